What follows belongs to an exercise in optimizing a design on an open flow for small area and a short achievable clock period; a production flow would make more cautious choices. Where RTL was checked, it was by simulation tests only, not by an equivalence proof against the original. The runs stand in the order in which they began. Some may have run side by side, so a run need not build on the results above it, and the first need not be the original design. Some runs may be left out. An edit can pass the tests and still lose a function that they never use. Only the layout flow was run in runs 12 and 17; the RTL was not checked for function there. No activity file was given, so power comes from the tool's default toggle rates.

===== design/flow/design.v =====
module fir_filter #(
   parameter int                 NUM_TAPS = 32,
   parameter logic [16*NUM_TAPS-1:0] COEFFS = {
      16'sd47, 16'sd12, -16'sd58, -16'sd136, -16'sd129, 16'sd55, 16'sd366, 16'sd536,
      16'sd242, -16'sd563, -16'sd1397, -16'sd1388, 16'sd166, 16'sd3179, 16'sd6591, 16'sd8858,
      16'sd8858, 16'sd6591, 16'sd3179, 16'sd166, -16'sd1388, -16'sd1397, -16'sd563, 16'sd242,
      16'sd536, 16'sd366, 16'sd55, -16'sd129, -16'sd136, -16'sd58, 16'sd12, 16'sd47
   }
) (
   input  logic               clk,
   input  logic               rst,
   input  logic signed [15:0] inp,
   output logic signed [39:0] outp
);
   logic signed [15:0] x_q;
   logic signed [15:0] x_d;
   logic signed [39:0] s_q [NUM_TAPS];
   logic signed [39:0] s_d [NUM_TAPS];
   logic signed [31:0] prod_s [NUM_TAPS];
   logic signed [39:0] s_ext_s [NUM_TAPS+1];
   always_comb begin
      x_d = inp;
      for (int k = 0; k <= NUM_TAPS; k++) begin
         if (k < NUM_TAPS) begin
            s_ext_s[k] = s_q[k];
         end else begin
            s_ext_s[k] = 40'sd0;
         end
      end
      for (int k = 0; k < NUM_TAPS; k++) begin
         prod_s[k] = 32'($signed(COEFFS[16*k +: 16])) * 32'(x_q);
         s_d[k]    = 40'(prod_s[k]) + s_ext_s[k+1];
      end
   end
   always_ff @(posedge clk) begin
      if (rst) begin
         x_q <= 16'sd0;
         for (int k = 0; k < NUM_TAPS; k++) begin
            s_q[k] <= 40'sd0;
         end
      end else begin
         x_q <= x_d;
         for (int k = 0; k < NUM_TAPS; k++) begin
            s_q[k] <= s_d[k];
         end
      end
   end
   assign outp = s_q[0];
endmodule

===== design/flow/run.sh =====
#!/bin/bash
# synth_recipe.tcl (not shown) runs the flow's synth.tcl, then flattens the netlist and writes it again
# the make line also repeats each setting of config.mk as NAME=value (left out here)
make -C /OpenROAD-flow-scripts/flow DESIGN_CONFIG=/design/flow/config.mk WORK_HOME=/design/flow/orfs CLKGATE_MAP_FILE= SYNTH_SCRIPT=/design/flow/synth_recipe.tcl finish

===== design/flow/config.mk =====
export PLATFORM = sky130hd
export DESIGN_NAME = fir_filter
export DESIGN_NICKNAME = fir_filter
export VERILOG_FILES = /design/flow/design.v
export SDC_FILE = /design/flow/constraint.sdc
export NUM_CORES = 4
export LEC_CHECK = 0
export CAP_MARGIN = 20
export CORE_MARGIN = 2
export CORE_UTILIZATION = 40
export SLEW_MARGIN = 20

===== design/flow/constraint.sdc =====
create_clock -name core_clock -period 9.0 [get_ports {clk}]
set_input_delay 1.8000 -clock core_clock [delete_from_list [all_inputs] [get_ports {clk}]]
set_output_delay 1.8000 -clock core_clock [all_outputs]
set_load 0.01 [all_outputs]

==> run notes, run 1 <==
status complete, no violations; post-route insts no fill between 15000 and 20000; Reg-to-Reg End s_q[18][39]; CP top delay family compound AO/OA/AOI/OAI gates; f_max ~110 MHz; top_reg_cell synth dfxtp_1; vias per cell 5.58; crit path from x_q[6]; simple-gate area share of the yosys netlist roughly 14%; Slew Viols, Final 0; worst min path class reg -> reg; Slew Limit Headroom ~6.7%; first-pass GRT wire length between 600 and 700 mm; die height approximately 560 µm; via count 103915; DIE WIDTH between 500 and 600 µm; instance count on the critical path 32; synthesized area per cell 8.59 µm²; row count approximately 200; unique cell type count in the Yosys netlist 99; cell area after placement approximately 130000 µm²; clock-pin slew on the worst setup and hold paths around 0.07 ns; Critical Path End s_q[18][39]; routability cong. between 1 and 1.5; post-synthesis xor/xnor area fraction 9.91%; TritonCTS Sinks 1263; WS Path Type reg -> reg; worst-path maximum fanout 6; reg-to-reg critical path startpoint x_q[6]; largest net degree at the start of global routing 225; mux contribution to synthesized area 0.200%; #FFs+latches synth 1263; largest family of logic cells by synthesized area adder cells; critical path's slowest cell o31ai_1; CP Data Arrival Time around 9.5 ns; CTS root buf clkbuf_16; yosys warns 5; setup skew after layout just over 0.07 ns; DRC Markers 0; Hold Fails Final Rpt 0; cell area after layout ~140000 µm²; Skew-Pair Late Insertion Delay just under 0.9 ns; TritonCTS clock tree built; area grow syn2layout 11.3%; Crit. End Element register; CTS buffer count around 160; DRT Wirelength roughly 450 mm; sequential share of the synthesized area roughly a fifth; Synth top area share a little over a fifth; most common cell in the netlist ha_1; worst slew pin tran between 1 and 1.5 ns; Final Util approximately 45%; final net count about 17000; Final setup viols 0; Post-synth EDFFs 0; Critical Path Source Type register; Final Cycle Share about 98%; minimum clock period 8.79 ns; area share of fa/ha/maj cells after synthesis 30.6%; total track usage between 20% and 30%; remaining global-route overflow 0; 1st-iter DRT viols around 9400; CP Buf/Inv Count 8; Post-DRT Antenna Nets 0; TritonRoute pass-1 iters 6; top cells by area, synth dfxtp_1, ha_1, fa_1; CTS max path bufs 4; initial antenna violation count 28; slowest stage delay, CP between 0.7 and 0.8 ns; Crit path required time slightly below 10 ns; Post-Syn Instances ~14000; Synth async-reset ratio 0%; initial core utilization between 40 and 50%; flop-to-flop setup slack around 0.21 ns; DIE AREA 308000 µm²; H-tree depth 4; Post-Syn Area approximately 120000 µm²; Buffers on Ports between 50 and 60; I/O Pins 58; Compound-Gate Fraction of Synth Area around a fifth; post-placement cell count between 15000 and 20000; vias in the first global route a little under 100k; share of layout cells above drive strength 1 under 10%; Synth area leader dfxtp_1; DP HPWL ~380 mm; MaxCap Viol Count 0; top post-synthesis cells by count ha_1, nor2_1, inv_1; WL/cell approximately 24 µm; core box area between 300000 and 400000 µm²; R2R cell count 32
==> area by class of cell <==
cell class,instances,area (µm²)
Clock inverter,72,982
Fill cell,30049,167000
Inverter,1282,4820
Tap cell,3978,4980
Sequential cell,1263,25300
Multi-Input combinational cell,11350,90800
Clock buffer,208,4510
Antenna cell,15,37.5
Timing Repair Buffer,459,3700
==> worst register-to-register path: cells and delay by family, from the launching register on <==
kind	cells	cell delay (ns)
AOI/OAI and AO/OA	13	3.44
xor gates and xnor gates	2	0.26
adders and majority gates	7	2.90
buffers and inverters	8	1.22
DFF	1	0.40
and+or+nand+nor	2	0.41
==> layout by cell type, fill, tap and decap left out, types with 186 or more instances in the layout <==
cell and instances:
o21ai_1 238, xnor2_1 795, xor2_1 550, inv_1 1278, nand2_1 600, o21a_1 186, nand3_1 219, nor2_1 1636
o21ai_0 442, dfxtp_1 1253, buf_4 391, fa_1 688, nand2b_1 198, a21o_1 735, ha_1 1864, nor2b_1 313
a21oi_1 1140, nor3_1 222
==> timing repair <==
item	4_1_cts	5_1_grt
setup endpoints to repair	0	23
setup buffers	0	7
hold buffers	0	0
resized for setup	0	29
==> through the flow <==
step / hold WS, ns / worst slack (ns) / setup TNS, ns
finish: 0.433 / 0.214 / 0
global route: 0.453 / -0.0137 / -0.0156
CTS: 0.439 / 0.0636 / 0
detailed placement: 0.424 / 0.154 / 0
global placement: 0.416 / 0.178 / 0
floorplan: 0.414 / 0.0121 / 0
==> how the worst min path moves through the flow <==
stage,end,startpoint,cells past startpoint
finish,s_q[24][0],s_q[25][0],1
global route,s_q[24][0],s_q[25][0],1
CTS,s_q[30][1],s_q[31][1],1
detailed placement,s_q[30][1],s_q[31][1],1
global placement,s_q[30][1],s_q[31][1],1
floorplan,s_q[11][0],s_q[12][0],1
==> flip-flops by register name, summed over array words and instances (netlist names) <==
signal	cells
s_q	1247
x_q	16
==> metal layers <==
metal / part of all wire [%] / wire length (µm) / GRT usage [%]
met1: 47 / 211000 / 41.4
met2: 40 / 180000 / 41.1
met3: 8.8 / 39800 / 6.23
met4: 4.4 / 20000 / 10.8
met5: 0.020 / 92 / 0
==> logic make-up after synthesis <==
kind of cell,Yosys count
AO/OA/AOI/OAI,3737
AND/OR/NAND/NOR,3659
multiplexers,23
adder cells (fa/ha/maj),2560
flip-flops,1263
XOR/XNOR,1370
buffers and inverters,1526
Power of run 1 is left out: the tool's default activity adds up to more than one toggle a clock period on the data nets, which glitch-free logic cannot reach.
## Run 2: large edit since run 1, in outline
design/flow/design.v: 49 -> 4264 lines; modules unchanged: 0
  fir_filter: edited, 49 -> 4256 lines, shown in part
  fa: new, 4 lines
  ha: new, 4 lines
==> module fir_filter, changes in run 2, first 60 of 4295 lines <==
@@ -1,49 +1,4256 @@
-module fir_filter #(
-   parameter int                 NUM_TAPS = 32,
-   parameter logic [16*NUM_TAPS-1:0] COEFFS = {
-      16'sd47, 16'sd12, -16'sd58, -16'sd136, -16'sd129, 16'sd55, 16'sd366, 16'sd536,
-      16'sd242, -16'sd563, -16'sd1397, -16'sd1388, 16'sd166, 16'sd3179, 16'sd6591, 16'sd8858,
-      16'sd8858, 16'sd6591, 16'sd3179, 16'sd166, -16'sd1388, -16'sd1397, -16'sd563, 16'sd242,
-      16'sd536, 16'sd366, 16'sd55, -16'sd129, -16'sd136, -16'sd58, 16'sd12, 16'sd47
-   }
-) (
+module fir_filter (
    input  logic               clk,
    input  logic               rst,
    input  logic signed [15:0] inp,
    output logic signed [39:0] outp
 );
-   logic signed [15:0] x_q;
-   logic signed [15:0] x_d;
-   logic signed [39:0] s_q [NUM_TAPS];
-   logic signed [39:0] s_d [NUM_TAPS];
-   logic signed [31:0] prod_s [NUM_TAPS];
-   logic signed [39:0] s_ext_s [NUM_TAPS+1];
-   always_comb begin
-      x_d = inp;
-      for (int k = 0; k <= NUM_TAPS; k++) begin
-         if (k < NUM_TAPS) begin
-            s_ext_s[k] = s_q[k];
-         end else begin
-            s_ext_s[k] = 40'sd0;
-         end
-      end
-      for (int k = 0; k < NUM_TAPS; k++) begin
-         prod_s[k] = 32'($signed(COEFFS[16*k +: 16])) * 32'(x_q);
-         s_d[k]    = 40'(prod_s[k]) + s_ext_s[k+1];
-      end
-   end
+   logic [15:0] d [31];
+   logic [31:0] y_q;
+   logic r4_0_0;
+   logic r4_0_1;
+   logic r4_1_0;
+   logic r4_1_1;
+   logic r4_2_0;
+   logic r4_2_1;
+   logic r4_3_0;
+   logic r4_3_1;
+   logic r4_4_0;
+   logic r4_4_1;
+   logic r4_5_0;
+   logic r4_5_1;
+   logic r4_6_0;
+   logic r4_6_1;
+   logic r4_7_0;
+   logic r4_7_1;
+   logic r4_8_0;
+   logic r4_8_1;
+   logic r4_9_0;
+   logic r4_9_1;
+   logic r4_10_0;
+   logic r4_10_1;
==> module fa as of run 2 <==
module fa (input logic a, input logic b, input logic c, output logic s, output logic co);
   assign s = a ^ b ^ c;
   assign co = (a & b) | (a & c) | (b & c);
endmodule
==> module ha as of run 2 <==
module ha (input logic a, input logic b, output logic s, output logic co);
   assign s = a ^ b;
   assign co = a & b;
endmodule
--- a/design/flow/config.mk
+++ b/design/flow/config.mk
@@ -9,3 +9,5 @@
 export CORE_MARGIN = 2
 export CORE_UTILIZATION = 40
 export SLEW_MARGIN = 20
+export SYNTH_HIERARCHICAL = 1
+export SYNTH_MINIMUM_KEEP_SIZE = 0
==> run notes, run 2 <==
status complete, no violations (unchanged); DRC Markers 0 (unchanged); Slew Viols, Final 0 (unchanged); largest registers d: 496 flops, y_q: 32 flops (was s_q: 1247 flops, x_q: 16 flops); worst min path class reg -> reg (unchanged); Post-Syn Instances 3794 (was 14138); Skew-Pair Late Insertion Delay 0.72 ns (was 0.89 ns); Buffers on Ports 57 (unchanged); H-tree depth 3 (was 4); CTS max path bufs 3 (was 4); row count 134 (was 202); DRT Wirelength 125 mm (was 451 mm); Synth area leader fa_1 (was dfxtp_1); Post-DRT Antenna Nets 0 (unchanged); Synth top area share 52.3% (was 20.8%); cts hold-fix bufs 0 (unchanged); vias per cell 4.70 (was 5.58); first-pass GRT wire length 198 mm (was 658 mm); Crit path required time 9.60 ns (was 9.74 ns); die height 371 µm (was 555 µm); DIE AREA 138000 µm² (was 308000 µm²); Final Cycle Share 59.3% (was 97.6%); Post-synth EDFFs 0 (unchanged); worst-path maximum fanout 3 (was 6); TritonCTS Sinks 781 (was 1263); 1st-iter DRT viols 1605 (was 9372); MaxCap Viol Count 0 (unchanged); minimum clock period 5.34 ns (was 8.79 ns); Slew Limit Headroom 27.8% (was 6.74%); largest net degree at the start of global routing 192 (was 225); cell area after placement 56500 µm² (was 129000 µm²); final net count 5489 (was 17092); CP top delay family adder cells (was compound AO/OA/AOI/OAI gates); leakage power around 23 nW; RSZ-0062 raised after global routing no; most common cell in the netlist fa_1 (was ha_1); hold path endpoint d[25][1] (was s_q[24][0]); post-cts sizing count 0 (unchanged); max reg flops 496 (was 1247); core box area 134000 µm² (was 303000 µm²); I/O Pins 58 (unchanged); Post-CTS Setup Bufs 0 (unchanged); vias in the first global route 32435 (was 98979); cell area after layout 59700 µm² (was 135000 µm²); unique cell type count in the Yosys netlist 51 (was 99); HP Start d[24][1] (was s_q[25][0]); DP HPWL 108 mm (was 377 mm); f_max 187 MHz (was 114 MHz); total track usage 19.8% (was 28.6%); worst slew pin tran 1.07 ns (was 1.39 ns); CTS buffer count 90 (was 158); synthesized area per cell 14.2 µm² (was 8.59 µm²); TritonRoute pass-1 iters 5 (was 6); DIE WIDTH 371 µm (was 555 µm); Largest Register d (was s_q); setup tns final 0 ns (unchanged); Reg-to-Reg End r2_17_0 (was s_q[18][39]); Final Util 44.6% (was 44.7%); CP Data Arrival Time 5.94 ns (was 9.52 ns); flop-to-flop setup slack 3.66 ns (was 0.21 ns); yosys warns 9 (was 5); top post-synthesis cells by count fa_1, dfxtp_1, nor2b_1 (was ha_1, nor2_1, inv_1); CP most frequent cell fa_1; commonest non-fill, non-tap cell in the layout fa_1 (was ha_1); leading cell types in the layout, fill and taps excluded fa_1, dfxtp_1, nor2b_1 (was ha_1, nor2_1, inv_1); routability cong. 0.912 (was 1.07); initial core utilization 40.4% (was 40.1%); top_reg_cell synth dfxtp_1 (unchanged); initial antenna violation count 1 (was 28); Critical Path Source Type register (unchanged); total power between 10 and 15 mW; area grow syn2layout 10.5% (was 11.3%); TritonCTS clock tree built (unchanged); R2R cell count 12 (was 32); via count 26817 (was 103915); WS Path Type reg -> reg (unchanged); Max IR drop VDD roughly 310 µV; setup skew after layout 0.0572 ns (was 0.0724 ns); slowest stage delay, CP 0.66 ns (was 0.74 ns); fill count 12122 (was 30049); Crit. End Element register (unchanged); remaining global-route overflow 0 (unchanged); reg-to-reg critical path startpoint d[7][4] (was x_q[6]); CTS root buf clkbuf_16 (unchanged); clock-pin slew on the worst setup and hold paths 0.06 ns (was 0.07 ns); sequential share of the synthesized area 29.0% (was 20.8%); crit path cell chain ha_1 -> fa_1 -> fa_1 -> fa_1 -> inv_1 -> fa_1 -> fa_1 -> fa_1 -> fa_1 -> fa_1 -> fa_1 -> or2_2; Hold Fails Final Rpt 0 (unchanged); Post-Syn Area 54000 µm² (was 121000 µm²); critical path's slowest cell fa_1 (was o31ai_1); #FFs+latches synth 781 (was 1263); top cells by area, synth fa_1, dfxtp_1, nor2b_1 (was dfxtp_1, ha_1, fa_1); WL/cell 21.8 µm (was 24.2 µm); share of layout cells above drive strength 1 7.43% (was 5.60%); Power Density 243 nW/µm²; CP Buf/Inv Count 1 (was 8); Synth async-reset ratio 0% (unchanged); Final setup viols 0 (unchanged); Min-Delay Path Depth 1 (unchanged)
run 2: through the flow:
step	hold WS [ns]	worst slack, ns	std cells
2_1_floorplan	0.414	3.99	3813
5_1_grt	0.442	3.49	5709
3_5_place_dp	0.420	3.63	5542
6_report	0.410	3.66	5710
4_1_cts	0.402	3.64	5709
3_3_place_gp	0.418	3.63	5542
run 2: Yosys stat by module (local to each module, per instance):
| module | flip-flops and latches | copies in the design | cell area, µm² |
|---|---|---|---|
| fir_filter | 781 | 1 | 23700 |
| fa | 0 | 1410 | 20.0 |
| ha | 0 | 163 | 12.5 |
run 2: kinds of logic (layout without fill, tap and decap cells):
family	Yosys count	in the layout	share of synthesized area [%]
XOR/XNOR	27	27	0.438
multiplexers	2	2	0.0486
AND/OR/NAND/NOR	838	838	9.32
buffers and inverters	448	576	3.17
adder cells (fa/ha/maj)	1605	1605	56.8
other	1	21	0.00694
flip-flops	781	781	29.0
AO/OA/AOI/OAI	92	92	1.26
run 2: worst max-delay path by stage:
stage,slack (ns),to,start,cells after the start
after floorplan,3.99,r2_17_0,d[7][4],12
after detailed placement,3.63,r2_17_0,d[7][4],12
after global routing,3.49,r4_18_0,d[9][8],12
after CTS,3.64,r2_17_0,d[7][4],12
after global placement,3.63,r2_17_0,d[7][4],12
final,3.66,r2_17_0,d[7][4],12
run 2: routing by layer:
layer,global-route usage [%],part of all wire (%)
met5,0.280,0.055
met4,3.68,1.8
met3,5.80,7.0
met2,31.3,47
met1,27.3,44
run 2: layout make-up:
cell class	instances	area, µm²	share of cell area [%]
diodes	1	2.50	0.00419
clock buffers	125	2600	4.35
flip-flops and latches	781	15600	26.2
multi-input cells	2584	36700	61.5
clock inverters	42	574	0.962
well taps	1768	2210	3.71
inverters	348	1310	2.19
repair buffers	61	643	1.08
run 2: where the power goes:
part / internal [mW] / total [mW] / switching [mW] / leakage, nW
clock: 2.28 / 3.86 / 1.58 / 1.52
sequential: 3.77 / 3.89 / 0.122 / 6.34
combinational: 3.11 / 6.77 / 3.65 / 15.5
total: 9.16 / 14.5 / 5.36 / 23.4
==> inputs of run 3 (changes only) <==
--- a/design/flow/config.mk
+++ b/design/flow/config.mk
@@ -8,6 +8,7 @@
 export CAP_MARGIN = 20
 export CORE_MARGIN = 2
 export CORE_UTILIZATION = 40
+export SETUP_SLACK_MARGIN = 4.2
 export SLEW_MARGIN = 20
 export SYNTH_HIERARCHICAL = 1
 export SYNTH_MINIMUM_KEEP_SIZE = 0
==> run notes, run 3 <==
status complete, no violations (unchanged); leakage power 23.8 nW (was 23.4 nW); initial core utilization 40.4% (unchanged); MaxCap Viol Count 0 (unchanged); Hold Fails Final Rpt 0 (unchanged); Slew Viols, Final 0 (unchanged); WS Path Type reg -> reg (unchanged); Critical Path Source Type register (unchanged); minimum clock period 4.98 ns (was 5.34 ns); CTS max path bufs 3 (unchanged); Post-DRT Antenna Nets 0 (unchanged); Post-Syn Instances 3794 (unchanged); Crit path required time 9.56 ns (was 9.60 ns); max reg flops 496 (unchanged); Buffers on Ports 57 (unchanged); Max IR drop VDD 323 µV (was 311 µV); CP most frequent cell fa_2 (was fa_1); DRT Wirelength 130 mm (was 125 mm); vias per cell 4.70 (about the same); total power 14.9 mW (was 14.5 mW); final net count 5659 (was 5489); cell area after placement 56600 µm² (was 56500 µm²); Synth top area share 52.3% (unchanged); Synth async-reset ratio 0% (unchanged); area grow syn2layout 15.5% (was 10.5%); Skew-Pair Late Insertion Delay 0.71 ns (was 0.72 ns); largest registers d: 496 flops, y_q: 32 flops (unchanged); row count 134 (unchanged); Met3 Wirelength 8.76 mm (about the same); clock-pin slew on the worst setup and hold paths 0.06 ns (about the same); DP HPWL 109 mm (was 108 mm); TritonRoute pass-1 iters 5 (unchanged); f_max 201 MHz (was 187 MHz); reg-to-reg critical path startpoint d[11][8] (was d[7][4]); unique cell type count in the Yosys netlist 51 (unchanged); RSZ-0062 raised after global routing yes (was no); H-tree depth 3 (unchanged); top cells by area, synth fa_1, dfxtp_1, nor2b_1 (unchanged); 1st-iter DRT viols 1451 (was 1605); WL/cell 22.1 µm (was 21.8 µm); setup skew after layout 0.0337 ns (was 0.0572 ns); setup tns final 0 ns (unchanged); worst min path class reg -> reg (unchanged); cts hold-fix bufs 0 (unchanged); total track usage 20.4% (was 19.8%); Post-Syn Area 54000 µm² (unchanged); DRT met1 WL 57.6 mm (was 54.9 mm); R2R cell count 11 (was 12); synthesized area per cell 14.2 µm² (unchanged); top post-synthesis cells by count fa_1, dfxtp_1, nor2b_1 (unchanged); WL met2 61.2 mm (was 58.7 mm); routability cong. 0.953 (was 0.912); vias in the first global route 33605 (was 32435); Final setup viols 0 (unchanged); largest net degree at the start of global routing 192 (unchanged); Post-synth EDFFs 0 (unchanged); #FFs+latches synth 781 (unchanged); flop-to-flop setup slack 4.02 ns (was 3.66 ns); core box area 134000 µm² (unchanged); via count 27618 (was 26817); share of layout cells above drive strength 1 22.9% (was 7.43%); Crit. End Element register (unchanged); TritonCTS Sinks 781 (unchanged); commonest non-fill, non-tap cell in the layout fa_1 (unchanged); DIE AREA 138000 µm² (unchanged); Critical Path End r4_17_0 (was r2_17_0); Reg-to-Reg End r4_17_0 (was r2_17_0); die height 371 µm (unchanged); slowest stage delay, CP 0.66 ns (about the same); remaining global-route overflow 0 (unchanged); sequential share of the synthesized area 29.0% (unchanged); top sig layer met4 (was met5); Synth area leader fa_1 (unchanged); critical path's slowest cell fa_2 (was fa_1); DIE WIDTH 371 µm (unchanged); first-pass GRT wire length 205 mm (was 198 mm); Slew Limit Headroom 34.4% (was 27.8%); initial antenna violation count 0 (was 1); CTS buffer count 90 (unchanged); leading cell types in the layout, fill and taps excluded fa_1, dfxtp_1, nor2b_1 (unchanged); I/O Pins 58 (unchanged); DRC Markers 0 (unchanged); most common cell in the netlist fa_1 (unchanged); Largest Register d (unchanged); crit path from d[11][8] (was d[7][4]); TritonCTS clock tree built (unchanged); cell area after layout 62400 µm² (was 59700 µm²); top_reg_cell synth dfxtp_1 (unchanged); crit path cell chain ha_2 -> fa_2 -> fa_2 -> fa_2 -> fa_2 -> fa_2 -> fa_2 -> fa_2 -> fa_2 -> fa_2 -> nor2b_4 (was ha_1 -> fa_1 -> fa_1 -> fa_1 -> inv_1 -> fa_1 -> fa_1 -> fa_1 -> fa_1 -> fa_1 -> fa_1 -> or2_2); worst-path maximum fanout 3 (unchanged); Final Cycle Share 55.3% (was 59.3%); CP Data Arrival Time 5.54 ns (was 5.94 ns); yosys warns 9 (unchanged); worst slew pin tran 0.985 ns (was 1.07 ns); CTS root buf clkbuf_16 (unchanged); Power Density 239 nW/µm² (was 243 nW/µm²)
run 3: changes by cell type in the layout (fill, tap and decap cells not counted), sizes merged:
cell / change
clkbuf: -10
bufinv: +4
clkinvlp: +13
inv: -19
clkinv: +9
diode: +1
buf: +170
run 3: logic make-up after synthesis:
logic type	count (synthesis)	share of synthesized area [%]
other cells	1	0.00694
simple gates	838	9.32
fa+ha+maj	1605	56.8
xor+xnor	27	0.438
buf+inv	448	3.17
compound gates	92	1.26
flops	781	29.0
mux	2	0.0486
run 3: what timing repair did:
action                                  in CTS  in global routing
resized for setup                          327                183
endpoints found under the setup margin      96                 89
pin swaps                                  137                164
endpoints found under the hold margin        0                  0
setup buffers                              114                 56
run 3: worst min path at each step:
stage,from,to,depth (start not counted)
2_1_floorplan,d[15][0],d[16][0],1
3_3_place_gp,d[24][3],d[25][3],1
3_5_place_dp,d[24][0],d[25][0],1
4_1_cts,d[24][12],d[25][12],1
5_1_grt,d[24][12],d[25][12],1
6_report,d[24][12],d[25][12],1
run 3: routing by layer:
metal	vias to the layer above	track usage (%)
li1	11897	-
met1	14940	28.4
met3	133	5.64
met2	648	32.4
met5	-	0
met4	0	3.75
run 3: final cells by class:
class	instances	area, µm²
fillers	11837	71400
multi-input cells	2584	37800
flip-flops and latches	781	15700
clock buffers	115	2490
well taps	1768	2210
repair buffers	231	2050
inverters	348	1430
clock inverters	49	651
diodes	2	5.00
run 3: power breakdown:
group,internal [mW],switching [mW]
logic,3.33,3.82
registers,3.77,0.125
clock network,2.32,1.57
total,9.41,5.52
run 3: critical path: cells and delay by family (launching register included):
kind	cells	cell delay [ns]
AND/OR/NAND/NOR	1	0.13
flip-flops	1	0.32
adder cells (fa/ha/maj)	10	4.37
run 3: Yosys stat by module (local to each module, per instance):
module | copies in the design | flops+latches
fa | 1410 | 0
ha | 163 | 0
fir_filter | 1 | 781
run 3: through the flow:
step,utilization [%],worst slack [ns],hold WS (ns),instances
floorplan,-,4.13,0.414,3813
global placement,42.3,3.86,0.417,5542
detailed placement,42.3,3.82,0.420,5542
CTS,45.9,4.01,0.419,5820
global route,46.6,3.92,0.435,5876
finish,46.6,4.02,0.413,5878
==> inputs of run 4 (changes only) <==
--- a/design/flow/config.mk
+++ b/design/flow/config.mk
@@ -7,8 +7,8 @@
 export LEC_CHECK = 0
 export CAP_MARGIN = 20
 export CORE_MARGIN = 2
-export CORE_UTILIZATION = 40
-export SETUP_SLACK_MARGIN = 4.2
+export CORE_UTILIZATION = 65
+export PLACE_DENSITY = 0.75
 export SLEW_MARGIN = 20
 export SYNTH_HIERARCHICAL = 1
 export SYNTH_MINIMUM_KEEP_SIZE = 0
==> run notes, run 4 <==
Final Cycle Share 59.6% (was 55.3%); top cells by area, synth fa_1, dfxtp_1, nor2b_1 (unchanged); top_reg_cell synth dfxtp_1 (unchanged); Largest Register d (unchanged); DIE WIDTH 292 µm (was 371 µm); 1st-iter DRT viols 1811 (was 1451); top post-synthesis cells by count fa_1, dfxtp_1, nor2b_1 (unchanged); number of diodes 0 (was 2); via count 27173 (was 27618); cell area after placement 55600 µm² (was 56600 µm²); remaining global-route overflow 0 (unchanged); CP Data Arrival Time 5.89 ns (was 5.54 ns); mux contribution to synthesized area 0.0487% (unchanged); Post-Syn Instances 3794 (unchanged); Final setup viols 0 (unchanged); row count 105 (was 134); die height 292 µm (was 371 µm); area grow syn2layout 8.07% (was 15.5%); TritonRoute pass-1 iters 5 (unchanged); clock-pin slew on the worst setup and hold paths 0.07 ns (was 0.06 ns); Post-Syn Area 54000 µm² (unchanged); first-pass GRT wire length 198 mm (was 205 mm); Pint 8.79 mW (was 9.41 mW); I/O Pins 58 (unchanged); sequential share of power 28.0% (was 26.1%); DRC Markers 0 (unchanged); R2R cell count 12 (was 11); Buffers on Ports 57 (unchanged); TritonCTS clock tree built (unchanged); RSZ-0062 raised after global routing no (was yes); Crit path required time 9.53 ns (was 9.56 ns); area share of fa/ha/maj cells after synthesis 56.8% (unchanged); Slew Viols, Final 0 (unchanged); TritonCTS Sinks 781 (unchanged); worst min path class reg -> reg (unchanged); worst slack, placed 3.64 ns (was 3.82 ns); largest net degree at the start of global routing 242 (was 192); total track usage 32.2% (was 20.4%); status complete, no violations (unchanged); Post-DRT Antenna Nets 0 (unchanged); MaxCap Viol Count 0 (unchanged); Critical Path End r4_20_0 (was r4_17_0); setup tns final 0 ns (unchanged); max reg flops 496 (unchanged); post-cts sizing count 0 (was 327); leading cell types in the layout, fill and taps excluded fa_1, dfxtp_1, nor2b_1 (unchanged); synthesized area per cell 14.2 µm² (unchanged); final worst setup slack 3.63 ns (was 4.02 ns); reg-to-reg critical path startpoint d[10][8] (was d[11][8]); critical path's slowest cell fa_1 (was fa_2); final net count 5480 (was 5659); fill count 5630 (was 11837); crit path cell chain ha_1 -> fa_1 -> fa_1 -> fa_1 -> inv_1 -> fa_1 -> fa_1 -> fa_1 -> fa_1 -> fa_1 -> fa_1 -> or2_2 (was ha_2 -> fa_2 -> fa_2 -> fa_2 -> fa_2 -> fa_2 -> fa_2 -> fa_2 -> fa_2 -> fa_2 -> nor2b_4); DP HPWL 106 mm (was 109 mm); simple-gate area share of the yosys netlist 9.32% (unchanged); crit path from d[10][8] (was d[11][8]); flop-to-flop setup slack 3.63 ns (was 4.02 ns); initial core utilization 65.8% (was 40.4%); unique cell type count in the Yosys netlist 51 (unchanged); setup skew after layout 0.0282 ns (was 0.0337 ns); routability cong. 0.964 (was 0.953); most common cell in the netlist fa_1 (unchanged); WL/cell 24.8 µm (was 22.1 µm); f_max 186 MHz (was 201 MHz); worst-path maximum fanout 3 (unchanged); share of layout cells above drive strength 1 7.04% (was 22.9%); Hold Fails Final Rpt 0 (unchanged); initial antenna violation count 0 (unchanged); CP most frequent cell fa_1 (was fa_2); Crit. End Element register (unchanged); WS Path Type reg -> reg (unchanged); DIE AREA 85400 µm² (was 138000 µm²); Slew Limit Headroom 15.9% (was 34.4%); yosys warns 9 (unchanged); CTS buffer count 82 (was 90); CTS root buf clkbuf_16 (unchanged); largest family of logic cells by synthesized area adder cells (unchanged); Post-CTS Setup Bufs 0 (was 114); leakage power 23.2 nW (was 23.8 nW); total power 13.9 mW (was 14.9 mW); Power Density 238 nW/µm² (was 239 nW/µm²); H-tree depth 3 (unchanged); Synth area leader fa_1 (unchanged); Fin Hold WS 0.435 ns (was 0.413 ns); Compound-Gate Fraction of Synth Area 1.26% (unchanged); Max IR drop VDD 323 µV (about the same); CTS max path bufs 3 (unchanged); Sw Ratio 36.8% (was 36.9%); Post-synth EDFFs 0 (unchanged); clock power share 24.5% (was 26.0%); sequential share of the synthesized area 29.0% (unchanged); core box area 82100 µm² (was 134000 µm²); commonest non-fill, non-tap cell in the layout fa_1 (unchanged); vias in the first global route 32579 (was 33605); post-synthesis xor/xnor area fraction 0.438% (unchanged); Reg-to-Reg End r4_20_0 (was r4_17_0); Synth async-reset ratio 0% (unchanged); slowest stage delay, CP 0.68 ns (was 0.66 ns); cts hold-fix bufs 0 (unchanged); Critical Path Source Type register (unchanged); worst slew pin tran 1.26 ns (was 0.985 ns); DRT Wirelength 124 mm (was 130 mm); #FFs+latches synth 781 (unchanged); largest registers d: 496 flops, y_q: 32 flops (unchanged); vias per cell 5.45 (was 4.70); Combinational Power Share 47.5% (was 47.9%); cell area after layout 58400 µm² (was 62400 µm²); Sw Pwr 5.11 mW (was 5.52 mW); Skew-Pair Late Insertion Delay 0.65 ns (was 0.71 ns); minimum clock period 5.37 ns (was 4.98 ns); Synth top area share 52.3% (unchanged)
==> run 4: cell counts after synthesis <==
Identical to the previous run, type by type.
==> run 4: power groups by stage <==
| stage | combinational (mW) | sequential, mW | clock (mW) |
|---|---|---|---|
| 2_1_floorplan | 4.97 | 3.97 | 0 |
| 6_report | 6.60 | 3.90 | 3.40 |
| 3_3_place_gp | 6.46 | 3.97 | 0 |
| 3_5_place_dp | 6.57 | 3.98 | 0 |
| 5_1_grt | 7.57 | 3.93 | 3.60 |
| 4_1_cts | 6.63 | 3.90 | 3.47 |
==> run 4: how the worst min path moves through the flow <==
| stage | from | slack (ns) | depth (start not counted) | to |
|---|---|---|---|---|
| 3_5_place_dp | d[24][14] | 0.42 | 1 | d[25][14] |
| 2_1_floorplan | d[15][0] | 0.41 | 1 | d[16][0] |
| 5_1_grt | d[24][10] | 0.45 | 1 | d[25][10] |
| 3_3_place_gp | d[24][8] | 0.42 | 1 | d[25][8] |
| 4_1_cts | d[24][14] | 0.44 | 1 | d[25][14] |
| 6_report | d[24][14] | 0.44 | 1 | d[25][14] |
==> run 4: metrics by stage <==
step           util, %  instances
5_1_grt           71.1       4990
2_1_floorplan        -       3813
6_report          71.1       4990
4_1_cts           71.1       4990
3_5_place_dp      67.8       4843
3_3_place_gp      67.8       4843
==> run 4: layout make-up <==
class / instances / area [µm²] / area share, %
Tap cell: 1070 / 1340 / 2.29
Clock inverter: 36 / 363 / 0.622
Timing Repair Buffer: 60 / 636 / 1.09
Clock buffer: 111 / 2350 / 4.03
Inverter: 348 / 1310 / 2.24
Multi-Input combinational cell: 2584 / 36700 / 62.9
Sequential cell: 781 / 15600 / 26.8
==> run 4: worst max-delay path: cells and delay by family (launching register included) <==
kind	cells	cell delay [ns]
adder cells (fa/ha/maj)	10	4.42
buffers and inverters	1	0.24
flip-flops	1	0.32
AND/OR/NAND/NOR	1	0.27
==> run 4: layer usage <==
layer | GRT usage [%] | vias up | part of all wire, %
met1 | 48.7 | 14631 | 45
li1 | - | 11520 | -
met4 | 6.01 | 0 | 1.9
met5 | 0 | - | 0
met3 | 10.8 | 146 | 9.9
met2 | 46.7 | 876 | 43
==> run 4: cells by family after synthesis <==
group | count (synthesis)
AO/OA/AOI/OAI | 92
adder cells (fa/ha/maj) | 1605
flip-flops | 781
AND/OR/NAND/NOR | 838
multiplexers | 2
XOR/XNOR | 27
other | 1
buffers and inverters | 448
==> run 4: per-module statistics from Yosys (local to each module, per instance) <==
module | flops+latches | cells | area, µm² | times used
ha | 0 | 1 | 12.5 | 163
fir_filter | 781 | 2221 | 23700 | 1
fa | 0 | 1 | 20.0 | 1410
==> inputs of run 5 (changes only) <==
--- a/design/flow/config.mk
+++ b/design/flow/config.mk
@@ -7,8 +7,8 @@
 export LEC_CHECK = 0
 export CAP_MARGIN = 20
 export CORE_MARGIN = 2
-export CORE_UTILIZATION = 65
-export PLACE_DENSITY = 0.75
+export CORE_UTILIZATION = 40
+export CTS_BUF_LIST = sky130_fd_sc_hd__clkbuf_4 sky130_fd_sc_hd__clkbuf_8
 export SLEW_MARGIN = 20
 export SYNTH_HIERARCHICAL = 1
 export SYNTH_MINIMUM_KEEP_SIZE = 0
==> run notes, run 5 <==
status complete, no violations (unchanged); TritonCTS Sinks 781 (unchanged); Crit. End Element register (unchanged); commonest non-fill, non-tap cell in the layout fa_1 (unchanged); WL/cell 21.6 µm (was 24.8 µm); core box area 134000 µm² (was 82100 µm²); #FFs+latches synth 781 (unchanged); area share of fa/ha/maj cells after synthesis 56.8% (unchanged); worst min path class reg -> reg (unchanged); first-pass GRT wire length 201 mm (was 198 mm); CP Buf/Inv Count 1 (unchanged); top cells by area, synth fa_1, dfxtp_1, nor2b_1 (unchanged); most common cell in the netlist fa_1 (unchanged); 1st-iter DRT viols 1682 (was 1811); initial core utilization 40.4% (was 65.8%); Critical Path Source Type register (unchanged); Sw Pwr 5.36 mW (was 5.11 mW); Max IR drop VDD 312 µV (was 323 µV); post-synthesis xor/xnor area fraction 0.438% (unchanged); share of layout cells above drive strength 1 9.67% (was 7.04%); WS Path Type reg -> reg (unchanged); Post-synth EDFFs 0 (unchanged); CTS buffer count 140 (was 82); TritonCTS clock tree built (unchanged); clock-pin slew on the worst setup and hold paths 0.05 ns (was 0.07 ns); Hold Fails Final Rpt 0 (unchanged); cts hold-fix bufs 0 (unchanged); area grow syn2layout 10.4% (was 8.07%); largest net degree at the start of global routing 192 (was 242); post-placement cell count 5542 (was 4843); Final setup viols 0 (unchanged); fill count 12162 (was 5630); sequential share of the synthesized area 29.0% (unchanged); Pint 8.99 mW (was 8.79 mW); die height 371 µm (was 292 µm); Final Cycle Share 59.7% (was 59.6%); Synth async-reset ratio 0% (unchanged); DIE WIDTH 371 µm (was 292 µm); CP most frequent cell fa_1 (unchanged); DIE AREA 138000 µm² (was 85400 µm²); CP Data Arrival Time 6.11 ns (was 5.89 ns); via count 27171 (was 27173); largest family of logic cells by synthesized area adder cells (unchanged); mux contribution to synthesized area 0.0487% (unchanged); leakage power 23.5 nW (was 23.2 nW); post-route insts no fill 5792 (was 4990); TritonRoute pass-1 iters 5 (unchanged); Slew Viols, Final 0 (unchanged); simple-gate area share of the yosys netlist 9.32% (unchanged); setup skew after layout 0.0768 ns (was 0.0282 ns); I/O Pins 58 (unchanged); sequential share of power 27.1% (was 28.0%); RSZ-0062 raised after global routing no (unchanged); DRC Markers 0 (unchanged); Largest Register d (unchanged); Fin Hold WS 0.406 ns (was 0.435 ns); Compound-Gate Fraction of Synth Area 1.26% (unchanged); Sw Ratio 37.4% (was 36.8%); vias per cell 4.69 (was 5.45); Combinational Power Share 47.2% (was 47.5%); unique cell type count in the Yosys netlist 51 (unchanged); routability cong. 0.912 (was 0.964); Slew Limit Headroom 25.9% (was 15.9%); Crit path required time 9.73 ns (was 9.53 ns); worst slew pin tran 1.10 ns (was 1.26 ns); Post-Syn Area 54000 µm² (unchanged); remaining global-route overflow 0 (unchanged); total track usage 20.0% (was 32.2%); worst-path maximum fanout 3 (unchanged); post-cts sizing count 0 (unchanged); max reg flops 496 (unchanged); Synth top area share 52.3% (unchanged); DRT Wirelength 125 mm (was 124 mm); initial antenna violation count 2 (was 0); setup tns final 0 ns (unchanged); Power Density 241 nW/µm² (was 238 nW/µm²); final worst setup slack 3.63 ns (about the same); leading cell types in the layout, fill and taps excluded fa_1, dfxtp_1, nor2b_1 (unchanged); crit path cell chain ha_1 -> fa_1 -> fa_1 -> fa_1 -> inv_1 -> fa_1 -> fa_1 -> fa_1 -> fa_1 -> fa_1 -> fa_1 -> or2_2 (unchanged); largest registers d: 496 flops, y_q: 32 flops (unchanged); row count 134 (was 105); top post-synthesis cells by count fa_1, dfxtp_1, nor2b_1 (unchanged); f_max 186 MHz (about the same); MaxCap Viol Count 0 (unchanged); final net count 5539 (was 5480); minimum clock period 5.37 ns (about the same); Post-DRT Antenna Nets 0 (unchanged); H-tree depth 4 (was 3); vias in the first global route 33092 (was 32579); Synth area leader fa_1 (unchanged); Post-Syn Instances 3794 (unchanged); Post-CTS Setup Bufs 0 (unchanged); synthesized area per cell 14.2 µm² (unchanged); critical path's slowest cell fa_1 (unchanged); DP HPWL 108 mm (was 106 mm); slowest stage delay, CP 0.67 ns (was 0.68 ns); clock power share 25.7% (was 24.5%); CTS root buf clkbuf_8 (was clkbuf_16); CTS max path bufs 3 (unchanged); top_reg_cell synth dfxtp_1 (unchanged); CP top delay family adder cells (unchanged); Skew-Pair Late Insertion Delay 0.88 ns (was 0.65 ns); Buffers on Ports 57 (unchanged); yosys warns 9 (unchanged); worst slack, placed 3.63 ns (was 3.64 ns)
==> run 5: routing by layer <==
metal | up-vias | global-route usage [%] | wire length (µm)
li1 | 11688 | - | -
met5 | - | 0 | 0
met1 | 14718 | 27.7 | 55600
met4 | 0 | 3.78 | 1780
met2 | 641 | 31.7 | 59400
met3 | 124 | 5.72 | 8550
==> run 5: power groups by stage <==
stage	Sequential [mW]	Clock, mW	Combinational [mW]
after detailed placement	3.98	0	6.86
after global routing	3.93	3.96	7.86
after global placement	3.97	0	6.84
final	3.89	3.69	6.77
after floorplan	3.97	0	4.97
after CTS	3.90	3.82	6.90
==> run 5: cell type report <==
class	count	area, µm²	area share (%)
antenna	3	7.51	0.0126
sequential	781	15600	26.2
timing repair buffer	61	643	1.08
multi-input combinational	2584	36700	61.6
tap	1768	2210	3.71
clock buffer	202	2550	4.28
inverter	348	1310	2.19
clock inverter	45	556	0.932
==> run 5: final timing paths <==
path / slack (ns) / startpoint / to / cells past startpoint
max: 3.63 / d[7][4] / r2_17_0 / 12
min: 0.41 / d[24][1] / d[25][1] / 1
max reg2reg: 3.63 / d[7][4] / r2_17_0 / 12
min reg2reg: 0.41 / d[24][1] / d[25][1] / 1
==> run 5: per-module statistics from Yosys, one instance, submodules excluded <==
| module | cells inside | flip-flops and latches |
|---|---|---|
| ha | 1 | 0 |
| fa | 1 | 0 |
| fir_filter | 2221 | 781 |
==> run 5: cells by family after synthesis <==
kind of cell | after synthesis
fa+ha+maj | 1605
compound gates | 92
flops | 781
simple gates | 838
other cells | 1
buf+inv | 448
xor+xnor | 27
mux | 2
==> run 5: metrics by stage <==
step | instance area (µm²) | utilization [%] | total power [mW]
3_5_place_dp | 56500 | 42.2 | 10.8
6_report | 59600 | 44.6 | 14.4
2_1_floorplan | 54100 | - | 8.95
4_1_cts | 59600 | 44.6 | 14.6
3_3_place_gp | 56500 | 42.2 | 10.8
5_1_grt | 59600 | 44.6 | 15.8
==> inputs of run 6 (changes only) <==
--- a/design/flow/config.mk
+++ b/design/flow/config.mk
@@ -8,7 +8,9 @@
 export CAP_MARGIN = 20
 export CORE_MARGIN = 2
 export CORE_UTILIZATION = 40
-export CTS_BUF_LIST = sky130_fd_sc_hd__clkbuf_4 sky130_fd_sc_hd__clkbuf_8
+export CTS_BUF_LIST = sky130_fd_sc_hd__clkbuf_8
+export CTS_CLUSTER_DIAMETER = 60
+export CTS_CLUSTER_SIZE = 20
 export SLEW_MARGIN = 20
 export SYNTH_HIERARCHICAL = 1
 export SYNTH_MINIMUM_KEEP_SIZE = 0
==> run notes, run 6 <==
status complete, no violations (unchanged); sequential share of the synthesized area 29.0% (unchanged); routability cong. 0.912 (unchanged); via count 26756 (was 27171); Slew Viols, Final 0 (unchanged); Fin Hold WS 0.408 ns (was 0.406 ns); Power Density 228 nW/µm² (was 241 nW/µm²); Slew Limit Headroom 33.5% (was 25.9%); Post-DRT Antenna Nets 0 (unchanged); total track usage 19.7% (was 20.0%); Post-synth EDFFs 0 (unchanged); RSZ-0062 raised after global routing no (unchanged); CP Data Arrival Time 5.99 ns (was 6.11 ns); clock-pin slew on the worst setup and hold paths 0.11 ns (was 0.05 ns); TritonRoute pass-1 iters 5 (unchanged); Buffers on Ports 57 (unchanged); Skew-Pair Late Insertion Delay 0.81 ns (was 0.88 ns); initial core utilization 40.4% (unchanged); Max IR drop VDD 313 µV (was 312 µV); leakage power 22.8 nW (was 23.5 nW); setup tns final 0 ns (unchanged); Post-CTS Setup Bufs 0 (unchanged); Synth area leader fa_1 (unchanged); WL/cell 21.8 µm (was 21.6 µm); leading cell types in the layout, fill and taps excluded fa_1, dfxtp_1, nor2b_1 (unchanged); Largest Register d (unchanged); MaxCap Viol Count 0 (unchanged); Critical Path Source Type register (unchanged); final worst setup slack 3.67 ns (was 3.63 ns); Hold Fails Final Rpt 0 (unchanged); unique cell type count in the Yosys netlist 51 (unchanged); TritonCTS Sinks 781 (unchanged); DRC Markers 0 (unchanged); post-cts sizing count 0 (unchanged); minimum clock period 5.33 ns (was 5.37 ns); DIE AREA 138000 µm² (unchanged); Post-Syn Instances 3794 (unchanged); vias in the first global route 32294 (was 33092); CTS root buf clkbuf_8 (unchanged); core box area 134000 µm² (unchanged); cts hold-fix bufs 0 (unchanged); Final setup viols 0 (unchanged); worst min path class reg -> reg (unchanged); total power 13.3 mW (was 14.4 mW); largest net degree at the start of global routing 192 (unchanged); top_reg_cell synth dfxtp_1 (unchanged); Crit path required time 9.65 ns (was 9.73 ns); Synth top area share 52.3% (unchanged); Post-Syn Area 54000 µm² (unchanged); #FFs+latches synth 781 (unchanged); final net count 5477 (was 5539); row count 134 (unchanged); CTS max path bufs 3 (unchanged); H-tree depth 3 (was 4); first-pass GRT wire length 198 mm (was 201 mm); remaining global-route overflow 0 (unchanged); WS Path Type reg -> reg (unchanged); vias per cell 4.70 (was 4.69); 1st-iter DRT viols 1592 (was 1682); setup skew after layout 0.0740 ns (was 0.0768 ns); post-placement cell count 5542 (unchanged); synthesized area per cell 14.2 µm² (unchanged); worst-path maximum fanout 3 (unchanged); DRT Wirelength 124 mm (was 125 mm); TritonCTS clock tree built (unchanged); top cells by area, synth fa_1, dfxtp_1, nor2b_1 (unchanged); area grow syn2layout 8.26% (was 10.4%); Crit. End Element register (unchanged); share of layout cells above drive strength 1 7.30% (was 9.67%); I/O Pins 58 (unchanged); Synth async-reset ratio 0% (unchanged); Final Cycle Share 59.2% (was 59.7%); worst slack, placed 3.63 ns (unchanged); post-route insts no fill 5690 (was 5792); most common cell in the netlist fa_1 (unchanged); top post-synthesis cells by count fa_1, dfxtp_1, nor2b_1 (unchanged); commonest non-fill, non-tap cell in the layout fa_1 (unchanged); yosys warns 9 (unchanged); initial antenna violation count 3 (was 2); DP HPWL 108 mm (unchanged); worst slew pin tran 0.987 ns (was 1.10 ns); die height 371 µm (unchanged); CTS buffer count 78 (was 140); DIE WIDTH 371 µm (unchanged); largest registers d: 496 flops, y_q: 32 flops (unchanged); max reg flops 496 (unchanged); f_max 188 MHz (was 186 MHz)
[run 6: cell type report]
type                            instances  area (µm²)
Clock buffer                           83        1140
Fill cell                           12243       75300
Antenna cell                            2        5.00
Clock inverter                         63         790
Tap cell                             1768        2210
Timing Repair Buffer                   61         643
Multi-Input combinational cell       2584       36700
Sequential cell                       781       15600
Inverter                              348        1310
[run 6: per-module statistics from Yosys, one instance, submodules excluded]
module	copies in the design	cell area, µm²	cells	flops+latches
fa	1410	20.0	1	0
fir_filter	1	23700	2221	781
ha	163	12.5	1	0
[run 6: path summary, 6_finish.rpt]
kind / start / to / slack, ns / cells past startpoint
setup / recovery: d[7][4] / r2_18_0 / 3.67 / 12
hold / removal: d[24][1] / d[25][1] / 0.41 / 1
setup reg to reg: d[7][4] / r2_18_0 / 3.67 / 12
hold reg to reg: d[24][1] / d[25][1] / 0.41 / 1
[run 6: cells by family after synthesis]
| logic type | share of synthesized area [%] |
|---|---|
| AND/OR/NAND/NOR | 9.32 |
| other | 0.00694 |
| adder cells (fa/ha/maj) | 56.8 |
| multiplexers | 0.0486 |
| XOR/XNOR | 0.438 |
| buffers and inverters | 3.17 |
| AO/OA/AOI/OAI | 1.26 |
| flip-flops | 29.0 |
[run 6: worst max-delay path, stage by stage, from the launching register on]
cell and delay (ns):
dfxtp_1 0.34, ha_1 0.21, fa_1 0.38, fa_1 0.42, fa_1 0.66, inv_1 0.20, fa_1 0.57, fa_1 0.44
fa_1 0.40, fa_1 0.41, fa_1 0.50, fa_1 0.40, or2_2 0.27
[run 6: per-layer routing]
metal / GRT usage (%) / up-vias / wire [µm] / share of wire, %
met4: 3.61 / 2 / 2150 / 1.7
met2: 31.1 / 616 / 58300 / 47
met1: 27.4 / 14495 / 54800 / 44
li1: - / 11523 / - / -
met3: 5.48 / 120 / 8610 / 7.0
met5: 0 / - / 13 / 0.010
[run 6: per-stage QoR]
stage	utilization, %	cell area [µm²]
after floorplan	-	54100
after global placement	42.2	56500
after detailed placement	42.2	56500
after CTS	43.7	58500
after global routing	43.7	58500
final	43.7	58500
[run 6: where the power goes]
part           switching [mW]  internal, mW  total [mW]
Sequential              0.122          3.77        3.89
Combinational            3.66          3.11        6.77
Clock                    1.54          1.11        2.65
Total                    5.32          7.98        13.3
==> run 7: too many edits to list; what changed since run 6 <==
design/flow/design.v: 4264 -> 5075 lines; modules unchanged: 2
  fir_filter: edited, 4256 -> 5067 lines, shown in part
==> module fir_filter, changes in run 7, first 90 of 7768 lines <==
@@ -4,4253 +4,5064 @@
    input  logic signed [15:0] inp,
    output logic signed [39:0] outp
 );
-   logic [15:0] d [31];
+   logic [15:0] d [26];
    logic [31:0] y_q;
+   logic r6_0_0;
+   logic m_r6_0_0;
+   logic r6_0_1;
+   logic m_r6_0_1;
+   logic r6_1_0;
+   logic m_r6_1_0;
+   logic r6_1_1;
+   logic m_r6_1_1;
+   logic r6_2_0;
+   logic m_r6_2_0;
+   logic r6_2_1;
+   logic m_r6_2_1;
+   logic r6_3_0;
+   logic m_r6_3_0;
+   logic r6_3_1;
+   logic m_r6_3_1;
+   logic r6_4_0;
+   logic m_r6_4_0;
+   logic r6_4_1;
+   logic m_r6_4_1;
+   logic r6_5_0;
+   logic m_r6_5_0;
+   logic r6_5_1;
+   logic m_r6_5_1;
+   logic r6_6_0;
+   logic m_r6_6_0;
+   logic r6_6_1;
+   logic m_r6_6_1;
+   logic r6_7_0;
+   logic m_r6_7_0;
+   logic r6_7_1;
+   logic m_r6_7_1;
+   logic r6_8_0;
+   logic m_r6_8_0;
+   logic r6_8_1;
+   logic m_r6_8_1;
+   logic r6_9_0;
+   logic m_r6_9_0;
+   logic r6_9_1;
+   logic m_r6_9_1;
+   logic r6_10_0;
+   logic m_r6_10_0;
+   logic r6_10_1;
+   logic m_r6_10_1;
+   logic r6_11_0;
+   logic m_r6_11_0;
+   logic r6_11_1;
+   logic m_r6_11_1;
+   logic r6_12_0;
+   logic m_r6_12_0;
+   logic r6_12_1;
+   logic m_r6_12_1;
+   logic r6_13_0;
+   logic m_r6_13_0;
+   logic r6_13_1;
+   logic m_r6_13_1;
+   logic r6_14_0;
+   logic m_r6_14_0;
+   logic r6_14_1;
+   logic m_r6_14_1;
+   logic r6_15_0;
+   logic m_r6_15_0;
+   logic r6_15_1;
+   logic m_r6_15_1;
+   logic r6_16_0;
+   logic m_r6_16_0;
+   logic r6_16_1;
+   logic m_r6_16_1;
+   logic r6_17_0;
+   logic m_r6_17_0;
+   logic r6_17_1;
+   logic m_r6_17_1;
+   logic r6_18_0;
+   logic m_r6_18_0;
+   logic r6_18_1;
+   logic m_r6_18_1;
+   logic r6_19_0;
+   logic m_r6_19_0;
+   logic r6_19_1;
+   logic m_r6_19_1;
+   logic r6_20_0;
+   logic m_r6_20_0;
+   logic r6_20_1;
--- a/design/flow/config.mk
+++ b/design/flow/config.mk
@@ -8,9 +8,9 @@
 export CAP_MARGIN = 20
 export CORE_MARGIN = 2
 export CORE_UTILIZATION = 40
-export CTS_BUF_LIST = sky130_fd_sc_hd__clkbuf_8
-export CTS_CLUSTER_DIAMETER = 60
-export CTS_CLUSTER_SIZE = 20
+export CTS_BUF_LIST = sky130_fd_sc_hd__clkbuf_16
+export CTS_CLUSTER_DIAMETER = 80
+export CTS_CLUSTER_SIZE = 30
 export SLEW_MARGIN = 20
 export SYNTH_HIERARCHICAL = 1
 export SYNTH_MINIMUM_KEEP_SIZE = 0
==> run notes, run 7 <==
Min-Delay Path Depth 1 (unchanged); Critical Path Source Type register (unchanged); commonest non-fill, non-tap cell in the layout fa_1 (unchanged); sequential share of the synthesized area 29.3% (was 29.0%); number of diodes 0 (was 2); RSZ-0062 raised after global routing no (unchanged); WS Path Type reg -> reg (unchanged); flop-to-flop setup slack 3.59 ns (was 3.67 ns); R2R cell count 12 (unchanged); row count 136 (was 134); critical path's slowest cell dfxtp_1 (was fa_1); instance count on the critical path 12 (unchanged); Post-CTS Setup Bufs 0 (unchanged); Post-Syn Instances 3911 (was 3794); crit path cell chain inv_1 -> fa_1 -> fa_1 -> fa_1 -> ha_1 -> a21oi_1 -> o211ai_1 -> o31ai_1 -> a31oi_1 -> a31oi_1 -> xor2_1 -> nor2_1 (was ha_1 -> fa_1 -> fa_1 -> fa_1 -> inv_1 -> fa_1 -> fa_1 -> fa_1 -> fa_1 -> fa_1 -> fa_1 -> or2_2); share of layout cells above drive strength 1 6.96% (was 7.30%); final net count 5595 (was 5477); most common cell in the netlist fa_1 (unchanged); leading cell types in the layout, fill and taps excluded fa_1, dfxtp_1, nor2b_1 (unchanged); clock power share 18.2% (was 19.9%); area grow syn2layout 7.82% (was 8.26%); MaxCap Viol Count 0 (unchanged); largest net degree at the start of global routing 207 (was 192); vias in the first global route 33285 (was 32294); CP Data Arrival Time 5.96 ns (was 5.99 ns); DRC Markers 0 (unchanged); CP Buf/Inv Count 1 (unchanged); Crit path required time 9.54 ns (was 9.65 ns); Synth area leader fa_1 (unchanged); top cells by area, synth fa_1, dfxtp_1, nor2b_1 (unchanged); via count 27716 (was 26756); TritonCTS Sinks 814 (was 781); DP HPWL 124 mm (was 108 mm); CTS root buf clkbuf_16 (was clkbuf_8); Final Cycle Share 60.1% (was 59.2%); Combinational Power Share 51.0% (was 50.9%); Sw Ratio 38.8% (was 40.0%); Sw Pwr 5.77 mW (was 5.32 mW); Synth top area share 52.0% (was 52.3%); Max IR drop VDD 210 µV (was 313 µV); top post-synthesis cells by count fa_1, dfxtp_1, nor2b_1 (unchanged); Pint 9.11 mW (was 7.98 mW); slowest stage delay, CP 0.80 ns (was 0.66 ns); routability cong. 0.891 (was 0.912); total power 14.9 mW (was 13.3 mW); clock-pin slew on the worst setup and hold paths 0.11 ns (about the same); Reg-to-Reg End y_q[21] (was r2_18_0); DRT Wirelength 142 mm (was 124 mm); Hold Fails Final Rpt 0 (unchanged); largest registers d: 416 flops, y_q: 32 flops (was d: 496 flops, y_q: 32 flops); CP most frequent cell fa_1 (unchanged); DIE AREA 142000 µm² (was 138000 µm²); Slew Limit Headroom 20.0% (was 33.5%); Skew-Pair Late Insertion Delay 0.70 ns (was 0.81 ns); Post-Syn Area 55600 µm² (was 54000 µm²); Post-DRT Antenna Nets 0 (unchanged); initial core utilization 40.4% (about the same); unique cell type count in the Yosys netlist 57 (was 51); Buffers on Ports 57 (unchanged); worst-path maximum fanout 6 (was 3); TritonCTS clock tree built (unchanged); remaining global-route overflow 0 (unchanged); worst min path class reg -> reg (unchanged); max reg flops 416 (was 496); DIE WIDTH 377 µm (was 371 µm); cts hold-fix bufs 0 (unchanged); 1st-iter DRT viols 1899 (was 1592); sequential share of power 30.8% (was 29.2%); #FFs+latches synth 814 (was 781); H-tree depth 2 (was 3); I/O Pins 58 (unchanged); TritonRoute pass-1 iters 5 (unchanged); setup tns final 0 ns (unchanged); f_max 185 MHz (was 188 MHz); post-cts sizing count 0 (unchanged); Synth async-reset ratio 0% (unchanged); Power Density 248 nW/µm² (was 228 nW/µm²); CTS buffer count 48 (was 78); Final setup viols 0 (unchanged); first-pass GRT wire length 219 mm (was 198 mm); total track usage 21.7% (was 19.7%); Slew Viols, Final 0 (unchanged); status complete, no violations (unchanged); CTS max path bufs 3 (unchanged); leakage power 23.7 nW (was 22.8 nW); core box area 138000 µm² (was 134000 µm²); Post-synth EDFFs 0 (unchanged); crit path from d[0][14] (was d[7][4]); Largest Register d (unchanged); reg-to-reg critical path startpoint d[0][14] (was d[7][4]); synthesized area per cell 14.2 µm² (about the same); die height 377 µm (was 371 µm); yosys warns 9 (unchanged); Crit. End Element register (unchanged); WL/cell 24.7 µm (was 21.8 µm); CP top delay family adder cells (unchanged); worst slew pin tran 1.20 ns (was 0.987 ns); Critical Path End y_q[21] (was r2_18_0); setup skew after layout 0.0418 ns (was 0.0740 ns); minimum clock period 5.41 ns (was 5.33 ns); vias per cell 4.81 (was 4.70); initial antenna violation count 0 (was 3); top_reg_cell synth dfxtp_1 (unchanged)
run 7: power groups by stage:
| stage | Combinational, mW | Clock (mW) | Sequential (mW) |
|---|---|---|---|
| detailed placement | 7.72 | 0 | 4.67 |
| CTS | 7.75 | 2.78 | 4.59 |
| finish | 7.58 | 2.71 | 4.58 |
| global route | 8.93 | 2.92 | 4.65 |
| global placement | 7.66 | 0 | 4.68 |
| floorplan | 5.76 | 0 | 4.61 |
run 7: cells by family (layout without fill, tap and decap cells):
| group | Yosys count | after routing | synth area share (%) |
|---|---|---|---|
| AO/OA/AOI/OAI | 107 | 107 | 1.30 |
| XOR/XNOR | 27 | 27 | 0.425 |
| adder cells (fa/ha/maj) | 1646 | 1646 | 56.5 |
| buffers and inverters | 432 | 474 | 3.00 |
| flip-flops | 814 | 814 | 29.3 |
| other | 1 | 16 | 0.00674 |
| AND/OR/NAND/NOR | 884 | 884 | 9.49 |
run 7: modules after synthesis (local to each module, per instance):
module / area, µm² / flops+latches
fir_filter: 24600 / 814
ha: 12.5 / 0
fa: 20.0 / 0
run 7: how the worst min path moves through the flow:
stage	start	slack, ns	endpoint
floorplan	d[9][0]	0.41	d[10][0]
global placement	d[10][7]	0.41	d[11][7]
detailed placement	d[6][1]	0.42	d[7][1]
CTS	d[23][10]	0.40	d[24][10]
global route	d[23][10]	0.41	d[24][10]
finish	d[23][10]	0.40	d[24][10]
run 7: layout make-up:
type                    count  area, µm²
fillers                 12541      77800
repair buffers             64        653
multi-input cells        2680      37700
inverters                 323       1210
flip-flops and latches    814      16300
well taps                1794       2240
clock inverters            38        622
clock buffers              49       1230
run 7: metal layers:
layer  part of all wire, %  GRT usage (%)
met5                     0              0
met4                   3.3           6.06
met3                   7.4           6.06
met2                    46           34.2
met1                    43           29.3
run 7: metrics by stage:
| stage | std cells | hold WS (ns) | utilization (%) | cell area [µm²] | setup WS, ns |
|---|---|---|---|---|---|
| 2_1_floorplan | 3926 | 0.414 | - | 55700 | 4.69 |
| 3_3_place_gp | 5675 | 0.415 | 42.2 | 58100 | 3.77 |
| 3_5_place_dp | 5675 | 0.420 | 42.2 | 58100 | 3.78 |
| 4_1_cts | 5762 | 0.404 | 43.5 | 60000 | 3.74 |
| 5_1_grt | 5762 | 0.405 | 43.5 | 60000 | 3.32 |
| 6_report | 5762 | 0.404 | 43.5 | 60000 | 3.59 |
==> inputs of run 8 (changes only) <==
--- a/design/flow/config.mk
+++ b/design/flow/config.mk
@@ -11,6 +11,7 @@
 export CTS_BUF_LIST = sky130_fd_sc_hd__clkbuf_16
 export CTS_CLUSTER_DIAMETER = 80
 export CTS_CLUSTER_SIZE = 30
+export SETUP_SLACK_MARGIN = 4.6
 export SLEW_MARGIN = 20
 export SYNTH_HIERARCHICAL = 1
 export SYNTH_MINIMUM_KEEP_SIZE = 0
==> run notes, run 8 <==
area grow syn2layout 12.8% (was 7.82%); I/O Pins 58 (unchanged); 1st-iter DRT viols 1787 (was 1899); unique cell type count in the Yosys netlist 57 (unchanged); max reg flops 416 (unchanged); H-tree depth 2 (unchanged); top cells by area, synth fa_1, dfxtp_1, nor2b_1 (unchanged); flop-to-flop setup slack 4.35 ns (was 3.59 ns); largest registers d: 416 flops, y_q: 32 flops (unchanged); Slew Limit Headroom 18.4% (was 20.0%); Final setup viols 0 (unchanged); initial core utilization 40.4% (unchanged); worst-path maximum fanout 3 (was 6); setup tns final 0 ns (unchanged); Synth top area share 52.0% (unchanged); sequential share of power 29.9% (was 30.8%); Combinational Power Share 52.3% (was 51.0%); worst min path class reg -> reg (unchanged); instance count on the critical path 11 (was 12); Post-Syn Area 55600 µm² (unchanged); GR peak layer met2 (unchanged); final net count 5777 (was 5595); Crit path required time 9.55 ns (was 9.54 ns); post-placement cell count 5675 (unchanged); Slew Viols, Final 0 (unchanged); clock power share 17.8% (was 18.2%); via count 28617 (was 27716); commonest non-fill, non-tap cell in the layout fa_1 (unchanged); first-pass GRT wire length 223 mm (was 219 mm); WL/cell 24.7 µm (about the same); #FFs+latches synth 814 (unchanged); top_reg_cell synth dfxtp_1 (unchanged); Largest Register d (unchanged); Power Density 243 nW/µm² (was 248 nW/µm²); slowest stage delay, CP 0.64 ns (was 0.80 ns); critical path's slowest cell fa_2 (was dfxtp_1); core box area 138000 µm² (unchanged); Sw Pwr 5.94 mW (was 5.77 mW); largest net degree at the start of global routing 195 (was 207); most common cell in the netlist fa_1 (unchanged); CP top delay family adder cells (unchanged); synthesized area per cell 14.2 µm² (unchanged); Buffers on Ports 57 (unchanged); Skew-Pair Late Insertion Delay 0.70 ns (about the same); vias in the first global route 33729 (was 33285); worst slew pin tran 1.22 ns (was 1.20 ns); f_max 215 MHz (was 185 MHz); DIE WIDTH 377 µm (unchanged); remaining global-route overflow 0 (unchanged); CP most frequent cell fa_2 (was fa_1); vias per cell 4.81 (about the same); cell area after layout 62800 µm² (was 60000 µm²); Final Util 45.5% (was 43.5%); sequential share of the synthesized area 29.3% (unchanged); CTS max path bufs 3 (unchanged); Synth area leader fa_1 (unchanged); row count 136 (unchanged); minimum clock period 4.65 ns (was 5.41 ns); routability cong. 0.891 (unchanged); CP Buf/Inv Count 2 (was 1); Post-synth EDFFs 0 (unchanged); RSZ-0062 raised after global routing yes (was no); setup skew after layout 0.0463 ns (was 0.0418 ns); CTS root buf clkbuf_16 (unchanged); die height 377 µm (unchanged); Max IR drop VDD 215 µV (was 210 µV); status complete, no violations (unchanged); Sw Ratio 38.9% (was 38.8%); TritonRoute pass-1 iters 5 (unchanged); leading cell types in the layout, fill and taps excluded fa_1, dfxtp_1, nor2b_1 (unchanged); DRT Wirelength 147 mm (was 142 mm); Hold Fails Final Rpt 0 (unchanged); met2 usage 35.2% (was 34.2%); cts hold-fix bufs 0 (unchanged); R2R cell count 11 (was 12); DRC Markers 0 (unchanged); Crit. End Element register (unchanged); DP HPWL 124 mm (unchanged); GR Util met3 5.27% (was 6.06%); WS Path Type reg -> reg (unchanged); CP Data Arrival Time 5.20 ns (was 5.96 ns); post-route insts no fill 5945 (was 5762); TritonCTS Sinks 814 (unchanged); total track usage 22.2% (was 21.7%); leakage power 24.3 nW (was 23.7 nW); Fin Hold WS 0.402 ns (was 0.404 ns); share of layout cells above drive strength 1 20.4% (was 6.96%); TritonCTS clock tree built (unchanged); MaxCap Viol Count 0 (unchanged); top post-synthesis cells by count fa_1, dfxtp_1, nor2b_1 (unchanged); Post-Syn Instances 3911 (unchanged); initial antenna violation count 2 (was 0); Final Cycle Share 51.6% (was 60.1%); cell area after placement 58100 µm² (unchanged); Critical Path Source Type register (unchanged); yosys warns 9 (unchanged); Synth async-reset ratio 0% (unchanged); clock-pin slew on the worst setup and hold paths 0.11 ns (about the same); CTS buffer count 48 (unchanged); DIE AREA 142000 µm² (unchanged); crit path cell chain ha_4 -> fa_2 -> fa_2 -> fa_2 -> clkinvlp_4 -> buf_4 -> fa_2 -> fa_2 -> fa_2 -> fa_2 -> fa_1 (was inv_1 -> fa_1 -> fa_1 -> fa_1 -> ha_1 -> a21oi_1 -> o211ai_1 -> o31ai_1 -> a31oi_1 -> a31oi_1 -> xor2_1 -> nor2_1); met1 Track Usage GR 30.6% (was 29.3%); Pint 9.34 mW (was 9.11 mW); Min-Delay Path Depth 1 (unchanged); Post-DRT Antenna Nets 0 (unchanged)
-- run 8: cell counts after synthesis --
No cell type changed its count.
-- run 8: timing repair --
| item | 4_1_cts | 5_1_grt |
|---|---|---|
| pin swaps | 68 | 124 |
| gates cloned | 1 | 0 |
| gates resized for setup | 301 | 169 |
| endpoints found under the setup margin | 158 | 125 |
| setup buffers | 95 | 86 |
-- run 8: power by group through the flow --
| stage | Clock [mW] | Sequential [mW] | Combinational [mW] |
|---|---|---|---|
| global route | 2.92 | 4.64 | 9.32 |
| global placement | 0 | 4.68 | 7.66 |
| finish | 2.71 | 4.57 | 7.99 |
| CTS | 2.78 | 4.59 | 7.89 |
| floorplan | 0 | 4.61 | 5.76 |
| detailed placement | 0 | 4.67 | 7.72 |
-- run 8: logic make-up after synthesis --
kind of cell,after synthesis,synth area share [%]
adder cells (fa/ha/maj),1646,56.5
AND/OR/NAND/NOR,884,9.49
flip-flops,814,29.3
buffers and inverters,432,3.00
AO/OA/AOI/OAI,107,1.30
XOR/XNOR,27,0.425
other,1,0.00674
-- run 8: stage by stage --
stage,total power [mW],setup slack (ns)
3_5_place_dp,12.4,3.78
2_1_floorplan,10.4,4.69
6_report,15.3,4.35
5_1_grt,16.9,4.26
4_1_cts,15.3,4.34
3_3_place_gp,12.3,3.77
-- run 8: Yosys stat by module (local to each module, per instance) --
module      times used  flip-flops and latches
ha                 171                       0
fir_filter           1                     814
fa                1443                       0
-- run 8: cell type report --
cell class / count / area, µm²
antenna: 1 / 2.50
timing repair buffer: 246 / 2230
inverter: 323 / 1370
fill: 12328 / 75100
clock buffer: 49 / 1230
clock inverter: 38 / 622
sequential: 814 / 16400
tap: 1794 / 2240
multi-input combinational: 2680 / 38600
-- run 8: path summary, 6_finish.rpt --
path | from | endpoint
worst max register to register | d[13][8] | r5_16_0
worst min-delay path | d[23][10] | d[24][10]
worst max-delay path | d[13][8] | r5_16_0
worst min register to register | d[23][10] | d[24][10]
-- run 8: layer usage --
layer	share of wire, %	vias up
met2	47	687
met1	44	15592
met5	0	-
met4	3.0	0
li1	-	12198
met3	6.4	140
==> inputs of run 9 (changes only) <==
--- a/design/flow/config.mk
+++ b/design/flow/config.mk
@@ -11,7 +11,7 @@
 export CTS_BUF_LIST = sky130_fd_sc_hd__clkbuf_16
 export CTS_CLUSTER_DIAMETER = 80
 export CTS_CLUSTER_SIZE = 30
-export SETUP_SLACK_MARGIN = 4.6
+export SETUP_SLACK_MARGIN = 4.3
 export SLEW_MARGIN = 20
 export SYNTH_HIERARCHICAL = 1
 export SYNTH_MINIMUM_KEEP_SIZE = 0
==> run notes, run 9 <==
top cells by area, synth fa_1, dfxtp_1, nor2b_1 (unchanged); Post-DRT Antenna Nets 0 (unchanged); vias per cell 4.82 (was 4.81); area share of fa/ha/maj cells after synthesis 56.5% (unchanged); WS Path Type reg -> reg (unchanged); Power Density 247 nW/µm² (was 243 nW/µm²); DRT Wirelength 144 mm (was 147 mm); worst slew pin tran 1.16 ns (was 1.22 ns); minimum clock period 4.65 ns (about the same); initial antenna violation count 0 (was 2); Final Cycle Share 51.6% (about the same); instance count on the critical path 13 (was 11); Synth area leader fa_1 (unchanged); setup tns final 0 ns (unchanged); top_reg_cell synth dfxtp_1 (unchanged); remaining global-route overflow 0 (unchanged); core box area 138000 µm² (unchanged); worst slack, placed 3.78 ns (unchanged); critical path's slowest cell dfxtp_2 (was fa_2); Post-Syn Area 55600 µm² (unchanged); worst-path maximum fanout 7 (was 3); initial core utilization 40.4% (unchanged); TritonRoute pass-1 iters 5 (unchanged); die height 377 µm (unchanged); routability cong. 0.891 (unchanged); largest net degree at the start of global routing 195 (unchanged); CP top delay family adder cells (unchanged); Post-Syn Instances 3911 (unchanged); TritonCTS clock tree built (unchanged); CTS root buf clkbuf_16 (unchanged); crit path from d[0][4] (was d[13][8]); Reg area 16300 µm² (was 16400 µm²); final worst setup slack 4.35 ns (about the same); Fin Hold WS 0.403 ns (was 0.402 ns); Synth async-reset ratio 0% (unchanged); fill count 12487 (was 12328); crit path cell chain clkinvlp_4 -> buf_4 -> fa_1 -> fa_1 -> fa_1 -> ha_1 -> a21o_1 -> a221o_1 -> a21oi_1 -> nand3_1 -> a21oi_1 -> xor2_1 -> nor2_1 (was ha_4 -> fa_2 -> fa_2 -> fa_2 -> clkinvlp_4 -> buf_4 -> fa_2 -> fa_2 -> fa_2 -> fa_2 -> fa_1); sequential share of the synthesized area 29.3% (unchanged); status complete, no violations (unchanged); via count 28036 (was 28617); R2R cell count 13 (was 11); setup skew after layout 0.0425 ns (was 0.0463 ns); number of diodes 0 (was 1); DIE AREA 142000 µm² (unchanged); CP Data Arrival Time 5.19 ns (was 5.20 ns); yosys warns 9 (unchanged); Post-synth EDFFs 0 (unchanged); Reg-to-Reg End y_q[29] (was r5_16_0); DIE WIDTH 377 µm (unchanged); leading cell types in the layout, fill and taps excluded fa_1, dfxtp_1, nor2b_1 (unchanged); H-tree depth 2 (unchanged); reg-to-reg critical path startpoint d[0][4] (was d[13][8]); unique cell type count in the Yosys netlist 57 (unchanged); DP HPWL 124 mm (unchanged); TritonCTS Sinks 814 (unchanged); share of layout cells above drive strength 1 10.8% (was 20.4%); simple-gate area share of the yosys netlist 9.49% (unchanged); RSZ-0062 raised after global routing yes (unchanged); largest family of logic cells by synthesized area adder cells (unchanged); Crit path required time 9.54 ns (was 9.55 ns); f_max 215 MHz (about the same); #FFs+latches synth 814 (unchanged); commonest non-fill, non-tap cell in the layout fa_1 (unchanged); flop-to-flop setup slack 4.35 ns (about the same); CP most frequent cell fa_1 (was fa_2); row count 136 (unchanged); 1st-iter DRT viols 1796 (was 1787); mux contribution to synthesized area 0% (unchanged); clock-pin slew on the worst setup and hold paths 0.11 ns (about the same); I/O Pins 58 (unchanged); Crit. End Element register (unchanged); worst min path class reg -> reg (unchanged); largest registers d: 416 flops, y_q: 32 flops (unchanged); total power 15.0 mW (was 15.3 mW); slowest stage delay, CP 0.58 ns (was 0.64 ns); first-pass GRT wire length 221 mm (was 223 mm); Sw Pwr 5.82 mW (was 5.94 mW); WL/cell 24.8 µm (was 24.7 µm); Critical Path Source Type register (unchanged); Compound-Gate Fraction of Synth Area 1.30% (unchanged); DRC Markers 0 (unchanged); Sw Ratio 38.8% (was 38.9%); total track usage 21.9% (was 22.2%); max reg flops 416 (unchanged); Critical Path End y_q[29] (was r5_16_0); sequential share of power 30.6% (was 29.9%); Largest Register d (unchanged); leakage power 23.9 nW (was 24.3 nW); post-synthesis xor/xnor area fraction 0.425% (unchanged); most common cell in the netlist fa_1 (unchanged); Max IR drop VDD 208 µV (was 215 µV); area grow syn2layout 9.15% (was 12.8%); CTS max path bufs 3 (unchanged); top post-synthesis cells by count fa_1, dfxtp_1, nor2b_1 (unchanged); MaxCap Viol Count 0 (unchanged); Final Util 44.1% (was 45.5%); synthesized area per cell 14.2 µm² (unchanged); Pint 9.17 mW (was 9.34 mW); CP Buf/Inv Count 2 (unchanged); vias in the first global route 33439 (was 33729); Slew Viols, Final 0 (unchanged); Final setup viols 0 (unchanged); Slew Limit Headroom 22.9% (was 18.4%); Buffers on Ports 57 (unchanged); Hold Fails Final Rpt 0 (unchanged); final net count 5654 (was 5777); CTS buffer count 48 (unchanged); Synth top area share 52.0% (unchanged); Combinational Power Share 51.3% (was 52.3%); clock power share 18.1% (was 17.8%); footprint of the multi-input gates 37900 µm² (was 38600 µm²); Skew-Pair Late Insertion Delay 0.70 ns (about the same)
[run 9: logic make-up (layout without fill, tap and decap cells)]
logic type	count (synthesis)	after routing
AND/OR/NAND/NOR	884	884
flip-flops	814	814
other	1	16
XOR/XNOR	27	27
AO/OA/AOI/OAI	107	107
buffers and inverters	432	533
adder cells (fa/ha/maj)	1646	1646
[run 9: final cells by class]
cell class	count	area share, %
clock inverters	38	1.02
well taps	1794	3.70
inverters	323	2.11
repair buffers	123	1.92
multi-input cells	2680	62.3
flip-flops and latches	814	26.9
clock buffers	49	2.02
[run 9: what timing repair did]
item	in CTS	in global routing
hold buffers	0	0
pin swaps	4	14
resized for setup	49	63
endpoints found under the setup margin	85	80
gates cloned	1	0
endpoints found under the hold margin	0	0
setup buffers	30	28
[run 9: worst min path at each step]
stage	from	to	depth (start not counted)
detailed placement	d[6][1]	d[7][1]	1
floorplan	d[9][0]	d[10][0]	1
global route	d[23][10]	d[24][10]	1
finish	d[23][10]	d[24][10]	1
CTS	d[23][10]	d[24][10]	1
global placement	d[10][7]	d[11][7]	1
[run 9: routing by layer]
layer / part of all wire [%] / track usage, % / vias up / routed length [µm]
li1: - / - / 11944 / -
met1: 43 / 29.6 / 15230 / 61800
met2: 46 / 34.6 / 695 / 67000
met3: 7.4 / 6.04 / 167 / 10700
met4: 3.3 / 6.17 / 0 / 4810
met5: 0 / 0 / - / 0
[run 9: metrics by stage]
stage                     instance area (µm²)  std cells
after floorplan                         55700       3926
after global placement                  58100       5675
after detailed placement                58100       5675
after CTS                               60400       5793
after global routing                    60700       5821
final                                   60700       5821
[run 9: per-module statistics from Yosys (local to each module, per instance)]
| module | times used | cells |
|---|---|---|
| fir_filter | 1 | 2297 |
| fa | 1443 | 1 |
| ha | 171 | 1 |
[run 9: power by group through the flow]
stage | Clock [mW] | Combinational, mW | Sequential, mW
3_3_place_gp | 0 | 7.66 | 4.68
3_5_place_dp | 0 | 7.72 | 4.67
2_1_floorplan | 0 | 5.76 | 4.61
5_1_grt | 2.92 | 9.04 | 4.65
4_1_cts | 2.78 | 7.77 | 4.60
6_report | 2.71 | 7.70 | 4.58
==> inputs of run 10 (changes only) <==
--- a/design/flow/config.mk
+++ b/design/flow/config.mk
@@ -11,7 +11,7 @@
 export CTS_BUF_LIST = sky130_fd_sc_hd__clkbuf_16
 export CTS_CLUSTER_DIAMETER = 80
 export CTS_CLUSTER_SIZE = 30
-export SETUP_SLACK_MARGIN = 4.3
+export SETUP_SLACK_MARGIN = 4.9
 export SLEW_MARGIN = 20
 export SYNTH_HIERARCHICAL = 1
 export SYNTH_MINIMUM_KEEP_SIZE = 0
==> run notes, run 10 <==
unique cell type count in the Yosys netlist 57 (unchanged); largest registers d: 416 flops, y_q: 32 flops (unchanged); leakage power 24.6 nW (was 23.9 nW); leading cell types in the layout, fill and taps excluded fa_1, dfxtp_1, nor2b_1 (unchanged); worst min path class reg -> reg (unchanged); vias in the first global route 34423 (was 33439); row count 136 (unchanged); vias per cell 4.82 (about the same); minimum clock period 4.50 ns (was 4.65 ns); routability cong. 0.899 (was 0.891); Final setup viols 0 (unchanged); HP Start d[23][14] (was d[23][10]); Sw Ratio 38.9% (was 38.8%); DIE AREA 142000 µm² (unchanged); Final Cycle Share 50.0% (was 51.6%); RSZ-0062 raised after global routing yes (unchanged); core box area 138000 µm² (unchanged); worst-path maximum fanout 3 (was 7); Buffers on Ports 57 (unchanged); f_max 222 MHz (was 215 MHz); Sw Pwr 6.32 mW (was 5.82 mW); share of layout cells above drive strength 1 28.4% (was 10.8%); Largest Register d (unchanged); I/O Pins 58 (unchanged); Critical Path Source Type register (unchanged); worst slew pin tran 1.07 ns (was 1.16 ns); Min-Delay Path Depth 1 (unchanged); synthesized area per cell 14.2 µm² (unchanged); flop-to-flop setup slack 4.50 ns (was 4.35 ns); R2R cell count 12 (was 13); Crit. End Element register (unchanged); Hold Fails Final Rpt 0 (unchanged); sequential share of the synthesized area 29.3% (unchanged); initial antenna violation count 2 (was 0); commonest non-fill, non-tap cell in the layout fa_1 (unchanged); area grow syn2layout 16.5% (was 9.15%); WL/cell 25.2 µm (was 24.8 µm); CTS max path bufs 3 (unchanged); WS Path Type reg -> reg (unchanged); DP HPWL 125 mm (was 124 mm); worst slack, placed 3.74 ns (was 3.78 ns); die height 377 µm (unchanged); Post-Syn Area 55600 µm² (unchanged); Synth async-reset ratio 0% (unchanged); clock-pin slew on the worst setup and hold paths 0.11 ns (about the same); top_reg_cell synth dfxtp_1 (unchanged); Power Density 251 nW/µm² (was 247 nW/µm²); Slew Viols, Final 0 (unchanged); DRC Markers 0 (unchanged); Final Util 47.0% (was 44.1%); fill count 12114 (was 12487); DRT Wirelength 152 mm (was 144 mm); Critical Path End r2_19_0 (was y_q[29]); largest net degree at the start of global routing 218 (was 195); yosys warns 9 (unchanged); most common cell in the netlist fa_1 (unchanged); Post-synth EDFFs 0 (unchanged); 1st-iter DRT viols 1749 (was 1796); Reg-to-Reg End r2_19_0 (was y_q[29]); setup tns final 0 ns (unchanged); top cells by area, synth fa_1, dfxtp_1, nor2b_1 (unchanged); TritonCTS clock tree built (unchanged); reg-to-reg critical path startpoint d[8][8] (was d[0][4]); max reg flops 416 (unchanged); setup skew after layout 0.0434 ns (was 0.0425 ns); MaxCap Viol Count 0 (unchanged); total power 16.3 mW (was 15.0 mW); TritonRoute pass-1 iters 5 (unchanged); DIE WIDTH 377 µm (unchanged); clock power share 17.1% (was 18.1%); CP Data Arrival Time 5.05 ns (was 5.19 ns); remaining global-route overflow 0 (unchanged); Post-Syn Instances 3911 (unchanged); CTS buffer count 50 (was 48); total track usage 22.8% (was 21.9%); Synth area leader fa_1 (unchanged); Pint 9.94 mW (was 9.17 mW); #FFs+latches synth 814 (unchanged); via count 29136 (was 28036); CTS root buf clkbuf_16 (unchanged); Max IR drop VDD 302 µV (was 208 µV); first-pass GRT wire length 231 mm (was 221 mm); Slew Limit Headroom 28.9% (was 22.9%); TritonCTS Sinks 814 (unchanged); H-tree depth 2 (unchanged); crit path from d[8][8] (was d[0][4]); sequential share of power 28.2% (was 30.6%); final net count 5873 (was 5654); final worst setup slack 4.50 ns (was 4.35 ns); Post-DRT Antenna Nets 0 (unchanged); Crit path required time 9.55 ns (was 9.54 ns); top post-synthesis cells by count fa_1, dfxtp_1, nor2b_1 (unchanged); status complete, no violations (unchanged); Combinational Power Share 54.6% (was 51.3%); initial core utilization 40.4% (unchanged); Synth top area share 52.0% (unchanged); Skew-Pair Late Insertion Delay 0.70 ns (about the same)
run 10: cell families (layout without fill, tap and decap cells):
| group | after synthesis | after routing | share of synthesized area (%) |
|---|---|---|---|
| simple gates | 884 | 884 | 9.49 |
| compound gates | 107 | 107 | 1.30 |
| fa+ha+maj | 1646 | 1646 | 56.5 |
| other cells | 1 | 17 | 0.00674 |
| buf+inv | 432 | 755 | 3.00 |
| flops | 814 | 814 | 29.3 |
| xor+xnor | 27 | 27 | 0.425 |
run 10: worst max-delay path, cell delays in order (launching register included):
cell	delay, ns
dfxtp_4	0.38
buf_6	0.12
ha_4	0.15
fa_2	0.34
fa_2	0.36
fa_2	0.48
buf_6	0.14
buf_6	0.11
fa_2	0.52
fa_2	0.44
fa_2	0.36
fa_2	0.54
fa_2	0.42
run 10: final cells by class:
cell class	instances	area, µm²	share of cell area [%]
multi-input cells	2680	39600	61.1
flip-flops and latches	814	16500	25.4
repair buffers	340	3200	4.93
well taps	1794	2240	3.46
inverters	323	1420	2.19
clock buffers	51	1280	1.97
clock inverters	41	622	0.959
diodes	1	2.50	0.00386
run 10: worst min-delay path by stage:
stage                      to  slack (ns)
global route         d[24][0]        0.44
detailed placement   d[24][6]        0.42
global placement    d[11][13]        0.42
CTS                  d[24][0]        0.43
finish              d[24][14]        0.43
floorplan            d[22][4]        0.41
run 10: per-stage QoR:
step           instance area [µm²]  instances  hold WS (ns)
6_report                     64800       6044         0.434
5_1_grt                      64800       6044         0.440
4_1_cts                      63600       5963         0.434
3_5_place_dp                 58500       5674         0.420
3_3_place_gp                 58500       5674         0.415
2_1_floorplan                56000       3926         0.414
run 10: power groups by stage:
stage          clock network [mW]  registers (mW)  logic (mW)
2_1_floorplan                   0            4.61        5.79
3_3_place_gp                    0            4.70        7.62
3_5_place_dp                    0            4.69        7.76
4_1_cts                      2.86            4.60        8.46
5_1_grt                      3.00            4.65        10.2
6_report                     2.78            4.59        8.88
run 10: routing by layer:
layer / track usage, % / vias up / wire length, µm
li1: - / 12398 / -
met1: 32.1 / 15994 / 67400
met2: 36.5 / 623 / 71900
met3: 4.67 / 121 / 9000
met4: 5.09 / 0 / 3700
met5: 0 / - / 0
run 10: timing repair:
| action | 4_1_cts | 5_1_grt |
|---|---|---|
| pin swaps | 178 | 136 |
| hold buffers | 0 | 0 |
| endpoints found under the setup margin | 217 | 184 |
| setup buffers | 195 | 80 |
| gates resized for setup | 501 | 176 |
| cloned | 2 | 0 |
run 10: Yosys stat by module (local to each module, per instance):
module,flops+latches,cell area [µm²]
fir_filter,814,24600
ha,0,12.5
fa,0,20.0
## Run 11: large edit since run 10, in outline
design/flow/design.v: 5075 -> 4910 lines; modules unchanged: 2
  fir_filter: edited, 5067 -> 4902 lines, shown in part
==> module fir_filter, changes in run 11, first 94 of 5883 lines <==
@@ -6,38 +6,27 @@
 );
    logic [15:0] d [26];
    logic [31:0] y_q;
+   logic [15:0] d0n;   
    logic r6_0_0;
    logic m_r6_0_0;
-   logic r6_0_1;
-   logic m_r6_0_1;
    logic r6_1_0;
    logic m_r6_1_0;
-   logic r6_1_1;
-   logic m_r6_1_1;
    logic r6_2_0;
    logic m_r6_2_0;
-   logic r6_2_1;
-   logic m_r6_2_1;
    logic r6_3_0;
    logic m_r6_3_0;
-   logic r6_3_1;
-   logic m_r6_3_1;
    logic r6_4_0;
    logic m_r6_4_0;
-   logic r6_4_1;
-   logic m_r6_4_1;
    logic r6_5_0;
    logic m_r6_5_0;
-   logic r6_5_1;
-   logic m_r6_5_1;
    logic r6_6_0;
    logic m_r6_6_0;
-   logic r6_6_1;
-   logic m_r6_6_1;
    logic r6_7_0;
    logic m_r6_7_0;
    logic r6_7_1;
    logic m_r6_7_1;
+   logic r6_7_2;
+   logic m_r6_7_2;
    logic r6_8_0;
    logic m_r6_8_0;
    logic r6_8_1;
@@ -120,36 +109,24 @@
    logic m_r6_27_1;
    logic r5_0_0;
    logic m_r5_0_0;
-   logic r5_0_1;
-   logic m_r5_0_1;
    logic r5_1_0;
    logic m_r5_1_0;
-   logic r5_1_1;
-   logic m_r5_1_1;
    logic r5_2_0;
    logic m_r5_2_0;
-   logic r5_2_1;
-   logic m_r5_2_1;
    logic r5_3_0;
    logic m_r5_3_0;
-   logic r5_3_1;
-   logic m_r5_3_1;
    logic r5_4_0;
    logic m_r5_4_0;
-   logic r5_4_1;
-   logic m_r5_4_1;
    logic r5_5_0;
    logic m_r5_5_0;
-   logic r5_5_1;
-   logic m_r5_5_1;
    logic r5_6_0;
    logic m_r5_6_0;
-   logic r5_6_1;
-   logic m_r5_6_1;
    logic r5_7_0;
    logic m_r5_7_0;
    logic r5_7_1;
    logic m_r5_7_1;
+   logic r5_7_2;
+   logic m_r5_7_2;
    logic r5_8_0;
    logic m_r5_8_0;
    logic r5_8_1;
@@ -238,36 +215,24 @@
    logic m_r5_29_0;
    logic r4_0_0;
    logic m_r4_0_0;
-   logic r4_0_1;
-   logic m_r4_0_1;
    logic r4_1_0;
    logic m_r4_1_0;
-   logic r4_1_1;
-   logic m_r4_1_1;
    logic r4_2_0;
    logic m_r4_2_0;
-   logic r4_2_1;
--- a/design/flow/config.mk
+++ b/design/flow/config.mk
@@ -11,7 +11,7 @@
 export CTS_BUF_LIST = sky130_fd_sc_hd__clkbuf_16
 export CTS_CLUSTER_DIAMETER = 80
 export CTS_CLUSTER_SIZE = 30
-export SETUP_SLACK_MARGIN = 4.9
+export SETUP_SLACK_MARGIN = 4.3
 export SLEW_MARGIN = 20
 export SYNTH_HIERARCHICAL = 1
 export SYNTH_MINIMUM_KEEP_SIZE = 0
==> run notes, run 11 <==
Final setup viols 0 (unchanged); H-tree depth 2 (unchanged); DIE WIDTH 375 µm (was 377 µm); 1st-iter DRT viols 1854 (was 1749); fill count 12361 (was 12114); vias in the first global route 32619 (was 34423); total track usage 21.6% (was 22.8%); Synth async-reset ratio 0% (unchanged); remaining global-route overflow 0 (unchanged); f_max 214 MHz (was 222 MHz); Hold Fails Final Rpt 0 (unchanged); vias per cell 4.83 (was 4.82); flop-to-flop setup slack 4.33 ns (was 4.50 ns); DRT Wirelength 142 mm (was 152 mm); Post-Syn Instances 3851 (was 3911); Buffers on Ports 57 (unchanged); Slew Limit Headroom 34.7% (was 28.9%); area grow syn2layout 9.43% (was 16.5%); Post-Syn Area 55100 µm² (was 55600 µm²); CP most frequent cell fa_2 (unchanged); Crit path required time 9.56 ns (was 9.55 ns); initial core utilization 40.2% (was 40.4%); setup tns final 0 ns (unchanged); CTS buffer count 55 (was 50); cell area after placement 57700 µm² (was 58500 µm²); I/O Pins 58 (unchanged); share of layout cells above drive strength 1 9.84% (was 28.4%); CTS max path bufs 3 (unchanged); Post-synth EDFFs 0 (unchanged); setup skew after layout 0.0416 ns (was 0.0434 ns); TritonCTS clock tree built (unchanged); sequential share of the synthesized area 28.8% (was 29.3%); die height 375 µm (was 377 µm); Slew Viols, Final 0 (unchanged); initial antenna violation count 1 (was 2); worst-path maximum fanout 3 (unchanged); Post-DRT Antenna Nets 0 (unchanged); worst min path class reg -> reg (unchanged); WL/cell 24.7 µm (was 25.2 µm); cell area after layout 60300 µm² (was 64800 µm²); post-placement cell count 5628 (was 5674); row count 136 (unchanged); critical path's slowest cell fa_2 (unchanged); status complete, no violations (unchanged); top post-synthesis cells by count fa_1, dfxtp_1, nor2b_1 (unchanged); TritonRoute pass-1 iters 5 (unchanged); final net count 5593 (was 5873); DP HPWL 123 mm (was 125 mm); DIE AREA 141000 µm² (was 142000 µm²); R2R cell count 11 (was 12); hold path endpoint d[16][7] (was d[24][14]); commonest non-fill, non-tap cell in the layout fa_1 (unchanged); first-pass GRT wire length 217 mm (was 231 mm); top cells by area, synth fa_1, dfxtp_1, nor2b_1 (unchanged); unique cell type count in the Yosys netlist 54 (was 57); slowest stage delay, CP 0.68 ns (was 0.54 ns); via count 27781 (was 29136); Skew-Pair Late Insertion Delay 0.70 ns (about the same); TritonCTS Sinks 794 (was 814); reg-to-reg critical path startpoint d[8][8] (unchanged); post-route insts no fill 5756 (was 6044); core box area 137000 µm² (was 138000 µm²); Final Cycle Share 51.9% (was 50.0%); CTS root buf clkbuf_16 (unchanged); worst slew pin tran 0.980 ns (was 1.07 ns); max reg flops 416 (unchanged); Critical Path Source Type register (unchanged); number of diodes 0 (was 1); Min-Delay Path Depth 1 (unchanged); #FFs+latches synth 794 (was 814); HP Start d[15][7] (was d[23][14]); Final Util 44.0% (was 47.0%); largest net degree at the start of global routing 166 (was 218); leakage power 23.8 nW (was 24.6 nW); largest registers d: 416 flops, y_q: 32 flops, d0n: 16 flops (was d: 416 flops, y_q: 32 flops); Max IR drop VDD 218 µV (was 302 µV); DRC Markers 0 (unchanged); routability cong. 0.926 (was 0.899); Crit. End Element register (unchanged); CP Data Arrival Time 5.23 ns (was 5.05 ns); Reg-to-Reg End r5_14_0 (was r2_19_0); yosys warns 9 (unchanged); Power Density 250 nW/µm² (was 251 nW/µm²); MaxCap Viol Count 0 (unchanged); top_reg_cell synth dfxtp_1 (unchanged); minimum clock period 4.67 ns (was 4.50 ns); clock-pin slew on the worst setup and hold paths 0.11 ns (about the same); Largest Register d (unchanged); most common cell in the netlist fa_1 (unchanged); Synth top area share 52.4% (was 52.0%); crit path cell chain ha_4 -> fa_2 -> fa_2 -> fa_2 -> clkinvlp_4 -> buf_12 -> fa_1 -> fa_2 -> fa_2 -> fa_1 -> fa_1 (was buf_6 -> ha_4 -> fa_2 -> fa_2 -> fa_2 -> buf_6 -> buf_6 -> fa_2 -> fa_2 -> fa_2 -> fa_2 -> fa_2); Synth area leader fa_1 (unchanged); WS Path Type reg -> reg (unchanged); RSZ-0062 raised after global routing yes (unchanged); synthesized area per cell 14.3 µm² (was 14.2 µm²); leading cell types in the layout, fill and taps excluded fa_1, dfxtp_1, nor2b_1 (unchanged)
==> run 11: cell type report <==
type	count	area, µm²	share of cell area (%)
clock buffer	56	1400	2.32
clock inverter	46	766	1.27
inverter	324	1240	2.06
multi-input combinational	2647	37800	62.6
sequential	794	15900	26.4
tap	1794	2240	3.72
timing repair buffer	95	963	1.60
==> run 11: worst max path at each step <==
| stage | endpoint | slack [ns] | startpoint | depth (start not counted) |
|---|---|---|---|---|
| final | r5_14_0 | 4.33 | d[8][8] | 11 |
| after global routing | r6_13_0 | 4.22 | d[3][0] | 10 |
| after CTS | r5_14_0 | 4.26 | d[8][8] | 11 |
| after detailed placement | y_q[29] | 4.04 | d0n[7] | 12 |
| after global placement | y_q[29] | 4.03 | d0n[7] | 12 |
| after floorplan | r4_15_0 | 4.71 | d[11][8] | 10 |
==> run 11: worst max-delay path: cells and delay by family, from the launching register on <==
family	cells	cell delay, ns
adder cells (fa/ha/maj)	9	3.78
buffers and inverters	2	0.38
flip-flops	1	0.38
==> run 11: cell families after synthesis <==
family                   after synthesis  synth area share [%]
buffers and inverters                425                  2.96
flip-flops                           794                  28.8
XOR/XNOR                              26                 0.413
AND/OR/NAND/NOR                      840                  9.18
AO/OA/AOI/OAI                        106                  1.31
adder cells (fa/ha/maj)             1658                  57.3
other                                  1               0.00680
multiplexers                           1                0.0204
==> run 11: what timing repair did <==
item / 4_1_cts / 5_1_grt
resized for setup: 35 / 56
gates cloned: 1 / 0
hold buffers: 0 / 0
endpoints found under the setup margin: 65 / 77
pin swaps: 10 / 11
setup buffers: 3 / 22
==> run 11: modules after synthesis (local to each module, per instance) <==
module,cells inside,flip-flops and latches
fir_filter,2225,794
ha,1,0
fa,1,0
==> run 11: power by group <==
part           switching (mW)  internal [mW]  total [mW]
clock network            1.66           1.32        2.98
registers               0.192           4.33        4.52
logic                    4.05           3.51        7.56
total                    5.90           9.15        15.1
==> run 11: through the flow <==
| stage | total power [mW] | setup WS, ns | hold WS [ns] |
|---|---|---|---|
| finish | 15.1 | 4.33 | 0.397 |
| global route | 16.7 | 4.22 | 0.406 |
| CTS | 15.3 | 4.26 | 0.404 |
| detailed placement | 12.3 | 4.04 | 0.420 |
| global placement | 12.2 | 4.03 | 0.415 |
| floorplan | 10.2 | 4.71 | 0.414 |
==> run 11: layer usage <==
layer | GRT usage [%] | wire, µm
met5 | 0 | 0
met4 | 6.65 | 5180
met3 | 5.59 | 10100
met2 | 34.4 | 66900
met1 | 29.1 | 59900
--- run 12: outline of the changes from run 11 ---
design/flow/design.v: 4910 -> 4945 lines; modules unchanged: 2
  fir_filter: edited, 4902 -> 4937 lines, shown in part
==> module fir_filter, changes in run 12, first 91 of 6992 lines <==
@@ -97,16 +97,6 @@
    logic m_r6_24_1;
    logic r6_25_0;
    logic m_r6_25_0;
-   logic r6_25_1;
-   logic m_r6_25_1;
-   logic r6_26_0;
-   logic m_r6_26_0;
-   logic r6_26_1;
-   logic m_r6_26_1;
-   logic r6_27_0;
-   logic m_r6_27_0;
-   logic r6_27_1;
-   logic m_r6_27_1;
    logic r5_0_0;
    logic m_r5_0_0;
    logic r5_1_0;
@@ -207,12 +197,6 @@
    logic m_r5_27_0;
    logic r5_27_1;
    logic m_r5_27_1;
-   logic r5_28_0;
-   logic m_r5_28_0;
-   logic r5_28_1;
-   logic m_r5_28_1;
-   logic r5_29_0;
-   logic m_r5_29_0;
    logic r4_0_0;
    logic m_r4_0_0;
    logic r4_1_0;
@@ -315,14 +299,6 @@
    logic m_r4_27_1;
    logic r4_28_0;
    logic m_r4_28_0;
-   logic r4_28_1;
-   logic m_r4_28_1;
-   logic r4_29_0;
-   logic m_r4_29_0;
-   logic r4_29_1;
-   logic m_r4_29_1;
-   logic r4_30_0;
-   logic m_r4_30_0;
    logic r3_0_0;
    logic m_r3_0_0;
    logic r3_1_0;
@@ -433,8 +409,6 @@
    logic m_r3_29_1;
    logic r3_30_0;
    logic m_r3_30_0;
-   logic r3_30_1;
-   logic m_r3_30_1;
    logic r2_0_0;
    logic m_r2_0_0;
    logic r2_1_0;
@@ -449,12 +423,14 @@
    logic m_r2_5_0;
    logic r2_6_0;
    logic m_r2_6_0;
+   logic r2_6_1;
+   logic m_r2_6_1;
+   logic r2_6_2;
+   logic m_r2_6_2;
    logic r2_7_0;
    logic m_r2_7_0;
    logic r2_7_1;
    logic m_r2_7_1;
-   logic r2_7_2;
-   logic m_r2_7_2;
    logic r2_8_0;
    logic m_r2_8_0;
    logic r2_8_1;
@@ -547,8 +523,6 @@
    logic m_r2_30_0;
    logic r2_30_1;
    logic m_r2_30_1;
-   logic r2_31_0;
-   logic m_r2_31_0;
    logic r1_0_0;
    logic m_r1_0_0;
    logic r1_1_0;
@@ -565,14 +539,12 @@
    logic m_r1_6_0;
    logic r1_7_0;
    logic m_r1_7_0;
-   logic r1_7_1;
-   logic m_r1_7_1;
-   logic r1_7_2;
-   logic m_r1_7_2;
    logic r1_8_0;
    logic m_r1_8_0;
    logic r1_8_1;
==> run notes, run 12 <==
status complete, no violations (unchanged); H-tree depth 2 (unchanged); CTS root buf clkbuf_16 (unchanged); synthesized area per cell 14.4 µm² (was 14.3 µm²); worst slew pin tran 1.02 ns (was 0.980 ns); max reg flops 416 (unchanged); WL/cell 25.6 µm (was 24.7 µm); die height 377 µm (was 375 µm); remaining global-route overflow 0 (unchanged); routability cong. 0.924 (was 0.926); WS Path Type reg -> reg (unchanged); core box area 138000 µm² (was 137000 µm²); Post-Syn Area 55700 µm² (was 55100 µm²); worst-path maximum fanout 4 (was 3); Slew Limit Headroom 32.0% (was 34.7%); first-pass GRT wire length 222 mm (was 217 mm); slowest stage delay, CP 0.70 ns (was 0.68 ns); clock-pin slew on the worst setup and hold paths 0.11 ns (about the same); DIE AREA 142000 µm² (was 141000 µm²); setup skew after layout 0.0394 ns (was 0.0416 ns); largest net degree at the start of global routing 162 (was 166); setup tns final 0 ns (unchanged); CP top delay family adder cells (unchanged); Crit path required time 9.52 ns (was 9.56 ns); top post-synthesis cells by count fa_1, dfxtp_1, nor2b_1 (unchanged); yosys warns 9 (unchanged); crit path cell chain ha_1 -> fa_1 -> fa_1 -> inv_1 -> fa_1 -> fa_1 -> fa_1 -> fa_1 -> fa_1 -> fa_1 (was ha_4 -> fa_2 -> fa_2 -> fa_2 -> clkinvlp_4 -> buf_12 -> fa_1 -> fa_2 -> fa_2 -> fa_1 -> fa_1); DRC Markers 0 (unchanged); vias in the first global route 33229 (was 32619); CTS max path bufs 3 (unchanged); fill count 12572 (was 12361); row count 136 (unchanged); Hold Fails Final Rpt 0 (unchanged); CTS buffer count 45 (was 55); leakage power 23.6 nW (was 23.8 nW); leading cell types in the layout, fill and taps excluded fa_1, dfxtp_1, nor2b_1 (unchanged); TritonCTS clock tree built (unchanged); final net count 5633 (was 5593); Critical Path Source Type register (unchanged); top_reg_cell synth dfxtp_1 (unchanged); Largest Register d (unchanged); Post-DRT Antenna Nets 0 (unchanged); Crit. End Element register (unchanged); vias per cell 4.91 (was 4.83); TritonRoute pass-1 iters 5 (unchanged); Synth top area share 53.6% (was 52.4%); TritonCTS Sinks 779 (was 794); Post-Syn Instances 3875 (was 3851); DP HPWL 128 mm (was 123 mm); Post-synth EDFFs 0 (unchanged); Max IR drop VDD 158 µV (was 218 µV); share of layout cells above drive strength 1 7.65% (was 9.84%); number of diodes 0 (unchanged); worst min path class reg -> reg (unchanged); initial core utilization 40.4% (was 40.2%); MaxCap Viol Count 0 (unchanged); cts hold-fix bufs 0 (unchanged); Final Util 43.6% (was 44.0%); 1st-iter DRT viols 1972 (was 1854); Buffers on Ports 57 (unchanged); #FFs+latches synth 779 (was 794); RSZ-0062 raised after global routing yes (unchanged); Power Density 266 nW/µm² (was 250 nW/µm²); top cells by area, synth fa_1, dfxtp_1, nor2b_1 (unchanged); Final setup viols 0 (unchanged); CP most frequent cell fa_1 (was fa_2); CP Buf/Inv Count 1 (was 2); minimum clock period 4.60 ns (was 4.67 ns); via count 28211 (was 27781); CP Data Arrival Time 5.12 ns (was 5.23 ns); Synth area leader fa_1 (unchanged); Final Cycle Share 51.1% (was 51.9%); Synth async-reset ratio 0% (unchanged); unique cell type count in the Yosys netlist 54 (unchanged); f_max 217 MHz (was 214 MHz); sequential share of the synthesized area 28.0% (was 28.8%); total track usage 21.7% (was 21.6%); DRT Wirelength 147 mm (was 142 mm); critical path's slowest cell fa_1 (was fa_2); Skew-Pair Late Insertion Delay 0.67 ns (was 0.70 ns); I/O Pins 58 (unchanged); initial antenna violation count 4 (was 1); commonest non-fill, non-tap cell in the layout fa_1 (unchanged); most common cell in the netlist fa_1 (unchanged); Slew Viols, Final 0 (unchanged); area grow syn2layout 7.88% (was 9.43%); largest registers d: 416 flops, y_q: 32 flops, d0n: 16 flops (unchanged); DIE WIDTH 377 µm (was 375 µm)
run 12: path summary, 6_finish.rpt:
kind / startpoint / endpoint / slack, ns / cells after the start
worst min-delay path: d[6][13] / d[7][13] / 0.42 / 1
worst max register to register: d[14][0] / r3_6_0 / 4.40 / 10
worst max-delay path: d[14][0] / r3_6_0 / 4.40 / 10
worst min register to register: d[6][13] / d[7][13] / 0.42 / 1
run 12: where the power goes:
part           internal [mW]  switching (mW)
logic                   4.14            4.80
clock network           1.03            1.44
registers               4.34           0.228
run 12: cell families after synthesis:
kind of cell / after synthesis / synth area share (%)
adders and majority gates: 1699 / 58.3
AOI/OAI and AO/OA: 107 / 1.30
other: 1 / 0.00674
DFF: 779 / 28.0
buffers and inverters: 438 / 3.02
and+or+nand+nor: 824 / 8.93
muxes: 1 / 0.0202
xor gates and xnor gates: 26 / 0.409
run 12: metal layers:
| layer | part of all wire (%) | track usage (%) |
|---|---|---|
| met1 | 44 | 29.4 |
| met2 | 48 | 36.5 |
| met3 | 4.7 | 3.10 |
| met5 | 0 | 0 |
| met4 | 3.4 | 6.32 |
run 12: cell type report:
class / instances / area [µm²] / share of cell area [%]
Clock buffer: 45 / 1130 / 1.88
Clock inverter: 36 / 504 / 0.840
Inverter: 338 / 1280 / 2.13
Multi-Input combinational cell: 2676 / 38500 / 64.2
Sequential cell: 779 / 15600 / 26.0
Tap cell: 1794 / 2240 / 3.74
Timing Repair Buffer: 76 / 758 / 1.26
run 12: Yosys stat by module, one instance, submodules excluded:
| module | copies in the design | flip-flops and latches |
|---|---|---|
| fa | 1488 | 0 |
| ha | 179 | 0 |
| fir_filter | 1 | 779 |
run 12: through the flow:
step	setup slack (ns)	total power [mW]	cell area (µm²)	std cells	hold WS (ns)
4_1_cts	4.26	16.2	59900	5738	0.427
3_3_place_gp	4.17	13.5	58200	5656	0.415
5_1_grt	4.23	17.6	60000	5744	0.432
6_report	4.40	16.0	60000	5744	0.418
2_1_floorplan	4.52	10.9	55700	3893	0.414
3_5_place_dp	4.07	13.7	58200	5656	0.420
run 12: timing repair:
action / 4_1_cts / 5_1_grt
resized for setup: 5 / 39
setup endpoints to repair: 8 / 53
setup buffers: 1 / 6
pin swaps: 0 / 3
hold endpoints to repair: 0 / 0
==> inputs of run 13 (changes only) <==
--- a/design/flow/design.v
+++ b/design/flow/design.v
@@ -635,6 +635,45 @@
    logic m_r1_30_1;
    logic r1_31_0;
    logic m_r1_31_0;
+   logic p0_0_0;
+   logic p0_1_0;
+   logic p0_2_0;
+   logic p0_3_0;
+   logic p0_4_0;
+   logic p0_4_1;
+   logic p0_5_0;
+   logic p0_5_1;
+   logic p0_6_0;
+   logic p0_6_1;
+   logic p0_7_0;
+   logic p0_7_1;
+   logic p0_8_0;
+   logic p0_8_1;
+   logic p0_9_0;
+   logic p0_9_1;
+   logic p0_10_0;
+   logic p0_10_1;
+   logic p0_11_0;
+   logic p0_11_1;
+   logic p0_12_0;
+   logic p0_12_1;
+   logic p0_13_0;
+   logic p0_13_1;
+   logic p0_14_0;
+   logic p0_14_1;
+   logic p0_15_0;
+   logic p0_15_1;
+   logic p0_16_0;
+   logic p0_16_1;
+   logic p0_17_0;
+   logic p0_17_1;
+   logic p0_18_0;
+   logic p0_18_1;
+   logic p0_19_0;
+   logic p0_19_1;
+   logic p0_20_0;
+   logic p0_20_1;
+   logic p0_21_0;
    wire n0 = ~d[25][0];
    wire n1 = ~d[25][1];
    wire n2 = ~d[25][2];
@@ -4142,163 +4181,267 @@
    fa u1910 (c1879, s1880, c1909, s1910, c1910);
    wire s1911, c1911;
    fa u1911 (c1880, s1881, c1910, s1911, c1911);
-   wire s1912, c1912;
-   ha u1912 (d0n[7], d0n[3], s1912, c1912);
-   wire s1913, c1913;
-   fa u1913 (d0n[8], d0n[4], d[0][2], s1913, c1913);
-   wire s1914, c1914;
-   ha u1914 (m_r1_8_0, m_r1_8_1, s1914, c1914);
-   wire s1915, c1915;
-   fa u1915 (d0n[9], d0n[5], d[0][3], s1915, c1915);
-   wire s1916, c1916;
-   fa u1916 (1'b1, m_r1_9_0, m_r1_9_1, s1916, c1916);
-   wire s1917, c1917;
-   fa u1917 (d0n[10], d0n[6], d[0][4], s1917, c1917);
-   wire s1918, c1918;
-   ha u1918 (m_r1_10_0, m_r1_10_1, s1918, c1918);
-   wire s1919, c1919;
-   fa u1919 (d0n[11], d0n[7], d[0][5], s1919, c1919);
-   wire s1920, c1920;
-   fa u1920 (1'b1, m_r1_11_0, m_r1_11_1, s1920, c1920);
-   wire s1921, c1921;
-   fa u1921 (d0n[12], d0n[8], d[0][6], s1921, c1921);
-   wire s1922, c1922;
-   ha u1922 (m_r1_12_0, m_r1_12_1, s1922, c1922);
-   wire s1923, c1923;
-   fa u1923 (d0n[13], d0n[9], d[0][7], s1923, c1923);
-   wire s1924, c1924;
-   fa u1924 (1'b1, m_r1_13_0, m_r1_13_1, s1924, c1924);
-   wire s1925, c1925;
-   fa u1925 (d0n[14], d0n[10], d[0][8], s1925, c1925);
-   wire s1926, c1926;
-   fa u1926 (1'b1, m_r1_14_0, m_r1_14_1, s1926, c1926);
-   wire s1927, c1927;
-   fa u1927 (d[0][15], d0n[11], d[0][9], s1927, c1927);
+   wire n1912 = ~inp[0];
+   wire n1913 = ~inp[1];
+   wire n1914 = ~inp[2];
+   wire n1915 = ~inp[3];
+   wire n1916 = ~inp[4];
+   wire n1917 = ~inp[5];
+   wire n1918 = ~inp[6];
+   wire n1919 = ~inp[7];
+   wire n1920 = ~inp[8];
+   wire n1921 = ~inp[9];
+   wire n1922 = ~inp[10];
+   wire n1923 = ~inp[11];
+   wire n1924 = ~inp[12];
+   wire n1925 = ~inp[13];
+   wire n1926 = ~inp[14];
+   wire n1927 = ~inp[15];
    wire s1928, c1928;
-   fa u1928 (1'b1, m_r1_15_0, m_r1_15_1, s1928, c1928);
+   ha u1928 (n1918, n1914, s1928, c1928);
    wire s1929, c1929;
-   fa u1929 (d0n[12], d[0][10], m_r1_16_0, s1929, c1929);
+   fa u1929 (n1919, n1915, inp[1], s1929, c1929);
    wire s1930, c1930;
-   fa u1930 (d0n[13], d[0][11], 1'b1, s1930, c1930);
+   fa u1930 (n1920, n1916, inp[2], s1930, c1930);
    wire s1931, c1931;
-   ha u1931 (d0n[14], d[0][12], s1931, c1931);
+   fa u1931 (n1921, n1917, inp[3], s1931, c1931);
    wire s1932, c1932;
-   fa u1932 (d[0][15], d[0][13], 1'b1, s1932, c1932);
+   fa u1932 (n1922, n1918, inp[4], s1932, c1932);
    wire s1933, c1933;
-   ha u1933 (d[0][14], 1'b1, s1933, c1933);
+   fa u1933 (n1923, n1919, inp[5], s1933, c1933);
    wire s1934, c1934;
-   ha u1934 (d0n[15], 1'b1, s1934, c1934);
+   fa u1934 (n1924, n1920, inp[6], s1934, c1934);
    wire s1935, c1935;
-   ha u1935 (d0n[5], d0n[1], s1935, c1935);
+   fa u1935 (n1925, n1921, inp[7], s1935, c1935);
    wire s1936, c1936;
-   fa u1936 (d0n[6], d0n[2], d[0][0], s1936, c1936);
+   fa u1936 (n1926, n1922, inp[8], s1936, c1936);
    wire s1937, c1937;
-   fa u1937 (d[0][1], 1'b1, m_r1_7_0, s1937, c1937);
+   fa u1937 (inp[15], n1923, inp[9], s1937, c1937);
    wire s1938, c1938;
-   fa u1938 (c1912, m_r1_8_2, s1913, s1938, c1938);
+   ha u1938 (n1924, inp[10], s1938, c1938);
    wire s1939, c1939;
-   fa u1939 (c1913, s1915, c1914, s1939, c1939);
+   ha u1939 (n1925, inp[11], s1939, c1939);
    wire s1940, c1940;
-   fa u1940 (c1915, s1917, s1918, s1940, c1940);
+   ha u1940 (n1926, inp[12], s1940, c1940);
    wire s1941, c1941;
-   fa u1941 (c1917, s1919, c1918, s1941, c1941);
+   ha u1941 (inp[15], inp[13], s1941, c1941);
    wire s1942, c1942;
-   fa u1942 (c1919, s1921, s1922, s1942, c1942);
+   ha u1942 (p0_8_0, p0_8_1, s1942, c1942);
    wire s1943, c1943;
-   fa u1943 (c1921, s1923, c1922, s1943, c1943);
+   fa u1943 (p0_9_0, p0_9_1, 1'b1, s1943, c1943);
    wire s1944, c1944;
-   fa u1944 (c1923, s1925, c1924, s1944, c1944);
+   ha u1944 (p0_10_0, p0_10_1, s1944, c1944);
    wire s1945, c1945;
-   fa u1945 (c1925, s1927, c1926, s1945, c1945);
+   fa u1945 (p0_11_0, p0_11_1, 1'b1, s1945, c1945);
    wire s1946, c1946;
-   fa u1946 (m_r1_16_1, c1927, c1928, s1946, c1946);
+   ha u1946 (p0_12_0, p0_12_1, s1946, c1946);
    wire s1947, c1947;
-   fa u1947 (m_r1_17_0, m_r1_17_1, s1930, s1947, c1947);
+   fa u1947 (p0_13_0, p0_13_1, 1'b1, s1947, c1947);
    wire s1948, c1948;
-   fa u1948 (m_r1_18_0, m_r1_18_1, s1931, s1948, c1948);
+   fa u1948 (p0_14_0, p0_14_1, 1'b1, s1948, c1948);
    wire s1949, c1949;
-   fa u1949 (c1931, m_r1_19_0, m_r1_19_1, s1949, c1949);
+   fa u1949 (p0_15_0, p0_15_1, 1'b1, s1949, c1949);
    wire s1950, c1950;
-   fa u1950 (m_r1_20_0, m_r1_20_1, s1933, s1950, c1950);
+   ha u1950 (p0_16_0, p0_16_1, s1950, c1950);
    wire s1951, c1951;
-   fa u1951 (c1933, m_r1_21_0, m_r1_21_1, s1951, c1951);
+   fa u1951 (p0_17_0, p0_17_1, 1'b1, s1951, c1951);
    wire s1952, c1952;
-   ha u1952 (c1934, m_r1_22_0, s1952, c1952);
+   ha u1952 (p0_18_0, p0_18_1, s1952, c1952);
    wire s1953, c1953;
-   ha u1953 (d0n[0], 1'b1, s1953, c1953);
+   fa u1953 (p0_19_0, p0_19_1, 1'b1, s1953, c1953);
    wire s1954, c1954;
-   fa u1954 (d0n[1], 1'b1, m_r1_1_0, s1954, c1954);
+   fa u1954 (p0_20_0, p0_20_1, 1'b1, s1954, c1954);
    wire s1955, c1955;
-   ha u1955 (d0n[2], m_r1_2_0, s1955, c1955);
+   ha u1955 (p0_21_0, 1'b1, s1955, c1955);
    wire s1956, c1956;
-   fa u1956 (d0n[3], 1'b1, m_r1_3_0, s1956, c1956);
+   ha u1956 (p0_5_0, p0_5_1, s1956, c1956);
    wire s1957, c1957;
-   fa u1957 (d0n[4], d0n[0], m_r1_4_0, s1957, c1957);
+   ha u1957 (p0_6_0, p0_6_1, s1957, c1957);
    wire s1958, c1958;
-   fa u1958 (1'b1, m_r1_5_0, s1935, s1958, c1958);
+   fa u1958 (p0_7_0, p0_7_1, 1'b1, s1958, c1958);
    wire s1959, c1959;
-   fa u1959 (c1935, m_r1_6_0, s1936, s1959, c1959);
+   fa u1959 (m_r1_8_0, m_r1_8_1, m_r1_8_2, s1959, c1959);
    wire s1960, c1960;
-   fa u1960 (s1912, c1936, s1937, s1960, c1960);
+   fa u1960 (c1942, m_r1_9_0, m_r1_9_1, s1960, c1960);
    wire s1961, c1961;
-   fa u1961 (s1914, c1937, s1938, s1961, c1961);
+   fa u1961 (m_r1_10_0, m_r1_10_1, s1944, s1961, c1961);
    wire s1962, c1962;
-   fa u1962 (s1916, c1938, s1939, s1962, c1962);
+   fa u1962 (c1944, m_r1_11_0, m_r1_11_1, s1962, c1962);
    wire s1963, c1963;
-   fa u1963 (c1916, c1939, s1940, s1963, c1963);
+   fa u1963 (m_r1_12_0, m_r1_12_1, s1946, s1963, c1963);
    wire s1964, c1964;
-   fa u1964 (s1920, s1941, c1940, s1964, c1964);
+   fa u1964 (c1946, m_r1_13_0, m_r1_13_1, s1964, c1964);
    wire s1965, c1965;
-   fa u1965 (c1920, c1941, s1942, s1965, c1965);
+   fa u1965 (m_r1_14_0, m_r1_14_1, c1947, s1965, c1965);
    wire s1966, c1966;
-   fa u1966 (s1924, s1943, c1942, s1966, c1966);
+   fa u1966 (m_r1_15_0, m_r1_15_1, c1948, s1966, c1966);
    wire s1967, c1967;
-   fa u1967 (s1926, c1943, s1944, s1967, c1967);
+   fa u1967 (m_r1_16_0, m_r1_16_1, s1950, s1967, c1967);
    wire s1968, c1968;
-   fa u1968 (s1928, c1944, s1945, s1968, c1968);
+   fa u1968 (c1950, m_r1_17_0, m_r1_17_1, s1968, c1968);
    wire s1969, c1969;
-   fa u1969 (s1929, c1945, s1946, s1969, c1969);
+   fa u1969 (m_r1_18_0, m_r1_18_1, s1952, s1969, c1969);
    wire s1970, c1970;
-   fa u1970 (c1929, s1947, c1946, s1970, c1970);
+   fa u1970 (c1952, m_r1_19_0, m_r1_19_1, s1970, c1970);
    wire s1971, c1971;
-   fa u1971 (c1930, s1948, c1947, s1971, c1971);
+   fa u1971 (m_r1_20_0, m_r1_20_1, c1953, s1971, c1971);
    wire s1972, c1972;
-   fa u1972 (s1932, c1948, s1949, s1972, c1972);
+   fa u1972 (m_r1_21_0, m_r1_21_1, s1955, s1972, c1972);
    wire s1973, c1973;
-   fa u1973 (c1932, c1949, s1950, s1973, c1973);
+   ha u1973 (c1955, m_r1_22_0, s1973, c1973);
    wire s1974, c1974;
-   fa u1974 (s1934, c1950, s1951, s1974, c1974);
+   ha u1974 (p0_0_0, 1'b1, s1974, c1974);
    wire s1975, c1975;
-   fa u1975 (m_r1_22_1, s1952, c1951, s1975, c1975);
+   fa u1975 (p0_1_0, 1'b1, m_r1_1_0, s1975, c1975);
    wire s1976, c1976;
-   fa u1976 (m_r1_23_0, m_r1_23_1, c1952, s1976, c1976);
+   ha u1976 (p0_2_0, m_r1_2_0, s1976, c1976);
    wire s1977, c1977;
-   ha u1977 (m_r1_24_0, m_r1_24_1, s1977, c1977);
+   fa u1977 (p0_3_0, 1'b1, m_r1_3_0, s1977, c1977);
    wire s1978, c1978;
-   ha u1978 (m_r1_25_0, m_r1_25_1, s1978, c1978);
+   fa u1978 (p0_4_0, p0_4_1, m_r1_4_0, s1978, c1978);
    wire s1979, c1979;
-   fa u1979 (1'b1, m_r1_26_0, m_r1_26_1, s1979, c1979);
+   fa u1979 (1'b1, m_r1_5_0, s1956, s1979, c1979);
    wire s1980, c1980;
-   fa u1980 (1'b1, m_r1_27_0, m_r1_27_1, s1980, c1980);
+   fa u1980 (c1956, m_r1_6_0, s1957, s1980, c1980);
    wire s1981, c1981;
-   fa u1981 (1'b1, m_r1_28_0, m_r1_28_1, s1981, c1981);
+   fa u1981 (c1957, m_r1_7_0, s1958, s1981, c1981);
    wire s1982, c1982;
-   fa u1982 (1'b1, m_r1_29_0, m_r1_29_1, s1982, c1982);
+   fa u1982 (s1942, c1958, s1959, s1982, c1982);
    wire s1983, c1983;
-   fa u1983 (1'b1, m_r1_30_0, m_r1_30_1, s1983, c1983);
-   wire [31:0] fa_a = {m_r1_31_0, s1983, s1982, s1981, s1980, s1979, s1978, s1977, s1976, s1975, s1974, s1973, s1972, s1971, s1970, s1969, s1968, s1967, s1966, s1965, s1964, s1963, s1962, s1961, s1960, s1959, s1958, s1957, s1956, s1955, s1954, m_r1_0_0};
-   wire [31:0] fa_b = {c1983, c1982, c1981, c1980, c1979, c1978, c1977, c1976, c1975, c1974, c1973, c1972, c1971, c1970, c1969, c1968, c1967, c1966, c1965, c1964, c1963, c1962, c1961, c1960, c1959, c1958, c1957, c1956, c1955, c1954, c1953, s1953};
+   fa u1983 (s1943, c1959, s1960, s1983, c1983);
+   wire s1984, c1984;
+   fa u1984 (c1943, c1960, s1961, s1984, c1984);
+   wire s1985, c1985;
+   fa u1985 (s1945, c1961, s1962, s1985, c1985);
+   wire s1986, c1986;
+   fa u1986 (c1945, c1962, s1963, s1986, c1986);
+   wire s1987, c1987;
+   fa u1987 (s1947, c1963, s1964, s1987, c1987);
+   wire s1988, c1988;
+   fa u1988 (s1948, c1964, s1965, s1988, c1988);
+   wire s1989, c1989;
+   fa u1989 (s1949, c1965, s1966, s1989, c1989);
+   wire s1990, c1990;
+   fa u1990 (c1949, s1967, c1966, s1990, c1990);
+   wire s1991, c1991;
+   fa u1991 (s1951, c1967, s1968, s1991, c1991);
+   wire s1992, c1992;
+   fa u1992 (c1951, c1968, s1969, s1992, c1992);
+   wire s1993, c1993;
+   fa u1993 (s1953, c1969, s1970, s1993, c1993);
+   wire s1994, c1994;
+   fa u1994 (s1954, c1970, s1971, s1994, c1994);
+   wire s1995, c1995;
+   fa u1995 (c1954, s1972, c1971, s1995, c1995);
+   wire s1996, c1996;
+   fa u1996 (m_r1_22_1, s1973, c1972, s1996, c1996);
+   wire s1997, c1997;
+   fa u1997 (m_r1_23_0, m_r1_23_1, c1973, s1997, c1997);
+   wire s1998, c1998;
+   ha u1998 (m_r1_24_0, m_r1_24_1, s1998, c1998);
+   wire s1999, c1999;
+   ha u1999 (m_r1_25_0, m_r1_25_1, s1999, c1999);
+   wire s2000, c2000;
+   fa u2000 (1'b1, m_r1_26_0, m_r1_26_1, s2000, c2000);
+   wire s2001, c2001;
+   fa u2001 (1'b1, m_r1_27_0, m_r1_27_1, s2001, c2001);
+   wire s2002, c2002;
+   fa u2002 (1'b1, m_r1_28_0, m_r1_28_1, s2002, c2002);
+   wire s2003, c2003;
+   fa u2003 (1'b1, m_r1_29_0, m_r1_29_1, s2003, c2003);
+   wire s2004, c2004;
+   fa u2004 (1'b1, m_r1_30_0, m_r1_30_1, s2004, c2004);
+   wire [31:0] fa_a = {m_r1_31_0, s2004, s2003, s2002, s2001, s2000, s1999, s1998, s1997, s1996, s1995, s1994, s1993, s1992, s1991, s1990, s1989, s1988, s1987, s1986, s1985, s1984, s1983, s1982, s1981, s1980, s1979, s1978, s1977, s1976, s1975, m_r1_0_0};
+   wire [31:0] fa_b = {c2004, c2003, c2002, c2001, c2000, c1999, c1998, c1997, c1996, c1995, c1994, c1993, c1992, c1991, c1990, c1989, c1988, c1987, c1986, c1985, c1984, c1983, c1982, c1981, c1980, c1979, c1978, c1977, c1976, c1975, c1974, s1974};
    wire [31:0] y_d = fa_a + fa_b;
    always_ff @(posedge clk) begin
       if (rst) begin
          for (int i = 0; i < 26; i++) d[i] <= 16'd0;
          d0n <= '1;
          y_q <= '0;
+         p0_0_0 <= 1'b1;
+         p0_1_0 <= 1'b1;
+         p0_2_0 <= 1'b1;
+         p0_3_0 <= 1'b1;
+         p0_4_0 <= 1'b1;
+         p0_4_1 <= 1'b1;
+         p0_5_0 <= 1'b1;
+         p0_5_1 <= 1'b1;
+         p0_6_0 <= 1'b0;
+         p0_6_1 <= 1'b0;
+         p0_7_0 <= 1'b0;
+         p0_7_1 <= 1'b1;
+         p0_8_0 <= 1'b0;
+         p0_8_1 <= 1'b1;
+         p0_9_0 <= 1'b0;
+         p0_9_1 <= 1'b1;
+         p0_10_0 <= 1'b0;
+         p0_10_1 <= 1'b1;
+         p0_11_0 <= 1'b0;
+         p0_11_1 <= 1'b1;
+         p0_12_0 <= 1'b0;
+         p0_12_1 <= 1'b1;
+         p0_13_0 <= 1'b0;
+         p0_13_1 <= 1'b1;
+         p0_14_0 <= 1'b0;
+         p0_14_1 <= 1'b1;
+         p0_15_0 <= 1'b1;
+         p0_15_1 <= 1'b1;
+         p0_16_0 <= 1'b1;
+         p0_16_1 <= 1'b0;
+         p0_17_0 <= 1'b1;
+         p0_17_1 <= 1'b0;
+         p0_18_0 <= 1'b1;
+         p0_18_1 <= 1'b0;
+         p0_19_0 <= 1'b0;
+         p0_19_1 <= 1'b0;
+         p0_20_0 <= 1'b0;
+         p0_20_1 <= 1'b0;
+         p0_21_0 <= 1'b1;
       end else begin
          d[0] <= inp;
          d0n <= ~inp;
          for (int i = 1; i < 26; i++) d[i] <= d[i-1];
          y_q <= y_d;
+         p0_0_0 <= n1912;
+         p0_1_0 <= n1913;
+         p0_2_0 <= n1914;
+         p0_3_0 <= n1915;
+         p0_4_0 <= n1916;
+         p0_4_1 <= n1912;
+         p0_5_0 <= n1917;
+         p0_5_1 <= n1913;
+         p0_6_0 <= inp[0];
+         p0_6_1 <= s1928;
+         p0_7_0 <= s1929;
+         p0_7_1 <= c1928;
+         p0_8_0 <= s1930;
+         p0_8_1 <= c1929;
+         p0_9_0 <= s1931;
+         p0_9_1 <= c1930;
+         p0_10_0 <= s1932;
+         p0_10_1 <= c1931;
+         p0_11_0 <= s1933;
+         p0_11_1 <= c1932;
+         p0_12_0 <= s1934;
+         p0_12_1 <= c1933;
+         p0_13_0 <= s1935;
+         p0_13_1 <= c1934;
+         p0_14_0 <= s1936;
+         p0_14_1 <= c1935;
+         p0_15_0 <= s1937;
+         p0_15_1 <= c1936;
+         p0_16_0 <= s1938;
+         p0_16_1 <= c1937;
+         p0_17_0 <= s1939;
+         p0_17_1 <= c1938;
+         p0_18_0 <= s1940;
+         p0_18_1 <= c1939;
+         p0_19_0 <= s1941;
+         p0_19_1 <= c1940;
+         p0_20_0 <= inp[14];
+         p0_20_1 <= c1941;
+         p0_21_0 <= n1927;
       end
    end
    logic rq;
--- a/design/flow/config.mk
+++ b/design/flow/config.mk
@@ -11,7 +11,7 @@
 export CTS_BUF_LIST = sky130_fd_sc_hd__clkbuf_16
 export CTS_CLUSTER_DIAMETER = 80
 export CTS_CLUSTER_SIZE = 30
-export SETUP_SLACK_MARGIN = 4.3
+export SETUP_SLACK_MARGIN = 4.6
 export SLEW_MARGIN = 20
 export SYNTH_HIERARCHICAL = 1
 export SYNTH_MINIMUM_KEEP_SIZE = 0
==> run notes, run 13 <==
largest net degree at the start of global routing 185 (was 162); via count 29072 (was 28211); Crit. End Element register (unchanged); post-route insts no fill 6028 (was 5744); DIE WIDTH 380 µm (was 377 µm); most common cell in the netlist fa_1 (unchanged); TritonCTS clock tree built (unchanged); top post-synthesis cells by count fa_1, dfxtp_1, nor2b_1 (unchanged); core box area 140000 µm² (was 138000 µm²); RSZ-0062 raised after global routing yes (unchanged); Synth async-reset ratio 0% (unchanged); Largest Register d (unchanged); commonest non-fill, non-tap cell in the layout fa_1 (unchanged); vias in the first global route 34202 (was 33229); largest registers d: 416 flops, y_q: 32 flops, d0n: 16 flops (unchanged); 1st-iter DRT viols 1699 (was 1972); Post-synth EDFFs 0 (unchanged); number of diodes 0 (unchanged); Slew Limit Headroom 33.2% (was 32.0%); DP HPWL 131 mm (was 128 mm); post-placement cell count 5827 (was 5656); setup tns final 0 ns (unchanged); Slew Viols, Final 0 (unchanged); CTS buffer count 47 (was 45); clock-pin slew on the worst setup and hold paths 0.12 ns (was 0.11 ns); R2R cell count 10 (unchanged); leading cell types in the layout, fill and taps excluded fa_1, dfxtp_1, nor2b_1 (unchanged); routability cong. 0.908 (was 0.924); row count 137 (was 136); yosys warns 9 (unchanged); synthesized area per cell 14.2 µm² (was 14.4 µm²); Skew-Pair Late Insertion Delay 0.70 ns (was 0.67 ns); DIE AREA 144000 µm² (was 142000 µm²); I/O Pins 58 (unchanged); Hold Fails Final Rpt 0 (unchanged); TritonCTS Sinks 807 (was 779); die height 380 µm (was 377 µm); leakage power 24.6 nW (was 23.6 nW); status complete, no violations (unchanged); WS Path Type reg -> reg (unchanged); max reg flops 416 (unchanged); initial antenna violation count 2 (was 4); unique cell type count in the Yosys netlist 60 (was 54); Power Density 257 nW/µm² (was 266 nW/µm²); Post-DRT Antenna Nets 0 (unchanged); TritonRoute pass-1 iters 5 (unchanged); final net count 5842 (was 5633); top_reg_cell synth dfxtp_1 (unchanged); DRT Wirelength 154 mm (was 147 mm); Crit path required time 9.58 ns (was 9.52 ns); share of layout cells above drive strength 1 14.6% (was 7.65%); Reg-to-Reg End r5_16_0 (was r3_6_0); Synth top area share 52.7% (was 53.6%); total track usage 22.1% (was 21.7%); Post-Syn Area 56500 µm² (was 55700 µm²); minimum clock period 4.44 ns (was 4.60 ns); cell area after layout 62700 µm² (was 60000 µm²); Critical Path End r5_16_0 (was r3_6_0); MaxCap Viol Count 0 (unchanged); reg-to-reg critical path startpoint d[16][3] (was d[14][0]); Synth area leader fa_1 (unchanged); cell area after placement 59200 µm² (was 58200 µm²); Post-Syn Instances 3968 (was 3875); CTS max path bufs 3 (unchanged); Final Cycle Share 49.4% (was 51.1%); worst min path class reg -> reg (unchanged); area grow syn2layout 10.8% (was 7.88%); vias per cell 4.82 (was 4.91); #FFs+latches synth 807 (was 779); first-pass GRT wire length 230 mm (was 222 mm); setup skew after layout 0.0622 ns (was 0.0394 ns); top cells by area, synth fa_1, dfxtp_1, nor2b_1 (unchanged); Critical Path Source Type register (unchanged); H-tree depth 2 (unchanged); Max IR drop VDD 228 µV (was 158 µV); worst slew pin tran 1.00 ns (was 1.02 ns); crit path from d[16][3] (was d[14][0]); CP Data Arrival Time 5.02 ns (was 5.12 ns); WL/cell 25.5 µm (was 25.6 µm); f_max 225 MHz (was 217 MHz); flop-to-flop setup slack 4.56 ns (was 4.40 ns); Final setup viols 0 (unchanged); Buffers on Ports 57 (unchanged); sequential share of the synthesized area 28.6% (was 28.0%); initial core utilization 40.4% (about the same); CTS root buf clkbuf_16 (unchanged); remaining global-route overflow 0 (unchanged); DRC Markers 0 (unchanged); worst-path maximum fanout 3 (was 4)
## run 13: cell count changes in the layout (fill, tap and decap cells not counted), sizes merged, moves of 6 or more
| cell | before | now |
|---|---|---|
| nand2 | 19 | 28 |
| buf | 20 | 127 |
| or2 | 159 | 171 |
| a21oi | 33 | 39 |
| dfxtp | 779 | 807 |
| o21ai | 18 | 24 |
| inv | 353 | 346 |
| clkinvlp | 6 | 24 |
| nor2 | 54 | 77 |
## run 13: cells by family (layout without fill, tap and decap cells)
family | Yosys count | in the layout | synth area share, %
adders and majority gates | 1704 | 1704 | 57.5
and+or+nand+nor | 880 | 880 | 9.29
other | 1 | 19 | 0.00663
xor gates and xnor gates | 23 | 23 | 0.356
DFF | 807 | 807 | 28.6
buffers and inverters | 454 | 620 | 3.08
muxes | 4 | 4 | 0.0797
AOI/OAI and AO/OA | 95 | 95 | 1.14
## run 13: how the worst min path moves through the flow
stage,start,endpoint,slack [ns],depth (start not counted)
5_1_grt,d[4][9],d[5][9],0.44,1
3_3_place_gp,d[24][5],d[25][5],0.42,1
3_5_place_dp,d[4][4],d[5][4],0.42,1
4_1_cts,d[13][7],d[14][7],0.43,1
6_report,d[4][9],d[5][9],0.42,1
2_1_floorplan,d[9][0],d[10][0],0.41,1
## run 13: Yosys stat by module (local to each module, per instance)
module,cells inside,flops+latches,area [µm²],times used
ha,1,0,12.5,184
fa,1,0,20.0,1488
fir_filter,2296,807,24500,1
## run 13: layer usage
metal	vias to the layer above	track usage (%)	part of all wire [%]
met5	-	0	0.0071
met4	2	5.40	2.9
met3	218	3.20	4.6
met2	636	37.0	49
met1	15980	30.2	44
li1	12236	-	-
## run 13: where the power goes
group / internal, mW / total (mW) / switching, mW / leakage [nW]
registers: 4.47 / 4.70 / 0.226 / 6.65
logic: 4.12 / 8.76 / 4.64 / 17.1
clock network: 1.11 / 2.65 / 1.53 / 0.837
total: 9.70 / 16.1 / 6.40 / 24.6
## run 13: through the flow
step | power [mW] | setup slack, ns | utilization [%] | hold slack [ns]
finish | 16.1 | 4.56 | 44.8 | 0.424
detailed placement | 13.6 | 3.78 | 42.3 | 0.420
global placement | 13.3 | 3.84 | 42.3 | 0.415
global route | 17.7 | 4.52 | 44.8 | 0.437
floorplan | 11.1 | 4.55 | - | 0.414
CTS | 16.2 | 4.57 | 44.3 | 0.426
## run 13: final cells by class
type / count / area (µm²)
fill: 12637 / 77200
multi-input combinational: 2725 / 39100
sequential: 807 / 16200
tap: 1876 / 2350
timing repair buffer: 188 / 1860
inverter: 351 / 1410
clock buffer: 47 / 1180
clock inverter: 34 / 574
## run 13: repair_timing
item | in CTS | in global routing
cloned | 2 | 3
pin swaps | 41 | 66
endpoints found under the setup margin | 137 | 82
hold buffers | 0 | 0
setup buffers | 65 | 50
gates resized for setup | 145 | 90
## run 13: critical path, cell delays in order (launching register included)
cell and delay, ns:
dfxtp_1 0.37, ha_4 0.17, fa_2 0.69, clkinvlp_4 0.15, buf_4 0.17, fa_2 0.58
fa_1 0.44, fa_1 0.49, fa_2 0.36, fa_2 0.54, fa_1 0.40
==> inputs of run 14 (changes only) <==
--- a/design/flow/config.mk
+++ b/design/flow/config.mk
@@ -11,7 +11,7 @@
 export CTS_BUF_LIST = sky130_fd_sc_hd__clkbuf_16
 export CTS_CLUSTER_DIAMETER = 80
 export CTS_CLUSTER_SIZE = 30
-export SETUP_SLACK_MARGIN = 4.6
+export SETUP_SLACK_MARGIN = 4.9
 export SLEW_MARGIN = 20
 export SYNTH_HIERARCHICAL = 1
 export SYNTH_MINIMUM_KEEP_SIZE = 0
==> run notes, run 14 <==
final worst setup slack 4.60 ns (was 4.56 ns); clock-pin slew on the worst setup and hold paths 0.11 ns (was 0.12 ns); TritonRoute pass-1 iters 5 (unchanged); status complete, no violations (unchanged); CP top delay family adder cells (unchanged); Synth async-reset ratio 0% (unchanged); worst slack, placed 3.97 ns (was 3.78 ns); Reg-to-Reg End r5_17_0 (was r5_16_0); TritonCTS Sinks 807 (unchanged); Crit path required time 9.55 ns (was 9.58 ns); worst-path maximum fanout 3 (unchanged); R2R cell count 9 (was 10); row count 137 (unchanged); post-synthesis xor/xnor area fraction 0.356% (unchanged); routability cong. 0.900 (was 0.908); fill count 12388 (was 12637); initial core utilization 40.4% (unchanged); cell area after layout 65200 µm² (was 62700 µm²); leading cell types in the layout, fill and taps excluded fa_1, dfxtp_1, nor2b_1 (unchanged); TritonCTS clock tree built (unchanged); largest family of logic cells by synthesized area adder cells (unchanged); CP Buf/Inv Count 0 (was 2); Synth area leader fa_1 (unchanged); critical path's slowest cell fa_2 (unchanged); 1st-iter DRT viols 1959 (was 1699); DRC Markers 0 (unchanged); Post-Syn Instances 3968 (unchanged); flop-to-flop setup slack 4.60 ns (was 4.56 ns); CTS buffer count 45 (was 47); Crit. End Element register (unchanged); largest registers d: 416 flops, y_q: 32 flops, d0n: 16 flops (unchanged); initial antenna violation count 3 (was 2); f_max 227 MHz (was 225 MHz); Min-Delay Path Depth 1 (unchanged); worst min path class reg -> reg (unchanged); Post-synth EDFFs 0 (unchanged); HP Start d[24][2] (was d[4][9]); reg-to-reg critical path startpoint d[16][6] (was d[16][3]); max reg flops 416 (unchanged); RSZ-0062 raised after global routing yes (unchanged); sequential share of the synthesized area 28.6% (unchanged); Skew-Pair Late Insertion Delay 0.68 ns (was 0.70 ns); hold path endpoint d[25][2] (was d[5][9]); Reg area 16300 µm² (was 16200 µm²); WL/cell 25.5 µm (about the same); most common cell in the netlist fa_1 (unchanged); CP most frequent cell fa_2 (unchanged); yosys warns 9 (unchanged); via count 29863 (was 29072); Largest Register d (unchanged); Critical Path Source Type register (unchanged); area grow syn2layout 15.3% (was 10.8%); vias per cell 4.85 (was 4.82); area share of fa/ha/maj cells after synthesis 57.5% (unchanged); MaxCap Viol Count 0 (unchanged); Compound-Gate Fraction of Synth Area 1.14% (unchanged); die height 380 µm (unchanged); final net count 5965 (was 5842); slowest stage delay, CP 0.57 ns (was 0.69 ns); setup tns final 0 ns (unchanged); DP HPWL 130 mm (was 131 mm); Max IR drop VDD 223 µV (was 228 µV); CTS root buf clkbuf_16 (unchanged); DRT Wirelength 157 mm (was 154 mm); setup skew after layout 0.0381 ns (was 0.0622 ns); worst slew pin tran 0.918 ns (was 1.00 ns); Buffers on Ports 57 (unchanged); unique cell type count in the Yosys netlist 60 (unchanged); DIE AREA 144000 µm² (unchanged); CP Data Arrival Time 4.95 ns (was 5.02 ns); Power Density 252 nW/µm² (was 257 nW/µm²); cell area after placement 59400 µm² (was 59200 µm²); #FFs+latches synth 807 (unchanged); Post-Syn Area 56500 µm² (unchanged); Synth top area share 52.7% (unchanged); first-pass GRT wire length 231 mm (was 230 mm); core box area 140000 µm² (unchanged); WS Path Type reg -> reg (unchanged); Post-DRT Antenna Nets 0 (unchanged); top cells by area, synth fa_1, dfxtp_1, nor2b_1 (unchanged); top_reg_cell synth dfxtp_1 (unchanged); share of layout cells above drive strength 1 25.1% (was 14.6%); H-tree depth 2 (unchanged); Hold Fails Final Rpt 0 (unchanged); footprint of the multi-input gates 40100 µm² (was 39100 µm²); DIE WIDTH 380 µm (unchanged); synthesized area per cell 14.2 µm² (unchanged); total track usage 22.3% (was 22.1%); CTS max path bufs 3 (unchanged); Slew Viols, Final 0 (unchanged); Slew Limit Headroom 38.8% (was 33.2%); top post-synthesis cells by count fa_1, dfxtp_1, nor2b_1 (unchanged); Final Cycle Share 48.9% (was 49.4%); vias in the first global route 34638 (was 34202); mux contribution to synthesized area 0.0797% (unchanged); cts hold-fix bufs 0 (unchanged); leakage power 25.0 nW (was 24.6 nW); simple-gate area share of the yosys netlist 9.29% (unchanged); remaining global-route overflow 0 (unchanged); Final setup viols 0 (unchanged); commonest non-fill, non-tap cell in the layout fa_1 (unchanged); largest net degree at the start of global routing 182 (was 185); minimum clock period 4.40 ns (was 4.44 ns); crit path cell chain ha_4 -> fa_2 -> fa_2 -> fa_2 -> fa_2 -> fa_2 -> fa_2 -> fa_2 -> fa_2 (was ha_4 -> fa_2 -> clkinvlp_4 -> buf_4 -> fa_2 -> fa_1 -> fa_1 -> fa_2 -> fa_2 -> fa_1); I/O Pins 58 (unchanged)
[run 14: cell types whose count changed in the layout (fill, tap and decap cells not counted), sizes merged]
| cell | previous run | this run |
|---|---|---|
| diode | 0 | 4 |
| inv | 346 | 334 |
| clkinvlp | 24 | 36 |
| clkinv | 14 | 11 |
| bufinv | 1 | 2 |
| bufbuf | 2 | 0 |
| clkbuf | 50 | 54 |
| buf | 127 | 250 |
[run 14: kinds of logic (layout without fill, tap and decap cells)]
| logic type | after synthesis | after routing |
|---|---|---|
| DFF | 807 | 807 |
| buffers and inverters | 454 | 743 |
| adders and majority gates | 1704 | 1704 |
| and+or+nand+nor | 880 | 880 |
| xor gates and xnor gates | 23 | 23 |
| AOI/OAI and AO/OA | 95 | 95 |
| other | 1 | 23 |
| muxes | 4 | 4 |
[run 14: worst register-to-register path, cell delays in order (launching register included)]
cell and delay, ns:
dfxtp_4 0.41, ha_4 0.18, fa_2 0.34, fa_2 0.51, fa_2 0.51, fa_2 0.57
fa_2 0.45, fa_2 0.35, fa_2 0.54, fa_2 0.42
[run 14: cell type report]
| class | instances | area share [%] |
|---|---|---|
| inverter | 351 | 2.28 |
| clock inverter | 32 | 0.806 |
| antenna | 4 | 0.0154 |
| sequential | 807 | 25.0 |
| clock buffer | 47 | 1.80 |
| timing repair buffer | 313 | 4.94 |
| multi-input combinational | 2725 | 61.6 |
| tap | 1876 | 3.60 |
[run 14: how the worst max path moves through the flow]
| stage | startpoint | to | slack [ns] | depth (start not counted) |
|---|---|---|---|---|
| 6_report | d[16][6] | r5_17_0 | 4.60 | 9 |
| 4_1_cts | d[14][0] | r1_17_0 | 4.57 | 11 |
| 5_1_grt | d[14][0] | r1_17_0 | 4.54 | 11 |
| 2_1_floorplan | d[14][0] | r1_7_0 | 4.76 | 10 |
| 3_5_place_dp | rq | r1_19_0 | 3.97 | 8 |
| 3_3_place_gp | rq | r1_19_0 | 4.00 | 8 |
[run 14: per-stage QoR]
step / power (mW) / hold WS [ns] / utilization, % / std cells
finish: 16.5 / 0.422 / 46.6 / 6155
global route: 18.0 / 0.442 / 46.6 / 6151
CTS: 16.3 / 0.428 / 45.5 / 6057
detailed placement: 13.5 / 0.420 / 42.5 / 5828
global placement: 13.3 / 0.416 / 42.5 / 5828
floorplan: 11.1 / 0.414 / - / 3986
[run 14: modules after synthesis, one instance, submodules excluded]
module	copies in the design	flops+latches	cells	area [µm²]
fa	1488	0	1	20.0
fir_filter	1	807	2296	24500
ha	184	0	1	12.5
[run 14: layer usage]
| metal | up-vias | part of all wire, % | GRT usage [%] |
|---|---|---|---|
| li1 | 12491 | - | - |
| met1 | 16412 | 43 | 30.2 |
| met2 | 750 | 49 | 37.5 |
| met3 | 210 | 5.1 | 3.26 |
| met4 | 0 | 3.1 | 5.85 |
| met5 | - | 0 | 0 |
[run 14: what timing repair did]
item | 4_1_cts | 5_1_grt
endpoints found under the setup margin | 208 | 160
setup buffers | 150 | 86
resized for setup | 431 | 200
pin swaps | 163 | 197
gates cloned | 0 | 7
[run 14: where the power goes]
part           switching [mW]  leakage, nW  internal [mW]
clock network            1.48        0.821           1.12
logic                    4.76         17.6           4.39
registers               0.241         6.67           4.47
total                    6.48         25.0           9.98
==> inputs of run 15 (changes only) <==
--- a/design/flow/config.mk
+++ b/design/flow/config.mk
@@ -11,7 +11,7 @@
 export CTS_BUF_LIST = sky130_fd_sc_hd__clkbuf_16
 export CTS_CLUSTER_DIAMETER = 80
 export CTS_CLUSTER_SIZE = 30
-export SETUP_SLACK_MARGIN = 4.9
+export SETUP_SLACK_MARGIN = 4.4
 export SLEW_MARGIN = 20
 export SYNTH_HIERARCHICAL = 1
 export SYNTH_MINIMUM_KEEP_SIZE = 0
==> run notes, run 15 <==
Synth top area share 52.7% (unchanged); top sig layer met4 (unchanged); critical path's slowest cell fa_2 (unchanged); first-pass GRT wire length 228 mm (was 231 mm); status complete, no violations (unchanged); commonest non-fill, non-tap cell in the layout fa_1 (unchanged); crit path cell chain ha_2 -> fa_2 -> inv_1 -> fa_1 -> fa_1 -> fa_1 -> fa_1 -> fa_1 -> fa_1 (was ha_4 -> fa_2 -> fa_2 -> fa_2 -> fa_2 -> fa_2 -> fa_2 -> fa_2 -> fa_2); leakage power 24.2 nW (was 25.0 nW); Met3 Wirelength 7.75 mm (was 8.00 mm); row count 137 (unchanged); initial core utilization 40.4% (unchanged); via count 28829 (was 29863); Hold Fails Final Rpt 0 (unchanged); Crit path required time 9.59 ns (was 9.55 ns); Synth area leader fa_1 (unchanged); Synth async-reset ratio 0% (unchanged); largest registers d: 416 flops, y_q: 32 flops, d0n: 16 flops (unchanged); initial antenna violation count 4 (was 3); synthesized area per cell 14.2 µm² (unchanged); RSZ-0062 raised after global routing yes (unchanged); slowest stage delay, CP 0.71 ns (was 0.57 ns); 1st-iter DRT viols 1915 (was 1959); sequential share of the synthesized area 28.6% (unchanged); CP most frequent cell fa_1 (was fa_2); cts hold-fix bufs 0 (unchanged); Power Density 264 nW/µm² (was 252 nW/µm²); CP top delay family adder cells (unchanged); Post-Syn Area 56500 µm² (unchanged); leading cell types in the layout, fill and taps excluded fa_1, dfxtp_1, nor2b_1 (unchanged); Largest Register d (unchanged); Buffers on Ports 57 (unchanged); Post-Syn Instances 3968 (unchanged); final net count 5744 (was 5965); Final Cycle Share 50.4% (was 48.9%); WS Path Type reg -> reg (unchanged); Slew Limit Headroom 32.8% (was 38.8%); area grow syn2layout 8.75% (was 15.3%); WL/cell 25.4 µm (was 25.5 µm); number of diodes 0 (was 4); core box area 140000 µm² (unchanged); TritonCTS clock tree built (unchanged); H-tree depth 2 (unchanged); DP HPWL 131 mm (was 130 mm); top cells by area, synth fa_1, dfxtp_1, nor2b_1 (unchanged); DIE WIDTH 380 µm (unchanged); vias per cell 4.85 (about the same); Post-DRT Antenna Nets 0 (unchanged); total track usage 21.8% (was 22.3%); most common cell in the netlist fa_1 (unchanged); MaxCap Viol Count 0 (unchanged); largest net degree at the start of global routing 199 (was 182); minimum clock period 4.54 ns (was 4.40 ns); Slew Viols, Final 0 (unchanged); Max IR drop VDD 189 µV (was 223 µV); yosys warns 9 (unchanged); TritonCTS Sinks 807 (unchanged); worst min path class reg -> reg (unchanged); Fin Hold WS 0.423 ns (was 0.422 ns); DIE AREA 144000 µm² (unchanged); DRT Wirelength 151 mm (was 157 mm); unique cell type count in the Yosys netlist 60 (unchanged); top post-synthesis cells by count fa_1, dfxtp_1, nor2b_1 (unchanged); worst-path maximum fanout 4 (was 3); f_max 220 MHz (was 227 MHz); remaining global-route overflow 0 (unchanged); setup tns final 0 ns (unchanged); TritonRoute pass-1 iters 5 (unchanged); Skew-Pair Late Insertion Delay 0.72 ns (was 0.68 ns); Critical Path Source Type register (unchanged); Crit. End Element register (unchanged); worst slew pin tran 1.01 ns (was 0.918 ns); DRC Markers 0 (unchanged); post-placement cell count 5824 (was 5828); I/O Pins 58 (unchanged); CTS max path bufs 3 (unchanged); die height 380 µm (unchanged); #FFs+latches synth 807 (unchanged); max reg flops 416 (unchanged); DRT met1 WL 66.2 mm (was 67.9 mm); WL met2 71.9 mm (was 76.3 mm); CTS buffer count 50 (was 45); routability cong. 0.912 (was 0.900); setup skew after layout 0.0625 ns (was 0.0381 ns); share of layout cells above drive strength 1 8.79% (was 25.1%); vias in the first global route 33996 (was 34638); top_reg_cell synth dfxtp_1 (unchanged); CP Data Arrival Time 5.13 ns (was 4.95 ns); CTS root buf clkbuf_16 (unchanged); clock-pin slew on the worst setup and hold paths 0.11 ns (about the same); post-route insts no fill 5939 (was 6155); Post-synth EDFFs 0 (unchanged); Final setup viols 0 (unchanged); CP Buf/Inv Count 1 (was 0)
[run 15: cell counts after synthesis]
Identical to the previous run, type by type.
[run 15: final timing paths]
kind         slack [ns]  startpoint  endpoint  cells after the start
max                4.46     d[5][3]   r5_16_0                      9
min reg2reg        0.42    d[21][6]  d[22][6]                      1
min                0.42    d[21][6]  d[22][6]                      1
max reg2reg        4.46     d[5][3]   r5_16_0                      9
[run 15: power by group]
group,leakage (nW),switching [mW],internal (mW)
sequential,6.64,0.218,4.47
combinational,16.7,4.68,4.08
clock,0.943,1.61,1.20
[run 15: metrics by stage]
step / total power [mW] / setup WS [ns] / util (%) / instance area [µm²]
2_1_floorplan: 11.1 / 4.52 / - / 56600
3_3_place_gp: 13.4 / 4.21 / 42.3 / 59200
3_5_place_dp: 13.7 / 4.18 / 42.3 / 59200
4_1_cts: 16.5 / 4.37 / 43.8 / 61200
5_1_grt: 17.9 / 4.39 / 44.0 / 61500
6_report: 16.3 / 4.46 / 44.0 / 61500
[run 15: kinds of logic (layout without fill, tap and decap cells)]
| group | count (synthesis) | after routing | share of synthesized area, % |
|---|---|---|---|
| adder cells (fa/ha/maj) | 1704 | 1704 | 57.5 |
| AND/OR/NAND/NOR | 880 | 880 | 9.29 |
| flip-flops | 807 | 807 | 28.6 |
| buffers and inverters | 454 | 531 | 3.08 |
| AO/OA/AOI/OAI | 95 | 95 | 1.14 |
| XOR/XNOR | 23 | 23 | 0.356 |
| multiplexers | 4 | 4 | 0.0797 |
| other | 1 | 19 | 0.00663 |
[run 15: per-module statistics from Yosys (local to each module, per instance)]
module      flops+latches  times used
fir_filter            807           1
fa                      0        1488
ha                      0         184
[run 15: layer usage]
layer / vias up / GRT usage (%)
met4: 0 / 6.39
met2: 746 / 35.6
li1: 12037 / -
met5: - / 0
met3: 237 / 3.41
met1: 15809 / 30.2
[run 15: what timing repair did]
action,CTS,global route
pin swaps,0,7
resized for setup,21,32
setup buffers,1,21
endpoints found under the hold margin,0,0
endpoints found under the setup margin,41,52
[run 15: layout make-up]
cell class / instances / area [µm²]
clock buffer: 50 / 1250
clock inverter: 43 / 714
fill: 12602 / 78400
inverter: 351 / 1340
multi-input combinational: 2725 / 38800
sequential: 807 / 16200
tap: 1876 / 2350
timing repair buffer: 87 / 871
==> inputs of run 16 (changes only) <==
--- a/design/flow/config.mk
+++ b/design/flow/config.mk
@@ -7,10 +7,11 @@
 export LEC_CHECK = 0
 export CAP_MARGIN = 20
 export CORE_MARGIN = 2
-export CORE_UTILIZATION = 40
+export CORE_UTILIZATION = 60
 export CTS_BUF_LIST = sky130_fd_sc_hd__clkbuf_16
 export CTS_CLUSTER_DIAMETER = 80
 export CTS_CLUSTER_SIZE = 30
+export PLACE_DENSITY = 0.72
 export SETUP_SLACK_MARGIN = 4.4
 export SLEW_MARGIN = 20
 export SYNTH_HIERARCHICAL = 1
==> run notes, run 16 <==
status complete, no violations (unchanged); row count 112 (was 137); Critical Path Source Type register (unchanged); routability cong. 0.952 (was 0.912); area grow syn2layout 7.34% (was 8.75%); Final setup viols 0 (unchanged); Post-Syn Instances 3968 (unchanged); Power Density 265 nW/µm² (was 264 nW/µm²); post-placement cell count 5203 (was 5824); CP top delay family adder cells (unchanged); post-route insts no fill 5326 (was 5939); Slew Viols, Final 0 (unchanged); unique cell type count in the Yosys netlist 60 (unchanged); Fin Hold WS 0.439 ns (was 0.423 ns); #FFs+latches synth 807 (unchanged); top_reg_cell synth dfxtp_1 (unchanged); top post-synthesis cells by count fa_1, dfxtp_1, nor2b_1 (unchanged); worst slack, placed 3.99 ns (was 4.18 ns); leakage power 24.2 nW (about the same); Post-DRT Antenna Nets 0 (unchanged); yosys warns 9 (unchanged); final worst setup slack 4.42 ns (was 4.46 ns); Slew Limit Headroom 28.3% (was 32.8%); via count 29100 (was 28829); setup tns final 0 ns (unchanged); slowest stage delay, CP 0.78 ns (was 0.71 ns); Post-synth EDFFs 0 (unchanged); first-pass GRT wire length 223 mm (was 228 mm); Post-Syn Area 56500 µm² (unchanged); worst min path class reg -> reg (unchanged); DIE WIDTH 311 µm (was 380 µm); leading cell types in the layout, fill and taps excluded fa_1, dfxtp_1, nor2b_1 (unchanged); Final Cycle Share 50.9% (was 50.4%); TritonCTS clock tree built (unchanged); post-synthesis xor/xnor area fraction 0.356% (unchanged); mux contribution to synthesized area 0.0797% (unchanged); cts hold-fix bufs 0 (unchanged); CP most frequent cell fa_1 (unchanged); Buffers on Ports 57 (unchanged); commonest non-fill, non-tap cell in the layout fa_1 (unchanged); vias per cell 5.46 (was 4.85); DRC Markers 0 (unchanged); initial antenna violation count 1 (was 4); Max IR drop VDD 188 µV (was 189 µV); core box area 93300 µm² (was 140000 µm²); Crit path required time 9.55 ns (was 9.59 ns); cell area after layout 60700 µm² (was 61500 µm²); cell area after placement 58400 µm² (was 59200 µm²); Synth async-reset ratio 0% (unchanged); synthesized area per cell 14.2 µm² (unchanged); H-tree depth 2 (unchanged); largest registers d: 416 flops, y_q: 32 flops, d0n: 16 flops (unchanged); TritonRoute pass-1 iters 5 (unchanged); worst slew pin tran 1.06 ns (was 1.01 ns); critical path's slowest cell fa_1 (was fa_2); DP HPWL 125 mm (was 131 mm); CTS buffer count 45 (was 50); DRT Wirelength 145 mm (was 151 mm); minimum clock period 4.58 ns (was 4.54 ns); share of layout cells above drive strength 1 9.60% (was 8.79%); final net count 5762 (was 5744); MaxCap Viol Count 0 (unchanged); Final Util 65.0% (was 44.0%); f_max 218 MHz (was 220 MHz); DIE AREA 96700 µm² (was 144000 µm²); setup skew after layout 0.0365 ns (was 0.0625 ns); Hold Fails Final Rpt 0 (unchanged); worst-path maximum fanout 4 (unchanged); WL/cell 27.2 µm (was 25.4 µm); simple-gate area share of the yosys netlist 9.29% (unchanged); flop-to-flop setup slack 4.42 ns (was 4.46 ns); crit path cell chain ha_1 -> fa_1 -> inv_2 -> fa_1 -> fa_1 -> fa_1 -> fa_1 -> fa_1 -> fa_1 (was ha_2 -> fa_2 -> inv_1 -> fa_1 -> fa_1 -> fa_1 -> fa_1 -> fa_1 -> fa_1); Skew-Pair Late Insertion Delay 0.68 ns (was 0.72 ns); Largest Register d (unchanged); most common cell in the netlist fa_1 (unchanged); largest net degree at the start of global routing 182 (was 199); remaining global-route overflow 0 (unchanged); clock-pin slew on the worst setup and hold paths 0.11 ns (about the same); WS Path Type reg -> reg (unchanged); largest family of logic cells by synthesized area adder cells (unchanged); CP Data Arrival Time 5.13 ns (about the same); Compound-Gate Fraction of Synth Area 1.14% (unchanged); CTS max path bufs 3 (unchanged); I/O Pins 58 (unchanged); Synth area leader fa_1 (unchanged); die height 311 µm (was 380 µm); TritonCTS Sinks 807 (unchanged); sequential share of the synthesized area 28.6% (unchanged); Crit. End Element register (unchanged); total power 16.1 mW (was 16.3 mW); 1st-iter DRT viols 2206 (was 1915); CP Buf/Inv Count 1 (unchanged); RSZ-0062 raised after global routing yes (unchanged); vias in the first global route 33924 (was 33996); total track usage 32.5% (was 21.8%); max reg flops 416 (unchanged); Synth top area share 52.7% (unchanged); number of diodes 0 (unchanged); CTS root buf clkbuf_16 (unchanged); top cells by area, synth fa_1, dfxtp_1, nor2b_1 (unchanged); area share of fa/ha/maj cells after synthesis 57.5% (unchanged); initial core utilization 60.6% (was 40.4%)
[run 16: cell counts after synthesis]
No cell type changed its count.
[run 16: repair_timing]
action,4_1_cts,5_1_grt
gates cloned,1,0
pin swaps,0,15
endpoints found under the setup margin,71,51
resized for setup,30,43
setup buffers,8,35
[run 16: logic make-up (layout without fill, tap and decap cells)]
logic type / count (synthesis) / after routing
AOI/OAI and AO/OA: 95 / 95
buffers and inverters: 454 / 540
DFF: 807 / 807
and+or+nand+nor: 880 / 880
adders and majority gates: 1704 / 1704
xor gates and xnor gates: 23 / 23
muxes: 4 / 4
other: 1 / 19
[run 16: Yosys stat by module (local to each module, per instance)]
module      cells  times used  flops+latches
fir_filter   2296           1            807
fa              1        1488              0
ha              1         184              0
[run 16: report_power, final]
group	internal, mW	switching (mW)	leakage (nW)	total, mW
combinational	4.07	4.72	16.8	8.80
clock	1.13	1.45	0.812	2.58
sequential	4.48	0.218	6.64	4.69
total	9.68	6.39	24.2	16.1
[run 16: worst paths after layout]
path              startpoint       end  cells past startpoint
setup reg to reg    d[14][3]   r3_16_0                      9
hold reg to reg     d[13][4]  d[14][4]                      1
hold / removal      d[13][4]  d[14][4]                      1
setup / recovery    d[14][3]   r3_16_0                      9
[run 16: layout make-up]
class | count | area, µm²
repair buffers | 110 | 1090
flip-flops and latches | 807 | 16200
multi-input cells | 2725 | 38800
well taps | 1254 | 1570
fillers | 6941 | 32600
clock inverters | 32 | 512
clock buffers | 47 | 1180
inverters | 351 | 1350
[run 16: per-layer routing]
metal	share of wire (%)	track usage [%]	vias to the layer above
li1	-	-	12065
met1	43	47.7	15844
met2	45	48.3	1022
met3	9.0	9.28	167
met4	2.9	8.40	2
met5	0.0090	0	-
## Run 17: large edit since run 16, in outline
design/flow/design.v: 5088 -> 5080 lines; modules unchanged: 2
  fir_filter: edited, 5080 -> 5072 lines, shown in part
==> module fir_filter as of run 17, first 99 of 5072 lines <==
module fir_filter (
   input  logic               clk,
   input  logic               rst,
   input  logic signed [15:0] inp,
   output logic signed [39:0] outp
);
   logic [15:0] d [27];
   logic [31:0] y_q;
   logic [15:0] d0n;   
   logic ps11_0;
   logic ps11_1;
   logic ps11_2;
   logic ps11_3;
   logic ps11_4;
   logic ps11_5;
   logic ps11_6;
   logic ps11_7;
   logic ps11_8;
   logic ps11_9;
   logic ps11_10;
   logic ps11_11;
   logic ps11_12;
   logic ps11_13;
   logic ps11_14;
   logic ps11_15;
   logic ps11_16;
   logic ps11_17;
   logic ps11_18;
   logic ps12_0;
   logic ps12_1;
   logic ps12_2;
   logic ps12_3;
   logic ps12_4;
   logic ps12_5;
   logic ps12_6;
   logic ps12_7;
   logic ps12_8;
   logic ps12_9;
   logic ps12_10;
   logic ps12_11;
   logic ps12_12;
   logic ps12_13;
   logic ps12_14;
   logic ps12_15;
   logic ps12_16;
   logic ps12_17;
   logic ps12_18;
   logic ps6_0;
   logic ps6_1;
   logic ps6_2;
   logic ps6_3;
   logic ps6_4;
   logic ps6_5;
   logic ps6_6;
   logic ps6_7;
   logic ps6_8;
   logic ps6_9;
   logic ps6_10;
   logic ps6_11;
   logic ps6_12;
   logic ps6_13;
   logic ps6_14;
   logic ps6_15;
   logic ps6_16;
   logic ps6_17;
   logic ps6_18;
   logic r5_0_0;
   logic r5_1_0;
   logic r5_2_0;
   logic r5_3_0;
   logic r5_4_0;
   logic r5_5_0;
   logic r5_6_0;
   logic r5_6_1;
   logic r5_6_2;
   logic r5_7_0;
   logic r5_7_1;
   logic r5_8_0;
   logic r5_8_1;
   logic r5_9_0;
   logic r5_9_1;
   logic r5_10_0;
   logic r5_10_1;
   logic r5_11_0;
   logic r5_11_1;
   logic r5_12_0;
   logic r5_12_1;
   logic r5_13_0;
   logic r5_13_1;
   logic r5_14_0;
   logic r5_14_1;
   logic r5_15_0;
   logic r5_15_1;
   logic r5_16_0;
   logic r5_16_1;
   logic r5_17_0;
   logic r5_17_1;
   logic r5_18_0;
   logic r5_18_1;
--- a/design/flow/config.mk
+++ b/design/flow/config.mk
@@ -7,12 +7,11 @@
 export LEC_CHECK = 0
 export CAP_MARGIN = 20
 export CORE_MARGIN = 2
-export CORE_UTILIZATION = 60
+export CORE_UTILIZATION = 40
 export CTS_BUF_LIST = sky130_fd_sc_hd__clkbuf_16
 export CTS_CLUSTER_DIAMETER = 80
 export CTS_CLUSTER_SIZE = 30
-export PLACE_DENSITY = 0.72
-export SETUP_SLACK_MARGIN = 4.4
+export SETUP_SLACK_MARGIN = 5.0
 export SLEW_MARGIN = 20
 export SYNTH_HIERARCHICAL = 1
 export SYNTH_MINIMUM_KEEP_SIZE = 0
==> run notes, run 17 <==
CTS root buf clkbuf_16 (unchanged); unique cell type count in the Yosys netlist 60 (unchanged); most common cell in the netlist fa_1 (unchanged); Max IR drop VDD 262 µV (was 188 µV); WS Path Type reg -> reg (unchanged); vias in the first global route 34639 (was 33924); CTS buffer count 53 (was 45); Buffers on Ports 57 (unchanged); die height 390 µm (was 311 µm); routability cong. 0.897 (was 0.952); Post-Syn Area 59600 µm² (was 56500 µm²); area grow syn2layout 8.81% (was 7.34%); largest net degree at the start of global routing 199 (was 182); final worst setup slack 5.04 ns (was 4.42 ns); DRT Wirelength 153 mm (was 145 mm); DP HPWL 132 mm (was 125 mm); fill count 13565 (was 6941); via count 29570 (was 29100); setup skew after layout 0.0442 ns (was 0.0365 ns); leading cell types in the layout, fill and taps excluded fa_1, dfxtp_1, nor2b_1 (unchanged); leakage power 25.2 nW (was 24.2 nW); Synth async-reset ratio 0% (unchanged); max reg flops 432 (was 416); Slew Limit Headroom 33.7% (was 28.3%); Sw Ratio 38.9% (was 39.8%); Reg area 20000 µm² (was 16200 µm²); total track usage 21.4% (was 32.5%); DIE AREA 152000 µm² (was 96700 µm²); top_reg_cell synth dfxtp_1 (unchanged); Skew-Pair Late Insertion Delay 0.70 ns (was 0.68 ns); first-pass GRT wire length 232 mm (was 223 mm); worst min path class reg -> reg (unchanged); vias per cell 4.72 (was 5.46); TritonCTS Sinks 992 (was 807); worst slew pin tran 0.995 ns (was 1.06 ns); remaining global-route overflow 0 (unchanged); final net count 5910 (was 5762); sequential share of the synthesized area 33.3% (was 28.6%); top post-synthesis cells by count fa_1, dfxtp_1, nor2b_1 (unchanged); worst-path maximum fanout 4 (unchanged); CTS max path bufs 3 (unchanged); Sw Pwr 6.97 mW (was 6.39 mW); I/O Pins 58 (unchanged); Post-DRT Antenna Nets 0 (unchanged); Pint 10.9 mW (was 9.68 mW); core box area 148000 µm² (was 93300 µm²); Hold Fails Final Rpt 0 (unchanged); Largest Register d (unchanged); row count 141 (was 112); top cells by area, synth fa_1, dfxtp_1, nor2b_1 (unchanged); post-route insts no fill 6259 (was 5326); CP Data Arrival Time 4.56 ns (was 5.13 ns); H-tree depth 2 (unchanged); f_max 253 MHz (was 218 MHz); setup tns final 0 ns (unchanged); #FFs+latches synth 992 (was 807); post-placement cell count 6111 (was 5203); cell area after layout 64800 µm² (was 60700 µm²); largest registers d: 432 flops, y_q: 32 flops, d0n: 15 flops (was d: 416 flops, y_q: 32 flops, d0n: 16 flops); Crit path required time 9.60 ns (was 9.55 ns); Final setup viols 0 (unchanged); WL/cell 24.5 µm (was 27.2 µm); minimum clock period 3.96 ns (was 4.58 ns); sequential share of power 29.5% (was 29.2%); worst slack, placed 4.75 ns (was 3.99 ns); initial core utilization 40.3% (was 60.6%); TritonCTS clock tree built (unchanged); Critical Path Source Type register (unchanged); Crit. End Element register (unchanged); DRC Markers 0 (unchanged); share of layout cells above drive strength 1 9.68% (was 9.60%); Power Density 276 nW/µm² (was 265 nW/µm²); RSZ-0062 raised after global routing yes (unchanged); clock power share 16.9% (was 16.1%); Final Cycle Share 44.0% (was 50.9%); status complete, no violations (unchanged); footprint of the multi-input gates 38100 µm² (was 38800 µm²); cts hold-fix bufs 0 (unchanged); Combinational Power Share 53.6% (was 54.7%); initial antenna violation count 4 (was 1); Post-synth EDFFs 0 (unchanged); cell area after placement 62200 µm² (was 58400 µm²); commonest non-fill, non-tap cell in the layout fa_1 (unchanged); Post-Syn Instances 4225 (was 3968); Fin Hold WS 0.425 ns (was 0.439 ns); Slew Viols, Final 0 (unchanged); yosys warns 9 (unchanged); 1st-iter DRT viols 1731 (was 2206); Synth area leader fa_1 (unchanged); TritonRoute pass-1 iters 5 (unchanged); synthesized area per cell 14.1 µm² (was 14.2 µm²); MaxCap Viol Count 0 (unchanged); Synth top area share 48.1% (was 52.7%); DIE WIDTH 390 µm (was 311 µm); clock-pin slew on the worst setup and hold paths 0.12 ns (was 0.11 ns)
[run 17: cell types whose count changed after synthesis, sizes merged, moves of 4 or more]
cell | previous run | this run
a211oi | 1 | 5
a21oi | 39 | 29
clkbuf | 88 | 109
dfxtp | 807 | 992
fa | 1489 | 1430
ha | 215 | 173
inv | 351 | 331
nor2 | 77 | 111
nor2b | 564 | 720
o21ai | 24 | 14
or2 | 171 | 161
[run 17: worst max-delay path, cell delays in order, from the launching register on]
cell and delay, ns:
dfxtp_1 0.63, inv_1 0.23, ha_1 0.35, fa_1 0.52
fa_1 0.44, fa_1 0.48, fa_1 0.52, fa_1 0.41
or2_2 0.27
[run 17: path summary, 6_finish.rpt]
| kind | slack [ns] | start | cells after the start | endpoint |
|---|---|---|---|---|
| worst max-delay path | 5.04 | ps10_18 | 8 | r3_21_0 |
| worst min-delay path | 0.43 | d[18][9] | 1 | d[19][9] |
| worst max register to register | 5.04 | ps10_18 | 8 | r3_21_0 |
| worst min register to register | 0.43 | d[18][9] | 1 | d[19][9] |
[run 17: timing repair]
item,in CTS,in global routing
setup buffers,20,33
setup endpoints to repair,38,39
resized for setup,37,74
pin swaps,0,2
endpoints found under the hold margin,0,0
[run 17: cells by family after synthesis]
| kind of cell | after synthesis | share of synthesized area (%) |
|---|---|---|
| AO/OA/AOI/OAI | 93 | 1.14 |
| XOR/XNOR | 23 | 0.338 |
| adder cells (fa/ha/maj) | 1603 | 51.7 |
| buffers and inverters | 454 | 2.92 |
| flip-flops | 992 | 33.3 |
| multiplexers | 2 | 0.0378 |
| other | 1 | 0.00629 |
| AND/OR/NAND/NOR | 1057 | 10.5 |
[run 17: modules after synthesis, one instance, submodules excluded]
module,cells inside,flops+latches
ha,1,0
fir_filter,2653,992
fa,1,0
[run 17: power groups by stage]
stage               logic (mW)  registers [mW]  clock network [mW]
floorplan                 7.12            5.32                   0
global placement          9.61            5.40                   0
detailed placement        9.66            5.40                   0
CTS                       9.74            5.30                3.13
global route              11.2            5.35                3.27
finish                    9.59            5.28                3.03
[run 17: stage by stage]
step	power, mW	util, %
2_1_floorplan	12.4	-
6_report	17.9	43.8
3_5_place_dp	15.1	42.1
4_1_cts	18.2	43.6
5_1_grt	19.8	43.8
3_3_place_gp	15.0	42.1
[run 17: layer usage]
metal	up-vias	global-route usage (%)	part of all wire, %
met5	-	0	0.0085
met4	2	4.48	2.2
met3	116	4.38	5.6
met2	535	33.4	46
met1	16116	31.1	46
li1	12801	-	-
[run 17: final cells by class]
| type | count | share of cell area [%] |
|---|---|---|
| antenna | 2 | 0.00772 |
| tap | 1930 | 3.73 |
| clock inverter | 38 | 0.878 |
| multi-input combinational | 2793 | 58.7 |
| timing repair buffer | 118 | 1.67 |
| inverter | 331 | 2.07 |
| sequential | 992 | 30.8 |
| clock buffer | 55 | 2.12 |
==> inputs of run 18 (changes only) <==
--- a/design/flow/design.v
+++ b/design/flow/design.v
@@ -4014,7 +4014,20 @@
       if (rst) begin
          for (int i = 0; i < 27; i++) d[i] <= 16'd0;
          d0n <= '1;
-         y_q <= '0;
+      end else begin
+         d[0] <= inp;
+         d0n <= ~inp;
+         for (int i = 1; i < 27; i++) d[i] <= d[i-1];
+      end
+   end
+   logic rq;
+   always_ff @(posedge clk) rq <= rst;
+   always_ff @(posedge clk) begin
+      if (rst | rq) y_q <= '0;
+      else          y_q <= y_d;
+   end
+   always_ff @(posedge clk) begin
+      if (rq) begin
          r5_0_0 <= 1'b1;
          r5_1_0 <= 1'b1;
          r5_2_0 <= 1'b0;
@@ -4290,259 +4303,7 @@
          r1_30_0 <= 1'b1;
          r1_30_1 <= 1'b0;
          r1_31_0 <= 1'b0;
-         ps11_0 <= 1'b0;
-         ps11_1 <= 1'b0;
-         ps11_2 <= 1'b0;
-         ps11_3 <= 1'b0;
-         ps11_4 <= 1'b0;
-         ps11_5 <= 1'b0;
-         ps11_6 <= 1'b0;
-         ps11_7 <= 1'b0;
-         ps11_8 <= 1'b0;
-         ps11_9 <= 1'b0;
-         ps11_10 <= 1'b0;
-         ps11_11 <= 1'b0;
-         ps11_12 <= 1'b0;
-         ps11_13 <= 1'b0;
-         ps11_14 <= 1'b0;
-         ps11_15 <= 1'b0;
-         ps11_16 <= 1'b0;
-         ps11_17 <= 1'b1;
-         ps11_18 <= 1'b0;
-         ps12_0 <= 1'b0;
-         ps12_1 <= 1'b0;
-         ps12_2 <= 1'b0;
-         ps12_3 <= 1'b0;
-         ps12_4 <= 1'b0;
-         ps12_5 <= 1'b0;
-         ps12_6 <= 1'b0;
-         ps12_7 <= 1'b0;
-         ps12_8 <= 1'b0;
-         ps12_9 <= 1'b0;
-         ps12_10 <= 1'b0;
-         ps12_11 <= 1'b0;
-         ps12_12 <= 1'b0;
-         ps12_13 <= 1'b0;
-         ps12_14 <= 1'b0;
-         ps12_15 <= 1'b0;
-         ps12_16 <= 1'b0;
-         ps12_17 <= 1'b1;
-         ps12_18 <= 1'b0;
-         ps6_0 <= 1'b0;
-         ps6_1 <= 1'b0;
-         ps6_2 <= 1'b0;
-         ps6_3 <= 1'b0;
-         ps6_4 <= 1'b0;
-         ps6_5 <= 1'b0;
-         ps6_6 <= 1'b0;
-         ps6_7 <= 1'b0;
-         ps6_8 <= 1'b0;
-         ps6_9 <= 1'b0;
-         ps6_10 <= 1'b0;
-         ps6_11 <= 1'b0;
-         ps6_12 <= 1'b0;
-         ps6_13 <= 1'b0;
-         ps6_14 <= 1'b0;
-         ps6_15 <= 1'b0;
-         ps6_16 <= 1'b0;
-         ps6_17 <= 1'b1;
-         ps6_18 <= 1'b0;
-         ps5_0 <= 1'b0;
-         ps5_1 <= 1'b0;
-         ps5_2 <= 1'b0;
-         ps5_3 <= 1'b0;
-         ps5_4 <= 1'b0;
-         ps5_5 <= 1'b0;
-         ps5_6 <= 1'b0;
-         ps5_7 <= 1'b0;
-         ps5_8 <= 1'b0;
-         ps5_9 <= 1'b0;
-         ps5_10 <= 1'b0;
-         ps5_11 <= 1'b0;
-         ps5_12 <= 1'b0;
-         ps5_13 <= 1'b0;
-         ps5_14 <= 1'b0;
-         ps5_15 <= 1'b0;
-         ps5_16 <= 1'b0;
-         ps5_17 <= 1'b1;
-         ps5_18 <= 1'b0;
-         ps9_0 <= 1'b0;
-         ps9_1 <= 1'b0;
-         ps9_2 <= 1'b0;
-         ps9_3 <= 1'b0;
-         ps9_4 <= 1'b0;
-         ps9_5 <= 1'b0;
-         ps9_6 <= 1'b0;
-         ps9_7 <= 1'b0;
-         ps9_8 <= 1'b0;
-         ps9_9 <= 1'b0;
-         ps9_10 <= 1'b0;
-         ps9_11 <= 1'b0;
-         ps9_12 <= 1'b0;
-         ps9_13 <= 1'b0;
-         ps9_14 <= 1'b0;
-         ps9_15 <= 1'b0;
-         ps9_16 <= 1'b0;
-         ps9_17 <= 1'b1;
-         ps9_18 <= 1'b0;
-         ps8_0 <= 1'b0;
-         ps8_1 <= 1'b0;
-         ps8_2 <= 1'b0;
-         ps8_3 <= 1'b0;
-         ps8_4 <= 1'b0;
-         ps8_5 <= 1'b0;
-         ps8_6 <= 1'b0;
-         ps8_7 <= 1'b0;
-         ps8_8 <= 1'b0;
-         ps8_9 <= 1'b0;
-         ps8_10 <= 1'b0;
-         ps8_11 <= 1'b0;
-         ps8_12 <= 1'b0;
-         ps8_13 <= 1'b0;
-         ps8_14 <= 1'b0;
-         ps8_15 <= 1'b0;
-         ps8_16 <= 1'b0;
-         ps8_17 <= 1'b1;
-         ps8_18 <= 1'b0;
-         ps10_0 <= 1'b0;
-         ps10_1 <= 1'b0;
-         ps10_2 <= 1'b0;
-         ps10_3 <= 1'b0;
-         ps10_4 <= 1'b0;
-         ps10_5 <= 1'b0;
-         ps10_6 <= 1'b0;
-         ps10_7 <= 1'b0;
-         ps10_8 <= 1'b0;
-         ps10_9 <= 1'b0;
-         ps10_10 <= 1'b0;
-         ps10_11 <= 1'b0;
-         ps10_12 <= 1'b0;
-         ps10_13 <= 1'b0;
-         ps10_14 <= 1'b0;
-         ps10_15 <= 1'b0;
-         ps10_16 <= 1'b0;
-         ps10_17 <= 1'b1;
-         ps10_18 <= 1'b0;
-         ps13_0 <= 1'b0;
-         ps13_1 <= 1'b0;
-         ps13_2 <= 1'b0;
-         ps13_3 <= 1'b0;
-         ps13_4 <= 1'b0;
-         ps13_5 <= 1'b0;
-         ps13_6 <= 1'b0;
-         ps13_7 <= 1'b0;
-         ps13_8 <= 1'b0;
-         ps13_9 <= 1'b0;
-         ps13_10 <= 1'b0;
-         ps13_11 <= 1'b0;
-         ps13_12 <= 1'b0;
-         ps13_13 <= 1'b0;
-         ps13_14 <= 1'b0;
-         ps13_15 <= 1'b0;
-         ps13_16 <= 1'b0;
-         ps13_17 <= 1'b1;
-         ps13_18 <= 1'b0;
-         ps15_0 <= 1'b0;
-         ps15_1 <= 1'b0;
-         ps15_2 <= 1'b0;
-         ps15_3 <= 1'b0;
-         ps15_4 <= 1'b0;
-         ps15_5 <= 1'b0;
-         ps15_6 <= 1'b0;
-         ps15_7 <= 1'b0;
-         ps15_8 <= 1'b0;
-         ps15_9 <= 1'b0;
-         ps15_10 <= 1'b0;
-         ps15_11 <= 1'b0;
-         ps15_12 <= 1'b0;
-         ps15_13 <= 1'b0;
-         ps15_14 <= 1'b0;
-         ps15_15 <= 1'b0;
-         ps15_16 <= 1'b0;
-         ps15_17 <= 1'b1;
-         ps15_18 <= 1'b0;
-         ps7_0 <= 1'b0;
-         ps7_1 <= 1'b0;
-         ps7_2 <= 1'b0;
-         ps7_3 <= 1'b0;
-         ps7_4 <= 1'b0;
-         ps7_5 <= 1'b0;
-         ps7_6 <= 1'b0;
-         ps7_7 <= 1'b0;
-         ps7_8 <= 1'b0;
-         ps7_9 <= 1'b0;
-         ps7_10 <= 1'b0;
-         ps7_11 <= 1'b0;
-         ps7_12 <= 1'b0;
-         ps7_13 <= 1'b0;
-         ps7_14 <= 1'b0;
-         ps7_15 <= 1'b0;
-         ps7_16 <= 1'b0;
-         ps7_17 <= 1'b1;
-         ps7_18 <= 1'b0;
-         ps14_0 <= 1'b0;
-         ps14_1 <= 1'b0;
-         ps14_2 <= 1'b0;
-         ps14_3 <= 1'b0;
-         ps14_4 <= 1'b0;
-         ps14_5 <= 1'b0;
-         ps14_6 <= 1'b0;
-         ps14_7 <= 1'b0;
-         ps14_8 <= 1'b0;
-         ps14_9 <= 1'b0;
-         ps14_10 <= 1'b0;
-         ps14_11 <= 1'b0;
-         ps14_12 <= 1'b0;
-         ps14_13 <= 1'b0;
-         ps14_14 <= 1'b0;
-         ps14_15 <= 1'b0;
-         ps14_16 <= 1'b0;
-         ps14_17 <= 1'b1;
-         ps14_18 <= 1'b0;
-         p0_0_0 <= 1'b1;
-         p0_1_0 <= 1'b1;
-         p0_2_0 <= 1'b1;
-         p0_3_0 <= 1'b1;
-         p0_4_0 <= 1'b1;
-         p0_4_1 <= 1'b1;
-         p0_5_0 <= 1'b1;
-         p0_5_1 <= 1'b1;
-         p0_6_0 <= 1'b0;
-         p0_6_1 <= 1'b0;
-         p0_7_0 <= 1'b0;
-         p0_7_1 <= 1'b1;
-         p0_8_0 <= 1'b0;
-         p0_8_1 <= 1'b1;
-         p0_9_0 <= 1'b0;
-         p0_9_1 <= 1'b1;
-         p0_10_0 <= 1'b0;
-         p0_10_1 <= 1'b1;
-         p0_11_0 <= 1'b0;
-         p0_11_1 <= 1'b1;
-         p0_12_0 <= 1'b0;
-         p0_12_1 <= 1'b1;
-         p0_13_0 <= 1'b0;
-         p0_13_1 <= 1'b1;
-         p0_14_0 <= 1'b0;
-         p0_14_1 <= 1'b1;
-         p0_15_0 <= 1'b1;
-         p0_15_1 <= 1'b1;
-         p0_16_0 <= 1'b1;
-         p0_16_1 <= 1'b0;
-         p0_17_0 <= 1'b1;
-         p0_17_1 <= 1'b0;
-         p0_18_0 <= 1'b1;
-         p0_18_1 <= 1'b0;
-         p0_19_0 <= 1'b0;
-         p0_19_1 <= 1'b0;
-         p0_20_0 <= 1'b0;
-         p0_20_1 <= 1'b0;
-         p0_21_0 <= 1'b1;
       end else begin
-         d[0] <= inp;
-         d0n <= ~inp;
-         for (int i = 1; i < 27; i++) d[i] <= d[i-1];
-         y_q <= y_d;
          r5_0_0 <= n0;
          r5_1_0 <= s381;
          r5_2_0 <= s382;
@@ -4818,256 +4579,258 @@
          r1_30_0 <= s1806;
          r1_30_1 <= c1805;
          r1_31_0 <= c1806;
-         ps11_0 <= s16;
-         ps11_1 <= s17;
-         ps11_2 <= s18;
-         ps11_3 <= s19;
-         ps11_4 <= s20;
-         ps11_5 <= s21;
-         ps11_6 <= c21;
-         ps11_7 <= s22;
-         ps11_8 <= s23;
-         ps11_9 <= s24;
-         ps11_10 <= s25;
-         ps11_11 <= s26;
-         ps11_12 <= c26;
-         ps11_13 <= s27;
-         ps11_14 <= s28;
-         ps11_15 <= s29;
-         ps11_16 <= s30;
-         ps11_17 <= s31;
-         ps11_18 <= c31;
-         ps12_0 <= s51;
-         ps12_1 <= s52;
-         ps12_2 <= s53;
-         ps12_3 <= s54;
-         ps12_4 <= s55;
-         ps12_5 <= s56;
-         ps12_6 <= c56;
-         ps12_7 <= s57;
-         ps12_8 <= s58;
-         ps12_9 <= s59;
-         ps12_10 <= s60;
-         ps12_11 <= s61;
-         ps12_12 <= c61;
-         ps12_13 <= s62;
-         ps12_14 <= s63;
-         ps12_15 <= s64;
-         ps12_16 <= s65;
-         ps12_17 <= s66;
-         ps12_18 <= c66;
-         ps6_0 <= s86;
-         ps6_1 <= s87;
-         ps6_2 <= s88;
-         ps6_3 <= s89;
-         ps6_4 <= s90;
-         ps6_5 <= s91;
-         ps6_6 <= c91;
-         ps6_7 <= s92;
-         ps6_8 <= s93;
-         ps6_9 <= s94;
-         ps6_10 <= s95;
-         ps6_11 <= s96;
-         ps6_12 <= c96;
-         ps6_13 <= s97;
-         ps6_14 <= s98;
-         ps6_15 <= s99;
-         ps6_16 <= s100;
-         ps6_17 <= s101;
-         ps6_18 <= c101;
-         ps5_0 <= s418;
-         ps5_1 <= s419;
-         ps5_2 <= s420;
-         ps5_3 <= s421;
-         ps5_4 <= s422;
-         ps5_5 <= s423;
-         ps5_6 <= c423;
-         ps5_7 <= s424;
-         ps5_8 <= s425;
-         ps5_9 <= s426;
-         ps5_10 <= s427;
-         ps5_11 <= s428;
-         ps5_12 <= c428;
-         ps5_13 <= s429;
-         ps5_14 <= s430;
-         ps5_15 <= s431;
-         ps5_16 <= s432;
-         ps5_17 <= s433;
-         ps5_18 <= c433;
-         ps9_0 <= s453;
-         ps9_1 <= s454;
-         ps9_2 <= s455;
-         ps9_3 <= s456;
-         ps9_4 <= s457;
-         ps9_5 <= s458;
-         ps9_6 <= c458;
-         ps9_7 <= s459;
-         ps9_8 <= s460;
-         ps9_9 <= s461;
-         ps9_10 <= s462;
-         ps9_11 <= s463;
-         ps9_12 <= c463;
-         ps9_13 <= s464;
-         ps9_14 <= s465;
-         ps9_15 <= s466;
-         ps9_16 <= s467;
-         ps9_17 <= s468;
-         ps9_18 <= c468;
-         ps8_0 <= s784;
-         ps8_1 <= s785;
-         ps8_2 <= s786;
-         ps8_3 <= s787;
-         ps8_4 <= s788;
-         ps8_5 <= s789;
-         ps8_6 <= c789;
-         ps8_7 <= s790;
-         ps8_8 <= s791;
-         ps8_9 <= s792;
-         ps8_10 <= s793;
-         ps8_11 <= s794;
-         ps8_12 <= c794;
-         ps8_13 <= s795;
-         ps8_14 <= s796;
-         ps8_15 <= s797;
-         ps8_16 <= s798;
-         ps8_17 <= s799;
-         ps8_18 <= c799;
-         ps10_0 <= s819;
-         ps10_1 <= s820;
-         ps10_2 <= s821;
-         ps10_3 <= s822;
-         ps10_4 <= s823;
-         ps10_5 <= s824;
-         ps10_6 <= c824;
-         ps10_7 <= s825;
-         ps10_8 <= s826;
-         ps10_9 <= s827;
-         ps10_10 <= s828;
-         ps10_11 <= s829;
-         ps10_12 <= c829;
-         ps10_13 <= s830;
-         ps10_14 <= s831;
-         ps10_15 <= s832;
-         ps10_16 <= s833;
-         ps10_17 <= s834;
-         ps10_18 <= c834;
-         ps13_0 <= s854;
-         ps13_1 <= s855;
-         ps13_2 <= s856;
-         ps13_3 <= s857;
-         ps13_4 <= s858;
-         ps13_5 <= s859;
-         ps13_6 <= c859;
-         ps13_7 <= s860;
-         ps13_8 <= s861;
-         ps13_9 <= s862;
-         ps13_10 <= s863;
-         ps13_11 <= s864;
-         ps13_12 <= c864;
-         ps13_13 <= s865;
-         ps13_14 <= s866;
-         ps13_15 <= s867;
-         ps13_16 <= s868;
-         ps13_17 <= s869;
-         ps13_18 <= c869;
-         ps15_0 <= s1189;
-         ps15_1 <= s1190;
-         ps15_2 <= s1191;
-         ps15_3 <= s1192;
-         ps15_4 <= s1193;
-         ps15_5 <= s1194;
-         ps15_6 <= c1194;
-         ps15_7 <= s1195;
-         ps15_8 <= s1196;
-         ps15_9 <= s1197;
-         ps15_10 <= s1198;
-         ps15_11 <= s1199;
-         ps15_12 <= c1199;
-         ps15_13 <= s1200;
-         ps15_14 <= s1201;
-         ps15_15 <= s1202;
-         ps15_16 <= s1203;
-         ps15_17 <= s1204;
-         ps15_18 <= c1204;
-         ps7_0 <= s1448;
-         ps7_1 <= s1449;
-         ps7_2 <= s1450;
-         ps7_3 <= s1451;
-         ps7_4 <= s1452;
-         ps7_5 <= s1453;
-         ps7_6 <= c1453;
-         ps7_7 <= s1454;
-         ps7_8 <= s1455;
-         ps7_9 <= s1456;
-         ps7_10 <= s1457;
-         ps7_11 <= s1458;
-         ps7_12 <= c1458;
-         ps7_13 <= s1459;
-         ps7_14 <= s1460;
-         ps7_15 <= s1461;
-         ps7_16 <= s1462;
-         ps7_17 <= s1463;
-         ps7_18 <= c1463;
-         ps14_0 <= s1483;
-         ps14_1 <= s1484;
-         ps14_2 <= s1485;
-         ps14_3 <= s1486;
-         ps14_4 <= s1487;
-         ps14_5 <= s1488;
-         ps14_6 <= c1488;
-         ps14_7 <= s1489;
-         ps14_8 <= s1490;
-         ps14_9 <= s1491;
-         ps14_10 <= s1492;
-         ps14_11 <= s1493;
-         ps14_12 <= c1493;
-         ps14_13 <= s1494;
-         ps14_14 <= s1495;
-         ps14_15 <= s1496;
-         ps14_16 <= s1497;
-         ps14_17 <= s1498;
-         ps14_18 <= c1498;
-         p0_0_0 <= n1813;
-         p0_1_0 <= n1814;
-         p0_2_0 <= n1815;
-         p0_3_0 <= n1816;
-         p0_4_0 <= n1817;
-         p0_4_1 <= n1813;
-         p0_5_0 <= n1818;
-         p0_5_1 <= n1814;
-         p0_6_0 <= inp[0];
-         p0_6_1 <= s1829;
-         p0_7_0 <= s1830;
-         p0_7_1 <= c1829;
-         p0_8_0 <= s1831;
-         p0_8_1 <= c1830;
-         p0_9_0 <= s1832;
-         p0_9_1 <= c1831;
-         p0_10_0 <= s1833;
-         p0_10_1 <= c1832;
-         p0_11_0 <= s1834;
-         p0_11_1 <= c1833;
-         p0_12_0 <= s1835;
-         p0_12_1 <= c1834;
-         p0_13_0 <= s1836;
-         p0_13_1 <= c1835;
-         p0_14_0 <= s1837;
-         p0_14_1 <= c1836;
-         p0_15_0 <= s1838;
-         p0_15_1 <= c1837;
-         p0_16_0 <= s1839;
-         p0_16_1 <= c1838;
-         p0_17_0 <= s1840;
-         p0_17_1 <= c1839;
-         p0_18_0 <= s1841;
-         p0_18_1 <= c1840;
-         p0_19_0 <= s1842;
-         p0_19_1 <= c1841;
-         p0_20_0 <= inp[14];
-         p0_20_1 <= c1842;
-         p0_21_0 <= n1828;
       end
    end
+   always_ff @(posedge clk) begin
+      ps11_0 <= s16;
+      ps11_1 <= s17;
+      ps11_2 <= s18;
+      ps11_3 <= s19;
+      ps11_4 <= s20;
+      ps11_5 <= s21;
+      ps11_6 <= c21;
+      ps11_7 <= s22;
+      ps11_8 <= s23;
+      ps11_9 <= s24;
+      ps11_10 <= s25;
+      ps11_11 <= s26;
+      ps11_12 <= c26;
+      ps11_13 <= s27;
+      ps11_14 <= s28;
+      ps11_15 <= s29;
+      ps11_16 <= s30;
+      ps11_17 <= s31;
+      ps11_18 <= c31;
+      ps12_0 <= s51;
+      ps12_1 <= s52;
+      ps12_2 <= s53;
+      ps12_3 <= s54;
+      ps12_4 <= s55;
+      ps12_5 <= s56;
+      ps12_6 <= c56;
+      ps12_7 <= s57;
+      ps12_8 <= s58;
+      ps12_9 <= s59;
+      ps12_10 <= s60;
+      ps12_11 <= s61;
+      ps12_12 <= c61;
+      ps12_13 <= s62;
+      ps12_14 <= s63;
+      ps12_15 <= s64;
+      ps12_16 <= s65;
+      ps12_17 <= s66;
+      ps12_18 <= c66;
+      ps6_0 <= s86;
+      ps6_1 <= s87;
+      ps6_2 <= s88;
+      ps6_3 <= s89;
+      ps6_4 <= s90;
+      ps6_5 <= s91;
+      ps6_6 <= c91;
+      ps6_7 <= s92;
+      ps6_8 <= s93;
+      ps6_9 <= s94;
+      ps6_10 <= s95;
+      ps6_11 <= s96;
+      ps6_12 <= c96;
+      ps6_13 <= s97;
+      ps6_14 <= s98;
+      ps6_15 <= s99;
+      ps6_16 <= s100;
+      ps6_17 <= s101;
+      ps6_18 <= c101;
+      ps5_0 <= s418;
+      ps5_1 <= s419;
+      ps5_2 <= s420;
+      ps5_3 <= s421;
+      ps5_4 <= s422;
+      ps5_5 <= s423;
+      ps5_6 <= c423;
+      ps5_7 <= s424;
+      ps5_8 <= s425;
+      ps5_9 <= s426;
+      ps5_10 <= s427;
+      ps5_11 <= s428;
+      ps5_12 <= c428;
+      ps5_13 <= s429;
+      ps5_14 <= s430;
+      ps5_15 <= s431;
+      ps5_16 <= s432;
+      ps5_17 <= s433;
+      ps5_18 <= c433;
+      ps9_0 <= s453;
+      ps9_1 <= s454;
+      ps9_2 <= s455;
+      ps9_3 <= s456;
+      ps9_4 <= s457;
+      ps9_5 <= s458;
+      ps9_6 <= c458;
+      ps9_7 <= s459;
+      ps9_8 <= s460;
+      ps9_9 <= s461;
+      ps9_10 <= s462;
+      ps9_11 <= s463;
+      ps9_12 <= c463;
+      ps9_13 <= s464;
+      ps9_14 <= s465;
+      ps9_15 <= s466;
+      ps9_16 <= s467;
+      ps9_17 <= s468;
+      ps9_18 <= c468;
+      ps8_0 <= s784;
+      ps8_1 <= s785;
+      ps8_2 <= s786;
+      ps8_3 <= s787;
+      ps8_4 <= s788;
+      ps8_5 <= s789;
+      ps8_6 <= c789;
+      ps8_7 <= s790;
+      ps8_8 <= s791;
+      ps8_9 <= s792;
+      ps8_10 <= s793;
+      ps8_11 <= s794;
+      ps8_12 <= c794;
+      ps8_13 <= s795;
+      ps8_14 <= s796;
+      ps8_15 <= s797;
+      ps8_16 <= s798;
+      ps8_17 <= s799;
+      ps8_18 <= c799;
+      ps10_0 <= s819;
+      ps10_1 <= s820;
+      ps10_2 <= s821;
+      ps10_3 <= s822;
+      ps10_4 <= s823;
+      ps10_5 <= s824;
+      ps10_6 <= c824;
+      ps10_7 <= s825;
+      ps10_8 <= s826;
+      ps10_9 <= s827;
+      ps10_10 <= s828;
+      ps10_11 <= s829;
+      ps10_12 <= c829;
+      ps10_13 <= s830;
+      ps10_14 <= s831;
+      ps10_15 <= s832;
+      ps10_16 <= s833;
+      ps10_17 <= s834;
+      ps10_18 <= c834;
+      ps13_0 <= s854;
+      ps13_1 <= s855;
+      ps13_2 <= s856;
+      ps13_3 <= s857;
+      ps13_4 <= s858;
+      ps13_5 <= s859;
+      ps13_6 <= c859;
+      ps13_7 <= s860;
+      ps13_8 <= s861;
+      ps13_9 <= s862;
+      ps13_10 <= s863;
+      ps13_11 <= s864;
+      ps13_12 <= c864;
+      ps13_13 <= s865;
+      ps13_14 <= s866;
+      ps13_15 <= s867;
+      ps13_16 <= s868;
+      ps13_17 <= s869;
+      ps13_18 <= c869;
+      ps15_0 <= s1189;
+      ps15_1 <= s1190;
+      ps15_2 <= s1191;
+      ps15_3 <= s1192;
+      ps15_4 <= s1193;
+      ps15_5 <= s1194;
+      ps15_6 <= c1194;
+      ps15_7 <= s1195;
+      ps15_8 <= s1196;
+      ps15_9 <= s1197;
+      ps15_10 <= s1198;
+      ps15_11 <= s1199;
+      ps15_12 <= c1199;
+      ps15_13 <= s1200;
+      ps15_14 <= s1201;
+      ps15_15 <= s1202;
+      ps15_16 <= s1203;
+      ps15_17 <= s1204;
+      ps15_18 <= c1204;
+      ps7_0 <= s1448;
+      ps7_1 <= s1449;
+      ps7_2 <= s1450;
+      ps7_3 <= s1451;
+      ps7_4 <= s1452;
+      ps7_5 <= s1453;
+      ps7_6 <= c1453;
+      ps7_7 <= s1454;
+      ps7_8 <= s1455;
+      ps7_9 <= s1456;
+      ps7_10 <= s1457;
+      ps7_11 <= s1458;
+      ps7_12 <= c1458;
+      ps7_13 <= s1459;
+      ps7_14 <= s1460;
+      ps7_15 <= s1461;
+      ps7_16 <= s1462;
+      ps7_17 <= s1463;
+      ps7_18 <= c1463;
+      ps14_0 <= s1483;
+      ps14_1 <= s1484;
+      ps14_2 <= s1485;
+      ps14_3 <= s1486;
+      ps14_4 <= s1487;
+      ps14_5 <= s1488;
+      ps14_6 <= c1488;
+      ps14_7 <= s1489;
+      ps14_8 <= s1490;
+      ps14_9 <= s1491;
+      ps14_10 <= s1492;
+      ps14_11 <= s1493;
+      ps14_12 <= c1493;
+      ps14_13 <= s1494;
+      ps14_14 <= s1495;
+      ps14_15 <= s1496;
+      ps14_16 <= s1497;
+      ps14_17 <= s1498;
+      ps14_18 <= c1498;
+      p0_0_0 <= n1813;
+      p0_1_0 <= n1814;
+      p0_2_0 <= n1815;
+      p0_3_0 <= n1816;
+      p0_4_0 <= n1817;
+      p0_4_1 <= n1813;
+      p0_5_0 <= n1818;
+      p0_5_1 <= n1814;
+      p0_6_0 <= inp[0];
+      p0_6_1 <= s1829;
+      p0_7_0 <= s1830;
+      p0_7_1 <= c1829;
+      p0_8_0 <= s1831;
+      p0_8_1 <= c1830;
+      p0_9_0 <= s1832;
+      p0_9_1 <= c1831;
+      p0_10_0 <= s1833;
+      p0_10_1 <= c1832;
+      p0_11_0 <= s1834;
+      p0_11_1 <= c1833;
+      p0_12_0 <= s1835;
+      p0_12_1 <= c1834;
+      p0_13_0 <= s1836;
+      p0_13_1 <= c1835;
+      p0_14_0 <= s1837;
+      p0_14_1 <= c1836;
+      p0_15_0 <= s1838;
+      p0_15_1 <= c1837;
+      p0_16_0 <= s1839;
+      p0_16_1 <= c1838;
+      p0_17_0 <= s1840;
+      p0_17_1 <= c1839;
+      p0_18_0 <= s1841;
+      p0_18_1 <= c1840;
+      p0_19_0 <= s1842;
+      p0_19_1 <= c1841;
+      p0_20_0 <= inp[14];
+      p0_20_1 <= c1842;
+      p0_21_0 <= n1828;
+   end
    assign outp = {{8{y_q[31]}}, y_q};
 endmodule
 module fa (input logic a, input logic b, input logic c, output logic s, output logic co);
==> run notes, run 18 <==
routability cong. 0.920 (was 0.897); Critical Path End r3_16_1 (was r3_21_0); sequential share of the synthesized area 34.3% (was 33.3%); R2R cell count 8 (unchanged); Pint 11.2 mW (was 10.9 mW); DIE AREA 149000 µm² (was 152000 µm²); clock-pin slew on the worst setup and hold paths 0.11 ns (was 0.12 ns); CP Data Arrival Time 4.51 ns (was 4.56 ns); CTS root buf clkbuf_16 (unchanged); crit path cell chain clkinvlp_4 -> fa_1 -> fa_1 -> fa_1 -> fa_1 -> fa_1 -> fa_1 -> or2_2 (was inv_1 -> ha_1 -> fa_1 -> fa_1 -> fa_1 -> fa_1 -> fa_1 -> or2_2); final net count 5714 (was 5910); minimum clock period 3.93 ns (was 3.96 ns); slowest stage delay, CP 0.59 ns (was 0.63 ns); Crit path required time 9.57 ns (was 9.60 ns); unique cell type count in the Yosys netlist 57 (was 60); cts hold-fix bufs 0 (unchanged); DRT Wirelength 149 mm (was 153 mm); CTS max path bufs 3 (unchanged); WL/cell 24.6 µm (was 24.5 µm); vias per cell 4.74 (was 4.72); Slew Viols, Final 0 (unchanged); crit path from ps13_10 (was ps10_18); DRC Markers 0 (unchanged); worst-path maximum fanout 3 (was 4); status complete, no violations (unchanged); setup skew after layout 0.0276 ns (was 0.0442 ns); yosys warns 9 (unchanged); #FFs+latches synth 1002 (was 992); area grow syn2layout 8.84% (was 8.81%); Synth area leader fa_1 (unchanged); Largest Register d (unchanged); Post-Syn Area 58400 µm² (was 59600 µm²); DP HPWL 128 mm (was 132 mm); RSZ-0062 raised after global routing yes (unchanged); die height 386 µm (was 390 µm); Max IR drop VDD 371 µV (was 262 µV); clock power share 16.6% (was 16.9%); 1st-iter DRT viols 1841 (was 1731); worst slack, placed 4.88 ns (was 4.75 ns); top_reg_cell synth dfxtp_1 (unchanged); Power Density 295 nW/µm² (was 276 nW/µm²); MaxCap Viol Count 0 (unchanged); f_max 254 MHz (was 253 MHz); vias in the first global route 33648 (was 34639); Synth async-reset ratio 0% (unchanged); Reg-to-Reg End r3_16_1 (was r3_21_0); CTS buffer count 55 (was 53); Post-Syn Instances 4024 (was 4225); total track usage 21.4% (about the same); flop-to-flop setup slack 5.07 ns (was 5.04 ns); reg-to-reg critical path startpoint ps13_10 (was ps10_18); share of layout cells above drive strength 1 8.93% (was 9.68%); largest net degree at the start of global routing 201 (was 199); Buffers on Ports 57 (unchanged); largest registers d: 432 flops, y_q: 32 flops, d0n: 16 flops (was d: 432 flops, y_q: 32 flops, d0n: 15 flops); leading cell types in the layout, fill and taps excluded fa_1, dfxtp_1, nor2b_1 (unchanged); TritonCTS clock tree built (unchanged); CP top delay family adder cells (unchanged); Sw Ratio 40.0% (was 38.9%); Final Cycle Share 43.7% (was 44.0%); worst min path class reg -> reg (unchanged); worst slew pin tran 0.924 ns (was 0.995 ns); setup tns final 0 ns (unchanged); CP most frequent cell fa_1 (unchanged); top cells by area, synth fa_1, dfxtp_1, nor2b_1 (unchanged); sequential share of power 28.6% (was 29.5%); core box area 145000 µm² (was 148000 µm²); remaining global-route overflow 0 (unchanged); Post-DRT Antenna Nets 0 (unchanged); critical path's slowest cell fa_1 (was dfxtp_1); initial antenna violation count 1 (was 4); DIE WIDTH 386 µm (was 390 µm); top post-synthesis cells by count fa_1, dfxtp_1, nor2b_1 (unchanged); leakage power 24.8 nW (was 25.2 nW); Combinational Power Share 54.8% (was 53.6%); Skew-Pair Late Insertion Delay 0.70 ns (about the same); I/O Pins 58 (unchanged); total power 18.7 mW (was 17.9 mW); Post-synth EDFFs 0 (unchanged); first-pass GRT wire length 227 mm (was 232 mm); H-tree depth 2 (unchanged); Synth top area share 49.0% (was 48.1%); row count 140 (was 141); initial core utilization 40.2% (was 40.3%); via count 28687 (was 29570); most common cell in the netlist fa_1 (unchanged); TritonRoute pass-1 iters 5 (unchanged); Slew Limit Headroom 38.4% (was 33.7%); Critical Path Source Type register (unchanged); CP Buf/Inv Count 1 (unchanged); TritonCTS Sinks 1002 (was 992); Sw Pwr 7.50 mW (was 6.97 mW); final worst setup slack 5.07 ns (was 5.04 ns); max reg flops 432 (unchanged); instance count on the critical path 8 (unchanged); Crit. End Element register (unchanged); Hold Fails Final Rpt 0 (unchanged); synthesized area per cell 14.5 µm² (was 14.1 µm²); WS Path Type reg -> reg (unchanged); commonest non-fill, non-tap cell in the layout fa_1 (unchanged); Final setup viols 0 (unchanged)
-- run 18: changes by cell type in the layout (fill, tap and decap cells not counted), sizes merged, moves of 7 or more --
cell,delta
nand2,+10
nor3,+14
nand3,+7
a21oi,+7
dfxtp,+10
clkinv,+7
or2,-22
nor2b,-223
buf,-22
-- run 18: worst reg2reg max path: cells and delay by family, from the launching register on --
kind / cells / cell delay [ns]
adders and majority gates: 6 / 2.78
buffers and inverters: 1 / 0.25
DFF: 1 / 0.53
and+or+nand+nor: 1 / 0.27
-- run 18: logic make-up (layout without fill, tap and decap cells) --
family | Yosys count | count (layout) | synth area share [%]
fa+ha+maj | 1603 | 1603 | 52.7
flops | 1002 | 1002 | 34.3
simple gates | 855 | 855 | 8.49
buf+inv | 433 | 529 | 2.84
compound gates | 110 | 110 | 1.30
xor+xnor | 16 | 16 | 0.240
mux | 4 | 4 | 0.0685
other cells | 1 | 17 | 0.00642
-- run 18: worst min path at each step --
stage / startpoint / to / cells past startpoint
floorplan: d[10][0] / d[11][0] / 1
global placement: d[20][4] / d[21][4] / 1
detailed placement: d[18][14] / d[19][14] / 1
CTS: d[23][15] / d[24][15] / 1
global route: d[18][9] / d[19][9] / 1
finish: d[20][10] / d[21][10] / 1
-- run 18: through the flow --
stage | cells | hold slack (ns) | instance area (µm²) | utilization (%)
2_1_floorplan | 4038 | 0.414 | 58500 | -
3_5_place_dp | 5922 | 0.420 | 61100 | 42.0
4_1_cts | 6028 | 0.435 | 63300 | 43.5
5_1_grt | 6051 | 0.443 | 63600 | 43.7
3_3_place_gp | 5922 | 0.417 | 61100 | 42.0
6_report | 6053 | 0.431 | 63600 | 43.7
-- run 18: Yosys stat by module (local to each module, per instance) --
module | copies in the design | area [µm²]
fa | 1429 | 20.0
fir_filter | 1 | 28000
ha | 143 | 12.5
-- run 18: final cells by class --
class / count / area [µm²]
Fill cell: 13218 / 81800
Timing Repair Buffer: 96 / 893
Clock inverter: 41 / 626
Multi-Input combinational cell: 2603 / 36800
Tap cell: 1917 / 2400
Clock buffer: 57 / 1430
Sequential cell: 1002 / 20100
Inverter: 335 / 1340
Antenna cell: 2 / 5.00
-- run 18: repair_timing --
| action | CTS | global route |
|---|---|---|
| cloned | 0 | 0 |
| setup buffers | 8 | 23 |
| gates resized for setup | 21 | 67 |
| setup endpoints to repair | 28 | 54 |
-- run 18: power by group through the flow --
stage                     logic [mW]  registers [mW]  clock network [mW]
final                           10.3            5.36                3.12
after global placement          10.4            5.48                   0
after floorplan                 7.53            5.38                   0
after CTS                       10.5            5.38                3.21
after global routing            11.9            5.44                3.35
after detailed placement        10.4            5.48                   0
-- run 18: metal layers --
layer / global-route usage [%] / share of wire [%] / up-vias
met5: 0 / 0 / -
met4: 3.93 / 1.8 / 0
li1: - / - / 12295
met3: 3.64 / 5.0 / 101
met2: 33.6 / 46 / 519
met1: 31.7 / 47 / 15772
==> inputs of run 19 (changes only) <==
==> design/flow/flow/run.sh (new file) <==
#!/bin/bash
set -euo pipefail
bash standard.sh SETUP_SLACK_MARGIN=5.3 finish > standard.log 2>&1
==> design/flow/standard.sh (new file) <==
#!/bin/bash
# synth_recipe.tcl (not shown) runs the flow's synth.tcl, then flattens the netlist and writes it again
# the make line also repeats each setting of config.mk as NAME=value (left out here)
make -C /OpenROAD-flow-scripts/flow DESIGN_CONFIG=/design/flow/config.mk WORK_HOME=/design/flow/orfs CLKGATE_MAP_FILE= SYNTH_SCRIPT=/design/flow/synth_recipe.tcl "${@:-finish}"
--- a/design/flow/config.mk
+++ b/design/flow/config.mk
@@ -11,7 +11,6 @@
 export CTS_BUF_LIST = sky130_fd_sc_hd__clkbuf_16
 export CTS_CLUSTER_DIAMETER = 80
 export CTS_CLUSTER_SIZE = 30
-export SETUP_SLACK_MARGIN = 5.0
 export SLEW_MARGIN = 20
 export SYNTH_HIERARCHICAL = 1
 export SYNTH_MINIMUM_KEEP_SIZE = 0
removed: design/flow/run.sh
==> run notes, run 19 <==
CP Buf/Inv Count 2 (was 1); Skew-Pair Late Insertion Delay 0.69 ns (was 0.70 ns); top cells by area, synth fa_1, dfxtp_1, nor2b_1 (unchanged); leakage power 25.2 nW (was 24.8 nW); TritonCTS clock tree built (unchanged); remaining global-route overflow 0 (unchanged); routability cong. 0.912 (was 0.920); Crit path required time 9.58 ns (was 9.57 ns); I/O Pins 58 (unchanged); Final setup viols 0 (unchanged); sequential share of the synthesized area 34.3% (unchanged); yosys warns 9 (unchanged); MaxCap Viol Count 0 (unchanged); core box area 145000 µm² (unchanged); post-route insts no fill 6143 (was 6053); vias per cell 4.75 (was 4.74); row count 140 (unchanged); largest net degree at the start of global routing 182 (was 201); Synth top area share 49.0% (unchanged); Buffers on Ports 57 (unchanged); Synth area leader fa_1 (unchanged); vias in the first global route 34013 (was 33648); CTS buffer count 52 (was 55); Post-Syn Area 58400 µm² (unchanged); worst min path class reg -> reg (unchanged); Crit. End Element register (unchanged); Largest Register d (unchanged); WS Path Type reg -> reg (unchanged); footprint of the multi-input gates 37400 µm² (was 36800 µm²); max reg flops 432 (unchanged); DRC Markers 0 (unchanged); fill count 13120 (was 13218); final worst setup slack 5.21 ns (was 5.07 ns); initial core utilization 40.2% (unchanged); DP HPWL 127 mm (was 128 mm); critical path's slowest cell fa_2 (was fa_1); Reg area 20500 µm² (was 20100 µm²); 1st-iter DRT viols 1720 (was 1841); RSZ-0062 raised after global routing yes (unchanged); commonest non-fill, non-tap cell in the layout fa_1 (unchanged); unique cell type count in the Yosys netlist 57 (unchanged); DRT Wirelength 150 mm (was 149 mm); CTS max path bufs 3 (unchanged); Post-DRT Antenna Nets 0 (unchanged); setup skew after layout 0.0404 ns (was 0.0276 ns); top post-synthesis cells by count fa_1, dfxtp_1, nor2b_1 (unchanged); Synth async-reset ratio 0% (unchanged); first-pass GRT wire length 227 mm (about the same); CP top delay family adder cells (unchanged); Combinational Power Share 56.7% (was 54.8%); Post-Syn Instances 4024 (unchanged); slowest stage delay, CP 0.56 ns (was 0.59 ns); status complete, no violations (unchanged); Sw Ratio 39.7% (was 40.0%); CP Data Arrival Time 4.38 ns (was 4.51 ns); Max IR drop VDD 278 µV (was 371 µV); worst-path maximum fanout 2 (was 3); total track usage 21.5% (was 21.4%); f_max 264 MHz (was 254 MHz); TritonRoute pass-1 iters 7 (was 5); Hold Fails Final Rpt 0 (unchanged); CTS root buf clkbuf_16 (unchanged); share of layout cells above drive strength 1 19.7% (was 8.93%); DIE WIDTH 386 µm (unchanged); Slew Viols, Final 0 (unchanged); initial antenna violation count 3 (was 1); minimum clock period 3.79 ns (was 3.93 ns); largest registers d: 432 flops, y_q: 32 flops, d0n: 16 flops (unchanged); Pint 11.5 mW (was 11.2 mW); most common cell in the netlist fa_1 (unchanged); TritonCTS Sinks 1002 (unchanged); final net count 5809 (was 5714); worst slew pin tran 0.998 ns (was 0.924 ns); Slew Limit Headroom 33.5% (was 38.4%); Final Cycle Share 42.2% (was 43.7%); Post-synth EDFFs 0 (unchanged); Sw Pwr 7.59 mW (was 7.50 mW); leading cell types in the layout, fill and taps excluded fa_1, dfxtp_1, nor2b_1 (unchanged); sequential share of power 27.9% (was 28.6%); H-tree depth 2 (unchanged); setup tns final 0 ns (unchanged); worst slack, placed 4.88 ns (about the same); Critical Path Source Type register (unchanged); clock-pin slew on the worst setup and hold paths 0.11 ns (about the same); synthesized area per cell 14.5 µm² (unchanged); #FFs+latches synth 1002 (unchanged); DIE AREA 149000 µm² (unchanged); clock power share 15.4% (was 16.6%); die height 386 µm (unchanged); WL/cell 24.5 µm (was 24.6 µm); area grow syn2layout 11.7% (was 8.84%); flop-to-flop setup slack 5.21 ns (was 5.07 ns); top_reg_cell synth dfxtp_1 (unchanged); via count 29180 (was 28687); Power Density 293 nW/µm² (was 295 nW/µm²); crit path cell chain clkinvlp_4 -> buf_12 -> fa_1 -> fa_2 -> fa_1 -> fa_2 -> fa_2 -> fa_1 -> or2_2 (was clkinvlp_4 -> fa_1 -> fa_1 -> fa_1 -> fa_1 -> fa_1 -> fa_1 -> or2_2); post-placement cell count 5922 (unchanged)
run 19: changes by cell type in the layout (fill, tap and decap cells not counted), moves of 75 or more:
cell     before   now
buf_4        37   126
dfxtp_1     948   836
dfxtp_4       5    86
fa_1       1430  1272
fa_2          0   158
inv_1       309   234
run 19: cell families (layout without fill, tap and decap cells):
kind of cell,after synthesis,in the layout,share of synthesized area (%)
XOR/XNOR,16,16,0.240
adder cells (fa/ha/maj),1603,1603,52.7
multiplexers,4,4,0.0685
AND/OR/NAND/NOR,855,855,8.49
flip-flops,1002,1002,34.3
other,1,16,0.00642
AO/OA/AOI/OAI,110,110,1.30
buffers and inverters,433,620,2.84
run 19: Yosys stat by module (local to each module, per instance):
module | area, µm² | flops+latches | cells | copies in the design
fa | 20.0 | 0 | 1 | 1429
fir_filter | 28000 | 1002 | 2452 | 1
ha | 12.5 | 0 | 1 | 143
run 19: power groups by stage:
stage          sequential (mW)  combinational [mW]  clock (mW)
2_1_floorplan             5.38                7.53           0
3_3_place_gp              5.48                10.3           0
3_5_place_dp              5.47                10.3           0
4_1_cts                   5.36                10.6        3.04
5_1_grt                   5.41                12.6        3.18
6_report                  5.34                10.8        2.94
run 19: worst paths after layout:
check / from / endpoint / depth (start not counted)
hold / removal: d[8][9] / d[9][9] / 1
setup / recovery: d[25][8] / r4_15_0 / 9
hold reg to reg: d[8][9] / d[9][9] / 1
setup reg to reg: d[25][8] / r4_15_0 / 9
run 19: routing by layer:
metal / up-vias / share of wire, % / track usage, %
met5: - / 0 / 0
met4: 0 / 2.0 / 4.01
li1: 12501 / - / -
met1: 15988 / 46 / 31.5
met2: 578 / 47 / 33.9
met3: 113 / 5.2 / 3.79
run 19: repair_timing:
| item | CTS | global route |
|---|---|---|
| hold buffers | 0 | 0 |
| pin swaps | 57 | 126 |
| setup endpoints to repair | 108 | 83 |
| setup buffers | 66 | 62 |
| resized for setup | 346 | 232 |
run 19: area by class of cell:
class | instances | area share [%]
Antenna cell | 1 | 0.00383
Timing Repair Buffer | 194 | 2.64
Clock inverter | 38 | 0.818
Multi-Input combinational cell | 2603 | 57.2
Sequential cell | 1002 | 31.4
Clock buffer | 53 | 2.03
Tap cell | 1917 | 3.67
Inverter | 335 | 2.22
run 19: stage by stage:
step | cell area, µm² | power [mW] | util (%) | hold slack (ns)
3_3_place_gp | 61100 | 15.8 | 42.0 | 0.416
6_report | 65300 | 19.1 | 44.9 | 0.421
2_1_floorplan | 58500 | 12.9 | - | 0.414
3_5_place_dp | 61100 | 15.8 | 42.0 | 0.421
5_1_grt | 65300 | 21.2 | 44.9 | 0.450
4_1_cts | 64100 | 19.0 | 44.1 | 0.434
==> run 20: too many edits to list; what changed since run 19 <==
design/flow/design.v: 4843 -> 4665 lines; modules unchanged: 2
  fir_filter: edited, 4835 -> 4657 lines, shown in part
==> module fir_filter, changes in run 20, first 96 of 7309 lines <==
@@ -4,47 +4,9 @@
    input  logic signed [15:0] inp,
    output logic signed [39:0] outp
 );
-   logic [15:0] d [27];
+   logic [15:0] d [28];
    logic [31:0] y_q;
    logic [15:0] d0n;   
-   logic ps11_0;
-   logic ps11_1;
-   logic ps11_2;
-   logic ps11_3;
-   logic ps11_4;
-   logic ps11_5;
-   logic ps11_6;
-   logic ps11_7;
-   logic ps11_8;
-   logic ps11_9;
-   logic ps11_10;
-   logic ps11_11;
-   logic ps11_12;
-   logic ps11_13;
-   logic ps11_14;
-   logic ps11_15;
-   logic ps11_16;
-   logic ps11_17;
-   logic ps11_18;
-   logic ps12_0;
-   logic ps12_1;
-   logic ps12_2;
-   logic ps12_3;
-   logic ps12_4;
-   logic ps12_5;
-   logic ps12_6;
-   logic ps12_7;
-   logic ps12_8;
-   logic ps12_9;
-   logic ps12_10;
-   logic ps12_11;
-   logic ps12_12;
-   logic ps12_13;
-   logic ps12_14;
-   logic ps12_15;
-   logic ps12_16;
-   logic ps12_17;
-   logic ps12_18;
    logic ps6_0;
    logic ps6_1;
    logic ps6_2;
@@ -63,7 +25,42 @@
    logic ps6_15;
    logic ps6_16;
    logic ps6_17;
-   logic ps6_18;
+   logic ps9_0;
+   logic ps9_1;
+   logic ps9_2;
+   logic ps9_3;
+   logic ps9_4;
+   logic ps9_5;
+   logic ps9_6;
+   logic ps9_7;
+   logic ps9_8;
+   logic ps9_9;
+   logic ps9_10;
+   logic ps9_11;
+   logic ps9_12;
+   logic ps9_13;
+   logic ps9_14;
+   logic ps9_15;
+   logic ps9_16;
+   logic ps9_17;
+   logic ps12_0;
+   logic ps12_1;
+   logic ps12_2;
+   logic ps12_3;
+   logic ps12_4;
+   logic ps12_5;
+   logic ps12_6;
+   logic ps12_7;
+   logic ps12_8;
+   logic ps12_9;
+   logic ps12_10;
+   logic ps12_11;
+   logic ps12_12;
+   logic ps12_13;
+   logic ps12_14;
+   logic ps12_15;
+   logic ps12_16;
+   logic ps12_17;
    logic r5_0_0;
    logic r5_1_0;
    logic r5_2_0;
@@ -112,9 +109,42 @@
    logic r5_25_0;
    logic r5_25_1;
removed: design/flow/flow/run.sh
removed: design/flow/standard.sh
==> design/flow/run.sh (new file) <==
#!/bin/bash
# synth_recipe.tcl (not shown) runs the flow's synth.tcl, then flattens the netlist and writes it again
# the make line also repeats each setting of config.mk as NAME=value (left out here)
make -C /OpenROAD-flow-scripts/flow DESIGN_CONFIG=/design/flow/config.mk WORK_HOME=/design/flow/orfs CLKGATE_MAP_FILE= SYNTH_SCRIPT=/design/flow/synth_recipe.tcl finish
--- a/design/flow/config.mk
+++ b/design/flow/config.mk
@@ -11,6 +11,7 @@
 export CTS_BUF_LIST = sky130_fd_sc_hd__clkbuf_16
 export CTS_CLUSTER_DIAMETER = 80
 export CTS_CLUSTER_SIZE = 30
+export SETUP_SLACK_MARGIN = 5.0
 export SLEW_MARGIN = 20
 export SYNTH_HIERARCHICAL = 1
 export SYNTH_MINIMUM_KEEP_SIZE = 0
==> run notes, run 20 <==
status complete, no violations (unchanged); #FFs+latches synth 1035 (was 1002); top post-synthesis cells by count fa_1, dfxtp_1, nor2b_1 (unchanged); Fin Hold WS 0.425 ns (was 0.421 ns); DRC Markers 0 (unchanged); Hold Fails Final Rpt 0 (unchanged); yosys warns 9 (unchanged); H-tree depth 2 (unchanged); met2 usage 34.2% (was 33.9%); Skew-Pair Late Insertion Delay 0.72 ns (was 0.69 ns); setup skew after layout 0.0548 ns (was 0.0404 ns); Max IR drop VDD 290 µV (was 278 µV); MaxCap Viol Count 0 (unchanged); TritonCTS clock tree built (unchanged); Crit. End Element register (unchanged); I/O Pins 58 (unchanged); CTS max path bufs 3 (unchanged); vias in the first global route 31723 (was 34013); CTS buffer count 51 (was 52); WS Path Type reg -> reg (unchanged); Final Cycle Share 43.3% (was 42.2%); RSZ-0062 raised after global routing no (was yes); initial antenna violation count 13 (was 3); met1 Track Usage GR 26.9% (was 31.5%); most common cell in the netlist fa_1 (unchanged); Synth area leader fa_1 (unchanged); sequential share of the synthesized area 36.2% (was 34.3%); vias per cell 4.60 (was 4.75); Final setup viols 0 (unchanged); core box area 142000 µm² (was 145000 µm²); Post-Syn Area 57300 µm² (was 58400 µm²); crit path cell chain inv_1 -> fa_1 -> fa_1 -> fa_1 -> fa_1 -> fa_1 -> fa_1 -> or2_2 (was clkinvlp_4 -> buf_12 -> fa_1 -> fa_2 -> fa_1 -> fa_2 -> fa_2 -> fa_1 -> or2_2); routability cong. 0.902 (was 0.912); CP top delay family adder cells (unchanged); initial core utilization 40.4% (was 40.2%); leading cell types in the layout, fill and taps excluded fa_1, dfxtp_1, nor2b_1 (unchanged); TritonRoute pass-1 iters 5 (was 7); critical path's slowest cell fa_1 (was fa_2); Post-Syn Instances 3918 (was 4024); cts hold-fix bufs 0 (unchanged); f_max 256 MHz (was 264 MHz); remaining global-route overflow 0 (unchanged); share of layout cells above drive strength 1 6.20% (was 19.7%); WL/cell 24.0 µm (was 24.5 µm); HP Start d[4][15] (was d[8][9]); DIE WIDTH 382 µm (was 386 µm); DRT Wirelength 141 mm (was 150 mm); Buffers on Ports 57 (unchanged); GR Util met3 3.17% (was 3.79%); area grow syn2layout 7.79% (was 11.7%); row count 138 (was 140); worst slew pin tran 1.18 ns (was 0.998 ns); unique cell type count in the Yosys netlist 58 (was 57); Synth async-reset ratio 0% (unchanged); Largest Register d (unchanged); 1st-iter DRT viols 1456 (was 1720); crit path from d[27][13] (was d[25][8]); Crit path required time 9.59 ns (was 9.58 ns); largest registers d: 448 flops, y_q: 32 flops, d0n: 16 flops (was d: 432 flops, y_q: 32 flops, d0n: 16 flops); first-pass GRT wire length 212 mm (was 227 mm); die height 382 µm (was 386 µm); total power 17.9 mW (was 19.1 mW); Critical Path Source Type register (unchanged); setup tns final 0 ns (unchanged); DP HPWL 123 mm (was 127 mm); worst-path maximum fanout 3 (was 2); minimum clock period 3.90 ns (was 3.79 ns); GR peak layer met2 (unchanged); slowest stage delay, CP 0.58 ns (was 0.56 ns); via count 27056 (was 29180); largest net degree at the start of global routing 221 (was 182); Synth top area share 47.1% (was 49.0%); Final Util 43.5% (was 44.9%); Power Density 291 nW/µm² (was 293 nW/µm²); synthesized area per cell 14.6 µm² (was 14.5 µm²); clock-pin slew on the worst setup and hold paths 0.11 ns (about the same); TritonCTS Sinks 1035 (was 1002); Post-DRT Antenna Nets 0 (unchanged); fill count 12969 (was 13120); reg-to-reg critical path startpoint d[27][13] (was d[25][8]); CTS root buf clkbuf_16 (unchanged); total track usage 20.1% (was 21.5%); commonest non-fill, non-tap cell in the layout fa_1 (unchanged); DIE AREA 146000 µm² (was 149000 µm²); Slew Viols, Final 0 (unchanged); CP Buf/Inv Count 1 (was 2); top cells by area, synth fa_1, dfxtp_1, nor2b_1 (unchanged); CP most frequent cell fa_1; max reg flops 448 (was 432); Slew Limit Headroom 21.4% (was 33.5%); worst min path class reg -> reg (unchanged); leakage power 24.5 nW (was 25.2 nW); CP Data Arrival Time 4.49 ns (was 4.38 ns); Post-synth EDFFs 0 (unchanged); top_reg_cell synth dfxtp_1 (unchanged); final net count 5490 (was 5809)
[run 20: changes by cell type in the layout (fill, tap and decap cells not counted), moves of 76 or more]
cell and change:
fa_2 -157, fa_1 +76, buf_4 -121, dfxtp_1 +189, inv_1 +106, dfxtp_4 -85
[run 20: cell families (layout without fill, tap and decap cells)]
| kind of cell | Yosys count | after routing | synth area share, % |
|---|---|---|---|
| compound gates | 94 | 94 | 1.17 |
| xor+xnor | 24 | 24 | 0.367 |
| fa+ha+maj | 1520 | 1520 | 50.9 |
| buf+inv | 430 | 484 | 2.93 |
| flops | 1035 | 1035 | 36.2 |
| mux | 1 | 1 | 0.0175 |
| other cells | 1 | 20 | 0.00655 |
| simple gates | 813 | 813 | 8.46 |
[run 20: metrics by stage]
step | instance area [µm²] | worst slack (ns) | instances
after floorplan | 57300 | 5.31 | 3932
after global placement | 59900 | 4.89 | 5789
final | 61700 | 5.10 | 5881
after global routing | 61700 | 5.01 | 5876
after detailed placement | 59900 | 4.86 | 5789
after CTS | 61700 | 5.02 | 5876
[run 20: routing by layer]
metal / vias up / routed length [µm]
li1: 11829 / -
met1: 14559 / 61700
met2: 501 / 69200
met3: 165 / 6420
met4: 2 / 3570
met5: - / 7
[run 20: repair_timing]
action,4_1_cts,5_1_grt
endpoints found under the setup margin,3,15
setup buffers,0,0
gates resized for setup,1,9
[run 20: final cells by class]
cell class	instances	area (µm²)	area share, %
Antenna cell	5	12.5	0.0203
Clock buffer	52	1300	2.11
Clock inverter	35	505	0.819
Multi-Input combinational cell	2467	34900	56.6
Inverter	334	1250	2.03
Tap cell	1890	2360	3.83
Timing Repair Buffer	63	633	1.03
Sequential cell	1035	20700	33.6
[run 20: report_power, final]
group	internal, mW	switching [mW]	total [mW]
Sequential	5.18	0.332	5.52
Combinational	4.73	4.79	9.52
Clock	1.21	1.70	2.91
Total	11.1	6.82	17.9
[run 20: worst register-to-register path: stages (launching register included)]
cell     delay (ns)
dfxtp_1        0.56
inv_1          0.16
fa_1           0.44
fa_1           0.58
fa_1           0.43
fa_1           0.42
fa_1           0.52
fa_1           0.40
or2_2          0.27
[run 20: path summary, 6_finish.rpt]
| kind | cells after the start | slack [ns] | to |
|---|---|---|---|
| worst min register to register | 1 | 0.43 | d[5][15] |
| worst max-delay path | 8 | 5.10 | r4_15_0 |
| worst max register to register | 8 | 5.10 | r4_15_0 |
| worst min-delay path | 1 | 0.43 | d[5][15] |
[run 20: modules after synthesis (local to each module, per instance)]
module	area, µm²	times used
fa	20.0	1348
fir_filter	28500	1
ha	12.5	141
==> inputs of run 21 (changes only) <==
--- a/design/flow/config.mk
+++ b/design/flow/config.mk
@@ -7,10 +7,11 @@
 export LEC_CHECK = 0
 export CAP_MARGIN = 20
 export CORE_MARGIN = 2
-export CORE_UTILIZATION = 40
+export CORE_UTILIZATION = 55
 export CTS_BUF_LIST = sky130_fd_sc_hd__clkbuf_16
 export CTS_CLUSTER_DIAMETER = 80
 export CTS_CLUSTER_SIZE = 30
+export PLACE_DENSITY = 0.7
 export SETUP_SLACK_MARGIN = 5.0
 export SLEW_MARGIN = 20
 export SYNTH_HIERARCHICAL = 1
==> run notes, run 21 <==
Synth area leader fa_1 (unchanged); Final Cycle Share 43.2% (was 43.3%); post-placement cell count 5279 (was 5789); initial antenna violation count 11 (was 13); slowest stage delay, CP 0.59 ns (was 0.58 ns); DIE AREA 107000 µm² (was 146000 µm²); Synth async-reset ratio 0% (unchanged); status complete, no violations (unchanged); initial core utilization 55.4% (was 40.4%); DRT Wirelength 137 mm (was 141 mm); commonest non-fill, non-tap cell in the layout fa_1 (unchanged); critical path's slowest cell fa_1 (unchanged); setup skew after layout 0.0284 ns (was 0.0548 ns); Final setup viols 0 (unchanged); Slew Limit Headroom 30.1% (was 21.4%); Synth top area share 47.1% (unchanged); CTS max path bufs 3 (unchanged); Min-Delay Path Depth 1 (unchanged); met1 Track Usage GR 35.9% (was 26.9%); TritonCTS Sinks 1035 (unchanged); top post-synthesis cells by count fa_1, dfxtp_1, nor2b_1 (unchanged); Crit path required time 9.59 ns (about the same); footprint of the multi-input gates 34900 µm² (about the same); row count 118 (was 138); largest net degree at the start of global routing 109 (was 221); DRC Markers 0 (unchanged); leading cell types in the layout, fill and taps excluded fa_1, dfxtp_1, nor2b_1 (unchanged); via count 27542 (was 27056); DP HPWL 119 mm (was 123 mm); vias in the first global route 31945 (was 31723); area grow syn2layout 6.46% (was 7.79%); H-tree depth 2 (unchanged); die height 327 µm (was 382 µm); total power 17.8 mW (was 17.9 mW); most common cell in the netlist fa_1 (unchanged); Power Density 292 nW/µm² (was 291 nW/µm²); CTS buffer count 50 (was 51); setup tns final 0 ns (unchanged); top cells by area, synth fa_1, dfxtp_1, nor2b_1 (unchanged); Crit. End Element register (unchanged); Max IR drop VDD 328 µV (was 290 µV); final net count 5489 (was 5490); sequential share of the synthesized area 36.2% (unchanged); post-route insts no fill 5359 (was 5881); yosys warns 9 (unchanged); CP Data Arrival Time 4.47 ns (was 4.49 ns); top_reg_cell synth dfxtp_1 (unchanged); WS Path Type reg -> reg (unchanged); crit path cell chain inv_1 -> fa_1 -> fa_1 -> fa_1 -> fa_1 -> fa_1 -> fa_1 -> or2_2 (unchanged); CP most frequent cell fa_1 (unchanged); cts hold-fix bufs 0 (unchanged); f_max 257 MHz (was 256 MHz); Reg area 20700 µm² (about the same); Critical Path Source Type register (unchanged); worst-path maximum fanout 3 (unchanged); routability cong. 0.954 (was 0.902); Skew-Pair Late Insertion Delay 0.69 ns (was 0.72 ns); Buffers on Ports 57 (unchanged); clock-pin slew on the worst setup and hold paths 0.11 ns (about the same); first-pass GRT wire length 207 mm (was 212 mm); MaxCap Viol Count 0 (unchanged); remaining global-route overflow 0 (unchanged); unique cell type count in the Yosys netlist 58 (unchanged); CTS root buf clkbuf_16 (unchanged); Post-Syn Instances 3918 (unchanged); GR peak layer met2 (unchanged); worst slew pin tran 1.05 ns (was 1.18 ns); worst min path class reg -> reg (unchanged); Slew Viols, Final 0 (unchanged); core box area 103000 µm² (was 142000 µm²); DIE WIDTH 327 µm (was 382 µm); I/O Pins 58 (unchanged); Post-Syn Area 57300 µm² (unchanged); GR Util met3 4.09% (was 3.17%); leakage power 24.4 nW (was 24.5 nW); RSZ-0062 raised after global routing no (unchanged); largest registers d: 448 flops, y_q: 32 flops, d0n: 16 flops (unchanged); Largest Register d (unchanged); #FFs+latches synth 1035 (unchanged); Hold Fails Final Rpt 0 (unchanged); 1st-iter DRT viols 1662 (was 1456); synthesized area per cell 14.6 µm² (unchanged); total track usage 27.2% (was 20.1%); TritonRoute pass-1 iters 5 (unchanged); max reg flops 448 (unchanged); share of layout cells above drive strength 1 6.06% (was 6.20%); vias per cell 5.14 (was 4.60); Final Util 59.0% (was 43.5%); Post-synth EDFFs 0 (unchanged); minimum clock period 3.89 ns (was 3.90 ns); TritonCTS clock tree built (unchanged); Post-DRT Antenna Nets 0 (unchanged); WL/cell 25.6 µm (was 24.0 µm); met2 usage 46.5% (was 34.2%); R2R cell count 8 (unchanged); fill count 8064 (was 12969)
==> run 21: cell count changes in the layout (fill, tap and decap cells not counted), moves of 2 or more <==
cell,before,now
inv_6,2,6
dfxtp_2,9,7
dfxtp_1,1025,1027
inv_1,340,336
inv_8,4,2
diode_2,5,1
clkinvlp_4,2,0
bufinv_16,2,0
==> run 21: where the power goes <==
group	internal, mW	total [mW]	switching (mW)
logic	4.67	9.46	4.79
clock network	1.16	2.81	1.66
registers	5.18	5.52	0.332
==> run 21: critical path, delay by kind of cell, from the launching register on <==
| kind | cells | cell delay [ns] |
|---|---|---|
| fa+ha+maj | 6 | 2.89 |
| buf+inv | 1 | 0.17 |
| flops | 1 | 0.43 |
| simple gates | 1 | 0.27 |
==> run 21: cells by family after synthesis <==
kind of cell               after synthesis  share of synthesized area (%)
adders and majority gates             1520                           50.9
DFF                                   1035                           36.2
and+or+nand+nor                        813                           8.46
buffers and inverters                  430                           2.93
AOI/OAI and AO/OA                       94                           1.17
xor gates and xnor gates                24                          0.367
other                                    1                        0.00655
muxes                                    1                         0.0175
==> run 21: stage by stage <==
| stage | setup slack [ns] | cell area [µm²] | hold slack [ns] |
|---|---|---|---|
| 2_1_floorplan | 5.31 | 57300 | 0.414 |
| 3_3_place_gp | 5.03 | 59300 | 0.415 |
| 3_5_place_dp | 5.02 | 59300 | 0.420 |
| 4_1_cts | 5.03 | 61000 | 0.435 |
| 5_1_grt | 5.01 | 61000 | 0.447 |
| 6_report | 5.11 | 61000 | 0.429 |
==> run 21: worst paths after layout <==
path                            slack [ns]        end  startpoint
worst max-delay path                  5.11    r5_13_0       ps6_8
worst min-delay path                  0.43  d[21][15]   d[20][15]
worst max register to register        5.11    r5_13_0       ps6_8
worst min register to register        0.43  d[21][15]   d[20][15]
==> run 21: what timing repair did <==
item,in CTS,in global routing
setup buffers,0,0
setup endpoints to repair,0,6
gates resized for setup,0,7
==> run 21: modules after synthesis (local to each module, per instance) <==
module | copies in the design | cell area (µm²) | cells inside
ha | 141 | 12.5 | 1
fir_filter | 1 | 28500 | 2429
fa | 1348 | 20.0 | 1
==> run 21: area by class of cell <==
class,instances,area share (%)
well taps,1380,2.83
repair buffers,63,1.02
clock buffers,53,2.17
inverters,334,2.06
flip-flops and latches,1035,34.0
clock inverters,26,0.630
diodes,1,0.00410
multi-input cells,2467,57.3
==> run 21: metal layers <==
layer | share of wire, % | vias to the layer above
met1 | 42 | 14736
met5 | 0.017 | -
met3 | 4.9 | 260
li1 | - | 11824
met2 | 50 | 718
met4 | 3.9 | 4
==> run 22: too many edits to list; what changed since run 21 <==
design/flow/design.v: 4665 -> 4520 lines; modules unchanged: 2
  fir_filter: edited, 4657 -> 4512 lines, shown in part
==> module fir_filter as of run 22, first 100 of 4512 lines <==
module fir_filter (
   input  logic               clk,
   input  logic               rst,
   input  logic signed [15:0] inp,
   output logic signed [39:0] outp
);
   logic [15:0] d [28];
   logic [31:0] y_q;
   logic [15:0] d0n;   
   logic ps5_0;
   logic ps5_1;
   logic ps5_2;
   logic ps5_3;
   logic ps5_4;
   logic ps5_5;
   logic ps5_6;
   logic ps5_7;
   logic ps5_8;
   logic ps5_9;
   logic ps5_10;
   logic ps5_11;
   logic ps5_12;
   logic ps5_13;
   logic ps5_14;
   logic ps5_15;
   logic ps5_16;
   logic ps5_17;
   logic ps6_0;
   logic ps6_1;
   logic ps6_2;
   logic ps6_3;
   logic ps6_4;
   logic ps6_5;
   logic ps6_6;
   logic ps6_7;
   logic ps6_8;
   logic ps6_9;
   logic ps6_10;
   logic ps6_11;
   logic ps6_12;
   logic ps6_13;
   logic ps6_14;
   logic ps6_15;
   logic ps6_16;
   logic ps6_17;
   logic ps10_0;
   logic ps10_1;
   logic ps10_2;
   logic ps10_3;
   logic ps10_4;
   logic ps10_5;
   logic ps10_6;
   logic ps10_7;
   logic ps10_8;
   logic ps10_9;
   logic ps10_10;
   logic ps10_11;
   logic ps10_12;
   logic ps10_13;
   logic ps10_14;
   logic ps10_15;
   logic ps10_16;
   logic ps10_17;
   logic r4_0_0;
   logic r4_1_0;
   logic r4_2_0;
   logic r4_3_0;
   logic r4_4_0;
   logic r4_5_0;
   logic r4_5_1;
   logic r4_5_2;
   logic r4_6_0;
   logic r4_6_1;
   logic r4_7_0;
   logic r4_7_1;
   logic r4_8_0;
   logic r4_8_1;
   logic r4_9_0;
   logic r4_9_1;
   logic r4_10_0;
   logic r4_10_1;
   logic r4_11_0;
   logic r4_11_1;
   logic r4_12_0;
   logic r4_12_1;
   logic r4_13_0;
   logic r4_13_1;
   logic r4_14_0;
   logic r4_14_1;
   logic r4_15_0;
   logic r4_15_1;
   logic r4_16_0;
   logic r4_16_1;
   logic r4_17_0;
   logic r4_17_1;
   logic r4_18_0;
   logic r4_18_1;
   logic r4_19_0;
   logic r4_19_1;
   logic r4_20_0;
==> run notes, run 22 <==
H-tree depth 2 (unchanged); Crit path required time 9.58 ns (was 9.59 ns); MaxCap Viol Count 0 (unchanged); commonest non-fill, non-tap cell in the layout fa_1 (unchanged); CTS max path bufs 3 (unchanged); RSZ-0062 raised after global routing no (unchanged); Synth top area share 47.7% (was 47.1%); DIE AREA 105000 µm² (was 107000 µm²); unique cell type count in the Yosys netlist 52 (was 58); worst slew pin tran 1.23 ns (was 1.05 ns); Fin Hold WS 0.440 ns (was 0.429 ns); Final Cycle Share 43.8% (was 43.2%); Final Util 59.1% (was 59.0%); WL/cell 26.6 µm (was 25.6 µm); share of layout cells above drive strength 1 7.65% (was 6.06%); Synth async-reset ratio 0% (unchanged); leading cell types in the layout, fill and taps excluded fa_1, dfxtp_1, nor2b_1 (unchanged); Critical Path Source Type register (unchanged); area grow syn2layout 6.96% (was 6.46%); Buffers on Ports 57 (unchanged); flop-to-flop setup slack 5.06 ns (was 5.11 ns); sequential share of the synthesized area 35.9% (was 36.2%); total track usage 28.4% (was 27.2%); clock-pin slew on the worst setup and hold paths 0.11 ns (about the same); DRT met1 WL 61.0 mm (was 57.2 mm); TritonCTS Sinks 1007 (was 1035); f_max 253 MHz (was 257 MHz); Largest Register d (unchanged); Final setup viols 0 (unchanged); HP Start d[12][4] (was d[20][15]); slowest stage delay, CP 0.57 ns (was 0.59 ns); top_reg_cell synth dfxtp_1 (unchanged); WS Path Type reg -> reg (unchanged); #FFs+latches synth 1007 (was 1035); WL met2 69.7 mm (was 68.1 mm); fill count 8065 (was 8064); Slew Viols, Final 0 (unchanged); Skew-Pair Late Insertion Delay 0.69 ns (about the same); Met3 Wirelength 6.47 mm (was 6.80 mm); initial antenna violation count 12 (was 11); synthesized area per cell 14.6 µm² (about the same); top post-synthesis cells by count fa_1, dfxtp_1, nor2b_1 (unchanged); Max IR drop VDD 291 µV (was 328 µV); DRT Wirelength 141 mm (was 137 mm); cts hold-fix bufs 0 (unchanged); CP top delay family adder cells (unchanged); largest net degree at the start of global routing 217 (was 109); CTS root buf clkbuf_16 (unchanged); R2R cell count 8 (unchanged); worst slack, placed 4.86 ns (was 5.02 ns); DIE WIDTH 324 µm (was 327 µm); vias per cell 5.10 (was 5.14); setup skew after layout 0.0409 ns (was 0.0284 ns); Hold Fails Final Rpt 0 (unchanged); Crit. End Element register (unchanged); minimum clock period 3.95 ns (was 3.89 ns); top sig layer met4 (was met5); top cells by area, synth fa_1, dfxtp_1, nor2b_1 (unchanged); TritonRoute pass-1 iters 5 (unchanged); leakage power 24.0 nW (was 24.4 nW); core box area 102000 µm² (was 103000 µm²); CP Buf/Inv Count 1 (unchanged); Power Density 293 nW/µm² (was 292 nW/µm²); post-placement cell count 5200 (was 5279); via count 26973 (was 27542); DP HPWL 121 mm (was 119 mm); I/O Pins 58 (unchanged); Reg-to-Reg End r4_15_0 (was r5_13_0); CTS buffer count 49 (was 50); Post-Syn Instances 3850 (was 3918); worst-path maximum fanout 4 (was 3); max reg flops 448 (unchanged); setup tns final 0 ns (unchanged); TritonCTS clock tree built (unchanged); 1st-iter DRT viols 1852 (was 1662); first-pass GRT wire length 208 mm (was 207 mm); worst min path class reg -> reg (unchanged); die height 324 µm (was 327 µm); yosys warns 9 (unchanged); reg-to-reg critical path startpoint ps10_12 (was ps6_8); Post-synth EDFFs 0 (unchanged); row count 117 (was 118); status complete, no violations (unchanged); final net count 5408 (was 5489); hold path endpoint d[13][4] (was d[21][15]); DRC Markers 0 (unchanged); Post-Syn Area 56200 µm² (was 57300 µm²); initial core utilization 55.3% (was 55.4%); CP most frequent cell fa_1 (unchanged); Post-DRT Antenna Nets 0 (unchanged); routability cong. 0.956 (was 0.954); vias in the first global route 30990 (was 31945); critical path's slowest cell fa_1 (unchanged); Slew Limit Headroom 18.1% (was 30.1%); final worst setup slack 5.06 ns (was 5.11 ns); CP Data Arrival Time 4.53 ns (was 4.47 ns); Min-Delay Path Depth 1 (unchanged); post-route insts no fill 5290 (was 5359); most common cell in the netlist fa_1 (unchanged); crit path cell chain inv_1 -> fa_1 -> fa_1 -> fa_1 -> fa_1 -> fa_1 -> fa_1 -> or2_2 (unchanged); largest registers d: 448 flops, y_q: 32 flops, d0n: 16 flops (unchanged); Synth area leader fa_1 (unchanged); remaining global-route overflow 0 (unchanged)
==> run 22: cell count changes after synthesis, sizes merged, moves of 9 or more <==
| cell | delta |
|---|---|
| nor3 | +9 |
| nor2b | -11 |
| dfxtp | -28 |
| or2 | -23 |
| fa | -11 |
| nor2 | -16 |
| ha | -11 |
| o21a | +9 |
==> run 22: how the worst max path moves through the flow <==
| stage | from | end | slack (ns) | cells past startpoint |
|---|---|---|---|---|
| 2_1_floorplan | ps15_12 | r1_16_0 | 5.26 | 8 |
| 3_3_place_gp | d[0][0] | ps2_7 | 4.82 | 8 |
| 3_5_place_dp | d[0][0] | ps2_7 | 4.86 | 8 |
| 4_1_cts | d[0][0] | ps2_7 | 4.91 | 8 |
| 5_1_grt | ps9_5 | r3_16_0 | 5.00 | 8 |
| 6_report | ps10_12 | r4_15_0 | 5.06 | 8 |
==> run 22: per-module statistics from Yosys (local to each module, per instance) <==
module      flops+latches  cells inside  cell area [µm²]  copies in the design
ha                      0             1             12.5                   130
fa                      0             1             20.0                  1337
fir_filter           1007          2383            27800                     1
==> run 22: power breakdown <==
part	internal (mW)	switching (mW)
clock	1.09	1.63
sequential	4.97	0.270
combinational	4.63	5.01
total	10.7	6.91
==> run 22: metrics by stage <==
| step | power, mW | area, µm² |
|---|---|---|
| after floorplan | 12.3 | 56200 |
| after global placement | 14.8 | 58200 |
| after detailed placement | 15.0 | 58200 |
| after CTS | 17.7 | 59900 |
| after global routing | 19.2 | 60100 |
| final | 17.6 | 60100 |
==> run 22: final cells by class <==
cell class | count | area, µm² | area share [%]
antenna | 2 | 5.00 | 0.00833
sequential | 1007 | 20300 | 33.7
clock inverter | 30 | 418 | 0.696
inverter | 337 | 1290 | 2.14
tap | 1368 | 1710 | 2.85
clock buffer | 49 | 1230 | 2.04
multi-input combinational | 2425 | 34500 | 57.4
timing repair buffer | 72 | 713 | 1.19
==> run 22: repair_timing <==
action                                  CTS  global route
setup buffers                             1             8
endpoints found under the setup margin   25            44
resized for setup                        34            62
pin swaps                                 0             3
==> run 22: logic make-up after synthesis <==
| logic type | synth area share (%) |
|---|---|
| buf+inv | 2.97 |
| mux | 0.0356 |
| fa+ha+maj | 51.3 |
| compound gates | 1.35 |
| other cells | 0.00668 |
| xor+xnor | 0.203 |
| flops | 35.9 |
| simple gates | 8.29 |
==> run 22: layer usage <==
metal  up-vias  track usage [%]
li1      11669                -
met1     14498             39.2
met2       641             47.7
met3       165             4.36
met4         0             6.76
met5         -                0
==> run 22: worst register-to-register path, cell delays in order, from the launching register on <==
cell and delay (ns):
dfxtp_1 0.47, inv_1 0.24, fa_1 0.57, fa_1 0.46, fa_1 0.54, fa_1 0.40
fa_1 0.51, fa_1 0.40, or2_2 0.27

==> re-timing with driven ports <==
Ports are ideal in the flow. The routed layouts listed here were re-timed in OpenROAD.
Step 1, drivers: a clkbuf_16 drives clk and a buf_2 each remaining input, both assumed.
Step 2 also shifts input and output timing later by t, the mid clock arrival at the registers, as if the neighbouring blocks saw the same clock.
Slacks: ideal / step 1 / step 2; pairs: ideal / step 1.
| run | t, ns | setup slack, ns | worst setup path at the end | worst data-port slew with drivers (ns) |
|---|---|---|---|---|
| run 1 | 0.956 | 0.214 / 0.214 / 0.214 | register to register | 0.07 |
| run 2 | 0.759 | 3.662 / 3.662 / 3.662 | register to register | 0.07 |
| run 3 | 0.754 | 4.019 / 4.019 / 4.019 | register to register | 0.08 |
| run 4 | 0.711 | 3.632 / 3.632 / 3.632 | register to register | 0.06 |
| run 5 | 0.907 | 3.625 / 3.625 / 3.625 | register to register | 0.07 |
| run 6 | 0.848 | 3.669 / 3.669 / 3.669 | register to register | 0.07 |
| run 7 | 0.754 | 3.587 / 3.587 / 3.587 | register to register | 0.05 |
| run 8 | 0.758 | 4.355 / 4.355 / 4.355 | register to register | 0.05 |
| run 9 | 0.756 | 4.352 / 4.352 / 4.352 | register to register | 0.05 |
| run 10 | 0.753 | 4.499 / 4.499 / 4.499 | register to register | 0.05 |
| run 11 | 0.752 | 4.330 / 4.330 / 4.330 | register to register | 0.05 |
| run 12 | 0.726 | 4.401 / 4.401 / 4.401 | register to register | 0.05 |
| run 13 | 0.743 | 4.558 / 4.558 / 4.558 | register to register | 0.07 |
| run 14 | 0.733 | 4.599 / 4.599 / 4.599 | register to register | 0.07 |
| run 15 | 0.758 | 4.463 / 4.463 / 4.463 | register to register | 0.07 |
| run 16 | 0.728 | 4.419 / 4.419 / 4.419 | register to register | 0.10 |
| run 17 | 0.756 | 5.044 / 5.044 / 4.717 | input to register | 0.06 |
| run 18 | 0.762 | 5.069 / 5.069 / 4.952 | input to register | 0.07 |
| run 19 | 0.750 | 5.205 / 5.205 / 4.919 | input to register | 0.07 |
| run 20 | 0.764 | 5.100 / 5.100 / 5.100 | register to register | 0.06 |
| run 21 | 0.749 | 5.113 / 5.113 / 5.113 | register to register | 0.06 |
| run 22 | 0.747 | 5.055 / 5.055 / 5.055 | register to register | 0.05 |
After both steps every run listed still meets setup and hold. For run 17, which loses most, drivers alone change the setup slack by 0.000 ns; drivers and shift together by -0.327 ns.
